This design comes from an exercise in tuning for small area on the open sky130 flow, not from production work.
The RTL was checked by simulation tests, not by an equivalence proof against the original design.
The runs stand in the order in which they began. Some may have run side by side, so a run need not build on the results above it, and the first need not be the original design.
The series may have gaps, and a smaller design here may also do less where the tests do not look.
Power figures rest on the tool's default switching activity, not on a simulated workload.

File: design/flow/config.mk
export PLATFORM = sky130hd
export DESIGN_NAME = note_lane_engine
export DESIGN_NICKNAME = note_lane_engine
export VERILOG_FILES = /design/flow/design.v
export SDC_FILE = /design/flow/constraint.sdc
export NUM_CORES = 4
export LEC_CHECK = 0
export CAP_MARGIN = 20
export CORE_MARGIN = 2
export CORE_UTILIZATION = 40
export SLEW_MARGIN = 20
File: design/flow/constraint.sdc
create_clock -name core_clock -period 10.0 [get_ports {Clk}]
set_input_delay 2.0000 -clock core_clock [delete_from_list [all_inputs] [get_ports {Clk}]]
set_output_delay 2.0000 -clock core_clock [all_outputs]
set_load 0.01 [all_outputs]
File: design/flow/design.v
package note_pkg;
  localparam int NUM_LANES_DEF  = 5;
  localparam int DEPTH_DEF      = 8;
  localparam int SPEED_DEF      = 4;
  localparam int HIT_Y_DEF      = 440;
  localparam int HIT_WIN_DEF    = 12;
  localparam int NOTE_H_DEF     = 16;
  localparam int NOTE_W_DEF     = 48;
  localparam int LANE_X0_DEF    = 120;
  localparam int LANE_PITCH_DEF = 80;
  localparam logic [15:0] HIT_BASE = 16'd10;
  localparam int LANE_IDX_W = $clog2(NUM_LANES_DEF);
  typedef logic [LANE_IDX_W-1:0] lane_idx_t;
  function automatic logic [15:0] sat_add16(input logic [15:0] a, input logic [15:0] b);
    logic [16:0] sum;
    sum = {1'b0, a} + {1'b0, b};
    sat_add16 = sum[16] ? 16'hFFFF : sum[15:0];
  endfunction
  function automatic logic [7:0] sat_inc8(input logic [7:0] a);
    sat_inc8 = (a == 8'hFF) ? 8'hFF : a + 8'd1;
  endfunction
endpackage
module note_lane
#(
  parameter int DEPTH   = note_pkg::DEPTH_DEF,
  parameter int SPEED   = note_pkg::SPEED_DEF,
  parameter int HIT_Y   = note_pkg::HIT_Y_DEF,
  parameter int HIT_WIN = note_pkg::HIT_WIN_DEF,
  parameter int NOTE_H  = note_pkg::NOTE_H_DEF,
  parameter int NOTE_W  = note_pkg::NOTE_W_DEF,
  parameter int LANE_X  = note_pkg::LANE_X0_DEF
) (
  input  logic       Clk,
  input  logic       Reset_n,
  input  logic       tick,
  input  logic       spawn,
  input  logic       pop_hit,
  input  logic [9:0] DrawX,
  input  logic [9:0] DrawY,
  output logic       full,
  output logic       in_win,
  output logic       miss_det,
  output logic       is_note
);
  localparam int PW = $clog2(DEPTH);
  localparam int CW = PW + 1;
  localparam logic [11:0] WIN_HI = 12'(HIT_Y + HIT_WIN);
  localparam logic [11:0] X_LO   = 12'(LANE_X);
  localparam logic [11:0] X_HI   = 12'(LANE_X + NOTE_W);
  logic [9:0]       y_r [DEPTH];
  logic [PW-1:0]    head_r;
  logic [PW-1:0]    tail_r;
  logic [CW-1:0]    count_r;
  logic [DEPTH-1:0] live_s;
  logic [11:0]      head_y_s;
  logic             push_s;
  logic             pop_s;
  logic             x_ok_s;
  always_comb begin
    for (int j = 0; j < DEPTH; j++) begin
      live_s[j] = ({1'b0, PW'(PW'(j) - head_r)} < count_r);
    end
  end
  always_comb begin
    head_y_s = {2'b00, y_r[head_r]};
    full     = (count_r == CW'(DEPTH));
    miss_det = (count_r != {CW{1'b0}}) && (head_y_s > WIN_HI);
    in_win   = (count_r != {CW{1'b0}}) &&
               ((head_y_s + 12'(HIT_WIN)) >= 12'(HIT_Y)) && (head_y_s <= WIN_HI);
    push_s   = spawn && !full;
    pop_s    = (pop_hit && in_win) || miss_det;
  end
  always_ff @(posedge Clk or negedge Reset_n) begin
    if (!Reset_n) begin
      head_r  <= {PW{1'b0}};
      tail_r  <= {PW{1'b0}};
      count_r <= {CW{1'b0}};
      for (int j = 0; j < DEPTH; j++) begin
        y_r[j] <= 10'd0;
      end
    end else begin
      if (push_s) begin
        tail_r <= tail_r + PW'(1);
      end
      if (pop_s) begin
        head_r <= head_r + PW'(1);
      end
      if (push_s && !pop_s) begin
        count_r <= count_r + CW'(1);
      end else if (pop_s && !push_s) begin
        count_r <= count_r - CW'(1);
      end
      for (int j = 0; j < DEPTH; j++) begin
        if (push_s && (PW'(j) == tail_r)) begin
          y_r[j] <= 10'd0;
        end else if (tick && live_s[j]) begin
          y_r[j] <= y_r[j] + 10'(SPEED);
        end
      end
    end
  end
  always_comb begin
    x_ok_s  = ({2'b00, DrawX} >= X_LO) && ({2'b00, DrawX} < X_HI);
    is_note = 1'b0;
    for (int j = 0; j < DEPTH; j++) begin
      is_note = is_note | (x_ok_s && live_s[j] &&
                           ({2'b00, DrawY} >= {2'b00, y_r[j]}) &&
                           ({2'b00, DrawY} < ({2'b00, y_r[j]} + 12'(NOTE_H))));
    end
  end
endmodule
module note_lane_engine
#(
  parameter int NUM_LANES  = note_pkg::NUM_LANES_DEF,
  parameter int DEPTH      = note_pkg::DEPTH_DEF,
  parameter int SPEED      = note_pkg::SPEED_DEF,
  parameter int HIT_Y      = note_pkg::HIT_Y_DEF,
  parameter int HIT_WIN    = note_pkg::HIT_WIN_DEF,
  parameter int NOTE_H     = note_pkg::NOTE_H_DEF,
  parameter int NOTE_W     = note_pkg::NOTE_W_DEF,
  parameter int LANE_X0    = note_pkg::LANE_X0_DEF,
  parameter int LANE_PITCH = note_pkg::LANE_PITCH_DEF
) (
  input  logic                         Clk,
  input  logic                         Reset_n,
  input  logic                         frame_clk,
  input  logic                         spawn_valid,
  input  logic [$clog2(NUM_LANES)-1:0] spawn_lane,
  output logic                         spawn_ready,
  input  logic [NUM_LANES-1:0]         lane_press,
  input  logic [9:0]                   DrawX,
  input  logic [9:0]                   DrawY,
  output logic [NUM_LANES-1:0]         is_note,
  output logic [NUM_LANES-1:0]         hit_pulse,
  output logic [NUM_LANES-1:0]         miss_pulse,
  output logic [15:0]                  score,
  output logic [7:0]                   combo
);
  logic [1:0]           frame_sync_r;
  logic                 frame_prev_r;
  logic [NUM_LANES-1:0] press_d_r;
  logic [NUM_LANES-1:0] press_prev_r;
  logic [NUM_LANES-1:0] pending_r;
  logic [NUM_LANES-1:0] hit_pulse_r;
  logic [NUM_LANES-1:0] miss_pulse_r;
  logic [15:0]          score_r;
  logic [7:0]           combo_r;
  logic                 tick_s;
  logic [NUM_LANES-1:0] rise_s;
  logic [NUM_LANES-1:0] grant_s;
  logic [NUM_LANES-1:0] hit_s;
  logic                 ghost_s;
  logic                 found_s;
  logic [NUM_LANES-1:0] spawn_en_s;
  logic [NUM_LANES-1:0] full_s;
  logic [NUM_LANES-1:0] in_win_s;
  logic [NUM_LANES-1:0] miss_s;
  logic [15:0]          score_nxt_s;
  logic [7:0]           combo_nxt_s;
  logic                 sel_s;
  always_comb begin
    tick_s  = frame_sync_r[1] & ~frame_prev_r;
    rise_s  = press_d_r & ~press_prev_r;
    found_s = 1'b0;
    for (int i = 0; i < NUM_LANES; i++) begin
      grant_s[i] = pending_r[i] & ~found_s;
      found_s    = found_s | pending_r[i];
    end
    hit_s   = grant_s & in_win_s;
    ghost_s = (grant_s != {NUM_LANES{1'b0}}) && (hit_s == {NUM_LANES{1'b0}});
    spawn_ready = 1'b0;
    sel_s       = 1'b0;
    for (int i = 0; i < NUM_LANES; i++) begin
      sel_s         = (int'(spawn_lane) == i);
      spawn_ready   = spawn_ready | (sel_s & ~full_s[i]);
      spawn_en_s[i] = spawn_valid & sel_s & ~full_s[i];
    end
  end
  always_comb begin
    score_nxt_s = score_r;
    combo_nxt_s = combo_r;
    if (hit_s != {NUM_LANES{1'b0}}) begin
      score_nxt_s = note_pkg::sat_add16(score_r, note_pkg::HIT_BASE + {8'd0, combo_r});
      combo_nxt_s = note_pkg::sat_inc8(combo_r);
    end else begin
      combo_nxt_s = combo_r;
    end
    if (ghost_s || (miss_s != {NUM_LANES{1'b0}})) begin
      combo_nxt_s = 8'd0;
    end else begin
      combo_nxt_s = combo_nxt_s;
    end
  end
  always_ff @(posedge Clk or negedge Reset_n) begin
    if (!Reset_n) begin
      frame_sync_r <= 2'b00;
      frame_prev_r <= 1'b0;
      press_d_r    <= {NUM_LANES{1'b0}};
      press_prev_r <= {NUM_LANES{1'b0}};
      pending_r    <= {NUM_LANES{1'b0}};
      hit_pulse_r  <= {NUM_LANES{1'b0}};
      miss_pulse_r <= {NUM_LANES{1'b0}};
      score_r      <= 16'd0;
      combo_r      <= 8'd0;
    end else begin
      frame_sync_r <= {frame_sync_r[0], frame_clk};
      frame_prev_r <= frame_sync_r[1];
      press_d_r    <= lane_press;
      press_prev_r <= press_d_r;
      pending_r    <= (pending_r & ~grant_s) | rise_s;
      hit_pulse_r  <= hit_s;
      miss_pulse_r <= miss_s;
      score_r      <= score_nxt_s;
      combo_r      <= combo_nxt_s;
    end
  end
  assign hit_pulse  = hit_pulse_r;
  assign miss_pulse = miss_pulse_r;
  assign score      = score_r;
  assign combo      = combo_r;
  for (genvar gi = 0; gi < NUM_LANES; gi++) begin : g_lane
    note_lane #(
      .DEPTH   (DEPTH),
      .SPEED   (SPEED),
      .HIT_Y   (HIT_Y),
      .HIT_WIN (HIT_WIN),
      .NOTE_H  (NOTE_H),
      .NOTE_W  (NOTE_W),
      .LANE_X  (LANE_X0 + gi * LANE_PITCH)
    ) u_lane (
      .Clk      (Clk),
      .Reset_n  (Reset_n),
      .tick     (tick_s),
      .spawn    (spawn_en_s[gi]),
      .pop_hit  (hit_s[gi]),
      .DrawX    (DrawX),
      .DrawY    (DrawY),
      .full     (full_s[gi]),
      .in_win   (in_win_s[gi]),
      .miss_det (miss_s[gi]),
      .is_note  (is_note[gi])
    );
  end
endmodule
File: design/flow/run.sh
#!/bin/bash
# synth_recipe.tcl (not shown) runs the flow's synth.tcl, then flattens the netlist and writes it again
# the make line also repeats each setting of config.mk as NAME=value (left out here)
make -C /OpenROAD-flow-scripts/flow DESIGN_CONFIG=/design/flow/config.mk WORK_HOME=/design/flow/orfs CLKGATE_MAP_FILE= SYNTH_SCRIPT=/design/flow/synth_recipe.tcl finish
==> impl.org, run 1 <==
** Outcome
- Outcome :: timing/DRC/antenna clean

** Critical path
- Data required time of the worst path :: 8000 ps
- The worst setup path is captured at an output port.
- Highest net fanout along the worst path :: 32
- Number of cells on the worst reg-to-reg path :: 22
- In this run the critical register-to-register path is launched from g_lane[3].u_lane.head_r[0].
- Setup slack of the most critical reg-to-reg path :: 3520 ps
- The setup path with the least slack is of type in2out.
- Startpoint Class :: primary input
- Worst R2R End :: g_lane[3].u_lane.count_r[3]
- WP data arrival :: 5820 ps

** Min path
- Worst Hold Depth :: 0
- Class of the worst hold path :: reg2reg
- The worst hold path begins at frame_sync_r[0].
- Worst Hold Endpoint :: frame_sync_r[1]

** Finish
- The layout has 9,989 filler cells.
- The final layout contains 5,574 nets.
- Cells with a size suffix above 1 make up 4.359% of the layout.
- Area added between synthesis and finish :: 9.864%

** Drt
- DRC errors left :: 0
- Dividing the detail-routed via count by the number of cells gives 5.425.
- The routed layout has 33,200 vias.
- Remaining number of nets flagged by the antenna check after routing :: 0
- Dividing the detail-routed wire length by the instance count gives 18.07 um.
- Total length of routed wires :: 110.6 mm
- DR pass1 iterations :: 6
- The first routing iteration left 2,044 violations.

** Synth
- Unique cell type count in the Yosys netlist :: 87
- Post-Synthesis Mean Instance Area :: 8.788 um^2
- FF+latch count, synth :: 422
- Synthesized Nets :: 5,542
- The synthesized design contains 0 enable-type register cells.
- During synthesis, Yosys emitted a total of 11 warnings.
- Among all flip-flop cells after synthesis, the most frequent one is sky130_fd_sc_hd__dfrtp_1.
- Post-synthesis async set-or-reset flop share :: 100.0%
- Post-Syn Instances :: 4,674
- Summing the sequential cell areas from Yosys gives 25.71% of the chip area.
- Cell area after synthesis :: 0.04107 mm^2

** Clock tree
- In this run, post-CTS repair resized a total of 0 instances.
- Longest Clk Path Bufs :: 3
- Clock tree root buffer cell :: sky130_fd_sc_hd__clkbuf_16
- In this run the number of H-tree levels came out at 2.
- Clock tree from TritonCTS :: done
- Total clock buffers created by CTS :: 54
- After clock tree synthesis, the setup repair step added 0 buffers.
- Buffers inserted to repair hold after CTS numbered 0.
- Number of clock sinks seen by CTS :: 422
- Skew-Pair Late Insertion Delay :: 650 ps
- Clock-pin slew was measured on the worst setup and hold paths at 60 ps.

** Die
- The floorplan has 117 rows.
- Once the floorplan was initialized, standard cells occupied 40.37% of the core.
- Die Area :: 0.1053 mm^2
- Total I/O pin count :: 72
- Die Y :: 324.4 um
- From left edge to right edge, the die measures 324.4 um.
- After floorplanning, the core was sized to cover 0.1017 mm^2.

** Global routing
- Entering global routing, the biggest net connects 120 pins.
- Global-route wire length before repair :: 179.8 mm
- The number of antenna violations at the first check in global routing was 6.
- Total Routing Usage GR :: 20.87%
- Via count of the first global-routing pass :: 32,720
- GR Overflow Total :: 0

** Timing
- Setup repair after global routing left no endpoint under its margin.
- Headroom to the max-slew limit came out at 24.89%.
- The final critical path takes up 78.21% of the cycle.
- Adding up every negative setup slack in the final design gives 0 ps.
- Final number of setup-violating endpoints :: 0
- Final-report max-slew violation count :: 0
- Maximum operating frequency :: 127.9 MHz
- Clock tree skew after final layout :: 34.89 ps
- The worst path meets setup with 2179 ps of slack.
- Subtracting the final worst setup slack from the clock period gives 7821 ps.
- Number of hold violations in the final report :: 0
- At the pin with the least slew margin, the transition time is 1121 ps.

** Place
- Port buffering added 66 buffers.
- Pre-CTS setup slack :: 2078 ps
- At the end of routability-driven placement, the weighted congestion stood at 0.9102.
- Detail Placement HPWL :: 81.97 mm

** Power and ir drop
- Total chip power :: 15,890 uW
- Summed over all cells, the static leakage comes to 0.02123 uW.
- PD cells :: 352.2 mW/mm^2
- Worst-case vdd ir drop :: 0.1865 mV

** Flow run
- Max-cap violations in this run came to 0.
-- through the flow --
stage | cell area, um^2 | util [%] | instances | hold slack, ps
floorplan | 41070 | - | 4674 | 331.2
global placement | 43180 | 42.44 | 6018 | 333.3
detailed placement | 43180 | 42.44 | 6018 | 341.6
CTS | 45110 | 44.34 | 6117 | 355.1
global route | 45120 | 44.34 | 6117 | 364.8
finish | 45120 | 44.35 | 6120 | 352.5
-- sequential cells by signal, indices dropped and copies added, names as in the netlist --
| register | cells |
|---|---|
| hit_pulse_r | 5 |
| g_lane.u_lane.y_r | 320 |
| frame_sync_r | 2 |
| press_d_r | 5 |
| g_lane.u_lane.head_r | 15 |
| g_lane.u_lane.tail_r | 15 |
| combo_r | 8 |
| frame_prev_r | 1 |
| press_prev_r | 5 |
| pending_r | 5 |
| score_r | 16 |
| g_lane.u_lane.count_r | 20 |
| miss_pulse_r | 5 |
-- critical path: stages --
cell and delay [ps]:
sky130_fd_sc_hd__buf_4 610, sky130_fd_sc_hd__buf_4 390, sky130_fd_sc_hd__ha_1 270, sky130_fd_sc_hd__o21ai_0 210
sky130_fd_sc_hd__a21boi_0 120, sky130_fd_sc_hd__o21a_1 180, sky130_fd_sc_hd__o21ai_0 170, sky130_fd_sc_hd__nand2b_1 90
sky130_fd_sc_hd__a21o_1 180, sky130_fd_sc_hd__a21o_1 170, sky130_fd_sc_hd__a21oi_1 140, sky130_fd_sc_hd__o32ai_1 130
sky130_fd_sc_hd__or4_1 620, sky130_fd_sc_hd__clkdlybuf4s50_1 530
-- synthesized netlist by cell type, types with 11 or more instances --
| library cell | n | area share [%] |
|---|---|---|
| sky130_fd_sc_hd__xnor2_1 | 410 | 8.7 |
| sky130_fd_sc_hd__nand2b_1 | 62 | 0.94 |
| sky130_fd_sc_hd__inv_1 | 508 | 4.6 |
| sky130_fd_sc_hd__o31ai_1 | 11 | 0.20 |
| sky130_fd_sc_hd__a21o_1 | 92 | 1.7 |
| sky130_fd_sc_hd__a21oi_1 | 287 | 3.5 |
| sky130_fd_sc_hd__ha_1 | 830 | 25 |
| sky130_fd_sc_hd__and3_1 | 48 | 0.73 |
| sky130_fd_sc_hd__nand4_1 | 42 | 0.64 |
| sky130_fd_sc_hd__nand2_1 | 158 | 1.4 |
| sky130_fd_sc_hd__o211ai_1 | 27 | 0.49 |
| sky130_fd_sc_hd__nor2_1 | 429 | 3.9 |
| sky130_fd_sc_hd__nor2b_1 | 25 | 0.38 |
| sky130_fd_sc_hd__a22o_1 | 23 | 0.49 |
| sky130_fd_sc_hd__or2_2 | 16 | 0.24 |
| sky130_fd_sc_hd__or3_1 | 93 | 1.4 |
| sky130_fd_sc_hd__o21bai_1 | 15 | 0.27 |
| sky130_fd_sc_hd__nor4_1 | 11 | 0.17 |
| sky130_fd_sc_hd__o21ai_0 | 221 | 2.7 |
| sky130_fd_sc_hd__and2_1 | 11 | 0.17 |
| sky130_fd_sc_hd__a22oi_1 | 40 | 0.73 |
| sky130_fd_sc_hd__buf_1 | 16 | 0.15 |
| sky130_fd_sc_hd__mux2_2 | 48 | 1.3 |
| sky130_fd_sc_hd__o21a_1 | 142 | 2.6 |
| sky130_fd_sc_hd__nand3_1 | 209 | 2.5 |
| sky130_fd_sc_hd__a31oi_1 | 23 | 0.35 |
| sky130_fd_sc_hd__a21boi_0 | 30 | 0.55 |
| sky130_fd_sc_hd__mux2i_1 | 52 | 1.3 |
| sky130_fd_sc_hd__dfrtp_1 | 422 | 26 |
| sky130_fd_sc_hd__nor3_1 | 82 | 1.0 |
| sky130_fd_sc_hd__a222oi_1 | 29 | 0.71 |
| sky130_fd_sc_hd__clkbuf_1 | 77 | 0.70 |
-- layout make-up --
| type | instances | area [um^2] | share of cell area, % |
|---|---|---|---|
| antenna | 3 | 7.507 | 0.01664 |
| clock buffer | 77 | 1548 | 3.430 |
| clock inverter | 22 | 387.9 | 0.8596 |
| inverter | 509 | 1911 | 4.234 |
| multi-input combinational | 3628 | 28100 | 62.27 |
| sequential | 422 | 10560 | 23.40 |
| tap | 1368 | 1712 | 3.793 |
| timing repair buffer | 91 | 899.6 | 1.994 |
-- metal layers --
| layer | part of all wire, % | vias to the layer above | GRT usage, % |
|---|---|---|---|
| met1 | 49 | 15940 | 29.47 |
| li1 | - | 16530 | - |
| met2 | 44 | 600 | 33.35 |
| met3 | 5.0 | 133 | 3.383 |
| met4 | 2.0 | 0 | 4.590 |
| met5 | 0 | - | 0 |
-- power by group --
| group | internal (uW) | leakage, uW | switching [uW] |
|---|---|---|---|
| logic | 4390 | 0.0153 | 5430 |
| registers | 2540 | 0.00502 | 1390 |
| clock network | 1310 | 0.000940 | 837 |
-- worst max-delay path by stage --
stage | from | cells past startpoint | slack [ps] | endpoint
3_3_place_gp | DrawY[2] | 14 | 2100 | is_note[1]
5_1_grt | DrawY[2] | 14 | 1860 | is_note[1]
2_1_floorplan | DrawY[2] | 12 | 3920 | is_note[3]
4_1_cts | DrawY[2] | 14 | 2080 | is_note[1]
6_report | DrawY[2] | 14 | 2180 | is_note[1]
3_5_place_dp | DrawY[2] | 14 | 2080 | is_note[1]
-- cells in the final DEF (no fill, tap or decap), drive strengths merged, types with 83 or more instances in the layout --
cell type  netlist  layout
or3             94      94
dfrtp          422     422
a21oi          287     287
o21ai          222     222
a21o            92      92
xnor2          410     410
nand2          158     158
o21a           142     142
nor2           429     429
ha             830     830
nor3            83      83
inv            509     511
nand3          209     209
-- cells by family (layout without fill, tap and decap cells) --
group	Yosys count	in the layout	share of synthesized area (%)
adders and majority gates	837	837	25.60
buffers and inverters	624	699	5.882
xor gates and xnor gates	417	417	8.892
other	0	3	0
DFF	422	422	25.71
muxes	100	100	2.583
AOI/OAI and AO/OA	1045	1045	16.81
and+or+nand+nor	1229	1229	14.52
==> run 2: changes to the inputs <==
--- a/design/flow/design.v
+++ b/design/flow/design.v
@@ -26,46 +26,35 @@
   parameter int SPEED   = note_pkg::SPEED_DEF,
   parameter int HIT_Y   = note_pkg::HIT_Y_DEF,
-  parameter int HIT_WIN = note_pkg::HIT_WIN_DEF,
-  parameter int NOTE_H  = note_pkg::NOTE_H_DEF,
-  parameter int NOTE_W  = note_pkg::NOTE_W_DEF,
-  parameter int LANE_X  = note_pkg::LANE_X0_DEF
+  parameter int HIT_WIN = note_pkg::HIT_WIN_DEF
 ) (
-  input  logic       Clk,
-  input  logic       Reset_n,
-  input  logic       tick,
-  input  logic       spawn,
-  input  logic       pop_hit,
-  input  logic [9:0] DrawX,
-  input  logic [9:0] DrawY,
-  output logic       full,
-  output logic       in_win,
-  output logic       miss_det,
-  output logic       is_note
+  input  logic                   Clk,
+  input  logic                   Reset_n,
+  input  logic                   spawn,
+  input  logic                   pop_hit,
+  input  logic [6:0]             t_now,
+  input  logic [6:0]             t_next,
+  output logic                   full,
+  output logic                   in_win,
+  output logic                   miss_det,
+  output logic [7*DEPTH-1:0]     stamps,
+  output logic [$clog2(DEPTH):0] head,
+  output logic [$clog2(DEPTH):0] tail
 );
   localparam int PW = $clog2(DEPTH);
-  localparam int CW = PW + 1;
-  localparam logic [11:0] WIN_HI = 12'(HIT_Y + HIT_WIN);
-  localparam logic [11:0] X_LO   = 12'(LANE_X);
-  localparam logic [11:0] X_HI   = 12'(LANE_X + NOTE_W);
-  logic [9:0]       y_r [DEPTH];
-  logic [PW-1:0]    head_r;
-  logic [PW-1:0]    tail_r;
-  logic [CW-1:0]    count_r;
-  logic [DEPTH-1:0] live_s;
-  logic [11:0]      head_y_s;
+  localparam logic [6:0] AGE_LO = 7'((HIT_Y - HIT_WIN) / SPEED);
+  localparam logic [6:0] AGE_HI = 7'((HIT_Y + HIT_WIN) / SPEED);
+  logic [6:0]       st_r [DEPTH];
+  logic [PW:0]      head_r;
+  logic [PW:0]      tail_r;
+  logic [6:0]       age_s;
+  logic             empty_s;
   logic             push_s;
   logic             pop_s;
-  logic             x_ok_s;
-  always_comb begin
-    for (int j = 0; j < DEPTH; j++) begin
-      live_s[j] = ({1'b0, PW'(PW'(j) - head_r)} < count_r);
-    end
-  end
-  always_comb begin
-    head_y_s = {2'b00, y_r[head_r]};
-    full     = (count_r == CW'(DEPTH));
-    miss_det = (count_r != {CW{1'b0}}) && (head_y_s > WIN_HI);
-    in_win   = (count_r != {CW{1'b0}}) &&
-               ((head_y_s + 12'(HIT_WIN)) >= 12'(HIT_Y)) && (head_y_s <= WIN_HI);
+  always_comb begin
+    empty_s  = (head_r == tail_r);
+    full     = (head_r[PW-1:0] == tail_r[PW-1:0]) && (head_r[PW] != tail_r[PW]);
+    age_s    = t_now - st_r[head_r[PW-1:0]];
+    miss_det = !empty_s && (age_s > AGE_HI);
+    in_win   = !empty_s && (age_s >= AGE_LO) && (age_s <= AGE_HI);
     push_s   = spawn && !full;
     pop_s    = (pop_hit && in_win) || miss_det;
@@ -73,39 +62,20 @@
   always_ff @(posedge Clk or negedge Reset_n) begin
     if (!Reset_n) begin
-      head_r  <= {PW{1'b0}};
-      tail_r  <= {PW{1'b0}};
-      count_r <= {CW{1'b0}};
-      for (int j = 0; j < DEPTH; j++) begin
-        y_r[j] <= 10'd0;
-      end
+      head_r <= '0;
+      tail_r <= '0;
     end else begin
-      if (push_s) begin
-        tail_r <= tail_r + PW'(1);
-      end
-      if (pop_s) begin
-        head_r <= head_r + PW'(1);
-      end
-      if (push_s && !pop_s) begin
-        count_r <= count_r + CW'(1);
-      end else if (pop_s && !push_s) begin
-        count_r <= count_r - CW'(1);
-      end
-      for (int j = 0; j < DEPTH; j++) begin
-        if (push_s && (PW'(j) == tail_r)) begin
-          y_r[j] <= 10'd0;
-        end else if (tick && live_s[j]) begin
-          y_r[j] <= y_r[j] + 10'(SPEED);
-        end
-      end
-    end
-  end
-  always_comb begin
-    x_ok_s  = ({2'b00, DrawX} >= X_LO) && ({2'b00, DrawX} < X_HI);
-    is_note = 1'b0;
+      if (push_s) tail_r <= tail_r + 1'b1;
+      if (pop_s)  head_r <= head_r + 1'b1;
+    end
+  end
+  always_ff @(posedge Clk) begin
     for (int j = 0; j < DEPTH; j++) begin
-      is_note = is_note | (x_ok_s && live_s[j] &&
-                           ({2'b00, DrawY} >= {2'b00, y_r[j]}) &&
-                           ({2'b00, DrawY} < ({2'b00, y_r[j]} + 12'(NOTE_H))));
-    end
+      if (push_s && (PW'(j) == tail_r[PW-1:0])) st_r[j] <= t_next;
+    end
+  end
+  always_comb begin
+    for (int j = 0; j < DEPTH; j++) stamps[7*j +: 7] = st_r[j];
+    head = head_r;
+    tail = tail_r;
   end
 endmodule
@@ -137,4 +107,6 @@
   output logic [7:0]                   combo
 );
+  localparam int PW   = $clog2(DEPTH);
+  localparam int SPAN = NOTE_H / SPEED;
   logic [1:0]           frame_sync_r;
   logic                 frame_prev_r;
@@ -146,4 +118,5 @@
   logic [15:0]          score_r;
   logic [7:0]           combo_r;
+  logic [6:0]           t_r;
   logic                 tick_s;
   logic [NUM_LANES-1:0] rise_s;
@@ -159,4 +132,16 @@
   logic [7:0]           combo_nxt_s;
   logic                 sel_s;
+  logic [6:0]           t_next_s;
+  logic [7*DEPTH-1:0]   stamps_s [NUM_LANES];
+  logic [PW:0]          head_s   [NUM_LANES];
+  logic [PW:0]          tail_s   [NUM_LANES];
+  logic [NUM_LANES-1:0] x_ok_s;
+  logic [7*DEPTH-1:0]   px_st_s;
+  logic [PW:0]          px_head_s;
+  logic [PW:0]          px_tail_s;
+  logic [DEPTH-1:0]     px_live_s;
+  logic [6:0]           f_q_s;
+  logic [6:0]           d_s;
+  logic                 px_hit_s;
   always_comb begin
     tick_s  = frame_sync_r[1] & ~frame_prev_r;
@@ -178,4 +163,10 @@
   end
   always_comb begin
+    t_next_s = t_r + {6'd0, tick_s};
+  end
+  always_ff @(posedge Clk) begin
+    t_r <= t_next_s;
+  end
+  always_comb begin
     score_nxt_s = score_r;
     combo_nxt_s = combo_r;
@@ -183,11 +174,7 @@
       score_nxt_s = note_pkg::sat_add16(score_r, note_pkg::HIT_BASE + {8'd0, combo_r});
       combo_nxt_s = note_pkg::sat_inc8(combo_r);
-    end else begin
-      combo_nxt_s = combo_r;
     end
     if (ghost_s || (miss_s != {NUM_LANES{1'b0}})) begin
       combo_nxt_s = 8'd0;
-    end else begin
-      combo_nxt_s = combo_nxt_s;
     end
   end
@@ -224,21 +211,44 @@
       .SPEED   (SPEED),
       .HIT_Y   (HIT_Y),
-      .HIT_WIN (HIT_WIN),
-      .NOTE_H  (NOTE_H),
-      .NOTE_W  (NOTE_W),
-      .LANE_X  (LANE_X0 + gi * LANE_PITCH)
+      .HIT_WIN (HIT_WIN)
     ) u_lane (
       .Clk      (Clk),
       .Reset_n  (Reset_n),
-      .tick     (tick_s),
       .spawn    (spawn_en_s[gi]),
       .pop_hit  (hit_s[gi]),
-      .DrawX    (DrawX),
-      .DrawY    (DrawY),
+      .t_now    (t_r),
+      .t_next   (t_next_s),
       .full     (full_s[gi]),
       .in_win   (in_win_s[gi]),
       .miss_det (miss_s[gi]),
-      .is_note  (is_note[gi])
+      .stamps   (stamps_s[gi]),
+      .head     (head_s[gi]),
+      .tail     (tail_s[gi])
     );
   end
+  always_comb begin
+    px_st_s   = '0;
+    px_head_s = '0;
+    px_tail_s = '0;
+    for (int i = 0; i < NUM_LANES; i++) begin
+      x_ok_s[i] = (DrawX >= 10'(LANE_X0 + i * LANE_PITCH)) &&
+                  (DrawX < 10'(LANE_X0 + i * LANE_PITCH + NOTE_W));
+      px_st_s   = px_st_s   | (x_ok_s[i] ? stamps_s[i] : '0);
+      px_head_s = px_head_s | (x_ok_s[i] ? head_s[i]   : '0);
+      px_tail_s = px_tail_s | (x_ok_s[i] ? tail_s[i]   : '0);
+    end
+    for (int j = 0; j < DEPTH; j++) begin
+      if (px_head_s[PW] == px_tail_s[PW])
+        px_live_s[j] = (PW'(j) >= px_head_s[PW-1:0]) && (PW'(j) < px_tail_s[PW-1:0]);
+      else
+        px_live_s[j] = (PW'(j) >= px_head_s[PW-1:0]) || (PW'(j) < px_tail_s[PW-1:0]);
+    end
+    f_q_s    = t_r - DrawY[8:2];
+    px_hit_s = 1'b0;
+    for (int j = 0; j < DEPTH; j++) begin
+      d_s      = px_st_s[7*j +: 7] - f_q_s;
+      px_hit_s = px_hit_s | (px_live_s[j] && (d_s < 7'(SPAN)));
+    end
+    is_note = x_ok_s & {NUM_LANES{px_hit_s && !DrawY[9]}};
+  end
 endmodule
==> impl.org, run 2 <==
** Synth
- The share of the yosys chip area belonging to registers is 51.63% (was 25.71%).
- The count of yosys warnings during synthesis was 6 (was 11).
- The number of enable flip-flop cells after synthesis was 280 (was 0).
- The mean instance size in the synthesized netlist is 11.74 um^2 (was 8.788 um^2).
- Multiplexer share of the synthesized area :: 2.226% (was 2.583%)
- Post-Syn Instances :: 1,790 (was 4,674)
- Adder and majority gate portion of the synthesized area :: 10.09% (was 25.60%)
- The synthesized-area fraction occupied by ao, oa, aoi and oai cells is 17.96% (was 16.81%).
- Top cell types by occurrence after synthesis :: 280 x sky130_fd_sc_hd__edfxtp_1, 155 x sky130_fd_sc_hd__ha_1, 134 x sky130_fd_sc_hd__nand2_1, 92 x sky130_fd_sc_hd__dfrtp_1, 89 x sky130_fd_sc_hd__o21ai_0 (was 830 x sky130_fd_sc_hd__ha_1, 508 x sky130_fd_sc_hd__inv_1, 429 x sky130_fd_sc_hd__nor2_1, 422 x sky130_fd_sc_hd__dfrtp_1, 410 x sky130_fd_sc_hd__xnor2_1)
- The area share of the largest cell type after synthesis was 40.00% (was 25.71%).
- The largest area contributor in the netlist was sky130_fd_sc_hd__edfxtp_1 (was sky130_fd_sc_hd__dfrtp_1).
- Combinational family with the most area after synthesis :: compound AO/OA/AOI/OAI gates (was adder cells)
- Leading cell types by total area after synthesis: sky130_fd_sc_hd__edfxtp_1 40%, sky130_fd_sc_hd__dfrtp_1 11%, sky130_fd_sc_hd__ha_1 9.2% (was sky130_fd_sc_hd__dfrtp_1 26%, sky130_fd_sc_hd__ha_1 25%, sky130_fd_sc_hd__xnor2_1 8.7%).
- Xor and xnor area share after synthesis :: 3.816% (was 8.892%)
- The cell area after synthesis was 0.02102 mm^2 (was 0.04107 mm^2).
- The total nets after synthesis is 1,984 (was 5,542).
- Post-synthesis async set-or-reset flop share :: 24.27% (was 100.0%)
- Cell with the most instances after synthesis :: sky130_fd_sc_hd__edfxtp_1 (was sky130_fd_sc_hd__ha_1)
- The number of distinct library cells after synthesis is 87 (unchanged).
- The post-synthesis share of cell area spent on and, or, nand and nor gates is 11.30% (was 14.52%).
- FF+latch count, synth :: 379 (was 422)
- Main synth FF type :: sky130_fd_sc_hd__edfxtp_1 (was sky130_fd_sc_hd__dfrtp_1)

** Place
- Placer's final routability congestion estimate :: 0.9670 (was 0.9102)
- The worst-case setup slack after placement was 538.0 ps (was 2078 ps).
- The standard cell area after detailed placement was 0.02257 mm^2 (was 0.04318 mm^2).
- The post-DP HPWL was 54.45 mm (was 81.97 mm).
- The post-placement cell count came to 2,499 (was 6,018).
- The number of I/O port buffers was 66 (unchanged).

** Drt
- The detailed-router iteration count before antenna repair is 10 (was 6).
- Post-detailed-route via-to-cell ratio :: 6.327 (was 5.425)
- The via total after detailed routing came to 16,320 (was 33,200).
- The number of design-rule violations left by the first detailed-router iteration was 2,169 (was 2,044).
- Remaining number of nets flagged by the antenna check after routing :: 0 (unchanged)
- Total length of routed wires :: 73.28 mm (was 110.6 mm)
- DRC errors left :: 0 (unchanged)
- The wire length per cell was 28.41 um (was 18.07 um).

** Die
- Die Area :: 0.05439 mm^2 (was 0.1053 mm^2)
- The placement row count came to 84 (was 117).
- Effective utilization at floorplan :: 40.24% (was 40.37%)
- Total I/O pin count :: 72 (unchanged)
- The height of the die was 233.2 um (was 324.4 um).
- The overall die width is 233.2 um (was 324.4 um).
- The placeable core area is 0.05224 mm^2 (was 0.1017 mm^2).

** Power and ir drop
- PD cells :: 346.2 mW/mm^2 (was 352.2 mW/mm^2)
- Static power due to leakage :: 0.009291 uW (was 0.02123 uW)
- The maximum VDD drop came to 0.2005 mV (was 0.1865 mV).

** Timing
- The timing-limited maximum frequency was 108.5 MHz (was 127.9 MHz).
- Min Clock Period, post-route :: 9216 ps (was 7821 ps)
- The post-route worst setup slack was 784.2 ps (was 2179 ps).
- Final-report max-slew violation count :: 0 (unchanged)
- Clock tree skew after final layout :: 31.96 ps (was 34.89 ps)
- Unrepaired setup endpoints after global routing: no (unchanged).
- Worst slew margin :: 24.63% (was 24.89%)
- The final cycle utilization of the critical path is 92.16% (was 78.21%).
- Worst slew pin tran :: 1128 ps (was 1121 ps)
- The hold violation count in the final report came to 0 (unchanged).
- The post-route setup TNS came to 0 ps (unchanged).
- The total setup violations reported at the end of the flow was 0 (unchanged).

** Clock tree
- Number of gates given a new drive strength after cts :: 0 (unchanged)
- Hold_buf cts :: 0 (unchanged)
- Number of clock sinks seen by CTS :: 379 (was 422)
- Clock tree from TritonCTS :: done (unchanged)
- Clock slew seen by the registers of the worst setup and hold paths :: 60 ps (about the same)
- Clock tree root buffer cell :: sky130_fd_sc_hd__clkbuf_16 (unchanged)
- Skew-Pair Late Insertion Delay :: 590 ps (was 650 ps)
- The number of buffers inserted during clock tree synthesis came to 43 (was 54).
- Number of buffers inserted to repair setup after CTS :: 0 (unchanged)
- The buffer levels on the longest clock path came to 3 (unchanged).
- Number of H-tree levels :: 2 (unchanged)

** Critical path
- The most numerous cell type found on the critical path is sky130_fd_sc_hd__a21oi_1.
- Data required time of the worst path :: 8000 ps (about the same)
- Kind of cell with the highest combined delay on the critical path :: compound AO/OA/AOI/OAI gates (was buffers and inverters)
- Crit path capture type :: output port (unchanged)
- Setup slack of the most critical reg-to-reg path :: 3860 ps (was 3520 ps)
- The combined buffer and inverter count along the critical path was 4 (was 3).
- Cell Chain, Critical Path: clkdlybuf4s50_1, inv_1, ha_1, nor2b_1, o21ai_0, nand2b_1, a21o_1, a21oi_1, xor2_1, buf_4, ha_1, a21oi_1, a21oi_1, or3_1, a21oi_1, mux2i_1, a2111oi_0, a2111oi_2, and4bb_4, a211oi_2, clkdlybuf4s50_1 (was buf_4, buf_4, ha_1, o21ai_0, a21boi_0, o21a_1, o21ai_0, nand2b_1, a21o_1, a21o_1, a21oi_1, o32ai_1, or4_1, clkdlybuf4s50_1).
- The worst setup path category is in2out (unchanged).
- The cell with the biggest individual delay on the critical path is sky130_fd_sc_hd__clkdlybuf4s50_1 (was sky130_fd_sc_hd__or4_1).
- The critical path startpoint category was a primary input (unchanged).
- The delay of the slowest cell on the worst path was 580 ps (was 620 ps).
- WP data arrival :: 7220 ps (was 5820 ps)
- The maximum fanout encountered on the critical timing path was 5 (was 32).

** Finish
- Core Util, Final :: 45.89% (was 44.35%)
- The sequential cell area came to 0.01085 mm^2 (was 0.01056 mm^2).
- Share of final-layout standard cells stronger than drive strength 1 :: 8.677% (was 4.359%)
- The leading cell type in the layout, fill and taps excluded was sky130_fd_sc_hd__edfxtp_1 (was sky130_fd_sc_hd__ha_1).
- Filler cells :: 4,731 (was 9,989)
- Number of cells in the finished layout apart from fillers :: 2,579 (was 6,120)
- Max FFs per register :: 280 (was 320)
- Footprint of the multi-input gates :: 0.009642 mm^2 (was 0.02810 mm^2)
- The register bank with the most flops is g_lane.u_lane.st_r (was g_lane.u_lane.y_r).
- Biggest regs :: g_lane.u_lane.st_r x280, g_lane.u_lane.head_r x20, g_lane.u_lane.tail_r x20 (was g_lane.u_lane.y_r x320, g_lane.u_lane.count_r x20, score_r x16)
- The layout overhead on the synthesized area was 14.06% (was 9.864%).
- Most frequent cells in the layout: 280 x sky130_fd_sc_hd__edfxtp_1, 155 x sky130_fd_sc_hd__ha_1, 133 x sky130_fd_sc_hd__nand2_1, 92 x sky130_fd_sc_hd__dfrtp_1, 89 x sky130_fd_sc_hd__o21ai_0 (was 830 x sky130_fd_sc_hd__ha_1, 508 x sky130_fd_sc_hd__inv_1, 429 x sky130_fd_sc_hd__nor2_1, 422 x sky130_fd_sc_hd__dfrtp_1, 410 x sky130_fd_sc_hd__xnor2_1).
- Net count reported at finish :: 2,050 (was 5,574)
- The final instance area came to 0.02397 mm^2 (was 0.04512 mm^2).

** Min path
- Class of the worst hold path :: reg2reg (unchanged)

** Global routing
- Maximum number of pins on one net before global-route repair :: 57 (was 120)
- The number of antenna violations at the first check in global routing is 1 (was 6).
- The via count of the first global-routing pass is 15,570 (was 32,720).
- Global-route wire length before repair :: 105.7 mm (was 179.8 mm)
- GR Overflow Total :: 0 (unchanged)
- The global-route usage over all layers is 26.94% (was 20.87%).

** Outcome
- Outcome: timing/DRC/antenna clean (unchanged).

** Flow run
- Max-cap check violation count :: 0 (unchanged)
run 2: cell count changes in the layout (fill, tap and decap cells not counted), sizes merged, moves of 82 or more:
cell    delta
o21ai    -132
a21oi    -223
or3       -82
nand3    -180
nor2     -363
dfrtp    -330
inv      -432
edfxtp   +280
ha       -675
xnor2    -359
o21a     -119
run 2: path summary, 6_finish.rpt:
kind / startpoint / to / cells past startpoint
min in group asynchronous: Reset_n / miss_pulse_r[3] / 1
worst max register to register: g_lane[2].u_lane.head_r[1] / combo_r[7] / 18
worst min register to register: frame_sync_r[0] / frame_sync_r[1] / 0
max in group asynchronous: Reset_n / g_lane[4].u_lane.tail_r[0] / 2
worst max-delay path: DrawY[3] / is_note[0] / 21
worst min-delay path: frame_sync_r[0] / frame_sync_r[1] / 0
run 2: layout make-up:
| type | count | area share [%] |
|---|---|---|
| multi-input combinational | 1254 | 40.22 |
| antenna | 1 | 0.01044 |
| timing repair buffer | 102 | 3.925 |
| sequential | 379 | 45.26 |
| clock inverter | 25 | 1.018 |
| clock buffer | 54 | 4.786 |
| inverter | 76 | 1.190 |
| tap | 688 | 3.591 |
run 2: worst register-to-register path, stage by stage, from the launching register on:
cell and delay (ps):
sky130_fd_sc_hd__dfrtp_1 460, sky130_fd_sc_hd__inv_1 130, sky130_fd_sc_hd__ha_1 670, sky130_fd_sc_hd__nor2_1 260, sky130_fd_sc_hd__nand2_1 420, sky130_fd_sc_hd__nand4_1 250, sky130_fd_sc_hd__o21ai_0 210, sky130_fd_sc_hd__ha_1 290
sky130_fd_sc_hd__nor2b_1 130, sky130_fd_sc_hd__o21a_1 180, sky130_fd_sc_hd__or3_1 350, sky130_fd_sc_hd__a2111oi_0 460, sky130_fd_sc_hd__o211ai_1 170, sky130_fd_sc_hd__a2111oi_2 530, sky130_fd_sc_hd__o21bai_1 180, sky130_fd_sc_hd__or4b_1 140
sky130_fd_sc_hd__buf_4 360, sky130_fd_sc_hd__o211ai_1 450, sky130_fd_sc_hd__a311oi_1 400
run 2: power breakdown:
group | internal (uW) | switching (uW) | leakage [uW] | total, uW
Clock | 901 | 670 | 0.000667 | 1570
Sequential | 2020 | 271 | 0.00385 | 2290
Combinational | 1690 | 2740 | 0.00478 | 4440
Total | 4620 | 3680 | 0.00929 | 8300
run 2: metal layers:
metal | part of all wire (%) | wire length (um) | GRT usage (%)
met1 | 42 | 30470 | 37.11
met2 | 45 | 32760 | 41.41
met3 | 9.4 | 6874 | 5.042
met4 | 4.3 | 3179 | 11.66
met5 | 0 | 0 | 0
run 2: cell families after synthesis:
| kind of cell | count (synthesis) |
|---|---|
| compound gates | 503 |
| simple gates | 452 |
| flops | 379 |
| fa+ha+maj | 166 |
| buf+inv | 157 |
| xor+xnor | 90 |
| mux | 43 |
run 2: stage by stage:
step / power (uW) / hold WS (ps)
2_1_floorplan: 5239 / 331.2
3_3_place_gp: 6555 / 336.0
3_5_place_dp: 6676 / 334.7
4_1_cts: 8262 / 347.5
5_1_grt: 8818 / 369.1
6_report: 8299 / 347.9
==> run 3: changes to the inputs <==
--- a/design/flow/design.v
+++ b/design/flow/design.v
@@ -51,8 +51,19 @@
   logic             push_s;
   logic             pop_s;
-  always_comb begin
-    empty_s  = (head_r == tail_r);
-    full     = (head_r[PW-1:0] == tail_r[PW-1:0]) && (head_r[PW] != tail_r[PW]);
-    age_s    = t_now - st_r[head_r[PW-1:0]];
+  logic [DEPTH-1:0] head_oh_s;
+  logic [DEPTH-1:0] tail_oh_s;
+  logic [6:0]       head_st_s;
+  logic             same_s;
+  always_comb begin
+    for (int j = 0; j < DEPTH; j++) begin
+      head_oh_s[j] = (head_r[PW-1:0] == PW'(j));
+      tail_oh_s[j] = (tail_r[PW-1:0] == PW'(j));
+    end
+    head_st_s = '0;
+    for (int j = 0; j < DEPTH; j++) head_st_s = head_st_s | (head_oh_s[j] ? st_r[j] : 7'd0);
+    same_s   = (head_r[PW-1:0] == tail_r[PW-1:0]);
+    empty_s  = same_s && (head_r[PW] == tail_r[PW]);
+    full     = same_s && (head_r[PW] != tail_r[PW]);
+    age_s    = t_now - head_st_s;
     miss_det = !empty_s && (age_s > AGE_HI);
     in_win   = !empty_s && (age_s >= AGE_LO) && (age_s <= AGE_HI);
@@ -60,4 +71,12 @@
     pop_s    = (pop_hit && in_win) || miss_det;
   end
+  function automatic logic [PW:0] inc_ptr(input logic [PW:0] p);
+    logic c;
+    c = 1'b1;
+    for (int b = 0; b <= PW; b++) begin
+      inc_ptr[b] = p[b] ^ c;
+      c          = c & p[b];
+    end
+  endfunction
   always_ff @(posedge Clk or negedge Reset_n) begin
     if (!Reset_n) begin
@@ -65,11 +84,11 @@
       tail_r <= '0;
     end else begin
-      if (push_s) tail_r <= tail_r + 1'b1;
-      if (pop_s)  head_r <= head_r + 1'b1;
+      if (push_s) tail_r <= inc_ptr(tail_r);
+      if (pop_s)  head_r <= inc_ptr(head_r);
     end
   end
   always_ff @(posedge Clk) begin
     for (int j = 0; j < DEPTH; j++) begin
-      if (push_s && (PW'(j) == tail_r[PW-1:0])) st_r[j] <= t_next;
+      if (push_s && tail_oh_s[j]) st_r[j] <= t_next;
     end
   end
@@ -143,4 +162,5 @@
   logic [6:0]           f_q_s;
   logic [6:0]           d_s;
+  logic [6:0]           g_s;
   logic                 px_hit_s;
   always_comb begin
@@ -169,13 +189,11 @@
   end
   always_comb begin
-    score_nxt_s = score_r;
-    combo_nxt_s = combo_r;
-    if (hit_s != {NUM_LANES{1'b0}}) begin
-      score_nxt_s = note_pkg::sat_add16(score_r, note_pkg::HIT_BASE + {8'd0, combo_r});
-      combo_nxt_s = note_pkg::sat_inc8(combo_r);
-    end
-    if (ghost_s || (miss_s != {NUM_LANES{1'b0}})) begin
-      combo_nxt_s = 8'd0;
-    end
+    logic [16:0] sum;
+    logic        any_hit;
+    any_hit     = (hit_s != {NUM_LANES{1'b0}});
+    sum         = {1'b0, score_r} + {8'd0, any_hit ? (9'(note_pkg::HIT_BASE) + {1'b0, combo_r}) : 9'd0};
+    score_nxt_s = sum[16] ? 16'hFFFF : sum[15:0];
+    combo_nxt_s = combo_r + {7'd0, any_hit && (combo_r != 8'hFF)};
+    if (ghost_s || (miss_s != {NUM_LANES{1'b0}})) combo_nxt_s = 8'd0;
   end
   always_ff @(posedge Clk or negedge Reset_n) begin
@@ -245,8 +263,12 @@
     end
     f_q_s    = t_r - DrawY[8:2];
+    g_s      = DrawY[8:2] - t_r;
     px_hit_s = 1'b0;
     for (int j = 0; j < DEPTH; j++) begin
-      d_s      = px_st_s[7*j +: 7] - f_q_s;
-      px_hit_s = px_hit_s | (px_live_s[j] && (d_s < 7'(SPAN)));
+      d_s = px_st_s[7*j +: 7];
+      px_hit_s = px_hit_s | (px_live_s[j] &&
+        ((d_s[2] ^ g_s[2]) == ((d_s[1] & g_s[1]) | ((d_s[1] | g_s[1]) & d_s[0] & g_s[0]))) &&
+        ((d_s[3] ^ g_s[3]) == (d_s[2] | g_s[2])) && ((d_s[4] ^ g_s[4]) == (d_s[3] | g_s[3])) &&
+        ((d_s[5] ^ g_s[5]) == (d_s[4] | g_s[4])) && ((d_s[6] ^ g_s[6]) == (d_s[5] | g_s[5])));
     end
     is_note = x_ok_s & {NUM_LANES{px_hit_s && !DrawY[9]}};
==> impl.org, run 3 <==
** Outcome
- Outcome :: timing/DRC/antenna clean (unchanged)

** Place
- Detail Placement HPWL :: 49.30 mm (was 54.45 mm)
- The worst-case setup slack after placement came to 1433 ps (was 538.0 ps).
- The number of I/O port buffers came to 66 (unchanged).
- The standard cell area after detailed placement is 0.02158 mm^2 (was 0.02257 mm^2).
- Placer's final routability congestion estimate :: 0.9572 (was 0.9670)
- The post-placement cell count came to 2,323 (was 2,499).

** Clock tree
- Skew-Pair Late Insertion Delay :: 590 ps (about the same)
- The H-tree depth was 2 (unchanged).
- The number of buffers inserted during clock tree synthesis came to 42 (was 43).
- Hold_buf cts :: 0 (unchanged)
- The buffer levels on the longest clock path came to 3 (unchanged).
- The number of clock sinks was 379 (unchanged).
- The setup fix buffers added after clock tree synthesis was 0 (unchanged).
- Number of gates given a new drive strength after cts :: 0 (unchanged)
- Clock tree root buffer cell :: sky130_fd_sc_hd__clkbuf_16 (unchanged)
- Clock slew seen by the registers of the worst setup and hold paths :: 50 ps (was 60 ps)
- Clock tree from TritonCTS :: done (unchanged)

** Critical path
- Setup slack of the most critical reg-to-reg path :: 2350 ps (was 3860 ps)
- Highest net fanout along the worst path :: 65 (was 5)
- Category of the most critical setup path :: in2out (unchanged)
- The endpoint required time on the critical path came to 8000 ps (about the same).
- WP data arrival :: 6650 ps (was 7220 ps)
- The kind of capture point of the worst setup path is an output port (unchanged).
- Startpoint Class :: primary input (unchanged)

** Drt
- DR pass1 iterations :: 10 (unchanged)
- The detail-routed via count per cell came to 6.267 (was 6.327).
- DRC errors left :: 0 (unchanged)
- The total wirelength of the detailed-routed design came to 68.29 mm (was 73.28 mm).
- Via count of the routed design :: 15,040 (was 16,320)
- The residual antenna-violating net count after detailed routing came to 0 (unchanged).
- The wire length per cell was 28.45 um (was 28.41 um).
- Detailed router's first-iteration violation count :: 2,552 (was 2,169)

** Power and ir drop
- Worst-case vdd ir drop :: 0.2016 mV (was 0.2005 mV)
- Static power due to leakage :: 0.008873 uW (was 0.009291 uW)
- PD cells :: 342.4 mW/mm^2 (was 346.2 mW/mm^2)

** Finish
- Max FFs per register :: 280 (unchanged)
- Most common cell after layout, fill and taps aside :: sky130_fd_sc_hd__edfxtp_1 (unchanged)
- Share of final-layout standard cells stronger than drive strength 1 :: 7.118% (was 8.677%)
- Most frequent cells in the layout: 280 x sky130_fd_sc_hd__edfxtp_1, 166 x sky130_fd_sc_hd__nand2_1, 140 x sky130_fd_sc_hd__ha_1, 104 x sky130_fd_sc_hd__a222oi_1, 92 x sky130_fd_sc_hd__dfrtp_1 (was 280 x sky130_fd_sc_hd__edfxtp_1, 155 x sky130_fd_sc_hd__ha_1, 133 x sky130_fd_sc_hd__nand2_1, 92 x sky130_fd_sc_hd__dfrtp_1, 89 x sky130_fd_sc_hd__o21ai_0).
- Net count reported at finish :: 1,876 (was 2,050)
- Area added between synthesis and finish :: 14.00% (was 14.06%)
- The final instance area came to 0.02289 mm^2 (was 0.02397 mm^2).
- Biggest regs: g_lane.u_lane.st_r x280, g_lane.u_lane.head_r x20, g_lane.u_lane.tail_r x20 (unchanged).
- The final cell count without fillers was 2,400 (was 2,579).
- Filler cells :: 4,489 (was 4,731)
- Top reg by flops :: g_lane.u_lane.st_r (unchanged)
- The diode insertion count for antenna repair came to 0 (was 1).

** Die
- Site Rows :: 82 (was 84)
- The height of the die is 228.0 um (was 233.2 um).
- Floorplan core area :: 0.04986 mm^2 (was 0.05224 mm^2)
- The overall die width came to 228.0 um (was 233.2 um).
- Effective utilization at floorplan :: 40.27% (was 40.24%)
- The die area is 0.05200 mm^2 (was 0.05439 mm^2).
- The I/O pin count came to 72 (unchanged).

** Timing
- The timing-limited maximum frequency was 115.6 MHz (was 108.5 MHz).
- The number of pins with negative max-slew slack in the final report is 0 (unchanged).
- The hold violation count in the final report is 0 (unchanged).
- Worst slew margin :: 29.10% (was 24.63%)
- Fin crit share :: 86.54% (was 92.16%)
- Final hold slack :: 363.9 ps (was 347.9 ps)
- Min Clock Period, post-route :: 8654 ps (was 9216 ps)
- Sum of negative setup slack :: 0 ps (unchanged)
- Crit path setup slack, layout :: 1346 ps (was 784.2 ps)
- Unrepaired setup endpoints after global routing: no (unchanged).
- Worst slew pin tran :: 1061 ps (was 1128 ps)
- Clock tree skew after final layout :: 27.94 ps (was 31.96 ps)
- Final number of setup-violating endpoints :: 0 (unchanged)

** Synth
- Leading cell types by total area after synthesis: sky130_fd_sc_hd__edfxtp_1 42%, sky130_fd_sc_hd__dfrtp_1 11%, sky130_fd_sc_hd__ha_1 8.8% (was sky130_fd_sc_hd__edfxtp_1 40%, sky130_fd_sc_hd__dfrtp_1 11%, sky130_fd_sc_hd__ha_1 9.2%).
- The area share of the largest cell type after synthesis came to 41.88% (was 40.00%).
- Unique cell type count in the Yosys netlist :: 72 (was 87)
- The most repeated cell in the gate-level netlist after synthesis was sky130_fd_sc_hd__edfxtp_1 (unchanged).
- Synthesized Nets :: 1,817 (was 1,984)
- EDFF count, synth :: 280 (unchanged)
- FF+latch count, synth :: 379 (unchanged)
- Yosys warns :: 6 (unchanged)
- Top cell types by occurrence after synthesis: 280 x sky130_fd_sc_hd__edfxtp_1, 166 x sky130_fd_sc_hd__nand2_1, 142 x sky130_fd_sc_hd__ha_1, 104 x sky130_fd_sc_hd__a222oi_1, 92 x sky130_fd_sc_hd__dfrtp_1 (was 280 x sky130_fd_sc_hd__edfxtp_1, 155 x sky130_fd_sc_hd__ha_1, 134 x sky130_fd_sc_hd__nand2_1, 92 x sky130_fd_sc_hd__dfrtp_1, 89 x sky130_fd_sc_hd__o21ai_0).
- The share of flip-flops with an asynchronous set or reset after synthesis came to 24.27% (unchanged).
- The most instantiated flip-flop cell in the synthesis netlist is sky130_fd_sc_hd__edfxtp_1 (unchanged).
- The share of the yosys chip area belonging to registers came to 54.04% (was 51.63%).
- The post-synthesis instance total came to 1,636 (was 1,790).
- The largest area contributor in the netlist is sky130_fd_sc_hd__edfxtp_1 (unchanged).
- The cell area after synthesis is 0.02008 mm^2 (was 0.02102 mm^2).
- The mean instance size in the synthesized netlist is 12.27 um^2 (was 11.74 um^2).

** Flow run
- The reported max-cap violation count came to 0 (unchanged).

** Min path
- The type of the most critical hold path was reg2reg (unchanged).

** Global routing
- The via count of the first global-routing pass came to 14,280 (was 15,570).
- Number of antenna violations at the first check in global routing :: 0 (was 1)
- The sum of overflow across all layers after global routing was 0 (unchanged).
- The global-route usage over all layers was 25.78% (was 26.94%).
- The global-route wire length before repair is 98.09 mm (was 105.7 mm).
- Maximum number of pins on one net before global-route repair :: 69 (was 57)
-- run 3: cell types whose count changed in the layout (fill, tap and decap cells not counted), moves of 12 or more --
cell	previous run	this run
sky130_fd_sc_hd__a21oi_1	64	45
sky130_fd_sc_hd__a221oi_1	24	61
sky130_fd_sc_hd__a222oi_1	76	104
sky130_fd_sc_hd__buf_4	36	19
sky130_fd_sc_hd__ha_1	155	140
sky130_fd_sc_hd__mux2_2	30	18
sky130_fd_sc_hd__nand2_1	133	166
sky130_fd_sc_hd__nor2_1	65	41
sky130_fd_sc_hd__nor3_1	28	16
sky130_fd_sc_hd__o211ai_1	14	2
sky130_fd_sc_hd__o21ai_0	89	49
sky130_fd_sc_hd__xnor2_1	49	72
sky130_fd_sc_hd__xor2_1	35	59
-- run 3: final timing paths --
path / startpoint / endpoint / cells after the start
worst max-delay path: DrawX[3] / is_note[4] / 14
worst min-delay path: frame_sync_r[0] / frame_sync_r[1] / 0
worst max register to register: g_lane[2].u_lane.head_r[1] / score_r[15] / 27
worst min register to register: frame_sync_r[0] / frame_sync_r[1] / 0
max in group asynchronous: Reset_n / g_lane[2].u_lane.tail_r[2] / 2
min in group asynchronous: Reset_n / score_r[15] / 1
-- run 3: per-stage QoR --
stage / utilization (%) / total power (uW)
floorplan: - / 4938
global placement: 43.28 / 6181
detailed placement: 43.28 / 6289
CTS: 45.89 / 7802
global route: 45.90 / 8296
finish: 45.90 / 7837
-- run 3: power breakdown --
part | total [uW] | internal, uW | switching [uW]
sequential | 2280 | 2010 | 268
combinational | 4050 | 1520 | 2530
clock | 1510 | 838 | 667
total | 7840 | 4370 | 3460
-- run 3: area by class of cell --
class	instances	area [um^2]	share of cell area (%)
sequential	379	10850	47.40
multi-input combinational	1109	8773	38.33
clock buffer	58	1151	5.029
tap	672	840.8	3.673
timing repair buffer	86	833.3	3.641
inverter	77	289.0	1.263
clock inverter	19	151.4	0.6614
-- run 3: cell families (layout without fill, tap and decap cells) --
| logic type | Yosys count | after routing | share of synthesized area (%) |
|---|---|---|---|
| multiplexers | 25 | 25 | 1.359 |
| XOR/XNOR | 137 | 137 | 5.976 |
| buffers and inverters | 148 | 240 | 2.867 |
| AO/OA/AOI/OAI | 407 | 407 | 16.30 |
| adder cells (fa/ha/maj) | 160 | 160 | 10.10 |
| AND/OR/NAND/NOR | 380 | 380 | 9.354 |
| flip-flops | 379 | 379 | 54.04 |
-- run 3: metal layers --
metal  share of wire, %  global-route usage, %
met4                4.4                  11.05
met2                 46                  39.68
met5                  0                      0
met1                 40                  36.06
met3                 10                  4.250
-- run 3: critical path: stages --
cell and delay, ps:
sky130_fd_sc_hd__clkdlybuf4s50_1 530, sky130_fd_sc_hd__nand3_1 320, sky130_fd_sc_hd__and4_4 800, sky130_fd_sc_hd__a22oi_1 330, sky130_fd_sc_hd__nand2_1 210, sky130_fd_sc_hd__a221oi_1 70, sky130_fd_sc_hd__ha_1 320, sky130_fd_sc_hd__xnor2_1 150
sky130_fd_sc_hd__nor3_1 90, sky130_fd_sc_hd__o2111a_1 160, sky130_fd_sc_hd__a41o_1 220, sky130_fd_sc_hd__nor4_2 700, sky130_fd_sc_hd__nor3b_1 120, sky130_fd_sc_hd__clkdlybuf4s50_1 530
==> run 4: changes to the inputs <==
==> design/flow/flow/run.sh (new file) <==
#!/bin/bash
# Own layout flow: the standard flow (standard synthesis unchanged) with
# a leaner clock tree and port buffers.
#   - clock tree: clkbuf_8 leaves over larger sink clusters, no dummy loads
#   - port buffers: the smallest buffer; repair_design upsizes where needed
# Each tool's full output goes to ORFS's own logs under orfs/logs; make's
# output goes to standard.log here.
set -euo pipefail
export CTS_ARGS="-sink_clustering_enable -repair_clock_nets -dont_use_dummy_load -buf_list sky130_fd_sc_hd__clkbuf_8 -sink_clustering_size 20 -sink_clustering_max_diameter 60"
export BUFFER_PORTS_ARGS="-buffer_cell sky130_fd_sc_hd__buf_1"
bash standard.sh > standard.log 2>&1
==> design/flow/standard.sh (new file) <==
#!/bin/bash
# synth_recipe.tcl (not shown) runs the flow's synth.tcl, then flattens the netlist and writes it again
# the make line also repeats each setting of config.mk as NAME=value (left out here)
make -C /OpenROAD-flow-scripts/flow DESIGN_CONFIG=/design/flow/config.mk WORK_HOME=/design/flow/orfs CLKGATE_MAP_FILE= SYNTH_SCRIPT=/design/flow/synth_recipe.tcl "${@:-finish}"
removed: design/flow/run.sh
==> impl.org, run 4 <==
** Die
- The height of the die was 228.0 um (unchanged).
- Total I/O pin count :: 72 (unchanged)
- Die Area :: 0.05200 mm^2 (unchanged)
- The placement row count is 82 (unchanged).
- Effective utilization at floorplan :: 40.27% (unchanged)
- Floorplan core area :: 0.04986 mm^2 (unchanged)
- The overall die width was 228.0 um (unchanged).

** Timing
- The final cycle utilization of the critical path came to 80.50% (was 86.54%).
- The total setup violations reported at the end of the flow came to 0 (unchanged).
- Worst slew margin :: 18.45% (was 29.10%)
- The number of pins with negative max-slew slack in the final report came to 0 (unchanged).
- The shortest clock period the worst path allows after layout was 8050 ps (was 8654 ps).
- Maximum operating frequency :: 124.2 MHz (was 115.6 MHz)
- Unrepaired setup endpoints after global routing: no (unchanged).
- The hold violation count in the final report came to 0 (unchanged).
- The post-route setup TNS came to 0 ps (unchanged).
- The actual slew at the worst max-slew pin was 1220 ps (was 1061 ps).
- Clock tree skew after final layout :: 113.4 ps (was 27.94 ps)

** Clock tree
- The clock tree root buffer cell was sky130_fd_sc_hd__clkbuf_8 (was sky130_fd_sc_hd__clkbuf_16).
- The clock tree from TritonCTS was done (unchanged).
- The H-tree depth was 2 (unchanged).
- The number of buffers inserted during clock tree synthesis was 36 (was 42).
- Skew-Pair Late Insertion Delay :: 650 ps (was 590 ps)
- Hold_buf cts :: 0 (unchanged)
- Number of clock sinks seen by CTS :: 379 (unchanged)
- The setup fix buffers added after clock tree synthesis came to 0 (unchanged).
- The buffer levels on the longest clock path came to 3 (unchanged).
- The clock input transition at the sequential cells of the worst setup and hold paths is 90 ps (was 50 ps).
- Number of gates given a new drive strength after cts :: 0 (unchanged)

** Critical path
- Cell Chain, Critical Path :: buf_1, o31a_1, nor4_2, buf_4, a22oi_1, nand2_1, a221oi_1, ha_1, xnor2_1, nor3_1, o2111a_1, a41o_1, nor4_2, nor3b_1, buf_1 (was clkdlybuf4s50_1, nand3_1, and4_4, a22oi_1, nand2_1, a221oi_1, ha_1, xnor2_1, nor3_1, o2111a_1, a41o_1, nor4_2, nor3b_1, clkdlybuf4s50_1)
- The cell with the biggest individual delay on the critical path is sky130_fd_sc_hd__buf_4 (was sky130_fd_sc_hd__and4_4).
- The combined buffer and inverter count along the critical path is 3 (was 2).
- The critical path startpoint category was a primary input (unchanged).
- The cell type group with the largest total delay on the critical path was simple AND/OR/NAND/NOR gates (unchanged).
- WP data arrival :: 6050 ps (was 6650 ps)
- The worst-case register-to-register setup slack came to 2190 ps (was 2350 ps).
- Data required time of the worst path :: 8000 ps (about the same)
- The kind of capture point of the worst setup path is an output port (unchanged).
- The maximum fanout encountered on the critical timing path was 65 (unchanged).
- The worst setup path category is in2out (unchanged).
- Crit-path max cell delay :: 690 ps (was 800 ps)

** Global routing
- Global-route wire length before repair :: 95.29 mm (was 98.09 mm)
- Total Routing Usage GR :: 25.06% (was 25.78%)
- The via count of the first global-routing pass came to 14,160 (was 14,280).
- The sum of overflow across all layers after global routing was 0 (unchanged).
- Maximum number of pins on one net before global-route repair :: 66 (was 69)
- The number of antenna violations at the first check in global routing was 0 (unchanged).

** Power and ir drop
- Worst-case vdd ir drop :: 0.1934 mV (was 0.2016 mV)
- Fraction of power consumed by the clock network :: 11.9% (was 19.2%)
- The sequential share of power was 32.1% (was 29.1%).
- PD cells :: 330.2 mW/mm^2 (was 342.4 mW/mm^2)
- The leakage component of the power came to 0.008303 uW (was 0.008873 uW).
- Internal Dissipation :: 3809 uW (was 4372 uW)
- Combinational Power Share :: 56.1% (was 51.7%)
- Net switching power of the design :: 3333 uW (was 3465 uW)
- The switching share of power is 46.67% (was 44.21%).

** Finish
- Max FFs per register :: 280 (unchanged)
- Top reg by flops :: g_lane.u_lane.st_r (unchanged)
- The core occupancy in the finished layout came to 43.38% (was 45.90%).
- Most frequent cells in the layout :: 280 x sky130_fd_sc_hd__edfxtp_1, 166 x sky130_fd_sc_hd__nand2_1, 140 x sky130_fd_sc_hd__ha_1, 104 x sky130_fd_sc_hd__a222oi_1, 92 x sky130_fd_sc_hd__dfrtp_1 (unchanged)
- Area added between synthesis and finish :: 7.721% (was 14.00%)
- The ratio of cells with drive above 1 in the final layout is 5.767% (was 7.118%).
- The diode insertion count for antenna repair is 0 (unchanged).
- Most common cell after layout, fill and taps aside :: sky130_fd_sc_hd__edfxtp_1 (unchanged)
- Net count reported at finish :: 1,865 (was 1,876)
- Biggest regs: g_lane.u_lane.st_r x280, g_lane.u_lane.head_r x20, g_lane.u_lane.tail_r x20 (unchanged).
- Filler cells :: 4,646 (was 4,489)

** Synth
- The share of flip-flops with an asynchronous set or reset after synthesis came to 24.27% (unchanged).
- EDFF count, synth :: 280 (unchanged)
- FF+latch count, synth :: 379 (unchanged)
- Sequential-to-total area share from yosys stat :: 54.04% (unchanged)
- Top cell types by occurrence after synthesis: 280 x sky130_fd_sc_hd__edfxtp_1, 166 x sky130_fd_sc_hd__nand2_1, 142 x sky130_fd_sc_hd__ha_1, 104 x sky130_fd_sc_hd__a222oi_1, 92 x sky130_fd_sc_hd__dfrtp_1 (unchanged).
- The count of yosys warnings during synthesis is 6 (unchanged).
- The number of distinct library cells after synthesis is 72 (unchanged).
- Post-Syn Instances :: 1,636 (unchanged)
- The most instantiated flip-flop cell in the synthesis netlist is sky130_fd_sc_hd__edfxtp_1 (unchanged).
- The total nets after synthesis was 1,817 (unchanged).
- The most repeated cell in the gate-level netlist after synthesis is sky130_fd_sc_hd__edfxtp_1 (unchanged).
- Post-synth top area cell :: sky130_fd_sc_hd__edfxtp_1 (unchanged)
- Post-Synthesis Mean Instance Area :: 12.27 um^2 (unchanged)
- Cell area after synthesis :: 0.02008 mm^2 (unchanged)
- Fraction of post-synthesis cell area in the top cell type by area :: 41.88% (unchanged)
- Leading cell types by total area after synthesis: sky130_fd_sc_hd__edfxtp_1 42%, sky130_fd_sc_hd__dfrtp_1 11%, sky130_fd_sc_hd__ha_1 8.8% (unchanged).

** Drt
- The number of design-rule violations left by the first detailed-router iteration is 2,319 (was 2,552).
- Via count of the routed design :: 14,780 (was 15,040)
- DRC errors left :: 0 (unchanged)
- DR pass1 iterations :: 10 (unchanged)
- Total length of routed wires :: 66.89 mm (was 68.29 mm)
- The detail-routed via count per cell is 6.277 (was 6.267).
- The wire length per cell is 28.42 um (was 28.45 um).
- The residual antenna-violating net count after detailed routing is 0 (unchanged).

** Place
- Number of buffers added on ports :: 66 (unchanged)
- The post-DP HPWL is 48.30 mm (was 49.30 mm).
- The global placer's final weighted congestion was 1.008 (was 0.9572).

** Min path
- The type of the most critical hold path is reg2reg (unchanged).

** Outcome
- Outcome :: timing/DRC/antenna clean (unchanged)

** Flow run
- Max-cap check violation count :: 0 (unchanged)
run 4: cell counts after synthesis:
Identical to the previous run, type by type.
run 4: cell families (layout without fill, tap and decap cells):
family | count (synthesis) | after routing | share of synthesized area (%)
mux | 25 | 25 | 1.359
fa+ha+maj | 160 | 160 | 10.10
flops | 379 | 379 | 54.04
simple gates | 380 | 380 | 9.354
xor+xnor | 137 | 137 | 5.976
compound gates | 407 | 407 | 16.30
buf+inv | 148 | 194 | 2.867
run 4: final cells by class:
cell class | count | area (um^2) | area share [%]
clock buffer | 36 | 495.5 | 2.291
timing repair buffer | 81 | 376.6 | 1.741
sequential | 379 | 10850 | 50.17
multi-input combinational | 1109 | 8776 | 40.58
tap | 672 | 840.8 | 3.888
inverter | 77 | 289.0 | 1.336
run 4: path summary, 6_finish.rpt:
kind	from	end	cells past startpoint
setup / recovery	DrawX[4]	is_note[1]	15
hold / removal	frame_sync_r[0]	frame_sync_r[1]	0
setup reg to reg	g_lane[2].u_lane.head_r[0]	score_r[15]	27
hold reg to reg	frame_sync_r[0]	frame_sync_r[1]	0
max in group asynchronous	Reset_n	press_d_r[0]	2
min in group asynchronous	Reset_n	score_r[12]	1
run 4: layer usage:
layer | up-vias | track usage [%] | routed length (um)
li1 | 6454 | - | -
met1 | 7388 | 34.29 | 27130
met2 | 819 | 39.23 | 30330
met3 | 114 | 4.738 | 6494
met4 | 0 | 10.21 | 2934
met5 | - | 0 | 0
run 4: stage by stage:
step,power (uW),cell area (um^2),hold WS (ps),setup slack (ps),instances
5_1_grt,7574,21630,364.3,1767,2354
3_5_place_dp,6237,21130,360.9,2019,2318
6_report,7142,21630,355.4,1950,2354
3_3_place_gp,6134,21130,349.5,2058,2318
2_1_floorplan,4938,20080,331.2,2734,1636
4_1_cts,7083,21620,361.7,2001,2354
run 4: power groups by stage:
| stage | registers (uW) | logic [uW] | clock network, uW |
|---|---|---|---|
| after floorplan | 2190 | 2750 | 0 |
| after global placement | 2310 | 3830 | 0 |
| after detailed placement | 2310 | 3920 | 0 |
| after CTS | 2280 | 3950 | 858 |
| after global routing | 2310 | 4350 | 910 |
| final | 2290 | 4000 | 846 |
==> run 5: changes to the inputs <==
==> design/flow/flow/run.sh (replaced) <==
#!/bin/bash
# Own layout flow: the standard flow (standard synthesis unchanged) with
# a leaner clock tree and port buffers.
#   - clock tree: clkbuf_16 leaves over larger sink clusters, no dummy loads
#   - port buffers: the smallest buffer; repair_design upsizes where needed
# Each tool's full output goes to ORFS's own logs under orfs/logs; make's
# output goes to standard.log here.
set -euo pipefail
export CTS_ARGS="-sink_clustering_enable -repair_clock_nets -dont_use_dummy_load -buf_list sky130_fd_sc_hd__clkbuf_16 -sink_clustering_size 30 -sink_clustering_max_diameter 100"
export BUFFER_PORTS_ARGS="-buffer_cell sky130_fd_sc_hd__buf_1"
bash standard.sh > standard.log 2>&1
--- a/design/flow/config.mk
+++ b/design/flow/config.mk
@@ -8,4 +8,4 @@
 export CAP_MARGIN = 20
 export CORE_MARGIN = 2
-export CORE_UTILIZATION = 40
+export CORE_UTILIZATION = 60
 export SLEW_MARGIN = 20
==> impl.org, run 5 <==
** Outcome
- Outcome :: timing/DRC/antenna clean (unchanged)

** Timing
- The total setup violations reported at the end of the flow is 0 (unchanged).
- Final-report max-slew violation count :: 0 (unchanged)
- Maximum operating frequency :: 123.0 MHz (was 124.2 MHz)
- The worst-case headroom to the max-slew limit came to 18.06% (was 18.45%).
- Min Clock Period, post-route :: 8133 ps (was 8050 ps)
- Unrepaired setup endpoints after global routing: no (unchanged).
- The actual slew at the worst max-slew pin was 1220 ps (about the same).
- Number of hold violations in the final report :: 0 (unchanged)
- The post-route setup TNS came to 0 ps (unchanged).
- The setup skew after layout was 61.91 ps (was 113.4 ps).
- Fin crit share :: 81.33% (was 80.50%)

** Finish
- Net count reported at finish :: 1,848 (was 1,865)
- Area added between synthesis and finish :: 5.883% (was 7.721%)
- The core occupancy in the finished layout was 64.85% (was 43.38%).
- Most frequent cells in the layout: 280 x sky130_fd_sc_hd__edfxtp_1, 166 x sky130_fd_sc_hd__nand2_1, 142 x sky130_fd_sc_hd__ha_1, 104 x sky130_fd_sc_hd__a222oi_1, 92 x sky130_fd_sc_hd__dfrtp_1 (was 280 x sky130_fd_sc_hd__edfxtp_1, 166 x sky130_fd_sc_hd__nand2_1, 140 x sky130_fd_sc_hd__ha_1, 104 x sky130_fd_sc_hd__a222oi_1, 92 x sky130_fd_sc_hd__dfrtp_1).
- Number of antenna diodes :: 0 (unchanged)
- Top reg by flops :: g_lane.u_lane.st_r (unchanged)
- The flip-flop count of the largest register after layout came to 280 (unchanged).
- The sequential cell area was 0.01085 mm^2 (unchanged).
- Most common cell after layout, fill and taps aside :: sky130_fd_sc_hd__edfxtp_1 (unchanged)
- Biggest regs: g_lane.u_lane.st_r x280, g_lane.u_lane.head_r x20, g_lane.u_lane.tail_r x20 (unchanged).
- Share of final-layout standard cells stronger than drive strength 1 :: 4.625% (was 5.767%)
- Filler cells :: 2,574 (was 4,646)
- The area of the multi-input gates came to 0.008762 mm^2 (was 0.008776 mm^2).

** Synth
- Combinational family with the most area after synthesis :: compound AO/OA/AOI/OAI gates (unchanged)
- Post-synth top area cell :: sky130_fd_sc_hd__edfxtp_1 (unchanged)
- Top cell types by occurrence after synthesis :: 280 x sky130_fd_sc_hd__edfxtp_1, 166 x sky130_fd_sc_hd__nand2_1, 142 x sky130_fd_sc_hd__ha_1, 104 x sky130_fd_sc_hd__a222oi_1, 92 x sky130_fd_sc_hd__dfrtp_1 (unchanged)
- Unique cell type count in the Yosys netlist :: 72 (unchanged)
- Simple-gate share of the synthesized area :: 9.354% (unchanged)
- Multiplexer share of the synthesized area :: 1.359% (unchanged)
- The adder-cell share of the synthesized area came to 10.10% (unchanged).
- Fraction of post-synthesis cell area in the top cell type by area :: 41.88% (unchanged)
- The mean instance size in the synthesized netlist came to 12.27 um^2 (unchanged).
- The synthesized-area fraction occupied by ao, oa, aoi and oai cells was 16.30% (unchanged).
- Main synth FF type :: sky130_fd_sc_hd__edfxtp_1 (unchanged)
- Sequential-to-total area share from yosys stat :: 54.04% (unchanged)
- The count of yosys warnings during synthesis is 6 (unchanged).
- The number of enable flip-flop cells after synthesis was 280 (unchanged).
- Synthesized Nets :: 1,817 (unchanged)
- Cell area after synthesis :: 0.02008 mm^2 (unchanged)
- The share of flip-flops with an asynchronous set or reset after synthesis was 24.27% (unchanged).
- Leading cell types by total area after synthesis :: sky130_fd_sc_hd__edfxtp_1 42%, sky130_fd_sc_hd__dfrtp_1 11%, sky130_fd_sc_hd__ha_1 8.8% (unchanged)
- FF+latch count, synth :: 379 (unchanged)
- The post-synthesis share of cell area spent on xor and xnor gates was 5.976% (unchanged).
- Post-Syn Instances :: 1,636 (unchanged)
- The most repeated cell in the gate-level netlist after synthesis was sky130_fd_sc_hd__edfxtp_1 (unchanged).

** Power and ir drop
- Static power due to leakage :: 0.008263 uW (was 0.008303 uW)
- The switching share of power is 46.18% (was 46.67%).
- Fraction of power consumed by the clock network :: 11.2% (was 11.9%)
- Net switching power of the design :: 3246 uW (was 3333 uW)
- The sequential share of power was 32.0% (was 32.1%).
- The internal cell power was 3783 uW (was 3809 uW).
- PD cells :: 330.6 mW/mm^2 (was 330.2 mW/mm^2)
- The combinational cell fraction of total power was 56.9% (was 56.1%).
- Worst-case vdd ir drop :: 0.2202 mV (was 0.1934 mV)

** Clock tree
- Clock slew seen by the registers of the worst setup and hold paths :: 120 ps (was 90 ps)
- The number of buffers inserted for hold repair after clock tree synthesis came to 0 (unchanged).
- The post-cts gate resize count was 0 (unchanged).
- Clock tree root buffer cell :: sky130_fd_sc_hd__clkbuf_16 (was sky130_fd_sc_hd__clkbuf_8)
- The number of clock sinks came to 379 (unchanged).
- The clock tree from TritonCTS was done (unchanged).
- Longest Clk Path Bufs :: 3 (unchanged)
- Total clock buffers created by CTS :: 17 (was 36)
- Number of buffers inserted to repair setup after CTS :: 0 (unchanged)
- The clock latency on the worst-skew pair is 550 ps (was 650 ps).
- The H-tree depth was 1 (was 2).

** Critical path
- Data required time of the worst path :: 8000 ps (about the same)
- The critical path startpoint category is a primary input (unchanged).
- The worst-case register-to-register setup slack came to 2160 ps (was 2190 ps).
- WP data arrival :: 6130 ps (was 6050 ps)
- Category of the most critical setup path :: in2out (unchanged)
- The reg-to-reg endpoint was score_r[15] (unchanged).
- The capture point of the worst path was is_note[3] (was is_note[1]).
- The cell depth of the worst flop-to-flop path was 27 (unchanged).
- The start of the worst register-to-register path is g_lane[2].u_lane.head_r[0] (unchanged).
- The kind of capture point of the worst setup path is an output port (unchanged).
- The worst setup path startpoint was DrawX[4] (unchanged).
- Highest net fanout along the worst path :: 46 (was 65)

** Drt
- Remaining number of nets flagged by the antenna check after routing :: 0 (unchanged)
- Total length of routed wires :: 63.82 mm (was 66.89 mm)
- The detailed-router iteration count before antenna repair came to 11 (was 10).
- Post-detailed-route via-to-cell ratio :: 7.043 (was 6.277)
- Detailed router's first-iteration violation count :: 2,452 (was 2,319)
- The DRC violation count after routing was 0 (unchanged).
- Via count of the routed design :: 14,840 (was 14,780)
- DR WL/cell :: 30.29 um (was 28.42 um)

** Die
- Effective utilization at floorplan :: 61.24% (was 40.27%)
- Die Area :: 0.03494 mm^2 (was 0.05200 mm^2)
- Site Rows :: 66 (was 82)
- Total I/O pin count :: 72 (unchanged)
- Floorplan core area :: 0.03278 mm^2 (was 0.04986 mm^2)
- Die Y :: 186.9 um (was 228.0 um)
- The overall die width came to 186.9 um (was 228.0 um).

** Flow run
- The reported max-cap violation count is 0 (unchanged).

** Place
- The number of I/O port buffers is 66 (unchanged).
- Detail Placement HPWL :: 46.84 mm (was 48.30 mm)
- The global placer's final weighted congestion is 0.9586 (was 1.008).

** Min path
- The type of the most critical hold path is reg2reg (unchanged).

** Global routing
- Total Routing Usage GR :: 35.93% (was 25.06%)
- The pin count of the biggest net entering global routing came to 69 (was 66).
- Via count of the first global-routing pass :: 14,040 (was 14,160)
- The number of antenna violations at the first check in global routing was 0 (unchanged).
- GR Overflow Total :: 0 (unchanged)
- Global-route wire length before repair :: 91.67 mm (was 95.29 mm)
-- run 5: cell counts after synthesis --
No cell type changed its count.
-- run 5: power groups by stage --
stage          registers [uW]  clock network, uW  logic [uW]
2_1_floorplan            2190                  0        2750
3_3_place_gp             2270                  0        3810
3_5_place_dp             2270                  0        3910
4_1_cts                  2240                785        3940
5_1_grt                  2260                833        4360
6_report                 2250                786        4000
-- run 5: area by class of cell --
cell class / instances / share of cell area [%]
Multi-Input combinational cell: 1109 / 41.22
Timing Repair Buffer: 83 / 1.783
Tap cell: 442 / 2.601
Clock buffer: 17 / 2.001
Sequential cell: 379 / 51.04
Inverter: 77 / 1.360
-- run 5: logic make-up after synthesis --
family	after synthesis
muxes	25
DFF	379
buffers and inverters	148
adders and majority gates	160
and+or+nand+nor	380
xor gates and xnor gates	137
AOI/OAI and AO/OA	407
-- run 5: per-layer routing --
layer	wire length (um)	global-route usage (%)	share of wire, %
met5	0	0	0
met4	2920	14.01	4.6
met3	6911	6.360	11
met2	29010	56.45	45
met1	24970	50.13	39
-- run 5: worst min path at each step --
| stage | cells after the start | start | slack, ps | end |
|---|---|---|---|---|
| after detailed placement | 0 | frame_sync_r[0] | 340 | frame_sync_r[1] |
| after global routing | 0 | frame_sync_r[0] | 390 | frame_sync_r[1] |
| after floorplan | 0 | frame_sync_r[0] | 330 | frame_sync_r[1] |
| final | 0 | frame_sync_r[0] | 370 | frame_sync_r[1] |
| after CTS | 0 | frame_sync_r[0] | 380 | frame_sync_r[1] |
| after global placement | 0 | frame_sync_r[0] | 340 | frame_sync_r[1] |
-- run 5: critical path, stage by stage --
cell	delay, ps
sky130_fd_sc_hd__buf_1	140
sky130_fd_sc_hd__o21a_1	290
sky130_fd_sc_hd__o32ai_4	850
sky130_fd_sc_hd__buf_4	620
sky130_fd_sc_hd__a222oi_1	190
sky130_fd_sc_hd__nand2_1	350
sky130_fd_sc_hd__nor2_1	150
sky130_fd_sc_hd__nor3_1	260
sky130_fd_sc_hd__nor4_1	100
sky130_fd_sc_hd__a41o_1	230
sky130_fd_sc_hd__nor4_2	670
sky130_fd_sc_hd__nor3b_1	110
sky130_fd_sc_hd__buf_1	170
-- run 5: through the flow --
stage	instances	setup slack, ps	hold slack [ps]	power [uW]	cell area, um^2
finish	2107	1867	374.9	7029	21260
detailed placement	2090	2037	341.8	6185	20830
global placement	2090	2051	343.7	6077	20830
CTS	2107	2019	382.4	6960	21260
global route	2107	1738	394.2	7455	21260
floorplan	1636	2734	331.2	4938	20080
==> run 6: changes to the inputs <==
--- a/design/flow/flow/run.sh
+++ b/design/flow/flow/run.sh
@@ -7,5 +7,5 @@
 # output goes to standard.log here.
 set -euo pipefail
-export CTS_ARGS="-sink_clustering_enable -repair_clock_nets -dont_use_dummy_load -buf_list sky130_fd_sc_hd__clkbuf_16 -sink_clustering_size 30 -sink_clustering_max_diameter 100"
+export CTS_ARGS="-sink_clustering_enable -repair_clock_nets -dont_use_dummy_load -buf_list sky130_fd_sc_hd__clkbuf_16 -sink_clustering_size 20 -sink_clustering_max_diameter 50"
 export BUFFER_PORTS_ARGS="-buffer_cell sky130_fd_sc_hd__buf_1"
 bash standard.sh > standard.log 2>&1
==> impl.org, run 6 <==
** Outcome
- Outcome :: timing/DRC/antenna clean (unchanged)

** Drt
- Via count of the routed design :: 15,070 (was 14,840)
- DR WL/cell :: 30.26 um (was 30.29 um)
- The number of design-rule violations left by the first detailed-router iteration came to 2,406 (was 2,452).
- DRC errors left :: 0 (unchanged)
- Total length of routed wires :: 64.38 mm (was 63.82 mm)
- DR pass1 iterations :: 10 (was 11)
- Post-detailed-route via-to-cell ratio :: 7.081 (was 7.043)
- The residual antenna-violating net count after detailed routing was 0 (unchanged).

** Critical path
- Worst R2R End :: score_r[15] (unchanged)
- The critical path startpoint category is a primary input (unchanged).
- The kind of capture point of the worst setup path is an output port (unchanged).
- The logic depth of the worst path, buffers included is 13 (unchanged).
- Critical path buffer and inverter count :: 3 (unchanged)
- The start of the worst register-to-register path is g_lane[2].u_lane.head_r[0] (unchanged).
- The cell type with the highest occurrence count on the critical path is sky130_fd_sc_hd__buf_1 (unchanged).
- The cell with the biggest individual delay on the critical path was sky130_fd_sc_hd__o32ai_4 (unchanged).
- The endpoint required time on the critical path was 8000 ps (about the same).
- Number of cells on the worst reg-to-reg path :: 27 (unchanged)
- The worst setup path category is in2out (unchanged).
- WP data arrival :: 6090 ps (was 6130 ps)
- The delay of the slowest cell on the worst path was 840 ps (was 850 ps).
- Setup slack of the most critical reg-to-reg path :: 2270 ps (was 2160 ps)
- Cell Chain, Critical Path: buf_1, o21a_1, o32ai_4, buf_4, a222oi_1, nand2_1, nor2_1, nor3_1, nor4_1, a41o_1, nor4_2, nor3b_1, buf_1 (unchanged).
- The maximum fanout encountered on the critical timing path is 46 (unchanged).
- Kind of cell with the highest combined delay on the critical path :: simple AND/OR/NAND/NOR gates (unchanged)

** Synth
- Cell area after synthesis :: 0.02008 mm^2 (unchanged)
- The share of flip-flops with an asynchronous set or reset after synthesis is 24.27% (unchanged).
- Post-Syn Instances :: 1,636 (unchanged)
- FF+latch count, synth :: 379 (unchanged)
- The mean instance size in the synthesized netlist was 12.27 um^2 (unchanged).
- The area share of the largest cell type after synthesis is 41.88% (unchanged).
- The count of yosys warnings during synthesis came to 6 (unchanged).
- EDFF count, synth :: 280 (unchanged)
- Leading cell types by total area after synthesis: sky130_fd_sc_hd__edfxtp_1 42%, sky130_fd_sc_hd__dfrtp_1 11%, sky130_fd_sc_hd__ha_1 8.8% (unchanged).
- Main synth FF type :: sky130_fd_sc_hd__edfxtp_1 (unchanged)
- Top cell types by occurrence after synthesis :: 280 x sky130_fd_sc_hd__edfxtp_1, 166 x sky130_fd_sc_hd__nand2_1, 142 x sky130_fd_sc_hd__ha_1, 104 x sky130_fd_sc_hd__a222oi_1, 92 x sky130_fd_sc_hd__dfrtp_1 (unchanged)
- Post-synth top area cell :: sky130_fd_sc_hd__edfxtp_1 (unchanged)
- The most repeated cell in the gate-level netlist after synthesis is sky130_fd_sc_hd__edfxtp_1 (unchanged).
- The number of distinct library cells after synthesis was 72 (unchanged).
- The total nets after synthesis was 1,817 (unchanged).
- Sequential-to-total area share from yosys stat :: 54.04% (unchanged)

** Clock tree
- The setup fix buffers added after clock tree synthesis came to 0 (unchanged).
- The number of buffers inserted during clock tree synthesis was 38 (was 17).
- The clock tree from TritonCTS was done (unchanged).
- Hold_buf cts :: 0 (unchanged)
- The number of clock sinks is 379 (unchanged).
- Clock tree root buffer cell :: sky130_fd_sc_hd__clkbuf_16 (unchanged)
- The buffer levels on the longest clock path is 3 (unchanged).
- Clock slew seen by the registers of the worst setup and hold paths :: 40 ps (was 120 ps)
- The clock latency on the worst-skew pair came to 550 ps (about the same).
- The H-tree depth came to 2 (was 1).
- Number of gates given a new drive strength after cts :: 0 (unchanged)

** Die
- Width of the die :: 186.9 um (unchanged)
- The die area came to 0.03494 mm^2 (unchanged).
- The I/O pin count came to 72 (unchanged).
- Site Rows :: 66 (unchanged)
- The height of the die is 186.9 um (unchanged).
- Floorplan core area :: 0.03278 mm^2 (unchanged)
- The initial core utilization is 61.24% (unchanged).

** Place
- Number of buffers added on ports :: 66 (unchanged)
- Detail Placement HPWL :: 46.84 mm (unchanged)
- The global placer's final weighted congestion was 0.9586 (unchanged).
- Pre-CTS setup slack :: 2037 ps (unchanged)
- Cell total after placement :: 2,090 (unchanged)

** Min path
- Worst Hold Depth :: 0 (unchanged)
- Hold_sp :: frame_sync_r[0] (unchanged)
- Worst Hold Endpoint :: frame_sync_r[1] (unchanged)
- The type of the most critical hold path is reg2reg (unchanged).

** Finish
- Biggest regs: g_lane.u_lane.st_r x280, g_lane.u_lane.head_r x20, g_lane.u_lane.tail_r x20 (unchanged).
- The layout overhead on the synthesized area is 8.538% (was 5.883%).
- Number of cells in the finished layout apart from fillers :: 2,128 (was 2,107)
- The core occupancy in the finished layout is 66.47% (was 64.85%).
- Most frequent cells in the layout: 280 x sky130_fd_sc_hd__edfxtp_1, 166 x sky130_fd_sc_hd__nand2_1, 142 x sky130_fd_sc_hd__ha_1, 104 x sky130_fd_sc_hd__a222oi_1, 92 x sky130_fd_sc_hd__dfrtp_1 (unchanged).
- The register bank with the most flops is g_lane.u_lane.st_r (unchanged).
- Share of final-layout standard cells stronger than drive strength 1 :: 5.872% (was 4.625%)
- The total number of nets in the final design was 1,869 (was 1,848).
- The flip-flop count of the largest register after layout is 280 (unchanged).
- Number of antenna diodes :: 0 (unchanged)
- Most common cell after layout, fill and taps aside :: sky130_fd_sc_hd__edfxtp_1 (unchanged)
- The number of filler instances in the final layout is 2,505 (was 2,574).

** Timing
- Final-report max-slew violation count :: 0 (unchanged)
- The timing-limited maximum frequency is 123.6 MHz (was 123.0 MHz).
- Final number of setup-violating endpoints :: 0 (unchanged)
- Worst slew margin :: 21.67% (was 18.06%)
- The final cycle utilization of the critical path is 80.91% (was 81.33%).
- Unrepaired setup endpoints after global routing: no (unchanged).
- The actual slew at the worst max-slew pin came to 1145 ps (was 1220 ps).
- Sum of negative setup slack :: 0 ps (unchanged)
- The hold violation count in the final report is 0 (unchanged).
- The setup skew after layout came to 41.52 ps (was 61.91 ps).
- The shortest clock period the worst path allows after layout is 8091 ps (was 8133 ps).
- Crit path setup slack, layout :: 1909 ps (was 1867 ps)

** Global routing
- The pin count of the biggest net entering global routing came to 69 (unchanged).
- The global-route wire length before repair was 92.81 mm (was 91.67 mm).
- The sum of overflow across all layers after global routing was 0 (unchanged).
- The number of antenna violations at the first check in global routing came to 0 (unchanged).
- The via count of the first global-routing pass came to 14,240 (was 14,040).
- The global-route usage over all layers was 36.46% (was 35.93%).

** Power and ir drop
- Worst-case vdd ir drop :: 0.2207 mV (was 0.2202 mV)
- Static power due to leakage :: 0.008527 uW (was 0.008263 uW)
- The power density of the placed cells came to 343.4 mW/mm^2 (was 330.6 mW/mm^2).

** Flow run
- The reported max-cap violation count came to 0 (unchanged).
-- run 6: cell counts after synthesis --
No cell type changed its count.
-- run 6: per-layer routing --
layer / routed length, um / vias to the layer above / GRT usage (%)
li1: - / 6475 / -
met1: 24630 / 7437 / 50.01
met2: 29320 / 992 / 57.58
met3: 7417 / 165 / 7.186
met4: 3010 / 0 / 14.44
met5: 0 / - / 0
-- run 6: kinds of logic (layout without fill, tap and decap cells) --
group	Yosys count	count (layout)	share of synthesized area, %
buf+inv	148	198	2.867
flops	379	379	54.04
compound gates	407	407	16.30
fa+ha+maj	160	160	10.10
simple gates	380	380	9.354
xor+xnor	137	137	5.976
mux	25	25	1.359
-- run 6: layout make-up --
cell class / instances / area (um^2) / area share (%)
Sequential cell: 379 / 10850 / 49.79
Multi-Input combinational cell: 1109 / 8770 / 40.24
Clock buffer: 38 / 950.9 / 4.364
Tap cell: 442 / 553.0 / 2.538
Timing Repair Buffer: 83 / 379.1 / 1.740
Inverter: 77 / 289.0 / 1.326
-- run 6: report_power, final --
part / total [uW] / leakage (uW) / internal [uW] / switching, uW
sequential: 2250 / 0.00386 / 2010 / 243
clock: 1220 / 0.000468 / 667 / 557
combinational: 4010 / 0.00420 / 1480 / 2530
-- run 6: how the worst max path moves through the flow --
stage / startpoint / end / slack, ps
CTS: DrawX[8] / is_note[0] / 2030
floorplan: DrawX[6] / is_note[0] / 2730
detailed placement: DrawX[8] / is_note[2] / 2040
global route: g_lane[2].u_lane.head_r[0] / score_r[15] / 1720
finish: DrawX[4] / is_note[4] / 1910
global placement: DrawX[8] / is_note[0] / 2050
-- run 6: per-stage QoR --
step                power (uW)  instance area, um^2  hold WS, ps
global placement          6077                20830        343.7
global route              7908                21790        361.6
floorplan                 4938                20080        331.2
CTS                       7412                21780        361.5
detailed placement        6185                20830        341.8
finish                    7483                21790        356.6
==> run 7: changes to the inputs <==
==> design/flow/flow/run.sh (replaced) <==
#!/bin/bash
# Own layout flow: the standard flow (standard synthesis unchanged) with
# a leaner clock tree and port buffers.
#   - clock tree: clkbuf_8 leaves over larger sink clusters, no dummy loads
#   - port buffers: the smallest buffer; repair_design upsizes where needed
# Each tool's full output goes to ORFS's own logs under orfs/logs; make's
# output goes to standard.log here.
set -euo pipefail
export CTS_ARGS="-sink_clustering_enable -repair_clock_nets -dont_use_dummy_load -buf_list sky130_fd_sc_hd__clkbuf_8 -sink_clustering_size 12 -sink_clustering_max_diameter 40"
export BUFFER_PORTS_ARGS="-buffer_cell sky130_fd_sc_hd__buf_1"
bash standard.sh > standard.log 2>&1
==> impl.org, run 7 <==
** Clock tree
- The number of buffers inserted for hold repair after clock tree synthesis is 0 (unchanged).
- The clock tree from TritonCTS is done (unchanged).
- Total clock buffers created by CTS :: 51 (was 38)
- Number of gates given a new drive strength after cts :: 0 (unchanged)
- The buffer levels on the longest clock path came to 3 (unchanged).
- The setup fix buffers added after clock tree synthesis is 0 (unchanged).
- Clock slew seen by the registers of the worst setup and hold paths :: 50 ps (was 40 ps)
- Number of clock sinks seen by CTS :: 379 (unchanged)
- Clock tree root buffer cell :: sky130_fd_sc_hd__clkbuf_8 (was sky130_fd_sc_hd__clkbuf_16)
- Number of H-tree levels :: 2 (unchanged)
- Skew-Pair Late Insertion Delay :: 650 ps (was 550 ps)

** Place
- The worst-case setup slack after placement was 2037 ps (unchanged).
- The number of I/O port buffers is 66 (unchanged).
- Placer's final routability congestion estimate :: 0.9586 (unchanged)
- The post-DP HPWL came to 46.84 mm (unchanged).
- Cell total after placement :: 2,090 (unchanged)

** Synth
- The area share of the largest cell type after synthesis is 41.88% (unchanged).
- Sequential-to-total area share from yosys stat :: 54.04% (unchanged)
- Yosys warns :: 6 (unchanged)
- The most repeated cell in the gate-level netlist after synthesis is sky130_fd_sc_hd__edfxtp_1 (unchanged).
- Leading cell types by total area after synthesis :: sky130_fd_sc_hd__edfxtp_1 42%, sky130_fd_sc_hd__dfrtp_1 11%, sky130_fd_sc_hd__ha_1 8.8% (unchanged)
- Post-synthesis async set-or-reset flop share :: 24.27% (unchanged)
- Top cell types by occurrence after synthesis: 280 x sky130_fd_sc_hd__edfxtp_1, 166 x sky130_fd_sc_hd__nand2_1, 142 x sky130_fd_sc_hd__ha_1, 104 x sky130_fd_sc_hd__a222oi_1, 92 x sky130_fd_sc_hd__dfrtp_1 (unchanged).
- The total nets after synthesis is 1,817 (unchanged).
- The number of register bits inferred by synthesis is 379 (unchanged).
- The number of enable flip-flop cells after synthesis was 280 (unchanged).
- Post-Synthesis Mean Instance Area :: 12.27 um^2 (unchanged)
- Post-Syn Instances :: 1,636 (unchanged)
- The largest area contributor in the netlist is sky130_fd_sc_hd__edfxtp_1 (unchanged).
- Main synth FF type :: sky130_fd_sc_hd__edfxtp_1 (unchanged)
- Cell area after synthesis :: 0.02008 mm^2 (unchanged)
- The number of distinct library cells after synthesis was 72 (unchanged).

** Drt
- DR pass1 iterations :: 14 (was 10)
- Remaining number of nets flagged by the antenna check after routing :: 0 (unchanged)
- The detail-routed via count per cell came to 6.955 (was 7.081).
- Detailed router's first-iteration violation count :: 2,419 (was 2,406)
- Total length of routed wires :: 64.23 mm (was 64.38 mm)
- Via count of the routed design :: 14,890 (was 15,070)
- The DRC violation count after routing was 0 (unchanged).
- The wire length per cell was 30.00 um (was 30.26 um).

** Finish
- Biggest regs :: g_lane.u_lane.st_r x280, g_lane.u_lane.head_r x20, g_lane.u_lane.tail_r x20 (unchanged)
- Filler cells :: 2,549 (was 2,505)
- Net count reported at finish :: 1,882 (was 1,869)
- Top reg by flops :: g_lane.u_lane.st_r (unchanged)
- Most frequent cells in the layout: 280 x sky130_fd_sc_hd__edfxtp_1, 166 x sky130_fd_sc_hd__nand2_1, 142 x sky130_fd_sc_hd__ha_1, 104 x sky130_fd_sc_hd__a222oi_1, 92 x sky130_fd_sc_hd__dfrtp_1 (unchanged).
- Share of final-layout standard cells stronger than drive strength 1 :: 6.592% (was 5.872%)
- The final cell count without fillers is 2,141 (was 2,128).
- Number of antenna diodes :: 0 (unchanged)
- The layout overhead on the synthesized area was 7.298% (was 8.538%).
- The flip-flop count of the largest register after layout is 280 (unchanged).
- Core Util, Final :: 65.71% (was 66.47%)
- The leading cell type in the layout, fill and taps excluded was sky130_fd_sc_hd__edfxtp_1 (unchanged).

** Power and ir drop
- Worst-case vdd ir drop :: 0.2088 mV (was 0.2207 mV)
- The sequential share of power is 31.1% (was 30.1%).
- The power density of the placed cells is 335.8 mW/mm^2 (was 343.4 mW/mm^2).
- The switching share of power is 45.70% (was 44.53%).
- The proportion of power drawn by the clock network came to 13.7% (was 16.3%).
- Internal Dissipation :: 3928 uW (was 4151 uW)
- The switching power total was 3306 uW (was 3333 uW).
- Combinational Power Share :: 55.2% (was 53.6%)
- The leakage component of the power was 0.008426 uW (was 0.008527 uW).

** Global routing
- The global-route wire length before repair was 92.46 mm (was 92.81 mm).
- Total Routing Usage GR :: 36.48% (was 36.46%)
- Number of antenna violations at the first check in global routing :: 0 (unchanged)
- Met2 Resource Use GR :: 57.32% (was 57.58%)
- The most heavily used metal layer in global routing is met2 (unchanged).
- The via count of the first global-routing pass was 14,280 (was 14,240).
- GR Overflow Total :: 0 (unchanged)
- The pin count of the biggest net entering global routing came to 69 (unchanged).
- GR Util met3 :: 8.574% (was 7.186%)
- Met1 capacity usage during global routing :: 49.07% (was 50.01%)

** Timing
- The hold slack came to 365.5 ps (was 356.6 ps).
- The final cycle utilization of the critical path came to 81.51% (was 80.91%).
- Min Clock Period, post-route :: 8151 ps (was 8091 ps)
- The worst-case headroom to the max-slew limit is 17.55% (was 21.67%).
- Unrepaired setup endpoints after global routing: no (unchanged).
- Final-report max-slew violation count :: 0 (unchanged)
- Clock tree skew after final layout :: 65.01 ps (was 41.52 ps)
- The post-route setup TNS was 0 ps (unchanged).
- The timing-limited maximum frequency is 122.7 MHz (was 123.6 MHz).
- Final number of setup-violating endpoints :: 0 (unchanged)
- The hold violation count in the final report was 0 (unchanged).
- The actual slew at the worst max-slew pin is 1206 ps (was 1145 ps).
- Crit path setup slack, layout :: 1849 ps (was 1909 ps)

** Die
- Width of the die :: 186.9 um (unchanged)
- The placeable core area was 0.03278 mm^2 (unchanged).
- Site Rows :: 66 (unchanged)
- The die area is 0.03494 mm^2 (unchanged).
- The initial core utilization came to 61.24% (unchanged).
- Total I/O pin count :: 72 (unchanged)
- The height of the die is 186.9 um (unchanged).

** Critical path
- Category of the most critical setup path :: in2out (unchanged)
- The maximum fanout encountered on the critical timing path was 46 (unchanged).
- Startpoint Class :: primary input (unchanged)
- The arrival time reported for the critical path endpoint is 6150 ps (was 6090 ps).
- The endpoint required time on the critical path is 8000 ps (about the same).
- Crit path capture type :: output port (unchanged)

** Flow run
- The reported max-cap violation count came to 0 (unchanged).

** Min path
- The type of the most critical hold path is reg2reg (unchanged).

** Outcome
- Outcome: timing/DRC/antenna clean (unchanged).
-- run 7: cell counts after synthesis --
Identical to the previous run, type by type.
-- run 7: worst max-delay path, cell delays in order --
cell	delay, ps
sky130_fd_sc_hd__buf_1	140
sky130_fd_sc_hd__o21a_1	290
sky130_fd_sc_hd__o32ai_4	840
sky130_fd_sc_hd__buf_4	610
sky130_fd_sc_hd__a222oi_1	200
sky130_fd_sc_hd__nand2_1	360
sky130_fd_sc_hd__nor2_1	150
sky130_fd_sc_hd__nor3_1	260
sky130_fd_sc_hd__nor4_1	100
sky130_fd_sc_hd__a41o_1	230
sky130_fd_sc_hd__nor4_2	670
sky130_fd_sc_hd__nor3b_1	120
sky130_fd_sc_hd__buf_1	170
-- run 7: cells by family after synthesis --
| kind of cell | count (synthesis) | share of synthesized area, % |
|---|---|---|
| buffers and inverters | 148 | 2.867 |
| multiplexers | 25 | 1.359 |
| adder cells (fa/ha/maj) | 160 | 10.10 |
| AND/OR/NAND/NOR | 380 | 9.354 |
| XOR/XNOR | 137 | 5.976 |
| AO/OA/AOI/OAI | 407 | 16.30 |
| flip-flops | 379 | 54.04 |
-- run 7: final cells by class --
class,count,area (um^2),area share (%)
Multi-Input combinational cell,1109,8770,40.71
Tap cell,442,553.0,2.567
Sequential cell,379,10850,50.37
Clock buffer,51,701.9,3.258
Timing Repair Buffer,83,379.1,1.760
Inverter,77,289.0,1.342
-- run 7: power by group through the flow --
stage / Combinational (uW) / Sequential, uW / Clock [uW]
finish: 3990 / 2250 / 992
global route: 4360 / 2270 / 1050
CTS: 3930 / 2240 / 994
detailed placement: 3910 / 2270 / 0
global placement: 3810 / 2270 / 0
floorplan: 2750 / 2190 / 0
-- run 7: path summary, 6_finish.rpt --
kind                                            startpoint                         end  slack [ps]  depth (start not counted)
worst max-delay path                              DrawX[4]                  is_note[3]        1850                         13
worst min-delay path                       frame_sync_r[0]             frame_sync_r[1]         370                          0
worst max register to register  g_lane[2].u_lane.head_r[0]                 score_r[15]        2270                         27
worst min register to register             frame_sync_r[0]             frame_sync_r[1]         370                          0
max in group asynchronous                          Reset_n  g_lane[2].u_lane.tail_r[3]        7360                          2
min in group asynchronous                          Reset_n                  score_r[0]        1300                          1
-- run 7: stage by stage --
stage          cell area, um^2  power [uW]
2_1_floorplan            20080        4938
3_3_place_gp             20830        6077
3_5_place_dp             20830        6185
4_1_cts                  21540        7169
5_1_grt                  21540        7671
6_report                 21540        7234
-- run 7: layer usage --
layer / up-vias / share of wire [%]
met5: - / 0
met1: 7335 / 39
met3: 139 / 11
met2: 926 / 46
li1: 6490 / -
met4: 0 / 4.4
==> run 8: changes to the inputs <==
==> design/flow/flow/run.sh (replaced) <==
#!/bin/bash
# Own layout flow: the standard flow with three changes.
#   - synthesis: the same ORFS synthesis script (same registers and names),
#     but ABC maps for area (flow/abc_area.script) instead of for speed, and
#     adders are not given the Kogge-Stone carry map
#   - clock tree: larger sink clusters, no dummy loads
#   - port buffers: the smallest buffer; repair_design upsizes where needed
# Each tool's full output goes to ORFS's own logs under orfs/logs; make's
# output goes to standard.log here.
set -euo pipefail
W=$PWD
# synthesis script: synth_recipe.tcl with abc's script swapped
{
  echo 'proc abc {args} {'
  echo '  set i [lsearch $args -script]'
  echo "  lset args [expr {\$i + 1}] $W/flow/abc_area.script"
  echo '  yosys abc {*}$args'
  echo '}'
  cat synth_recipe.tcl
} > synth_area.tcl
sed "s#SYNTH_SCRIPT=[^ ]*#SYNTH_SCRIPT=$W/synth_area.tcl#" standard.sh > standard_area.sh
grep -q "SYNTH_SCRIPT=$W/synth_area.tcl" standard_area.sh
export SYNTH_OPERATIONS_ARGS="-nordff"
export CTS_ARGS="-sink_clustering_enable -repair_clock_nets -dont_use_dummy_load -buf_list sky130_fd_sc_hd__clkbuf_16 -sink_clustering_size 20 -sink_clustering_max_diameter 50"
export BUFFER_PORTS_ARGS="-buffer_cell sky130_fd_sc_hd__buf_1"
bash standard_area.sh > standard.log 2>&1
==> design/flow/flow/abc_area.script (new file) <==
&get -n
&st
&dch
&nf
&st
&syn2
&dch
&nf
&st
&dch -f
&nf -a
&put
==> impl.org, run 8 <==
** Drt
- The met1 layer wirelength in the final routing is 23.81 mm (was 24.79 mm).
- The number of design-rule violations left by the first detailed-router iteration was 2,825 (was 2,419).
- The highest routing layer actually used is met5 (was met4).
- The detail-routed via count per cell came to 7.207 (was 6.955).
- The wire length per cell came to 33.43 um (was 30.00 um).
- Met3 routed WL :: 9.680 mm (was 7.338 mm)
- DRC errors left :: 0 (unchanged)
- The total wirelength of the detailed-routed design is 67.33 mm (was 64.23 mm).
- The via total after detailed routing came to 14,520 (was 14,890).
- Met2 routed WL :: 28.82 mm (was 29.29 mm)
- The residual antenna-violating net count after detailed routing was 0 (unchanged).
- The detailed-router iteration count before antenna repair came to 11 (was 14).

** Timing
- The actual slew at the worst max-slew pin is 1063 ps (was 1206 ps).
- Min Clock Period, post-route :: 8490 ps (was 8151 ps)
- The total setup violations reported at the end of the flow was 0 (unchanged).
- The worst-case headroom to the max-slew limit is 28.81% (was 17.55%).
- The setup skew after layout is 69.00 ps (was 65.01 ps).
- Sum of negative setup slack :: 0 ps (unchanged)
- The hold violation count in the final report came to 0 (unchanged).
- The post-route worst setup slack came to 1510 ps (was 1849 ps).
- Unrepaired setup endpoints after global routing: no (unchanged).
- The final cycle utilization of the critical path is 84.90% (was 81.51%).
- The timing-limited maximum frequency was 117.8 MHz (was 122.7 MHz).
- Final-report max-slew violation count :: 0 (unchanged)

** Global routing
- Maximum number of pins on one net before global-route repair :: 78 (was 69)
- Via count of the first global-routing pass :: 14,000 (was 14,280)
- Global-route wire length before repair :: 94.86 mm (was 92.46 mm)
- The number of antenna violations at the first check in global routing is 0 (unchanged).
- The sum of overflow across all layers after global routing is 0 (unchanged).
- The global-route usage over all layers came to 40.51% (was 36.48%).

** Flow run
- The reported max-cap violation count was 0 (unchanged).

** Synth
- The post-synthesis instance total was 1,474 (was 1,636).
- Cell with the most instances after synthesis :: sky130_fd_sc_hd__edfxtp_1 (unchanged)
- Sequential-to-total area share from yosys stat :: 56.37% (was 54.04%)
- The largest area contributor in the netlist is sky130_fd_sc_hd__edfxtp_1 (unchanged).
- Post-synthesis async set-or-reset flop share :: 24.27% (unchanged)
- Post-Synthesis Mean Instance Area :: 13.06 um^2 (was 12.27 um^2)
- Unique cell type count in the Yosys netlist :: 52 (was 72)
- Fraction of post-synthesis cell area in the top cell type by area :: 43.68% (was 41.88%)
- The number of register bits inferred by synthesis is 379 (unchanged).
- Cell area after synthesis :: 0.01925 mm^2 (was 0.02008 mm^2)
- The count of yosys warnings during synthesis was 6 (unchanged).
- Main synth FF type :: sky130_fd_sc_hd__edfxtp_1 (unchanged)
- The total nets after synthesis is 1,675 (was 1,817).
- Leading cell types by total area after synthesis :: sky130_fd_sc_hd__edfxtp_1 44%, sky130_fd_sc_hd__dfrtp_1 12%, sky130_fd_sc_hd__ha_1 9.5% (was sky130_fd_sc_hd__edfxtp_1 42%, sky130_fd_sc_hd__dfrtp_1 11%, sky130_fd_sc_hd__ha_1 8.8%)
- EDFF count, synth :: 280 (unchanged)
- Top cell types by occurrence after synthesis :: 280 x sky130_fd_sc_hd__edfxtp_1, 146 x sky130_fd_sc_hd__ha_1, 129 x sky130_fd_sc_hd__a222oi_1, 122 x sky130_fd_sc_hd__nand2_1, 97 x sky130_fd_sc_hd__clkinv_1 (was 280 x sky130_fd_sc_hd__edfxtp_1, 166 x sky130_fd_sc_hd__nand2_1, 142 x sky130_fd_sc_hd__ha_1, 104 x sky130_fd_sc_hd__a222oi_1, 92 x sky130_fd_sc_hd__dfrtp_1)

** Critical path
- The cell with the biggest individual delay on the critical path was sky130_fd_sc_hd__o41ai_2 (was sky130_fd_sc_hd__o32ai_4).
- Highest net fanout along the worst path :: 26 (was 46)
- Number of gates on the worst path with buffers counted :: 15 (was 13)
- The kind of capture point of the worst setup path is an output port (unchanged).
- The cell type with the highest occurrence count on the critical path is sky130_fd_sc_hd__buf_1 (unchanged).
- Cell Chain, Critical Path :: buf_1, or3b_1, o22ai_4, buf_4, a222oi_1, nand2_1, a21oi_1, ha_1, xnor2_1, a2111oi_0, nand4_1, o211ai_1, o41ai_2, nor2b_1, buf_1 (was buf_1, o21a_1, o32ai_4, buf_4, a222oi_1, nand2_1, nor2_1, nor3_1, nor4_1, a41o_1, nor4_2, nor3b_1, buf_1)
- Category of the most critical setup path :: in2out (unchanged)
- The critical path startpoint category was a primary input (unchanged).
- The delay of the slowest cell on the worst path was 940 ps (was 840 ps).
- Kind of cell with the highest combined delay on the critical path :: compound AO/OA/AOI/OAI gates (was simple AND/OR/NAND/NOR gates)
- WP data arrival :: 6490 ps (was 6150 ps)
- Data required time of the worst path :: 8000 ps (about the same)
- Critical path buffer and inverter count :: 3 (unchanged)
- Number of cells on the worst reg-to-reg path :: 29 (was 27)

** Finish
- The leading cell type in the layout, fill and taps excluded was sky130_fd_sc_hd__edfxtp_1 (unchanged).
- The layout overhead on the synthesized area came to 11.01% (was 7.298%).
- Number of antenna diodes :: 0 (unchanged)
- Biggest regs :: g_lane.u_lane.st_r x280, g_lane.u_lane.head_r x20, g_lane.u_lane.tail_r x20 (unchanged)
- Most frequent cells in the layout: 280 x sky130_fd_sc_hd__edfxtp_1, 145 x sky130_fd_sc_hd__ha_1, 129 x sky130_fd_sc_hd__a222oi_1, 122 x sky130_fd_sc_hd__nand2_1, 97 x sky130_fd_sc_hd__clkinv_1 (was 280 x sky130_fd_sc_hd__edfxtp_1, 166 x sky130_fd_sc_hd__nand2_1, 142 x sky130_fd_sc_hd__ha_1, 104 x sky130_fd_sc_hd__a222oi_1, 92 x sky130_fd_sc_hd__dfrtp_1).
- Net count reported at finish :: 1,815 (was 1,882)
- The flip-flop count of the largest register after layout is 280 (unchanged).
- Share of final-layout standard cells stronger than drive strength 1 :: 5.211% (was 6.592%)
- The register bank with the most flops is g_lane.u_lane.st_r (unchanged).

** Place
- Number of buffers added on ports :: 66 (unchanged)
- The worst-case setup slack after placement came to 1672 ps (was 2037 ps).
- The post-DP HPWL was 48.10 mm (was 46.84 mm).
- The global placer's final weighted congestion came to 1.002 (was 0.9586).

** Die
- The die area was 0.03353 mm^2 (was 0.03494 mm^2).
- The initial core utilization was 61.00% (was 61.24%).
- Die Y :: 183.1 um (was 186.9 um)
- The overall die width was 183.1 um (was 186.9 um).
- Floorplan core area :: 0.03156 mm^2 (was 0.03278 mm^2)
- The I/O pin count was 72 (unchanged).
- The placement row count was 65 (was 66).

** Clock tree
- The number of clock sinks was 379 (unchanged).
- The number of buffers inserted for hold repair after clock tree synthesis is 0 (unchanged).
- Skew-Pair Late Insertion Delay :: 580 ps (was 650 ps)
- Clock tree root buffer cell :: sky130_fd_sc_hd__clkbuf_16 (was sky130_fd_sc_hd__clkbuf_8)
- Number of H-tree levels :: 2 (unchanged)
- The clock input transition at the sequential cells of the worst setup and hold paths came to 60 ps (was 50 ps).
- The number of buffers inserted during clock tree synthesis is 39 (was 51).
- The clock tree from TritonCTS is done (unchanged).
- The setup fix buffers added after clock tree synthesis came to 0 (unchanged).
- Number of gates given a new drive strength after cts :: 0 (unchanged)
- Longest Clk Path Bufs :: 3 (unchanged)

** Power and ir drop
- The maximum VDD drop was 0.2061 mV (was 0.2088 mV).
- The power density of the placed cells came to 336.3 mW/mm^2 (was 335.8 mW/mm^2).
- The leakage component of the power was 0.008212 uW (was 0.008426 uW).

** Min path
- Class of the worst hold path :: reg2reg (unchanged)
- The cell count of the worst hold path was 0 (unchanged).

** Outcome
- Outcome :: timing/DRC/antenna clean (unchanged)
==> run 8: cell count changes in the layout (fill, tap and decap cells not counted), sizes merged, moves of 19 or more <==
cell    change
o21ai      -20
a221oi     -43
a222oi     +25
inv        -72
and3       +20
clkinv     +92
and2       +19
nand2      -44
==> run 8: worst paths after layout <==
kind	slack [ps]	end	from
max	1510	is_note[3]	DrawX[8]
min	360	frame_sync_r[1]	frame_sync_r[0]
max reg2reg	1890	score_r[6]	g_lane[2].u_lane.head_r[0]
min reg2reg	360	frame_sync_r[1]	frame_sync_r[0]
max in group asynchronous	7720	g_lane[2].u_lane.tail_r[1]	Reset_n
min in group asynchronous	1350	press_prev_r[4]	Reset_n
==> run 8: routing by layer <==
layer  vias to the layer above  GRT usage (%)
met1                      7032          53.21
met4                         2          25.41
met5                         -          1.037
met2                      1171          59.68
li1                       6082              -
met3                       228          11.40
==> run 8: layout make-up <==
cell class	count	area (um^2)
Clock buffer	39	975.9
Timing Repair Buffer	99	539.3
Fill cell	2322	10190
Sequential cell	379	10850
Tap cell	402	503.0
Multi-Input combinational cell	998	8133
Inverter	97	364.1
==> run 8: per-stage QoR <==
step	power (uW)	hold WS, ps	instance area (um^2)	utilization (%)	cells
after global routing	7573	368.6	21370	67.71	2014
after floorplan	4620	331.2	19260	-	1474
after global placement	5685	334.9	20330	64.43	1973
after detailed placement	5816	347.1	20330	64.43	1973
final	7185	359.5	21370	67.71	2014
after CTS	7055	359.5	21310	67.53	2012
==> run 8: logic make-up (layout without fill, tap and decap cells) <==
logic type	count (synthesis)	in the layout	share of synthesized area, %
AOI/OAI and AO/OA	350	350	14.54
xor gates and xnor gates	127	127	5.779
adders and majority gates	178	178	12.35
buffers and inverters	97	235	1.892
DFF	379	379	56.37
muxes	2	2	0.1105
and+or+nand+nor	341	341	8.951
==> run 8: power breakdown <==
group	total, uW	internal [uW]	switching [uW]
Combinational	3680	1380	2300
Sequential	2260	2020	241
Clock	1250	683	562
Total	7180	4080	3100
==> run 8: worst register-to-register path: cells and delay by family (launching register included) <==
kind / cells / cell delay, ps
AO/OA/AOI/OAI: 13 / 3160
XOR/XNOR: 1 / 250
adder cells (fa/ha/maj): 5 / 1380
buffers and inverters: 1 / 180
flip-flops: 1 / 570
AND/OR/NAND/NOR: 9 / 2450
==> run 9: changes to the inputs <==
--- a/design/flow/flow/run.sh
+++ b/design/flow/flow/run.sh
@@ -22,5 +22,5 @@
 grep -q "SYNTH_SCRIPT=$W/synth_area.tcl" standard_area.sh
 export SYNTH_OPERATIONS_ARGS="-nordff"
-export CTS_ARGS="-sink_clustering_enable -repair_clock_nets -dont_use_dummy_load -buf_list sky130_fd_sc_hd__clkbuf_16 -sink_clustering_size 20 -sink_clustering_max_diameter 50"
+export CTS_ARGS="-sink_clustering_enable -repair_clock_nets -dont_use_dummy_load -buf_list sky130_fd_sc_hd__clkbuf_4 -sink_clustering_size 10 -sink_clustering_max_diameter 40"
 export BUFFER_PORTS_ARGS="-buffer_cell sky130_fd_sc_hd__buf_1"
 bash standard_area.sh > standard.log 2>&1
==> impl.org, run 9 <==
** Synth
- Xor and xnor area share after synthesis :: 5.779% (unchanged)
- The number of distinct library cells after synthesis was 52 (unchanged).
- The largest area contributor in the netlist was sky130_fd_sc_hd__edfxtp_1 (unchanged).
- Post-synthesis compound-gate area fraction :: 14.54% (unchanged)
- Combinational family with the most area after synthesis :: compound AO/OA/AOI/OAI gates (unchanged)
- The post-synthesis share of cell area spent on and, or, nand and nor gates is 8.951% (unchanged).
- The area share of the largest cell type after synthesis was 43.68% (unchanged).
- The most repeated cell in the gate-level netlist after synthesis was sky130_fd_sc_hd__edfxtp_1 (unchanged).
- The adder-cell share of the synthesized area came to 12.35% (unchanged).
- Main synth FF type :: sky130_fd_sc_hd__edfxtp_1 (unchanged)
- The number of enable flip-flop cells after synthesis is 280 (unchanged).
- The cell area after synthesis is 0.01925 mm^2 (unchanged).
- Post-Synthesis Mean Instance Area :: 13.06 um^2 (unchanged)
- Yosys warns :: 6 (unchanged)
- The share of the yosys chip area belonging to registers is 56.37% (unchanged).
- Post-synthesis async set-or-reset flop share :: 24.27% (unchanged)
- Leading cell types by total area after synthesis: sky130_fd_sc_hd__edfxtp_1 44%, sky130_fd_sc_hd__dfrtp_1 12%, sky130_fd_sc_hd__ha_1 9.5% (unchanged).
- Synthesized Nets :: 1,675 (unchanged)
- The post-synthesis instance total came to 1,474 (unchanged).
- Top cell types by occurrence after synthesis: 280 x sky130_fd_sc_hd__edfxtp_1, 146 x sky130_fd_sc_hd__ha_1, 129 x sky130_fd_sc_hd__a222oi_1, 122 x sky130_fd_sc_hd__nand2_1, 97 x sky130_fd_sc_hd__clkinv_1 (unchanged).
- FF+latch count, synth :: 379 (unchanged)
- Multiplexer share of the synthesized area :: 0.1105% (unchanged)

** Critical path
- Startpoint Class :: primary input (unchanged)
- The worst-case register-to-register setup slack is 1940 ps (was 1890 ps).
- Number of cells on the worst reg-to-reg path :: 29 (unchanged)
- Data required time of the worst path :: 8000 ps (about the same)
- Worst R2R End :: score_r[1] (was score_r[6])
- WP data arrival :: 6450 ps (was 6490 ps)
- Crit path capture type :: output port (unchanged)
- Highest net fanout along the worst path :: 36 (was 26)
- Category of the most critical setup path :: in2out (unchanged)
- The start of the worst register-to-register path is g_lane[2].u_lane.head_r[0] (unchanged).

** Drt
- The number of design-rule violations left by the first detailed-router iteration was 2,791 (was 2,825).
- DR WL/cell :: 33.13 um (was 33.43 um)
- The residual antenna-violating net count after detailed routing is 0 (unchanged).
- Via count of the routed design :: 14,660 (was 14,520)
- The detail-routed via count per cell came to 7.225 (was 7.207).
- Total length of routed wires :: 67.23 mm (was 67.33 mm)
- DR pass1 iterations :: 12 (was 11)
- The DRC violation count after routing is 0 (unchanged).

** Clock tree
- The clock input transition at the sequential cells of the worst setup and hold paths was 90 ps (was 60 ps).
- Hold_buf cts :: 0 (unchanged)
- The clock tree from TritonCTS was done (unchanged).
- The buffer levels on the longest clock path came to 3 (unchanged).
- The H-tree depth is 2 (unchanged).
- The number of clock sinks is 379 (unchanged).
- The number of buffers inserted during clock tree synthesis came to 53 (was 39).
- The clock latency on the worst-skew pair is 780 ps (was 580 ps).
- Number of buffers inserted to repair setup after CTS :: 0 (unchanged)
- The post-cts gate resize count is 0 (unchanged).
- Clock tree root buffer cell :: sky130_fd_sc_hd__clkbuf_4 (was sky130_fd_sc_hd__clkbuf_16)

** Place
- Placer's final routability congestion estimate :: 1.002 (unchanged)
- Number of buffers added on ports :: 66 (unchanged)
- The post-DP HPWL was 48.10 mm (unchanged).

** Finish
- The total number of nets in the final design was 1,828 (was 1,815).
- Most frequent cells in the layout :: 280 x sky130_fd_sc_hd__edfxtp_1, 145 x sky130_fd_sc_hd__ha_1, 129 x sky130_fd_sc_hd__a222oi_1, 122 x sky130_fd_sc_hd__nand2_1, 97 x sky130_fd_sc_hd__clkinv_1 (unchanged)
- The core occupancy in the finished layout was 65.82% (was 67.71%).
- Filler cells :: 2,427 (was 2,322)
- Share of final-layout standard cells stronger than drive strength 1 :: 5.969% (was 5.211%)
- The register bank with the most flops is g_lane.u_lane.st_r (unchanged).
- Biggest regs: g_lane.u_lane.st_r x280, g_lane.u_lane.head_r x20, g_lane.u_lane.tail_r x20 (unchanged).
- The layout overhead on the synthesized area is 7.905% (was 11.01%).
- The leading cell type in the layout, fill and taps excluded is sky130_fd_sc_hd__edfxtp_1 (unchanged).
- Max FFs per register :: 280 (unchanged)

** Min path
- The type of the most critical hold path is reg2reg (unchanged).
- Worst Hold Endpoint :: press_prev_r[0] (was frame_sync_r[1])
- Hold_sp :: press_d_r[0] (was frame_sync_r[0])
- The cell count of the worst hold path came to 0 (unchanged).

** Global routing
- The most heavily used metal layer in global routing is met2 (unchanged).
- GR Overflow Total :: 0 (unchanged)
- Global-route wire length before repair :: 94.96 mm (was 94.86 mm)
- GR Util met3 :: 11.20% (was 11.40%)
- Maximum number of pins on one net before global-route repair :: 78 (unchanged)
- The number of antenna violations at the first check in global routing came to 3 (was 0).
- The met1 track utilization from global routing came to 53.31% (was 53.21%).
- Total Routing Usage GR :: 40.42% (was 40.51%)
- Met2 Resource Use GR :: 59.76% (was 59.68%)
- Via count of the first global-routing pass :: 14,160 (was 14,000)

** Power and ir drop
- Static power due to leakage :: 0.007964 uW (was 0.008212 uW)
- Worst-case vdd ir drop :: 0.1955 mV (was 0.2061 mV)
- The power density of the placed cells is 321.2 mW/mm^2 (was 336.3 mW/mm^2).
- The power after layout came to 6671 uW (was 7185 uW).

** Timing
- Final-report max-slew violation count :: 0 (unchanged)
- Worst slew pin tran :: 1098 ps (was 1063 ps)
- Fin crit share :: 84.48% (was 84.90%)
- The shortest clock period the worst path allows after layout is 8448 ps (was 8490 ps).
- Unrepaired setup endpoints after global routing :: no (unchanged)
- Worst slew margin :: 26.73% (was 28.81%)
- Sum of negative setup slack :: 0 ps (unchanged)
- Number of hold violations in the final report :: 0 (unchanged)
- The total setup violations reported at the end of the flow is 0 (unchanged).
- The hold slack came to 313.1 ps (was 359.5 ps).
- The setup skew after layout is 114.3 ps (was 69.00 ps).
- The timing-limited maximum frequency is 118.4 MHz (was 117.8 MHz).

** Die
- The height of the die was 183.1 um (unchanged).
- The placement row count was 65 (unchanged).
- The initial core utilization came to 61.00% (unchanged).
- The placeable core area was 0.03156 mm^2 (unchanged).
- The I/O pin count was 72 (unchanged).
- The die area was 0.03353 mm^2 (unchanged).
- Width of the die :: 183.1 um (unchanged)

** Outcome
- Outcome :: timing/DRC/antenna clean (unchanged)

** Flow run
- Max-cap check violation count :: 0 (unchanged)
## run 9: changes by cell type in the layout (fill, tap and decap cells not counted)
cell / delta
sky130_fd_sc_hd__buf_4: -1
sky130_fd_sc_hd__clkbuf_16: -39
sky130_fd_sc_hd__diode_2: +2
sky130_fd_sc_hd__buf_6: +1
sky130_fd_sc_hd__buf_16: -1
sky130_fd_sc_hd__clkbuf_4: +53
## run 9: stage by stage
| stage | instance area [um^2] | cells | setup WS (ps) |
|---|---|---|---|
| final | 20770 | 2029 | 1552 |
| after global routing | 20770 | 2028 | 1277 |
| after CTS | 20730 | 2026 | 1642 |
| after detailed placement | 20330 | 1973 | 1672 |
| after global placement | 20330 | 1973 | 1731 |
| after floorplan | 19260 | 1474 | 1182 |
## run 9: cell type report
class	count	area [um^2]	area share [%]
flip-flops and latches	379	10850	52.24
multi-input cells	998	8133	39.16
repair buffers	98	515.5	2.482
well taps	402	503.0	2.422
clock buffers	53	397.9	1.916
inverters	97	364.1	1.753
diodes	2	5.005	0.02410
## run 9: how the worst max path moves through the flow
stage / start / endpoint / depth (start not counted)
floorplan: DrawX[9] / is_note[3] / 12
global placement: DrawX[8] / is_note[3] / 15
detailed placement: DrawX[8] / is_note[3] / 15
CTS: DrawX[8] / is_note[3] / 15
global route: g_lane[2].u_lane.head_r[0] / score_r[1] / 29
finish: DrawX[3] / is_note[3] / 12
## run 9: worst max-delay path, cell delays in order
cell and delay, ps:
sky130_fd_sc_hd__buf_1 230, sky130_fd_sc_hd__nand2_1 160, sky130_fd_sc_hd__o2111a_2 560, sky130_fd_sc_hd__a222oi_1 830, sky130_fd_sc_hd__clkinv_1 150, sky130_fd_sc_hd__a221oi_1 550
sky130_fd_sc_hd__ha_1 360, sky130_fd_sc_hd__xor2_1 170, sky130_fd_sc_hd__nor4_1 680, sky130_fd_sc_hd__o41ai_2 360, sky130_fd_sc_hd__nor2b_1 190, sky130_fd_sc_hd__buf_1 160
## run 9: metal layers
layer	part of all wire, %	up-vias
li1	-	6108
met1	36	7096
met2	43	1222
met3	14	228
met4	6.9	5
met5	0.089	-
## run 9: cells by family (layout without fill, tap and decap cells)
family | Yosys count | after routing
multiplexers | 2 | 2
other | 0 | 2
buffers and inverters | 97 | 248
AO/OA/AOI/OAI | 350 | 350
flip-flops | 379 | 379
AND/OR/NAND/NOR | 341 | 341
adder cells (fa/ha/maj) | 178 | 178
XOR/XNOR | 127 | 127
## run 9: where the power goes
part           leakage, uW  internal, uW  switching, uW
registers          0.00386          2020            240
logic              0.00386          1380           2290
clock network     0.000244           242            501
total              0.00796          3640           3030
==> run 10: changes to the inputs <==
--- a/design/flow/flow/run.sh
+++ b/design/flow/flow/run.sh
@@ -22,5 +22,5 @@
 grep -q "SYNTH_SCRIPT=$W/synth_area.tcl" standard_area.sh
 export SYNTH_OPERATIONS_ARGS="-nordff"
-export CTS_ARGS="-sink_clustering_enable -repair_clock_nets -dont_use_dummy_load -buf_list sky130_fd_sc_hd__clkbuf_4 -sink_clustering_size 10 -sink_clustering_max_diameter 40"
+export CTS_ARGS="-sink_clustering_enable -repair_clock_nets -dont_use_dummy_load -buf_list sky130_fd_sc_hd__clkbuf_8 -sink_clustering_size 16 -sink_clustering_max_diameter 50"
 export BUFFER_PORTS_ARGS="-buffer_cell sky130_fd_sc_hd__buf_1"
 bash standard_area.sh > standard.log 2>&1
==> impl.org, run 10 <==
** Global routing
- The pin count of the biggest net entering global routing is 78 (unchanged).
- Global-route wire length before repair :: 94.94 mm (was 94.96 mm)
- GR Overflow Total :: 0 (unchanged)
- Via count of the first global-routing pass :: 13,960 (was 14,160)
- Number of antenna violations at the first check in global routing :: 2 (was 3)
- Total Routing Usage GR :: 40.65% (was 40.42%)

** Die
- The die area was 0.03353 mm^2 (unchanged).
- Total I/O pin count :: 72 (unchanged)
- Effective utilization at floorplan :: 61.00% (unchanged)
- Site Rows :: 65 (unchanged)
- The placeable core area was 0.03156 mm^2 (unchanged).
- The overall die width was 183.1 um (unchanged).
- The height of the die is 183.1 um (unchanged).

** Finish
- Biggest regs :: g_lane.u_lane.st_r x280, g_lane.u_lane.head_r x20, g_lane.u_lane.tail_r x20 (unchanged)
- The core occupancy in the finished layout is 66.29% (was 65.82%).
- The register bank with the most flops is g_lane.u_lane.st_r (unchanged).
- The leading cell type in the layout, fill and taps excluded is sky130_fd_sc_hd__edfxtp_1 (unchanged).
- Filler cells :: 2,404 (was 2,427)
- Cell area after layout :: 0.02092 mm^2 (was 0.02077 mm^2)
- Most frequent cells in the layout :: 280 x sky130_fd_sc_hd__edfxtp_1, 145 x sky130_fd_sc_hd__ha_1, 129 x sky130_fd_sc_hd__a222oi_1, 122 x sky130_fd_sc_hd__nand2_1, 97 x sky130_fd_sc_hd__clkinv_1 (unchanged)
- The layout overhead on the synthesized area was 8.685% (was 7.905%).
- Net count reported at finish :: 1,815 (was 1,828)
- Max FFs per register :: 280 (unchanged)
- The ratio of cells with drive above 1 in the final layout was 5.211% (was 5.969%).

** Synth
- EDFF count, synth :: 280 (unchanged)
- The mean instance size in the synthesized netlist came to 13.06 um^2 (unchanged).
- The share of flip-flops with an asynchronous set or reset after synthesis is 24.27% (unchanged).
- Cell with the most instances after synthesis :: sky130_fd_sc_hd__edfxtp_1 (unchanged)
- The total nets after synthesis came to 1,675 (unchanged).
- The share of the yosys chip area belonging to registers was 56.37% (unchanged).
- The most instantiated flip-flop cell in the synthesis netlist was sky130_fd_sc_hd__edfxtp_1 (unchanged).
- The count of yosys warnings during synthesis was 6 (unchanged).
- Leading cell types by total area after synthesis :: sky130_fd_sc_hd__edfxtp_1 44%, sky130_fd_sc_hd__dfrtp_1 12%, sky130_fd_sc_hd__ha_1 9.5% (unchanged)
- Top cell types by occurrence after synthesis: 280 x sky130_fd_sc_hd__edfxtp_1, 146 x sky130_fd_sc_hd__ha_1, 129 x sky130_fd_sc_hd__a222oi_1, 122 x sky130_fd_sc_hd__nand2_1, 97 x sky130_fd_sc_hd__clkinv_1 (unchanged).
- Cell area after synthesis :: 0.01925 mm^2 (unchanged)
- Fraction of post-synthesis cell area in the top cell type by area :: 43.68% (unchanged)
- The post-synthesis instance total was 1,474 (unchanged).
- The largest area contributor in the netlist was sky130_fd_sc_hd__edfxtp_1 (unchanged).
- FF+latch count, synth :: 379 (unchanged)
- The number of distinct library cells after synthesis is 52 (unchanged).

** Drt
- DR WL/cell :: 33.46 um (was 33.13 um)
- Via count of the routed design :: 14,600 (was 14,660)
- Remaining number of nets flagged by the antenna check after routing :: 0 (unchanged)
- Post-detailed-route via-to-cell ratio :: 7.244 (was 7.225)
- Detailed router's first-iteration violation count :: 2,803 (was 2,791)
- The DRC violation count after routing came to 0 (unchanged).
- The total wirelength of the detailed-routed design is 67.42 mm (was 67.23 mm).
- The detailed-router iteration count before antenna repair was 13 (was 12).

** Timing
- Sum of negative setup slack :: 0 ps (unchanged)
- The number of pins with negative max-slew slack in the final report was 0 (unchanged).
- The hold violation count in the final report is 0 (unchanged).
- Fin crit share :: 85.18% (was 84.48%)
- Worst slew margin :: 20.24% (was 26.73%)
- The actual slew at the worst max-slew pin came to 1196 ps (was 1098 ps).
- The total setup violations reported at the end of the flow came to 0 (unchanged).
- Unrepaired setup endpoints after global routing: no (unchanged).
- Min Clock Period, post-route :: 8518 ps (was 8448 ps)
- Clock tree skew after final layout :: 86.62 ps (was 114.3 ps)
- The post-route worst setup slack came to 1482 ps (was 1552 ps).
- Maximum operating frequency :: 117.4 MHz (was 118.4 MHz)

** Place
- Detail Placement HPWL :: 48.10 mm (unchanged)
- Placed inst area :: 0.02033 mm^2 (unchanged)
- Pre-CTS setup slack :: 1672 ps (unchanged)
- The global placer's final weighted congestion is 1.002 (unchanged).
- The number of I/O port buffers came to 66 (unchanged).

** Clock tree
- Longest Clk Path Bufs :: 3 (unchanged)
- Number of clock sinks seen by CTS :: 379 (unchanged)
- The clock latency on the worst-skew pair came to 660 ps (was 780 ps).
- Number of gates given a new drive strength after cts :: 0 (unchanged)
- Hold_buf cts :: 0 (unchanged)
- Clock slew seen by the registers of the worst setup and hold paths :: 80 ps (was 90 ps)
- Number of H-tree levels :: 2 (unchanged)
- The setup fix buffers added after clock tree synthesis was 0 (unchanged).
- Clock tree root buffer cell :: sky130_fd_sc_hd__clkbuf_8 (was sky130_fd_sc_hd__clkbuf_4)
- The number of buffers inserted during clock tree synthesis is 40 (was 53).
- The clock tree from TritonCTS was done (unchanged).

** Critical path
- Startpoint Class :: primary input (unchanged)
- The worst setup path category was in2out (unchanged).
- The maximum fanout encountered on the critical timing path was 36 (unchanged).
- The kind of capture point of the worst setup path is an output port (unchanged).
- Data required time of the worst path :: 8000 ps (about the same)
- The cell depth of the worst flop-to-flop path came to 29 (unchanged).
- WP data arrival :: 6520 ps (was 6450 ps)

** Outcome
- Outcome: timing/DRC/antenna clean (unchanged).

** Power and ir drop
- The power density of the placed cells was 325.4 mW/mm^2 (was 321.2 mW/mm^2).
- Fraction of power consumed by sequential logic :: 33.2% (was 33.9%)
- The combinational cell fraction of total power is 53.9% (was 55.0%).
- Internal Dissipation :: 3752 uW (was 3637 uW)
- Static power due to leakage :: 0.008008 uW (was 0.007964 uW)
- Net switching power of the design :: 3055 uW (was 3033 uW)
- The proportion of power drawn by the clock network is 12.9% (was 11.1%).
- Worst-case vdd ir drop :: 0.1773 mV (was 0.1955 mV)
- Switching part of the total power :: 44.88% (was 45.47%)

** Flow run
- The reported max-cap violation count is 0 (unchanged).

** Min path
- Class of the worst hold path :: reg2reg (unchanged)
- The cell count of the worst hold path is 0 (unchanged).
-- run 10: changes by cell type in the layout (fill, tap and decap cells not counted) --
cell / change
sky130_fd_sc_hd__diode_2: -1
sky130_fd_sc_hd__clkbuf_4: -53
sky130_fd_sc_hd__clkbuf_8: +40
-- run 10: worst paths after layout --
check	startpoint	endpoint	slack [ps]
worst min register to register	frame_sync_r[0]	frame_sync_r[1]	360
min in group asynchronous	Reset_n	press_prev_r[4]	1270
worst min-delay path	frame_sync_r[0]	frame_sync_r[1]	360
worst max-delay path	DrawX[4]	is_note[3]	1480
worst max register to register	g_lane[2].u_lane.head_r[0]	score_r[1]	1870
max in group asynchronous	Reset_n	g_lane[2].u_lane.tail_r[1]	7700
-- run 10: power groups by stage --
stage	sequential, uW	clock [uW]	combinational [uW]
finish	2260	877	3670
global route	2280	938	3980
CTS	2250	879	3550
detailed placement	2290	0	3530
global placement	2280	0	3400
floorplan	2220	0	2400
-- run 10: metrics by stage --
stage,power (uW),hold WS (ps),cells
final,6807,362.3,2015
after global routing,7198,371.7,2014
after CTS,6684,364.7,2013
after detailed placement,5816,347.1,1973
after global placement,5685,334.9,1973
after floorplan,4620,331.2,1474
-- run 10: layer usage --
metal / GRT usage [%] / vias up / wire [um] / part of all wire (%)
li1: - / 6065 / - / -
met2: 59.45 / 1232 / 28880 / 43
met3: 13.24 / 236 / 9959 / 15
met5: 1.037 / - / 60 / 0.089
met1: 52.85 / 7059 / 23540 / 35
met4: 24.80 / 4 / 4972 / 7.4
-- run 10: area by class of cell --
type / count / area, um^2 / area share (%)
clock buffers: 40 / 550.5 / 2.632
inverters: 97 / 364.1 / 1.741
repair buffers: 98 / 515.5 / 2.464
flip-flops and latches: 379 / 10850 / 51.87
well taps: 402 / 503.0 / 2.404
diodes: 1 / 2.502 / 0.01196
multi-input cells: 998 / 8133 / 38.88
-- run 10: cell families (layout without fill, tap and decap cells) --
family,count (synthesis),after routing,synth area share [%]
buffers and inverters,97,235,1.892
flip-flops,379,379,56.37
AO/OA/AOI/OAI,350,350,14.54
multiplexers,2,2,0.1105
other,0,1,0
adder cells (fa/ha/maj),178,178,12.35
AND/OR/NAND/NOR,341,341,8.951
XOR/XNOR,127,127,5.779
-- run 10: critical path: stages --
cell	delay, ps
sky130_fd_sc_hd__buf_1	230
sky130_fd_sc_hd__nand2_1	160
sky130_fd_sc_hd__o2111a_2	560
sky130_fd_sc_hd__a222oi_1	860
sky130_fd_sc_hd__clkinv_1	150
sky130_fd_sc_hd__a221oi_1	570
sky130_fd_sc_hd__ha_1	360
sky130_fd_sc_hd__xor2_1	190
sky130_fd_sc_hd__nor4_1	130
sky130_fd_sc_hd__o41ai_2	970
sky130_fd_sc_hd__nor2b_1	110
sky130_fd_sc_hd__buf_1	170
==> run 11: changes to the inputs <==
--- a/design/flow/design.v
+++ b/design/flow/design.v
@@ -38,6 +38,6 @@
   output logic                   miss_det,
   output logic [7*DEPTH-1:0]     stamps,
-  output logic [$clog2(DEPTH):0] head,
-  output logic [$clog2(DEPTH):0] tail
+  output logic [$clog2(DEPTH)-1:0] head,
+  output logic [$clog2(DEPTH)-1:0] tail
 );
   localparam int PW = $clog2(DEPTH);
@@ -45,6 +45,7 @@
   localparam logic [6:0] AGE_HI = 7'((HIT_Y + HIT_WIN) / SPEED);
   logic [6:0]       st_r [DEPTH];
-  logic [PW:0]      head_r;
-  logic [PW:0]      tail_r;
+  logic [PW-1:0]    head_r;
+  logic [PW-1:0]    tail_r;
+  logic             full_r;
   logic [6:0]       age_s;
   logic             empty_s;
@@ -57,12 +58,12 @@
   always_comb begin
     for (int j = 0; j < DEPTH; j++) begin
-      head_oh_s[j] = (head_r[PW-1:0] == PW'(j));
-      tail_oh_s[j] = (tail_r[PW-1:0] == PW'(j));
+      head_oh_s[j] = (head_r == PW'(j));
+      tail_oh_s[j] = (tail_r == PW'(j));
     end
     head_st_s = '0;
     for (int j = 0; j < DEPTH; j++) head_st_s = head_st_s | (head_oh_s[j] ? st_r[j] : 7'd0);
-    same_s   = (head_r[PW-1:0] == tail_r[PW-1:0]);
-    empty_s  = same_s && (head_r[PW] == tail_r[PW]);
-    full     = same_s && (head_r[PW] != tail_r[PW]);
+    same_s   = (head_r == tail_r);
+    empty_s  = same_s && !full_r;
+    full     = full_r;
     age_s    = t_now - head_st_s;
     miss_det = !empty_s && (age_s > AGE_HI);
@@ -71,19 +72,16 @@
     pop_s    = (pop_hit && in_win) || miss_det;
   end
-  function automatic logic [PW:0] inc_ptr(input logic [PW:0] p);
-    logic c;
-    c = 1'b1;
-    for (int b = 0; b <= PW; b++) begin
-      inc_ptr[b] = p[b] ^ c;
-      c          = c & p[b];
-    end
-  endfunction
   always_ff @(posedge Clk or negedge Reset_n) begin
     if (!Reset_n) begin
       head_r <= '0;
       tail_r <= '0;
+      full_r <= 1'b0;
     end else begin
-      if (push_s) tail_r <= inc_ptr(tail_r);
-      if (pop_s)  head_r <= inc_ptr(head_r);
+      if (push_s) tail_r <= tail_r + 1'b1;
+      if (pop_s)  head_r <= head_r + 1'b1;
+      if (pop_s)
+        full_r <= 1'b0;
+      else if (push_s && (PW'(tail_r + 1'b1) == head_r))
+        full_r <= 1'b1;
     end
   end
@@ -153,10 +151,11 @@
   logic [6:0]           t_next_s;
   logic [7*DEPTH-1:0]   stamps_s [NUM_LANES];
-  logic [PW:0]          head_s   [NUM_LANES];
-  logic [PW:0]          tail_s   [NUM_LANES];
+  logic [PW-1:0]        head_s   [NUM_LANES];
+  logic [PW-1:0]        tail_s   [NUM_LANES];
   logic [NUM_LANES-1:0] x_ok_s;
   logic [7*DEPTH-1:0]   px_st_s;
-  logic [PW:0]          px_head_s;
-  logic [PW:0]          px_tail_s;
+  logic [PW-1:0]        px_head_s;
+  logic [PW-1:0]        px_tail_s;
+  logic                 px_full_s;
   logic [DEPTH-1:0]     px_live_s;
   logic [6:0]           f_q_s;
@@ -249,4 +248,5 @@
     px_head_s = '0;
     px_tail_s = '0;
+    px_full_s = 1'b0;
     for (int i = 0; i < NUM_LANES; i++) begin
       x_ok_s[i] = (DrawX >= 10'(LANE_X0 + i * LANE_PITCH)) &&
@@ -255,10 +255,13 @@
       px_head_s = px_head_s | (x_ok_s[i] ? head_s[i]   : '0);
       px_tail_s = px_tail_s | (x_ok_s[i] ? tail_s[i]   : '0);
-    end
-    for (int j = 0; j < DEPTH; j++) begin
-      if (px_head_s[PW] == px_tail_s[PW])
-        px_live_s[j] = (PW'(j) >= px_head_s[PW-1:0]) && (PW'(j) < px_tail_s[PW-1:0]);
+      px_full_s = px_full_s | (x_ok_s[i] & full_s[i]);
+    end
+    for (int j = 0; j < DEPTH; j++) begin
+      if (px_full_s)
+        px_live_s[j] = 1'b1;
+      else if (px_head_s <= px_tail_s)
+        px_live_s[j] = (PW'(j) >= px_head_s) && (PW'(j) < px_tail_s);
       else
-        px_live_s[j] = (PW'(j) >= px_head_s[PW-1:0]) || (PW'(j) < px_tail_s[PW-1:0]);
+        px_live_s[j] = (PW'(j) >= px_head_s) || (PW'(j) < px_tail_s);
     end
     f_q_s    = t_r - DrawY[8:2];
--- a/design/flow/flow/run.sh
+++ b/design/flow/flow/run.sh
@@ -4,5 +4,5 @@
 #     but ABC maps for area (flow/abc_area.script) instead of for speed, and
 #     adders are not given the Kogge-Stone carry map
-#   - clock tree: larger sink clusters, no dummy loads
+#   - clock tree: clkbuf_4 leaves over small sink clusters, no dummy loads
 #   - port buffers: the smallest buffer; repair_design upsizes where needed
 # Each tool's full output goes to ORFS's own logs under orfs/logs; make's
@@ -22,5 +22,5 @@
 grep -q "SYNTH_SCRIPT=$W/synth_area.tcl" standard_area.sh
 export SYNTH_OPERATIONS_ARGS="-nordff"
-export CTS_ARGS="-sink_clustering_enable -repair_clock_nets -dont_use_dummy_load -buf_list sky130_fd_sc_hd__clkbuf_8 -sink_clustering_size 16 -sink_clustering_max_diameter 50"
+export CTS_ARGS="-sink_clustering_enable -repair_clock_nets -dont_use_dummy_load -buf_list sky130_fd_sc_hd__clkbuf_4 -sink_clustering_size 7 -sink_clustering_max_diameter 35"
 export BUFFER_PORTS_ARGS="-buffer_cell sky130_fd_sc_hd__buf_1"
 bash standard_area.sh > standard.log 2>&1
==> impl.org, run 11 <==
** Timing
- Number of hold violations in the final report :: 0 (unchanged)
- Final hold slack :: 353.6 ps (was 362.3 ps)
- The total setup violations reported at the end of the flow is 0 (unchanged).
- Worst slew pin tran :: 1163 ps (was 1196 ps)
- Fin crit share :: 88.75% (was 85.18%)
- Final-report max-slew violation count :: 0 (unchanged)
- The timing-limited maximum frequency was 112.7 MHz (was 117.4 MHz).
- The worst-case headroom to the max-slew limit came to 22.23% (was 20.24%).
- Unrepaired setup endpoints after global routing :: no (unchanged)
- The shortest clock period the worst path allows after layout was 8875 ps (was 8518 ps).
- The post-route setup TNS is 0 ps (unchanged).
- Clock tree skew after final layout :: 111.3 ps (was 86.62 ps)

** Finish
- The register bank with the most flops is g_lane.u_lane.st_r (unchanged).
- Max FFs per register :: 280 (unchanged)
- Share of final-layout standard cells stronger than drive strength 1 :: 6.607% (was 5.211%)
- Most frequent cells in the layout: 280 x sky130_fd_sc_hd__edfxtp_1, 149 x sky130_fd_sc_hd__ha_1, 128 x sky130_fd_sc_hd__a222oi_1, 127 x sky130_fd_sc_hd__nand2_1, 105 x sky130_fd_sc_hd__clkinv_1 (was 280 x sky130_fd_sc_hd__edfxtp_1, 145 x sky130_fd_sc_hd__ha_1, 129 x sky130_fd_sc_hd__a222oi_1, 122 x sky130_fd_sc_hd__nand2_1, 97 x sky130_fd_sc_hd__clkinv_1).
- Area added between synthesis and finish :: 8.483% (was 8.685%)
- Biggest regs: g_lane.u_lane.st_r x280, score_r x16 (was g_lane.u_lane.st_r x280, g_lane.u_lane.head_r x20, g_lane.u_lane.tail_r x20).
- Net count reported at finish :: 1,872 (was 1,815)
- Most common cell after layout, fill and taps aside :: sky130_fd_sc_hd__edfxtp_1 (unchanged)

** Drt
- The total wirelength of the detailed-routed design is 65.32 mm (was 67.42 mm).
- DR pass1 iterations :: 14 (was 13)
- The number of design-rule violations left by the first detailed-router iteration is 3,276 (was 2,803).
- The residual antenna-violating net count after detailed routing was 0 (unchanged).
- DRC errors left :: 0 (unchanged)
- The wire length per cell came to 31.59 um (was 33.46 um).
- The detail-routed via count per cell is 7.106 (was 7.244).
- Via count of the routed design :: 14,700 (was 14,600)

** Global routing
- The most heavily used metal layer in global routing is met2 (unchanged).
- The number of antenna violations at the first check in global routing was 1 (was 2).
- The via count of the first global-routing pass was 14,050 (was 13,960).
- Met1 capacity usage during global routing :: 54.85% (was 52.85%)
- The pin count of the biggest net entering global routing came to 63 (was 78).
- GR Overflow Total :: 0 (unchanged)
- Total Routing Usage GR :: 39.71% (was 40.65%)
- The global routing usage on met3 came to 13.60% (was 13.24%).
- The global-route wire length before repair came to 93.72 mm (was 94.94 mm).
- The met2 capacity usage during global routing came to 56.53% (was 59.45%).

** Synth
- Post-synth top area cell :: sky130_fd_sc_hd__edfxtp_1 (unchanged)
- FF+latch count, synth :: 374 (was 379)
- The mean instance size in the synthesized netlist is 12.81 um^2 (was 13.06 um^2).
- Top cell types by occurrence after synthesis: 280 x sky130_fd_sc_hd__edfxtp_1, 150 x sky130_fd_sc_hd__ha_1, 128 x sky130_fd_sc_hd__a222oi_1, 127 x sky130_fd_sc_hd__nand2_1, 105 x sky130_fd_sc_hd__clkinv_1 (was 280 x sky130_fd_sc_hd__edfxtp_1, 146 x sky130_fd_sc_hd__ha_1, 129 x sky130_fd_sc_hd__a222oi_1, 122 x sky130_fd_sc_hd__nand2_1, 97 x sky130_fd_sc_hd__clkinv_1).
- The most instantiated flip-flop cell in the synthesis netlist was sky130_fd_sc_hd__edfxtp_1 (unchanged).
- EDFF count, synth :: 280 (unchanged)
- Post-synthesis async set-or-reset flop share :: 23.26% (was 24.27%)
- The most repeated cell in the gate-level netlist after synthesis was sky130_fd_sc_hd__edfxtp_1 (unchanged).
- Post-Syn Instances :: 1,499 (was 1,474)
- The count of yosys warnings during synthesis is 6 (unchanged).
- The area share of the largest cell type after synthesis came to 43.78% (was 43.68%).
- The share of the yosys chip area belonging to registers is 55.85% (was 56.37%).
- The number of distinct library cells after synthesis came to 52 (unchanged).
- The cell area after synthesis was 0.01920 mm^2 (was 0.01925 mm^2).
- The total nets after synthesis came to 1,704 (was 1,675).
- Leading cell types by total area after synthesis: sky130_fd_sc_hd__edfxtp_1 44%, sky130_fd_sc_hd__dfrtp_1 11%, sky130_fd_sc_hd__ha_1 9.8% (was sky130_fd_sc_hd__edfxtp_1 44%, sky130_fd_sc_hd__dfrtp_1 12%, sky130_fd_sc_hd__ha_1 9.5%).

** Flow run
- Max-cap check violation count :: 0 (unchanged)

** Clock tree
- The clock tree root buffer cell is sky130_fd_sc_hd__clkbuf_4 (was sky130_fd_sc_hd__clkbuf_8).
- The number of clock sinks is 374 (was 379).
- Clock tree from TritonCTS :: done (unchanged)
- The clock input transition at the sequential cells of the worst setup and hold paths is 70 ps (was 80 ps).
- The setup fix buffers added after clock tree synthesis is 0 (unchanged).
- Number of gates given a new drive strength after cts :: 0 (unchanged)
- The H-tree depth was 3 (was 2).
- The buffer levels on the longest clock path was 3 (unchanged).
- The clock latency on the worst-skew pair is 820 ps (was 660 ps).
- Total clock buffers created by CTS :: 74 (was 40)
- The number of buffers inserted for hold repair after clock tree synthesis came to 0 (unchanged).

** Die
- The placeable core area came to 0.03156 mm^2 (unchanged).
- Die Area :: 0.03345 mm^2 (was 0.03353 mm^2)
- Width of the die :: 182.9 um (was 183.1 um)
- Effective utilization at floorplan :: 60.86% (was 61.00%)
- Total I/O pin count :: 72 (unchanged)
- Site Rows :: 65 (unchanged)
- Die Y :: 182.9 um (was 183.1 um)

** Critical path
- WP data arrival :: 6880 ps (was 6520 ps)
- Crit path capture type :: output port (unchanged)
- The critical path startpoint category is a primary input (unchanged).
- Data required time of the worst path :: 8000 ps (about the same)
- The worst setup path category is in2out (unchanged).
- The maximum fanout encountered on the critical timing path is 11 (was 36).

** Power and ir drop
- Static power due to leakage :: 0.007988 uW (was 0.008008 uW)
- Switching part of the total power :: 45.07% (was 44.88%)
- The proportion of power drawn by the clock network came to 13.0% (was 12.9%).
- Total chip power :: 6728 uW (was 6807 uW)
- The power density of the placed cells is 323.0 mW/mm^2 (was 325.4 mW/mm^2).
- The switching power total is 3032 uW (was 3055 uW).
- Fraction of power consumed by sequential logic :: 32.7% (was 33.2%)
- Worst-case vdd ir drop :: 0.2424 mV (was 0.1773 mV)
- The combinational cell fraction of total power was 54.3% (was 53.9%).
- The internal cell power came to 3696 uW (was 3752 uW).

** Min path
- The type of the most critical hold path was reg2reg (unchanged).

** Outcome
- Outcome :: timing/DRC/antenna clean (unchanged)

** Place
- Number of buffers added on ports :: 66 (unchanged)
- Placer's final routability congestion estimate :: 1.010 (was 1.002)
- Detail Placement HPWL :: 48.21 mm (was 48.10 mm)
run 11: critical path: stages:
cell and delay (ps):
sky130_fd_sc_hd__buf_1 220, sky130_fd_sc_hd__or3b_1 470, sky130_fd_sc_hd__a221oi_4 520, sky130_fd_sc_hd__a22oi_1 190
sky130_fd_sc_hd__nand4_1 510, sky130_fd_sc_hd__clkinv_1 170, sky130_fd_sc_hd__ha_1 350, sky130_fd_sc_hd__nor2b_1 140
sky130_fd_sc_hd__o211ai_1 190, sky130_fd_sc_hd__nand2_1 250, sky130_fd_sc_hd__or4_1 530, sky130_fd_sc_hd__a2bb2oi_1 250
sky130_fd_sc_hd__nor4_1 100, sky130_fd_sc_hd__nor3_1 220, sky130_fd_sc_hd__a41o_1 460, sky130_fd_sc_hd__nor2_1 120
sky130_fd_sc_hd__buf_1 150
run 11: power by group through the flow:
stage	clock network [uW]	registers, uW	logic, uW
floorplan	0	2180	2440
global placement	0	2220	3420
detailed placement	0	2230	3510
CTS	879	2190	3540
global route	937	2220	4010
finish	877	2200	3650
run 11: layer usage:
layer,up-vias,part of all wire (%)
met5,-,0
met4,0,4.9
met3,165,15
met2,1222,42
met1,7058,37
li1,6250,-
run 11: cells by family after synthesis:
family / count (synthesis) / share of synthesized area [%]
adder cells (fa/ha/maj): 181 / 12.59
AND/OR/NAND/NOR: 375 / 9.747
flip-flops: 374 / 55.85
AO/OA/AOI/OAI: 351 / 14.61
buffers and inverters: 105 / 2.052
XOR/XNOR: 113 / 5.154
run 11: area by class of cell:
cell class | instances | area, um^2
antenna | 1 | 2.502
clock buffer | 74 | 555.5
fill | 2488 | 10720
inverter | 105 | 394.1
multi-input combinational | 1020 | 8185
sequential | 374 | 10730
tap | 402 | 503.0
timing repair buffer | 92 | 466.7
run 11: through the flow:
| stage | area (um^2) | setup WS [ps] | util (%) | std cells |
|---|---|---|---|---|
| finish | 20830 | 1125 | 66.02 | 2068 |
| global route | 20830 | 839.6 | 66.02 | 2068 |
| CTS | 20790 | 1277 | 65.90 | 2065 |
| detailed placement | 20240 | 1300 | 64.14 | 1991 |
| global placement | 20240 | 1366 | 64.14 | 1991 |
| floorplan | 19220 | 434.9 | - | 1499 |
run 11: final timing paths:
check | slack, ps | startpoint | to | depth (start not counted)
max in group asynchronous | 7700 | Reset_n | g_lane[1].u_lane.tail_r[2] | 2
hold / removal | 350 | frame_sync_r[0] | frame_sync_r[1] | 0
min in group asynchronous | 1190 | Reset_n | score_r[0] | 1
hold reg to reg | 350 | frame_sync_r[0] | frame_sync_r[1] | 0
setup / recovery | 1120 | DrawX[8] | is_note[0] | 17
setup reg to reg | 2410 | g_lane[4].u_lane.head_r[0] | score_r[4] | 27
==> run 12: changes to the inputs <==
--- a/design/flow/config.mk
+++ b/design/flow/config.mk
@@ -6,6 +6,6 @@
 export NUM_CORES = 4
 export LEC_CHECK = 0
-export CAP_MARGIN = 20
+export CAP_MARGIN = 5
 export CORE_MARGIN = 2
 export CORE_UTILIZATION = 60
-export SLEW_MARGIN = 20
+export SLEW_MARGIN = 5
==> impl.org, run 12 <==
** Synth
- Post-Syn Instances :: 1,499 (unchanged)
- Unique cell type count in the Yosys netlist :: 52 (unchanged)
- Cell with the most instances after synthesis :: sky130_fd_sc_hd__edfxtp_1 (unchanged)
- Synthesized Nets :: 1,704 (unchanged)
- Main synth FF type :: sky130_fd_sc_hd__edfxtp_1 (unchanged)
- The share of flip-flops with an asynchronous set or reset after synthesis came to 23.26% (unchanged).
- Cell area after synthesis :: 0.01920 mm^2 (unchanged)
- The number of enable flip-flop cells after synthesis was 280 (unchanged).
- Post-synth top area cell :: sky130_fd_sc_hd__edfxtp_1 (unchanged)
- The share of the yosys chip area belonging to registers is 55.85% (unchanged).
- Fraction of post-synthesis cell area in the top cell type by area :: 43.78% (unchanged)
- The mean instance size in the synthesized netlist is 12.81 um^2 (unchanged).
- The number of register bits inferred by synthesis is 374 (unchanged).
- Leading cell types by total area after synthesis :: sky130_fd_sc_hd__edfxtp_1 44%, sky130_fd_sc_hd__dfrtp_1 11%, sky130_fd_sc_hd__ha_1 9.8% (unchanged)
- The count of yosys warnings during synthesis came to 6 (unchanged).
- Top cell types by occurrence after synthesis :: 280 x sky130_fd_sc_hd__edfxtp_1, 150 x sky130_fd_sc_hd__ha_1, 128 x sky130_fd_sc_hd__a222oi_1, 127 x sky130_fd_sc_hd__nand2_1, 105 x sky130_fd_sc_hd__clkinv_1 (unchanged)

** Min path
- Worst Hold Endpoint :: frame_sync_r[1] (unchanged)
- The type of the most critical hold path is reg2reg (unchanged).
- The cell count of the worst hold path was 0 (unchanged).
- Hold_sp :: frame_sync_r[0] (unchanged)

** Timing
- Final-report max-slew violation count :: 0 (unchanged)
- Fin crit share :: 89.26% (was 88.75%)
- The hold violation count in the final report was 0 (unchanged).
- Final number of setup-violating endpoints :: 0 (unchanged)
- Unrepaired setup endpoints after global routing: no (unchanged).
- Clock tree skew after final layout :: 98.27 ps (was 111.3 ps)
- Min Clock Period, post-route :: 8926 ps (was 8875 ps)
- Sum of negative setup slack :: 0 ps (unchanged)
- Worst slew margin :: 4.652% (was 22.23%)
- Worst slew pin tran :: 1430 ps (was 1163 ps)
- The timing-limited maximum frequency was 112.0 MHz (was 112.7 MHz).

** Finish
- Net count reported at finish :: 1,870 (was 1,872)
- The ratio of cells with drive above 1 in the final layout is 6.494% (was 6.607%).
- The final cell count without fillers came to 2,066 (was 2,068).
- Filler cells :: 2,492 (was 2,488)
- Most common cell after layout, fill and taps aside :: sky130_fd_sc_hd__edfxtp_1 (unchanged)
- Footprint of the multi-input gates :: 0.008185 mm^2 (unchanged)
- Most frequent cells in the layout: 280 x sky130_fd_sc_hd__edfxtp_1, 149 x sky130_fd_sc_hd__ha_1, 128 x sky130_fd_sc_hd__a222oi_1, 127 x sky130_fd_sc_hd__nand2_1, 105 x sky130_fd_sc_hd__clkinv_1 (unchanged).
- Biggest regs: g_lane.u_lane.st_r x280, score_r x16 (unchanged).
- Top reg by flops :: g_lane.u_lane.st_r (unchanged)
- The sequential cell area was 0.01073 mm^2 (unchanged).
- Max FFs per register :: 280 (unchanged)
- The layout overhead on the synthesized area came to 8.301% (was 8.483%).

** Clock tree
- The number of clock sinks came to 374 (unchanged).
- The number of buffers inserted during clock tree synthesis is 74 (unchanged).
- Number of H-tree levels :: 3 (unchanged)
- Clock tree from TritonCTS :: done (unchanged)
- The buffer levels on the longest clock path is 3 (unchanged).
- Skew-Pair Late Insertion Delay :: 810 ps (was 820 ps)
- The clock input transition at the sequential cells of the worst setup and hold paths came to 70 ps (about the same).
- Number of buffers inserted to repair setup after CTS :: 0 (unchanged)
- Hold_buf cts :: 0 (unchanged)
- Clock tree root buffer cell :: sky130_fd_sc_hd__clkbuf_4 (unchanged)
- The post-cts gate resize count was 0 (unchanged).

** Place
- The number of I/O port buffers is 66 (unchanged).
- The global placer's final weighted congestion is 1.010 (unchanged).
- The post-DP HPWL was 48.21 mm (unchanged).
- Cell total after placement :: 1,991 (unchanged)

** Die
- The height of the die is 182.9 um (unchanged).
- The placeable core area is 0.03156 mm^2 (unchanged).
- Site Rows :: 65 (unchanged)
- The die area was 0.03345 mm^2 (unchanged).
- The I/O pin count came to 72 (unchanged).
- The overall die width is 182.9 um (unchanged).
- Effective utilization at floorplan :: 60.86% (unchanged)

** Drt
- The detail-routed via count per cell was 7.098 (was 7.106).
- The wire length per cell was 31.51 um (was 31.59 um).
- The number of design-rule violations left by the first detailed-router iteration was 3,282 (was 3,276).
- The residual antenna-violating net count after detailed routing was 0 (unchanged).
- DRC errors left :: 0 (unchanged)
- The total wirelength of the detailed-routed design came to 65.09 mm (was 65.32 mm).
- The detailed-router iteration count before antenna repair was 13 (was 14).
- Via count of the routed design :: 14,670 (was 14,700)

** Global routing
- Number of antenna violations at the first check in global routing :: 1 (unchanged)
- GR Overflow Total :: 0 (unchanged)
- Global-route wire length before repair :: 93.72 mm (unchanged)
- Via count of the first global-routing pass :: 14,050 (unchanged)
- The global-route usage over all layers came to 39.71% (unchanged).
- Maximum number of pins on one net before global-route repair :: 63 (unchanged)

** Critical path
- Number of cells on the worst reg-to-reg path :: 27 (unchanged)
- Highest net fanout along the worst path :: 11 (unchanged)
- The worst-case register-to-register setup slack is 2380 ps (was 2410 ps).
- Reg-to-reg startpoint :: g_lane[4].u_lane.head_r[0] (unchanged)
- Startpoint Class :: primary input (unchanged)
- The kind of capture point of the worst setup path is an output port (unchanged).
- Category of the most critical setup path :: in2out (unchanged)
- Worst R2R End :: score_r[12] (was score_r[4])
- Data required time of the worst path :: 8000 ps (about the same)
- The arrival time reported for the critical path endpoint is 6930 ps (was 6880 ps).

** Power and ir drop
- Worst-case vdd ir drop :: 0.2409 mV (was 0.2424 mV)
- The power density of the placed cells is 322.8 mW/mm^2 (was 323.0 mW/mm^2).
- The power after layout was 6714 uW (was 6728 uW).
- Static power due to leakage :: 0.007972 uW (was 0.007988 uW)

** Outcome
- Outcome: timing/DRC/antenna clean (unchanged).

** Flow run
- The reported max-cap violation count is 0 (unchanged).
## run 12: cell counts after synthesis
Identical to the previous run, type by type.
## run 12: cell families (layout without fill, tap and decap cells)
family | count (synthesis) | count (layout) | share of synthesized area (%)
other | 0 | 1 | 0
adders and majority gates | 181 | 181 | 12.59
DFF | 374 | 374 | 55.85
AOI/OAI and AO/OA | 351 | 351 | 14.61
buffers and inverters | 105 | 269 | 2.052
and+or+nand+nor | 375 | 375 | 9.747
xor gates and xnor gates | 113 | 113 | 5.154
## run 12: final cells by class
type                            instances  share of cell area (%)
Sequential cell                       374                   51.57
Multi-Input combinational cell       1020                   39.36
Clock buffer                           74                   2.671
Tap cell                              402                   2.418
Timing Repair Buffer                   90                   2.076
Inverter                              105                   1.895
Antenna cell                            1                 0.01203
## run 12: worst max-delay path, cell delays in order
cell and delay (ps):
sky130_fd_sc_hd__buf_1 220, sky130_fd_sc_hd__or3b_1 470, sky130_fd_sc_hd__o32ai_4 570, sky130_fd_sc_hd__nand2_1 140
sky130_fd_sc_hd__nand4_1 530, sky130_fd_sc_hd__clkinv_1 170, sky130_fd_sc_hd__ha_1 350, sky130_fd_sc_hd__nor2b_1 140
sky130_fd_sc_hd__o211ai_1 210, sky130_fd_sc_hd__nand2_1 260, sky130_fd_sc_hd__or4_1 530, sky130_fd_sc_hd__a2bb2oi_1 240
sky130_fd_sc_hd__nor4_1 100, sky130_fd_sc_hd__nor3_1 230, sky130_fd_sc_hd__a41o_1 480, sky130_fd_sc_hd__nor2_1 120
sky130_fd_sc_hd__buf_1 150
## run 12: worst max path at each step
stage | startpoint | endpoint | slack (ps) | cells after the start
after global placement | DrawX[8] | is_note[0] | 1370 | 17
final | DrawX[8] | is_note[0] | 1070 | 17
after global routing | DrawX[8] | is_note[0] | 840 | 17
after detailed placement | DrawX[8] | is_note[0] | 1300 | 17
after floorplan | DrawX[4] | is_note[3] | 430 | 14
after CTS | DrawX[8] | is_note[0] | 1280 | 17
## run 12: metal layers
layer | vias to the layer above | GRT usage [%] | part of all wire, %
li1 | 6235 | - | -
met1 | 7058 | 54.85 | 38
met2 | 1187 | 56.53 | 42
met3 | 185 | 13.60 | 15
met4 | 0 | 19.26 | 5.2
met5 | - | 0 | 0
## run 12: power breakdown
group          internal, uW  switching (uW)
sequential             1980             213
clock                   338             538
combinational          1370            2270
## run 12: stage by stage
| step | cell area (um^2) | util (%) | setup WS (ps) | hold WS (ps) |
|---|---|---|---|---|
| 2_1_floorplan | 19220 | - | 434.9 | 331.2 |
| 3_3_place_gp | 20240 | 64.14 | 1366 | 336.2 |
| 3_5_place_dp | 20240 | 64.14 | 1300 | 341.8 |
| 4_1_cts | 20790 | 65.90 | 1277 | 358.0 |
| 5_1_grt | 20800 | 65.91 | 839.6 | 373.9 |
| 6_report | 20800 | 65.91 | 1074 | 353.6 |
==> run 13: changes to the inputs <==
--- a/design/flow/config.mk
+++ b/design/flow/config.mk
@@ -6,6 +6,6 @@
 export NUM_CORES = 4
 export LEC_CHECK = 0
-export CAP_MARGIN = 5
+export CAP_MARGIN = 20
 export CORE_MARGIN = 2
-export CORE_UTILIZATION = 60
-export SLEW_MARGIN = 5
+export CORE_UTILIZATION = 75
+export SLEW_MARGIN = 20
==> impl.org, run 13 <==
** Outcome
- Outcome: timing/DRC/antenna clean (unchanged).

** Synth
- The mean instance size in the synthesized netlist came to 12.81 um^2 (unchanged).
- The share of flip-flops with an asynchronous set or reset after synthesis is 23.26% (unchanged).
- The number of enable flip-flop cells after synthesis came to 280 (unchanged).
- Post-synth top area cell :: sky130_fd_sc_hd__edfxtp_1 (unchanged)
- The share of the yosys chip area belonging to registers is 55.85% (unchanged).
- Cell with the most instances after synthesis :: sky130_fd_sc_hd__edfxtp_1 (unchanged)
- The post-synthesis instance total came to 1,499 (unchanged).
- The total nets after synthesis came to 1,704 (unchanged).
- Leading cell types by total area after synthesis: sky130_fd_sc_hd__edfxtp_1 44%, sky130_fd_sc_hd__dfrtp_1 11%, sky130_fd_sc_hd__ha_1 9.8% (unchanged).
- Main synth FF type :: sky130_fd_sc_hd__edfxtp_1 (unchanged)
- Cell area after synthesis :: 0.01920 mm^2 (unchanged)
- Fraction of post-synthesis cell area in the top cell type by area :: 43.78% (unchanged)
- The number of distinct library cells after synthesis is 52 (unchanged).
- Top cell types by occurrence after synthesis: 280 x sky130_fd_sc_hd__edfxtp_1, 150 x sky130_fd_sc_hd__ha_1, 128 x sky130_fd_sc_hd__a222oi_1, 127 x sky130_fd_sc_hd__nand2_1, 105 x sky130_fd_sc_hd__clkinv_1 (unchanged).
- FF+latch count, synth :: 374 (unchanged)
- Yosys warns :: 6 (unchanged)

** Finish
- The total number of nets in the final design was 1,854 (was 1,870).
- Top reg by flops :: g_lane.u_lane.st_r (unchanged)
- The final cell count without fillers came to 1,979 (was 2,066).
- Max FFs per register :: 280 (unchanged)
- Most frequent cells in the layout :: 280 x sky130_fd_sc_hd__edfxtp_1, 150 x sky130_fd_sc_hd__ha_1, 128 x sky130_fd_sc_hd__a222oi_1, 127 x sky130_fd_sc_hd__nand2_1, 105 x sky130_fd_sc_hd__clkinv_1 (was 280 x sky130_fd_sc_hd__edfxtp_1, 149 x sky130_fd_sc_hd__ha_1, 128 x sky130_fd_sc_hd__a222oi_1, 127 x sky130_fd_sc_hd__nand2_1, 105 x sky130_fd_sc_hd__clkinv_1)
- The ratio of cells with drive above 1 in the final layout is 5.647% (was 6.494%).
- Core Util, Final :: 81.72% (was 65.91%)
- Biggest regs: g_lane.u_lane.st_r x280, score_r x16 (unchanged).
- The layout overhead on the synthesized area is 7.154% (was 8.301%).
- Most common cell after layout, fill and taps aside :: sky130_fd_sc_hd__edfxtp_1 (unchanged)

** Clock tree
- The setup fix buffers added after clock tree synthesis is 0 (unchanged).
- Longest Clk Path Bufs :: 3 (unchanged)
- Number of H-tree levels :: 2 (was 3)
- The number of clock sinks is 374 (unchanged).
- The post-cts gate resize count was 0 (unchanged).
- The clock tree root buffer cell is sky130_fd_sc_hd__clkbuf_4 (unchanged).
- Clock tree from TritonCTS :: done (unchanged)
- The number of buffers inserted during clock tree synthesis was 61 (was 74).
- Hold_buf cts :: 0 (unchanged)
- Skew-Pair Late Insertion Delay :: 750 ps (was 810 ps)
- Clock slew seen by the registers of the worst setup and hold paths :: 80 ps (was 70 ps)

** Min path
- The cell count of the worst hold path is 0 (unchanged).
- Hold_sp :: frame_sync_r[0] (unchanged)
- Class of the worst hold path :: reg2reg (unchanged)
- The terminating pin of the worst hold path is frame_sync_r[1] (unchanged).

** Critical path
- Crit-path max cell delay :: 590 ps (was 570 ps)
- Number of cells on the worst reg-to-reg path :: 30 (was 27)
- Reg-to-reg startpoint :: g_lane[1].u_lane.head_r[1] (was g_lane[4].u_lane.head_r[0])
- Crit path capture type :: output port (unchanged)
- The endpoint required time on the critical path came to 8000 ps (about the same).
- Cell Chain, Critical Path: buf_1, or3b_1, a221oi_4, a22oi_1, nand4_1, clkinv_1, ha_1, nor2b_1, o211ai_1, nand2_1, or4_1, a2bb2oi_1, nor4_1, nor3_1, a41o_1, nor2_1, buf_1 (was buf_1, or3b_1, o32ai_4, nand2_1, nand4_1, clkinv_1, ha_1, nor2b_1, o211ai_1, nand2_1, or4_1, a2bb2oi_1, nor4_1, nor3_1, a41o_1, nor2_1, buf_1).
- The maximum fanout encountered on the critical timing path came to 11 (unchanged).
- The worst setup path category is in2out (unchanged).
- The reg-to-reg endpoint is score_r[14] (was score_r[12]).
- Setup slack of the most critical reg-to-reg path :: 1760 ps (was 2380 ps)
- The cell with the biggest individual delay on the critical path was sky130_fd_sc_hd__nand4_1 (was sky130_fd_sc_hd__o32ai_4).
- Crit-path most repeated cell :: sky130_fd_sc_hd__buf_1
- The arrival time reported for the critical path endpoint is 7110 ps (was 6930 ps).
- CP Launch Point :: DrawX[8] (unchanged)
- Startpoint Class :: primary input (unchanged)

** Timing
- Final number of setup-violating endpoints :: 0 (unchanged)
- The post-route worst setup slack is 893.0 ps (was 1074 ps).
- Worst slew pin tran :: 1211 ps (was 1430 ps)
- Number of hold violations in the final report :: 0 (unchanged)
- Unrepaired setup endpoints after global routing: no (unchanged).
- The timing-limited maximum frequency was 109.8 MHz (was 112.0 MHz).
- The number of pins with negative max-slew slack in the final report is 0 (unchanged).
- The final cycle utilization of the critical path was 91.07% (was 89.26%).
- The setup skew after layout came to 39.58 ps (was 98.27 ps).
- The worst-case headroom to the max-slew limit was 19.29% (was 4.652%).
- Sum of negative setup slack :: 0 ps (unchanged)
- The shortest clock period the worst path allows after layout came to 9107 ps (was 8926 ps).

** Flow run
- Max-cap check violation count :: 0 (unchanged)

** Drt
- The total wirelength of the detailed-routed design came to 64.64 mm (was 65.09 mm).
- Remaining number of nets flagged by the antenna check after routing :: 0 (unchanged)
- The via total after detailed routing is 15,320 (was 14,670).
- The DRC violation count after routing is 0 (unchanged).
- The wire length per cell came to 32.66 um (was 31.51 um).
- Post-detailed-route via-to-cell ratio :: 7.742 (was 7.098)
- DR pass1 iterations :: 17 (was 13)
- The number of design-rule violations left by the first detailed-router iteration was 3,880 (was 3,282).

** Place
- The number of I/O port buffers was 66 (unchanged).
- The worst-case setup slack after placement came to 1190 ps (was 1300 ps).
- Placer's final routability congestion estimate :: 1.027 (was 1.010)
- Cell total after placement :: 1,916 (was 1,991)
- Detail Placement HPWL :: 47.10 mm (was 48.21 mm)

** Global routing
- Global-route wire length before repair :: 93.52 mm (was 93.72 mm)
- The global-route usage over all layers was 49.39% (was 39.71%).
- GR Overflow Total :: 0 (unchanged)
- The pin count of the biggest net entering global routing came to 66 (was 63).
- Number of antenna violations at the first check in global routing :: 1 (unchanged)
- The via count of the first global-routing pass is 14,850 (was 14,050).

** Power and ir drop
- Static power due to leakage :: 0.007900 uW (was 0.007972 uW)
- The power density of the placed cells came to 326.3 mW/mm^2 (was 322.8 mW/mm^2).
- The power after layout is 6715 uW (was 6714 uW).
- Worst-case vdd ir drop :: 0.3305 mV (was 0.2409 mV)

** Die
- The placeable core area came to 0.02518 mm^2 (was 0.03156 mm^2).
- Die Area :: 0.02690 mm^2 (was 0.03345 mm^2)
- The overall die width was 164.0 um (was 182.9 um).
- Total I/O pin count :: 72 (unchanged)
- Effective utilization at floorplan :: 76.26% (was 60.86%)
- Site Rows :: 58 (was 65)
- The height of the die came to 164.0 um (was 182.9 um).
[run 13: cell counts after synthesis]
Identical to the previous run, type by type.
[run 13: worst max-delay path by stage]
stage | to | depth (start not counted)
finish | is_note[0] | 17
global route | is_note[2] | 17
CTS | is_note[3] | 17
detailed placement | is_note[3] | 17
global placement | is_note[3] | 17
floorplan | is_note[3] | 14
[run 13: report_power, final]
| part | total, uW | leakage [uW] | switching [uW] | internal [uW] |
|---|---|---|---|---|
| sequential | 2220 | 0.00380 | 233 | 1980 |
| combinational | 3720 | 0.00382 | 2350 | 1370 |
| clock | 780 | 0.000281 | 503 | 277 |
| total | 6720 | 0.00790 | 3090 | 3620 |
[run 13: final cells by class]
class	count	area, um^2
flip-flops and latches	374	10730
multi-input cells	1020	8173
fillers	1369	4604
clock buffers	61	457.9
well taps	330	412.9
repair buffers	87	409.1
inverters	105	394.1
diodes	2	5.005
[run 13: kinds of logic (layout without fill, tap and decap cells)]
| kind of cell | count (synthesis) | count (layout) | share of synthesized area, % |
|---|---|---|---|
| fa+ha+maj | 181 | 181 | 12.59 |
| xor+xnor | 113 | 113 | 5.154 |
| other cells | 0 | 2 | 0 |
| compound gates | 351 | 351 | 14.61 |
| flops | 374 | 374 | 55.85 |
| buf+inv | 105 | 253 | 2.052 |
| simple gates | 375 | 375 | 9.747 |
[run 13: metrics by stage]
step                      cell area [um^2]  hold slack, ps
after global placement               20100           334.1
final                                20580           352.5
after CTS                            20560           353.8
after floorplan                      19220           331.2
after global routing                 20570           374.8
after detailed placement             20100           336.4
[run 13: worst max-delay path: cells and delay by family]
kind	cells	cell delay (ps)
buffers and inverters	3	560
adder cells (fa/ha/maj)	1	350
AND/OR/NAND/NOR	8	2480
AO/OA/AOI/OAI	5	1720
[run 13: per-layer routing]
metal  track usage, %  vias up  wire length (um)
met4            26.56        0              4578
met1            64.00     7178             21170
met3            20.98      337             11850
li1                 -     6199                 -
met5                0        -                 0
met2            71.14     1607             27040

static timing again, ports no longer ideal:
How much do the figures lean on ideal ports? The routed layouts below were timed once more, with nothing changed but the port constraints.
Step 1: set_driving_cell puts a clkbuf_16 on Clk and a buf_2 on each other input, an assumption about the parent block.
Step 2, shift: input delay + t, output delay - t, t = (earliest + latest rising clock arrival at the registers) / 2. This alone moves slack from input paths to output paths.
Slacks: ideal ports / drivers / drivers and shift; pairs: ideal ports / drivers.
run	shift t [ns]	slack for setup (ns)	worst setup path at the end	pins driven straight from the clock port
run 1	0.696	2.179 / 2.155 / 2.155	input to output	1
run 2	0.641	0.784 / 0.730 / 0.730	input to output	1
run 3	0.637	1.346 / 1.312 / 1.312	input to output	1
run 4	0.650	1.950 / 1.914 / 1.914	input to output	1
run 5	0.568	1.867 / 1.844 / 1.844	input to output	1
run 6	0.583	1.909 / 1.886 / 1.886	input to output	1
run 7	0.673	1.849 / 1.826 / 1.826	input to output	1
run 8	0.596	1.510 / 1.483 / 1.483	input to output	1
run 9	0.774	1.552 / 1.528 / 1.528	input to output	1
run 10	0.663	1.482 / 1.456 / 1.456	input to output	1
run 11	0.808	1.125 / 1.100 / 1.100	input to output	1
run 12	0.808	1.074 / 1.050 / 1.050	input to output	1
run 13	0.780	0.893 / 0.869 / 0.869	input to output	1
After both steps setup and hold are still met in every run listed. The setup slack of run 2, which loses most, moves by -0.054 ns with the drivers and by -0.054 ns with both steps.
